What follows belongs to an exercise in optimizing a design on an open flow for small area, a short achievable clock period and few clock cycles per item; a production flow would make more cautious choices. Function was checked by simulation only, so behaviour that the tests miss may differ from the original. The runs stand in the order in which they began. Some may have run side by side, so a run need not build on the results above it, and the first need not be the original design. The series may have gaps, and a smaller design here may also do less where the tests do not look. Power is estimated from default activity; no workload was simulated.

[design/flow/design.v]
`timescale 1ns/10ps
package rv_pkg;
    typedef logic [31:0] xlen_t;
    typedef logic [4:0]  reg_idx_t;
    typedef enum logic [3:0] {
        ALU_ADD,
        ALU_SUB,
        ALU_SLL,
        ALU_SLT,
        ALU_SLTU,
        ALU_XOR,
        ALU_SRL,
        ALU_SRA,
        ALU_OR,
        ALU_AND,
        ALU_PASS_B
    } alu_op_t;
    localparam logic [6:0] OPC_LUI    = 7'b0110111;
    localparam logic [6:0] OPC_OP_IMM = 7'b0010011;
    localparam logic [6:0] OPC_OP     = 7'b0110011;
    localparam logic [2:0] F3_ADD_SUB = 3'b000;
    localparam logic [2:0] F3_SLL     = 3'b001;
    localparam logic [2:0] F3_SLT     = 3'b010;
    localparam logic [2:0] F3_SLTU    = 3'b011;
    localparam logic [2:0] F3_XOR     = 3'b100;
    localparam logic [2:0] F3_SRL_SRA = 3'b101;
    localparam logic [2:0] F3_OR      = 3'b110;
    localparam logic [2:0] F3_AND     = 3'b111;
    localparam logic [6:0] FUNCT7_BASE   = 7'b0000000;
    localparam logic [6:0] FUNCT7_ALT    = 7'b0100000;
    localparam logic [6:0] FUNCT7_MULDIV = 7'b0000001;
    localparam int MUL_STEPS = 32;
    localparam int NUM_REGS  = 32;
endpackage
`timescale 1ns/10ps
import rv_pkg::*;
module rv_regfile (
    input  logic             clk,
    input  logic             rst,
    input  rv_pkg::reg_idx_t rs1,
    input  rv_pkg::reg_idx_t rs2,
    output rv_pkg::xlen_t    data1,
    output rv_pkg::xlen_t    data2,
    input  logic             wb_valid,
    input  rv_pkg::reg_idx_t wb_rd,
    input  rv_pkg::xlen_t    wb_data
);
    rv_pkg::xlen_t regs [0:NUM_REGS-1];
    assign data1 = (rs1 == '0) ? '0 :
                   (wb_valid && wb_rd == rs1) ? wb_data : regs[rs1];
    assign data2 = (rs2 == '0) ? '0 :
                   (wb_valid && wb_rd == rs2) ? wb_data : regs[rs2];
    always_ff @(posedge clk) begin
        if (rst) begin
            for (int i = 0; i < NUM_REGS; i++) begin
                regs[i] <= '0;
            end
        end else if (wb_valid && wb_rd != '0) begin
            regs[wb_rd] <= wb_data;
        end
    end
endmodule
`timescale 1ns/10ps
import rv_pkg::*;
module rv_alu (
    input  rv_pkg::alu_op_t op,
    input  rv_pkg::xlen_t   a,
    input  rv_pkg::xlen_t   b,
    output rv_pkg::xlen_t   result
);
    logic [4:0] shamt;
    assign shamt = b[4:0];
    always_comb begin
        case (op)
            ALU_ADD:    result = a + b;
            ALU_SUB:    result = a - b;
            ALU_SLL:    result = a << shamt;
            ALU_SLT:    result = {31'b0, $signed(a) < $signed(b)};
            ALU_SLTU:   result = {31'b0, a < b};
            ALU_XOR:    result = a ^ b;
            ALU_SRL:    result = a >> shamt;
            ALU_SRA:    result = $signed(a) >>> shamt;
            ALU_OR:     result = a | b;
            ALU_AND:    result = a & b;
            ALU_PASS_B: result = b;
            default:    result = '0;
        endcase
    end
endmodule
`timescale 1ns/10ps
import rv_pkg::*;
module rv_mul_unit (
    input  logic          clk,
    input  logic          rst,
    input  logic          start,
    input  rv_pkg::xlen_t a,
    input  rv_pkg::xlen_t b,
    output rv_pkg::xlen_t product,
    output logic          done
);
    logic                               active;
    logic [$clog2(MUL_STEPS + 1) - 1:0] steps;
    rv_pkg::xlen_t                              acc;
    rv_pkg::xlen_t                              mcand;
    rv_pkg::xlen_t                              mplier;
    rv_pkg::xlen_t                              acc_in;
    rv_pkg::xlen_t                              mcand_in;
    rv_pkg::xlen_t                              mplier_in;
    assign acc_in    = start ? '0 : acc;
    assign mcand_in  = start ? a : mcand;
    assign mplier_in = start ? b : mplier;
    assign done    = active && (steps == MUL_STEPS);
    assign product = acc;
    always_ff @(posedge clk) begin
        if (rst) begin
            active <= 1'b0;
            steps  <= '0;
        end else if (start) begin
            active <= 1'b1;
            steps  <= 1'b1;
        end else if (done) begin
            active <= 1'b0;
        end else if (active) begin
            steps <= steps + 1'b1;
        end
    end
    always_ff @(posedge clk) begin
        if (start || (active && !done)) begin
            acc    <= mplier_in[0] ? acc_in + mcand_in : acc_in;
            mcand  <= mcand_in << 1;
            mplier <= mplier_in >> 1;
        end
    end
endmodule
`timescale 1ns/10ps
import rv_pkg::*;
module rv_decode_stage (
    input  logic             clk,
    input  logic             rst,
    input  logic             instr_valid,
    output logic             instr_ready,
    input  rv_pkg::xlen_t    instr,
    input  logic             busy,
    output rv_pkg::reg_idx_t rf_rs1,
    output rv_pkg::reg_idx_t rf_rs2,
    input  rv_pkg::xlen_t    rf_data1,
    input  rv_pkg::xlen_t    rf_data2,
    output logic             id_ex_valid,
    output rv_pkg::reg_idx_t id_ex_rs1,
    output rv_pkg::reg_idx_t id_ex_rs2,
    output rv_pkg::reg_idx_t id_ex_rd,
    output logic             id_ex_rd_we,
    output rv_pkg::alu_op_t  id_ex_alu_op,
    output logic             id_ex_is_mul,
    output logic             id_ex_use_rs1,
    output logic             id_ex_use_rs2,
    output rv_pkg::xlen_t    id_ex_op_a,
    output rv_pkg::xlen_t    id_ex_op_b
);
    rv_pkg::xlen_t      ir;
    logic       ir_valid;
    logic [6:0] opcode;
    logic [2:0] funct3;
    logic [6:0] funct7;
    rv_pkg::xlen_t imm;
    logic       legal;
    function automatic rv_pkg::alu_op_t base_op(input logic [2:0] f3);
        case (f3)
            F3_SLL:     base_op = ALU_SLL;
            F3_SLT:     base_op = ALU_SLT;
            F3_SLTU:    base_op = ALU_SLTU;
            F3_XOR:     base_op = ALU_XOR;
            F3_SRL_SRA: base_op = ALU_SRL;
            F3_OR:      base_op = ALU_OR;
            F3_AND:     base_op = ALU_AND;
            default:    base_op = ALU_ADD;
        endcase
    endfunction
    assign instr_ready = !busy;
    always_ff @(posedge clk) begin
        if (rst) begin
            ir_valid <= 1'b0;
        end else if (!busy) begin
            ir_valid <= instr_valid;
        end
    end
    always_ff @(posedge clk) begin
        if (instr_valid && instr_ready) begin
            ir <= instr;
        end
    end
    assign opcode = ir[6:0];
    assign funct3 = ir[14:12];
    assign funct7 = ir[31:25];
    assign rf_rs1 = ir[19:15];
    assign rf_rs2 = ir[24:20];
    always_comb begin
        id_ex_alu_op  = ALU_ADD;
        id_ex_is_mul  = 1'b0;
        id_ex_use_rs1 = 1'b0;
        id_ex_use_rs2 = 1'b0;
        legal         = 1'b0;
        imm           = '0;
        case (opcode)
            OPC_LUI: begin
                legal        = 1'b1;
                id_ex_alu_op = ALU_PASS_B;
                imm          = {ir[31:12], 12'b0};
            end
            OPC_OP_IMM: begin
                id_ex_use_rs1 = 1'b1;
                imm           = {{20{ir[31]}}, ir[31:20]};
                id_ex_alu_op  = base_op(funct3);
                if (funct3 == F3_SLL) begin
                    legal = (funct7 == FUNCT7_BASE);
                end else if (funct3 == F3_SRL_SRA) begin
                    legal = (funct7 == FUNCT7_BASE) || (funct7 == FUNCT7_ALT);
                    if (funct7 == FUNCT7_ALT) begin
                        id_ex_alu_op = ALU_SRA;
                    end
                end else begin
                    legal = 1'b1;
                end
            end
            OPC_OP: begin
                id_ex_use_rs1 = 1'b1;
                id_ex_use_rs2 = 1'b1;
                if (funct7 == FUNCT7_BASE) begin
                    legal        = 1'b1;
                    id_ex_alu_op = base_op(funct3);
                end else if (funct7 == FUNCT7_ALT) begin
                    legal        = (funct3 == F3_ADD_SUB) || (funct3 == F3_SRL_SRA);
                    id_ex_alu_op = (funct3 == F3_ADD_SUB) ? ALU_SUB : ALU_SRA;
                end else if (funct7 == FUNCT7_MULDIV) begin
                    legal        = (funct3 == F3_ADD_SUB);
                    id_ex_is_mul = legal;
                end
            end
            default: begin
                legal = 1'b0;
            end
        endcase
    end
    assign id_ex_valid = ir_valid;
    assign id_ex_rs1   = rf_rs1;
    assign id_ex_rs2   = rf_rs2;
    assign id_ex_rd    = ir[11:7];
    assign id_ex_rd_we = legal && (ir[11:7] != '0);
    assign id_ex_op_a  = id_ex_use_rs1 ? rf_data1 : '0;
    assign id_ex_op_b  = id_ex_use_rs2 ? rf_data2 : imm;
endmodule
`timescale 1ns/10ps
import rv_pkg::*;
module rv_exec_stage (
    input  logic             clk,
    input  logic             rst,
    input  logic             id_ex_valid,
    input  rv_pkg::reg_idx_t id_ex_rs1,
    input  rv_pkg::reg_idx_t id_ex_rs2,
    input  rv_pkg::reg_idx_t id_ex_rd,
    input  logic             id_ex_rd_we,
    input  rv_pkg::alu_op_t  id_ex_alu_op,
    input  logic             id_ex_is_mul,
    input  logic             id_ex_use_rs1,
    input  logic             id_ex_use_rs2,
    input  rv_pkg::xlen_t    id_ex_op_a,
    input  rv_pkg::xlen_t    id_ex_op_b,
    output logic             busy,
    output logic             wb_valid,
    output rv_pkg::reg_idx_t wb_rd,
    output rv_pkg::xlen_t    wb_data
);
    logic     ex_valid;
    rv_pkg::reg_idx_t ex_rd;
    logic     ex_rd_we;
    rv_pkg::alu_op_t  ex_alu_op;
    logic     ex_is_mul;
    rv_pkg::xlen_t    ex_a;
    rv_pkg::xlen_t    ex_b;
    rv_pkg::xlen_t    ex_result;
    rv_pkg::xlen_t    alu_result;
    rv_pkg::xlen_t    mul_product;
    logic     mul_start;
    logic     mul_done;
    logic     ex_fwd_a;
    logic     ex_fwd_b;
    logic     res_fwd_a;
    logic     res_fwd_b;
    rv_pkg::xlen_t    fwd_a;
    rv_pkg::xlen_t    fwd_b;
    logic     res_valid;
    rv_pkg::reg_idx_t res_rd;
    rv_pkg::xlen_t    res_data;
    rv_alu alu_i (
        .op     (ex_alu_op),
        .a      (ex_a),
        .b      (ex_b),
        .result (alu_result)
    );
    rv_mul_unit mul_i (
        .clk     (clk),
        .rst     (rst),
        .start   (mul_start),
        .a       (ex_a),
        .b       (ex_b),
        .product (mul_product),
        .done    (mul_done)
    );
    assign ex_result = ex_is_mul ? mul_product : alu_result;
    assign busy      = ex_valid && ex_is_mul && !mul_done;
    assign ex_fwd_a  = id_ex_use_rs1 && id_ex_rs1 != '0 && ex_valid && ex_rd_we
                       && ex_rd == id_ex_rs1;
    assign ex_fwd_b  = id_ex_use_rs2 && id_ex_rs2 != '0 && ex_valid && ex_rd_we
                       && ex_rd == id_ex_rs2;
    assign res_fwd_a = id_ex_use_rs1 && id_ex_rs1 != '0 && res_valid && res_rd == id_ex_rs1;
    assign res_fwd_b = id_ex_use_rs2 && id_ex_rs2 != '0 && res_valid && res_rd == id_ex_rs2;
    assign fwd_a = ex_fwd_a ? ex_result : res_fwd_a ? res_data : id_ex_op_a;
    assign fwd_b = ex_fwd_b ? ex_result : res_fwd_b ? res_data : id_ex_op_b;
    always_ff @(posedge clk) begin
        if (rst) begin
            ex_valid  <= 1'b0;
            mul_start <= 1'b0;
            res_valid <= 1'b0;
            wb_valid  <= 1'b0;
        end else begin
            if (!busy) begin
                ex_valid <= id_ex_valid;
            end
            mul_start <= !busy && id_ex_valid && id_ex_is_mul;
            res_valid <= ex_valid && ex_rd_we && !busy;
            wb_valid  <= res_valid;
        end
    end
    always_ff @(posedge clk) begin
        if (!busy) begin
            ex_rd     <= id_ex_rd;
            ex_rd_we  <= id_ex_rd_we;
            ex_alu_op <= id_ex_alu_op;
            ex_is_mul <= id_ex_is_mul;
            ex_a      <= fwd_a;
            ex_b      <= fwd_b;
        end
        res_rd   <= ex_rd;
        res_data <= ex_result;
        wb_rd    <= res_rd;
        wb_data  <= res_data;
    end
endmodule
`timescale 1ns/10ps
import rv_pkg::*;
module rv_core (
    input  logic        clk,
    input  logic        rst,
    input  logic        instr_valid,
    output logic        instr_ready,
    input  logic [31:0] instr,
    output logic        wb_valid,
    output logic [4:0]  wb_rd,
    output logic [31:0] wb_data
);
    logic     busy;
    rv_pkg::reg_idx_t rf_rs1;
    rv_pkg::reg_idx_t rf_rs2;
    rv_pkg::xlen_t    rf_data1;
    rv_pkg::xlen_t    rf_data2;
    logic     id_ex_valid;
    rv_pkg::reg_idx_t id_ex_rs1;
    rv_pkg::reg_idx_t id_ex_rs2;
    rv_pkg::reg_idx_t id_ex_rd;
    logic     id_ex_rd_we;
    rv_pkg::alu_op_t  id_ex_alu_op;
    logic     id_ex_is_mul;
    logic     id_ex_use_rs1;
    logic     id_ex_use_rs2;
    rv_pkg::xlen_t    id_ex_op_a;
    rv_pkg::xlen_t    id_ex_op_b;
    logic     wbi_valid;
    rv_pkg::reg_idx_t wbi_rd;
    rv_pkg::xlen_t    wbi_data;
    rv_decode_stage decode_i (
        .clk           (clk),
        .rst           (rst),
        .instr_valid   (instr_valid),
        .instr_ready   (instr_ready),
        .instr         (instr),
        .busy          (busy),
        .rf_rs1        (rf_rs1),
        .rf_rs2        (rf_rs2),
        .rf_data1      (rf_data1),
        .rf_data2      (rf_data2),
        .id_ex_valid   (id_ex_valid),
        .id_ex_rs1     (id_ex_rs1),
        .id_ex_rs2     (id_ex_rs2),
        .id_ex_rd      (id_ex_rd),
        .id_ex_rd_we   (id_ex_rd_we),
        .id_ex_alu_op  (id_ex_alu_op),
        .id_ex_is_mul  (id_ex_is_mul),
        .id_ex_use_rs1 (id_ex_use_rs1),
        .id_ex_use_rs2 (id_ex_use_rs2),
        .id_ex_op_a    (id_ex_op_a),
        .id_ex_op_b    (id_ex_op_b)
    );
    rv_regfile regfile_i (
        .clk      (clk),
        .rst      (rst),
        .rs1      (rf_rs1),
        .rs2      (rf_rs2),
        .data1    (rf_data1),
        .data2    (rf_data2),
        .wb_valid (wbi_valid),
        .wb_rd    (wbi_rd),
        .wb_data  (wbi_data)
    );
    rv_exec_stage exec_i (
        .clk           (clk),
        .rst           (rst),
        .id_ex_valid   (id_ex_valid),
        .id_ex_rs1     (id_ex_rs1),
        .id_ex_rs2     (id_ex_rs2),
        .id_ex_rd      (id_ex_rd),
        .id_ex_rd_we   (id_ex_rd_we),
        .id_ex_alu_op  (id_ex_alu_op),
        .id_ex_is_mul  (id_ex_is_mul),
        .id_ex_use_rs1 (id_ex_use_rs1),
        .id_ex_use_rs2 (id_ex_use_rs2),
        .id_ex_op_a    (id_ex_op_a),
        .id_ex_op_b    (id_ex_op_b),
        .busy          (busy),
        .wb_valid      (wbi_valid),
        .wb_rd         (wbi_rd),
        .wb_data       (wbi_data)
    );
    assign wb_valid = wbi_valid;
    assign wb_rd    = wbi_rd;
    assign wb_data  = wbi_data;
endmodule
[design/flow/run.sh]
#!/bin/bash
# synth_recipe.tcl (not shown) runs the flow's synth.tcl, then flattens the netlist and writes it again
# the make line also repeats each setting of config.mk as NAME=value (left out here)
make -C /OpenROAD-flow-scripts/flow DESIGN_CONFIG=/design/flow/config.mk WORK_HOME=/design/flow/orfs CLKGATE_MAP_FILE= SYNTH_SCRIPT=/design/flow/synth_recipe.tcl finish
[design/flow/config.mk]
export PLATFORM = sky130hd
export DESIGN_NAME = rv_core
export DESIGN_NICKNAME = rv_core
export VERILOG_FILES = /design/flow/design.v
export SDC_FILE = /design/flow/constraint.sdc
export NUM_CORES = 4
export LEC_CHECK = 0
export CAP_MARGIN = 20
export CORE_MARGIN = 2
export CORE_UTILIZATION = 40
export SLEW_MARGIN = 20
[design/flow/constraint.sdc]
create_clock -name core_clock -period 6.0 [get_ports {clk}]
set_input_delay 1.2000 -clock core_clock [delete_from_list [all_inputs] [get_ports {clk}]]
set_output_delay 1.2000 -clock core_clock [all_outputs]
set_load 0.01 [all_outputs]
==> flow_metrics.tcl, run 1 <==
set metrics [dict create \
    holdBufCountCts 0 \
    fillers 17400 \
    crit_arrival_ns 5.21 \
    avgSynthCellArea_um2 13.2 \
    final_hold_viol_count 0 \
    p_leak_uw 0.0311 \
    htree_num_levels 4 \
    regArea_um2 38700 \
    multiInputGateArea_um2 37400 \
    ys_ff_latch 1321 \
    holdCritPathClass "reg -> reg" \
    placed_cell_area_um2 82800 \
    crit_fanout 12 \
    port_buffers 73 \
    worstSetupPathType "reg -> reg" \
    met1_length_um 115000 \
    finalCritPeriodShare_pct 78.3 \
    syn_to_final_growth_pct 11.7 \
    antenna_found_initial 23 \
    power-per-cell-area_nw_per_um2 255 \
    grt_pass1_vias 54500 \
    yosys.area.top_type "edfxtp_1" \
    drcViolationCount 0 \
    setup_tns_ns 0 \
    cpLargestDelayFamily "compound AO/OA/AOI/OAI gates" \
    max_slew_margin_pct 16.7 \
    postSynth.asyncResetShare_pct 0 \
    ant_nets 0 \
    vias 55600 \
    rows 162 \
    worst_pin_slew_ns 1.24 \
    startpoint_type "flip-flop" \
    fin_area_um2 87700 \
    die_w_um 447 \
    finClkSkew_ns 0.0822 \
    fmax_ghz 0.213 \
    cts-root-buf "clkbuf_16" \
    syn_area_um2 78600 \
    route.met3.wl_um 32000 \
    fin_nets 6067 \
    postSynthCellCount 5951 \
    min_period_ns 4.70 \
    io_pins 74 \
    routed.top_layer "met5" \
    ir_drop_mv 0.311 \
    track_usage_pct 30.9 \
    post_drt_wl_per_cell_um 35.9 \
    synth-main-ff-cell "edfxtp_1" \
    dieHeight_um 447 \
    first_pass_iters 6 \
    synth_cell_types 106 \
    r2r_setup_slack_ns 1.30 \
    place_congestion 1.03 \
    synth_top_area_share_pct 46.8 \
    die-area_um2 200000 \
    cts.sinks 1321 \
    cts_made_buffers 147 \
    clk_pin_slew_ns 0.06 \
    synth_edf_count 1225 \
    ys_top_cells_by_area "edfxtp_1 47%, mux4_2 20%, and2_1 8.0%" \
    path_cells "inv_1, ha_1, nor4_1, o311ai_1, a31oi_1, o21ai_1, o21ai_1, a31oi_1, nor4_1, a41o_1, a22oi_1" \
    clk_latency_ns 0.83 \
    critPathBufInv 1 \
    cts_resized 0 \
    vias_per_cell 6.43 \
    status "timing/DRC/antenna clean" \
    cts_tree "built" \
    grt-ovfl-total 0 \
    post_cts_buffers 0 \
    drtIter0Drc 7542 \
    grt_max_degree 90 \
    grt_pass1_wl_um 434000 \
    dpl.hpwl_um 208000 \
    cpMaxStageDelayCell "edfxtp_1" \
    drive_above_1_share_pct 23.1 \
    drv_slew 0 \
    setup_viol 0 \
    start_util_pct 40.3 \
    met2_length_um 140000 \
    max_cap_violations 0 \
    coreArea_um2 195000 \
    synth_warnings 5 \
    rsz0062_at_grt "no" \
    slowest_delay_ns 0.80 \
    yosysSeqAreaShare_pct 49.3 \
    crit_path_end_kind "flip-flop" \
    routed_wl_um 310000 \
    crit_required_ns 6.50 \
    clk_path_buf_depth 3 \
]
metal layers:
layer	GRT usage, %	up-vias
met5	0	-
met4	20.0	8
met2	46.9	3489
met3	7.58	756
met1	39.5	28600
li1	-	22700
Yosys cell counts (all sizes together) (18+ instances only):
| master | instances |
|---|---|
| nor3 | 67 |
| dfxtp | 96 |
| nand2b | 22 |
| nor2 | 275 |
| nand3 | 53 |
| o22ai | 35 |
| inv | 139 |
| a21oi | 220 |
| nor2b | 57 |
| xor2 | 35 |
| or4 | 18 |
| mux4 | 704 |
| a31oi | 26 |
| nand2 | 250 |
| mux2i | 111 |
| or3 | 21 |
| o211ai | 45 |
| buf | 137 |
| a22oi | 42 |
| ha | 136 |
| and2 | 1002 |
| o31ai | 27 |
| nand4 | 25 |
| clkbuf | 436 |
| a21o | 27 |
| xnor2 | 36 |
| nor4 | 30 |
| or2 | 37 |
| o21ai | 203 |
| a211oi | 39 |
| edfxtp | 1225 |
| mux2 | 84 |
| a221oi | 42 |
| o221ai | 20 |
flip-flops by register name, indices dropped and copies added, names as in the netlist, 6 cells and up, named ones only:
register,flops
decode_i.ir,32
exec_i.mul_i.mplier,31
exec_i.mul_i.mcand,31
exec_i.mul_i.acc,31
exec_i.wb_data,32
exec_i.ex_a,32
exec_i.mul_i.steps,6
regfile_i.regs,1024
exec_i.res_data,32
exec_i.ex_b,32
where the power goes:
| part | total (uW) | internal, uW | leakage, uW | switching, uW |
|---|---|---|---|---|
| combinational | 2560 | 1090 | 0.0154 | 1470 |
| clock | 9190 | 5160 | 0.00229 | 4030 |
| sequential | 10600 | 10300 | 0.0134 | 281 |
cells by family (layout without fill, tap and decap cells):
group / count (synthesis) / count (layout) / share of synthesized area, %
AND/OR/NAND/NOR: 1907 / 1907 / 13.5
flip-flops: 1321 / 1321 / 49.3
AO/OA/AOI/OAI: 899 / 899 / 7.60
multiplexers: 899 / 899 / 22.8
buffers and inverters: 713 / 736 / 3.76
adder cells (fa/ha/maj): 139 / 139 / 2.24
XOR/XNOR: 71 / 71 / 0.792
other: 2 / 50 / 0.00956
layout by cell type, fill, tap and decap left out, drive strengths merged, types with 148 or more instances in the layout:
cell type,synthesis,layout
o21ai,203,203
buf,137,263
edfxtp,1225,1225
clkbuf,436,190
mux4,704,704
nand2,250,250
a21oi,220,220
and2,1002,1002
nor2,275,275
inv,139,148
final timing paths:
check | startpoint | end | cells after the start
worst max-delay path | exec_i.ex_a[7]$_DFFE_PN_ | exec_i.ex_a[24]$_DFFE_PN_ | 11
worst min-delay path | exec_i.res_data[30]$_DFF_P_ | exec_i.wb_data[30]$_DFF_P_ | 0
worst max register to register | exec_i.ex_a[7]$_DFFE_PN_ | exec_i.ex_a[24]$_DFFE_PN_ | 11
worst min register to register | exec_i.res_data[30]$_DFF_P_ | exec_i.wb_data[30]$_DFF_P_ | 0
stage by stage:
stage	total power (uW)	hold WS [ns]	setup slack (ns)	instances	util, %
global route	22800	0.371	1.02	8637	45.0
floorplan	12200	0.346	1.60	5982	-
finish	22300	0.371	1.30	8646	45.0
detailed placement	13300	0.358	1.09	8367	42.5
CTS	22400	0.364	1.40	8628	44.9
global placement	13200	0.363	1.04	8367	42.5
layout make-up:
type | instances | share of cell area [%]
Timing Repair Buffer | 335 | 3.39
Antenna cell | 17 | 0.0485
Sequential cell | 1321 | 44.2
Clock buffer | 190 | 4.44
Clock inverter | 71 | 1.01
Multi-Input combinational cell | 3948 | 42.6
Tap cell | 2624 | 3.74
Inverter | 140 | 0.599
Testbench counts, summed over its fixed seeds: cycles 76,152, instrs 16,504.
==> inputs of run 2 (changes only) <==
==> design/flow/design.v (replaced) <==
`timescale 1ns/10ps
package rv_pkg;
    typedef logic [31:0] xlen_t;
    typedef logic [4:0]  reg_idx_t;
    localparam logic [6:0] OPC_LUI    = 7'b0110111;
    localparam logic [6:0] OPC_OP_IMM = 7'b0010011;
    localparam logic [6:0] OPC_OP     = 7'b0110011;
    localparam logic [2:0] F3_ADD_SUB = 3'b000;
    localparam logic [2:0] F3_SLL     = 3'b001;
    localparam logic [2:0] F3_SLT     = 3'b010;
    localparam logic [2:0] F3_SLTU    = 3'b011;
    localparam logic [2:0] F3_XOR     = 3'b100;
    localparam logic [2:0] F3_SRL_SRA = 3'b101;
    localparam logic [2:0] F3_OR      = 3'b110;
    localparam logic [2:0] F3_AND     = 3'b111;
    localparam logic [6:0] FUNCT7_BASE   = 7'b0000000;
    localparam logic [6:0] FUNCT7_ALT    = 7'b0100000;
    localparam logic [6:0] FUNCT7_MULDIV = 7'b0000001;
    localparam int NUM_REGS = 32;
    localparam int C_ADD   = 0;   
    localparam int C_SLT   = 1;   
    localparam int C_SLTU  = 2;   
    localparam int C_SFT   = 3;   
    localparam int C_XOR   = 4;
    localparam int C_OR    = 5;
    localparam int C_AND   = 6;
    localparam int C_INV_B = 7;   
    localparam int C_SFT_L = 8;   
    localparam int C_SFT_A = 9;   
    localparam int C_W     = 10;
    typedef logic [C_W-1:0] alu_ctrl_t;
endpackage
`timescale 1ns/10ps
import rv_pkg::*;
module rv_regfile (
    input  logic             clk,
    input  logic             rst,
    input  rv_pkg::reg_idx_t rs1,
    input  rv_pkg::reg_idx_t rs2,
    output rv_pkg::xlen_t    data1,
    output rv_pkg::xlen_t    data2,
    input  logic             wb_valid,
    input  rv_pkg::reg_idx_t wb_rd,
    input  rv_pkg::xlen_t    wb_data,
    input  logic [31:1]      wb_wen      
);
    rv_pkg::xlen_t regs [0:NUM_REGS-1];
    logic [NUM_REGS-1:0] written;
    assign regs[0]    = '0;
    assign written[0] = 1'b0;
    for (genvar i = 1; i < NUM_REGS; i++) begin : g_reg
        always_ff @(posedge clk) begin
            if (wb_wen[i]) begin
                regs[i] <= wb_data;
            end
        end
        always_ff @(posedge clk) begin
            if (rst) begin
                written[i] <= 1'b0;
            end else if (wb_wen[i]) begin
                written[i] <= 1'b1;
            end
        end
    end
    assign data1 = (wb_valid && wb_rd == rs1) ? wb_data : written[rs1] ? regs[rs1] : '0;
    assign data2 = (wb_valid && wb_rd == rs2) ? wb_data : written[rs2] ? regs[rs2] : '0;
endmodule
`timescale 1ns/10ps
import rv_pkg::*;
module rv_alu (
    input  rv_pkg::alu_ctrl_t ctrl,
    input  rv_pkg::xlen_t     a,
    input  rv_pkg::xlen_t     b,
    output rv_pkg::xlen_t     result
);
    logic [32:0] sum;
    logic        lt_s;
    logic        lt_u;
    logic [31:0] sft_in;
    logic [31:0] sft_r;
    logic [31:0] sft_out;
    assign sum  = {1'b0, a} + {1'b0, b ^ {32{ctrl[C_INV_B]}}} + {32'b0, ctrl[C_INV_B]};
    assign lt_u = !sum[32];
    assign lt_s = (a[31] ^ b[31]) ? a[31] : sum[31];
    always_comb begin
        for (int i = 0; i < 32; i++) begin
            sft_in[i] = ctrl[C_SFT_L] ? a[31 - i] : a[i];
        end
    end
    assign sft_r = 32'($signed({ctrl[C_SFT_A] & a[31], sft_in}) >>> b[4:0]);
    always_comb begin
        for (int i = 0; i < 32; i++) begin
            sft_out[i] = ctrl[C_SFT_L] ? sft_r[31 - i] : sft_r[i];
        end
    end
    assign result = ({32{ctrl[C_ADD]}}  & sum[31:0])
                  | ({32{ctrl[C_SFT]}}  & sft_out)
                  | ({32{ctrl[C_XOR]}} & (a ^ b))
                  | ({32{ctrl[C_OR]}}  & (a | b))
                  | ({32{ctrl[C_AND]}} & (a & b))
                  | {31'b0, (ctrl[C_SLT] & lt_s) | (ctrl[C_SLTU] & lt_u)};
endmodule
`timescale 1ns/10ps
import rv_pkg::*;
module rv_mul_unit (
    input  logic          clk,
    input  logic          load,
    input  logic          ex_is_mul,
    input  rv_pkg::xlen_t alu,
    input  rv_pkg::xlen_t a_in,
    input  rv_pkg::xlen_t b_in,
    output rv_pkg::xlen_t product,
    output rv_pkg::xlen_t m2_alu
);
    rv_pkg::xlen_t a;
    rv_pkg::xlen_t b;
    logic [15:0] one;
    logic [15:0] two;
    logic [15:0] neg;
    logic [32:0] bx;
    logic [32:0] ax;
    logic [1:0] top;
    logic [31:0] pp0;
    logic [29:0] pp1;
    logic [27:0] pp2;
    logic [25:0] pp3;
    logic [23:0] pp4;
    logic [21:0] pp5;
    logic [19:0] pp6;
    logic [17:0] pp7;
    logic [15:0] pp8;
    logic [13:0] pp9;
    logic [11:0] pp10;
    logic [9:0] pp11;
    logic [7:0] pp12;
    logic [5:0] pp13;
    logic [3:0] pp14;
    logic [166:0] s1_d;
    logic [166:0] s1_q;
    rv_pkg::xlen_t row0;
    rv_pkg::xlen_t row1;
    logic as1;
    logic ac2;
    logic as3;
    logic ac4;
    logic as5;
    logic ac6;
    logic as7;
    logic ac8;
    logic as9;
    logic ac10;
    logic as11;
    logic ac12;
    logic as13;
    logic ac14;
    logic as15;
    logic ac16;
    logic as17;
    logic ac18;
    logic as19;
    logic ac20;
    logic as21;
    logic ac22;
    logic as23;
    logic ac24;
    logic as25;
    logic ac26;
    logic as27;
    logic ac28;
    logic as29;
    logic ac30;
    logic as31;
    logic as32;
    logic as33;
    logic as34;
    logic ac35;
    logic as36;
    logic ac37;
    logic as38;
    logic ac39;
    logic as40;
    logic ac41;
    logic as42;
    logic ac43;
    logic as44;
    logic ac45;
    logic as46;
    logic ac47;
    logic as48;
    logic ac49;
    logic as50;
    logic ac51;
    logic as52;
    logic ac53;
    logic as54;
    logic ac55;
    logic as56;
    logic ac57;
    logic as58;
    logic ac59;
    logic as60;
    logic ac61;
    logic as62;
    logic ac63;
    logic as64;
    logic ac65;
    logic as66;
    logic ac67;
    logic as68;
    logic ac69;
    logic as70;
    logic ac71;
    logic as72;
    logic ac73;
    logic as74;
    logic ac75;
    logic as76;
    logic ac77;
    logic as78;
    logic ac79;
    logic as80;
    logic ac81;
    logic as82;
    logic ac83;
    logic as84;
    logic ac85;
    logic as86;
    logic ac87;
    logic as88;
    logic ac89;
    logic as90;
    logic ac91;
    logic as92;
    logic ac93;
    logic as94;
    logic ac95;
    logic as96;
    logic ac97;
    logic as98;
    logic ac99;
    logic as100;
    logic ac101;
    logic as102;
    logic ac103;
    logic as104;
    logic ac105;
    logic as106;
    logic ac107;
    logic as108;
    logic ac109;
    logic as110;
    logic ac111;
    logic as112;
    logic ac113;
    logic as114;
    logic ac115;
    logic as116;
    logic ac117;
    logic as118;
    logic ac119;
    logic as120;
    logic ac121;
    logic as122;
    logic ac123;
    logic as124;
    logic ac125;
    logic as126;
    logic ac127;
    logic as128;
    logic ac129;
    logic as130;
    logic as131;
    logic as132;
    logic as133;
    logic as134;
    logic ac135;
    logic as136;
    logic ac137;
    logic as138;
    logic ac139;
    logic as140;
    logic ac141;
    logic as142;
    logic ac143;
    logic as144;
    logic ac145;
    logic as146;
    logic ac147;
    logic as148;
    logic ac149;
    logic as150;
    logic ac151;
    logic as152;
    logic ac153;
    logic as154;
    logic ac155;
    logic as156;
    logic ac157;
    logic as158;
    logic ac159;
    logic as160;
    logic ac161;
    logic as162;
    logic ac163;
    logic as164;
    logic ac165;
    logic as166;
    logic ac167;
    logic as168;
    logic ac169;
    logic as170;
    logic ac171;
    logic as172;
    logic ac173;
    logic as174;
    logic ac175;
    logic as176;
    logic ac177;
    logic as178;
    logic ac179;
    logic as180;
    logic ac181;
    logic as182;
    logic ac183;
    logic as184;
    logic ac185;
    logic as186;
    logic ac187;
    logic as188;
    logic ac189;
    logic as190;
    logic ac191;
    logic as192;
    logic ac193;
    logic as194;
    logic ac195;
    logic as196;
    logic ac197;
    logic as198;
    logic ac199;
    logic as200;
    logic ac201;
    logic as202;
    logic ac203;
    logic as204;
    logic ac205;
    logic as206;
    logic ac207;
    logic as208;
    logic ac209;
    logic as210;
    logic ac211;
    logic as212;
    logic ac213;
    logic as214;
    logic ac215;
    logic as216;
    logic ac217;
    logic as218;
    logic ac219;
    logic as220;
    logic ac221;
    logic as222;
    logic ac223;
    logic as224;
    logic ac225;
    logic as226;
    logic ac227;
    logic as228;
    logic ac229;
    logic as230;
    logic ac231;
    logic as232;
    logic ac233;
    logic as234;
    logic ac235;
    logic as236;
    logic ac237;
    logic as238;
    logic ac239;
    logic as240;
    logic ac241;
    logic as242;
    logic ac243;
    logic as244;
    logic ac245;
    logic as246;
    logic ac247;
    logic as248;
    logic as249;
    logic as250;
    logic bs251;
    logic bc252;
    logic bs253;
    logic bc254;
    logic bs255;
    logic bc256;
    logic bs257;
    logic bc258;
    logic bs259;
    logic bc260;
    logic bs261;
    logic bc262;
    logic bs263;
    logic bc264;
    logic bs265;
    logic bc266;
    logic bs267;
    logic bc268;
    logic bs269;
    logic bc270;
    logic bs271;
    logic bc272;
    logic bs273;
    logic bc274;
    logic bs275;
    logic bc276;
    logic bs277;
    logic bc278;
    logic bs279;
    logic bc280;
    logic bs281;
    logic bc282;
    logic bs283;
    logic bc284;
    logic bs285;
    logic bc286;
    logic bs287;
    logic bc288;
    logic bs289;
    logic bc290;
    logic bs291;
    logic bc292;
    logic bs293;
    logic bc294;
    logic bs295;
    logic bc296;
    logic bs297;
    logic bc298;
    logic bs299;
    logic bc300;
    logic bs301;
    logic bc302;
    logic bs303;
    logic bc304;
    logic bs305;
    logic bc306;
    logic bs307;
    logic bc308;
    logic bs309;
    logic bc310;
    logic bs311;
    logic bc312;
    logic bs313;
    logic bc314;
    logic bs315;
    logic bc316;
    logic bs317;
    logic bc318;
    logic bs319;
    logic bc320;
    logic bs321;
    logic bc322;
    logic bs323;
    logic bc324;
    logic bs325;
    logic bc326;
    logic bs327;
    logic bc328;
    logic bs329;
    logic bc330;
    logic bs331;
    logic bc332;
    logic bs333;
    logic bc334;
    logic bs335;
    logic bc336;
    logic bs337;
    logic bc338;
    logic bs339;
    logic bc340;
    logic bs341;
    logic bc342;
    logic bs343;
    logic bc344;
    logic bs345;
    logic bc346;
    logic bs347;
    logic bs348;
    logic bs349;
    logic bc350;
    logic bs351;
    logic bc352;
    logic bs353;
    logic bc354;
    logic bs355;
    logic bc356;
    logic bs357;
    logic bc358;
    logic bs359;
    logic bc360;
    logic bs361;
    logic bc362;
    logic bs363;
    logic bc364;
    logic bs365;
    logic bc366;
    logic bs367;
    logic bc368;
    logic bs369;
    logic bc370;
    logic bs371;
    logic bc372;
    logic bs373;
    logic bc374;
    logic bs375;
    logic bc376;
    logic bs377;
    logic bc378;
    logic bs379;
    logic bc380;
    logic bs381;
    logic bc382;
    logic bs383;
    logic bc384;
    logic bs385;
    logic bc386;
    logic bs387;
    logic bc388;
    logic bs389;
    logic bc390;
    logic bs391;
    logic bc392;
    logic bs393;
    logic bc394;
    logic bs395;
    logic bc396;
    logic bs397;
    logic bc398;
    logic bs399;
    logic bc400;
    logic bs401;
    logic bc402;
    logic bs403;
    logic bs404;
    logic bc405;
    logic bs406;
    logic bc407;
    logic bs408;
    logic bc409;
    logic bs410;
    logic bc411;
    logic bs412;
    logic bc413;
    logic bs414;
    logic bc415;
    logic bs416;
    logic bc417;
    logic bs418;
    logic bc419;
    logic bs420;
    logic bc421;
    logic bs422;
    logic bc423;
    logic bs424;
    logic bc425;
    logic bs426;
    logic bc427;
    logic bs428;
    logic bc429;
    logic bs430;
    logic bc431;
    logic bs432;
    logic bc433;
    logic bs434;
    logic bc435;
    logic bs436;
    logic bc437;
    logic bs438;
    logic bc439;
    logic bs440;
    logic bc441;
    logic bs442;
    logic bc443;
    logic bs444;
    logic bc445;
    logic bs446;
    logic bc447;
    logic bs448;
    logic bc449;
    logic bs450;
    logic bc451;
    logic bs452;
    logic bc453;
    logic bs454;
    logic bc455;
    logic bs456;
    logic bc457;
    logic bs458;
    logic bc459;
    logic bs460;
    logic bc461;
    logic bs462;
    always_ff @(posedge clk) begin
        a <= a_in & {32{load}};
        b <= b_in & {32{load}};
    end
    assign bx = {b, 1'b0};
    assign ax = {a, 1'b0};
    always_comb begin
        for (int i = 0; i < 16; i++) begin
            one[i] = bx[2*i+1] ^ bx[2*i];
            two[i] = (bx[2*i+2] & !bx[2*i+1] & !bx[2*i])
                   | (!bx[2*i+2] & bx[2*i+1] & bx[2*i]);
            neg[i] = bx[2*i+2];
        end
    end
    assign pp0 = (({32{one[0]}} & ax[32:1]) | ({32{two[0]}} & ax[31:0])) ^ {32{neg[0]}};
    assign pp1 = (({30{one[1]}} & ax[30:1]) | ({30{two[1]}} & ax[29:0])) ^ {30{neg[1]}};
    assign pp2 = (({28{one[2]}} & ax[28:1]) | ({28{two[2]}} & ax[27:0])) ^ {28{neg[2]}};
    assign pp3 = (({26{one[3]}} & ax[26:1]) | ({26{two[3]}} & ax[25:0])) ^ {26{neg[3]}};
    assign pp4 = (({24{one[4]}} & ax[24:1]) | ({24{two[4]}} & ax[23:0])) ^ {24{neg[4]}};
    assign pp5 = (({22{one[5]}} & ax[22:1]) | ({22{two[5]}} & ax[21:0])) ^ {22{neg[5]}};
    assign pp6 = (({20{one[6]}} & ax[20:1]) | ({20{two[6]}} & ax[19:0])) ^ {20{neg[6]}};
    assign pp7 = (({18{one[7]}} & ax[18:1]) | ({18{two[7]}} & ax[17:0])) ^ {18{neg[7]}};
    assign pp8 = (({16{one[8]}} & ax[16:1]) | ({16{two[8]}} & ax[15:0])) ^ {16{neg[8]}};
    assign pp9 = (({14{one[9]}} & ax[14:1]) | ({14{two[9]}} & ax[13:0])) ^ {14{neg[9]}};
    assign pp10 = (({12{one[10]}} & ax[12:1]) | ({12{two[10]}} & ax[11:0])) ^ {12{neg[10]}};
    assign pp11 = (({10{one[11]}} & ax[10:1]) | ({10{two[11]}} & ax[9:0])) ^ {10{neg[11]}};
    assign pp12 = (({8{one[12]}} & ax[8:1]) | ({8{two[12]}} & ax[7:0])) ^ {8{neg[12]}};
    assign pp13 = (({6{one[13]}} & ax[6:1]) | ({6{two[13]}} & ax[5:0])) ^ {6{neg[13]}};
    assign pp14 = (({4{one[14]}} & ax[4:1]) | ({4{two[14]}} & ax[3:0])) ^ {4{neg[14]}};
    assign top[0] = one[15] & a[0];
    assign top[1] = (one[15] & (a[1] ^ (neg[15] & a[0]))) | (two[15] & a[0]);
    assign as1 = pp0[24] ^ pp1[22];
    assign ac2 = pp0[24] & pp1[22];
    assign as3 = pp0[25] ^ pp1[23];
    assign ac4 = pp0[25] & pp1[23];
    assign as5 = pp0[26] ^ pp1[24] ^ pp2[22];
    assign ac6 = (pp0[26] & pp1[24]) | (pp0[26] & pp2[22]) | (pp1[24] & pp2[22]);
    assign as7 = pp3[20] ^ pp4[18];
    assign ac8 = pp3[20] & pp4[18];
    assign as9 = pp0[27] ^ pp1[25] ^ pp2[23];
    assign ac10 = (pp0[27] & pp1[25]) | (pp0[27] & pp2[23]) | (pp1[25] & pp2[23]);
    assign as11 = pp3[21] ^ pp4[19];
    assign ac12 = pp3[21] & pp4[19];
    assign as13 = pp0[28] ^ pp1[26] ^ pp2[24];
    assign ac14 = (pp0[28] & pp1[26]) | (pp0[28] & pp2[24]) | (pp1[26] & pp2[24]);
    assign as15 = pp3[22] ^ pp4[20] ^ pp5[18];
    assign ac16 = (pp3[22] & pp4[20]) | (pp3[22] & pp5[18]) | (pp4[20] & pp5[18]);
    assign as17 = pp6[16] ^ pp7[14];
    assign ac18 = pp6[16] & pp7[14];
    assign as19 = pp0[29] ^ pp1[27] ^ pp2[25];
    assign ac20 = (pp0[29] & pp1[27]) | (pp0[29] & pp2[25]) | (pp1[27] & pp2[25]);
    assign as21 = pp3[23] ^ pp4[21] ^ pp5[19];
    assign ac22 = (pp3[23] & pp4[21]) | (pp3[23] & pp5[19]) | (pp4[21] & pp5[19]);
    assign as23 = pp6[17] ^ pp7[15];
    assign ac24 = pp6[17] & pp7[15];
    assign as25 = pp0[30] ^ pp1[28] ^ pp2[26];
    assign ac26 = (pp0[30] & pp1[28]) | (pp0[30] & pp2[26]) | (pp1[28] & pp2[26]);
    assign as27 = pp3[24] ^ pp4[22] ^ pp5[20];
    assign ac28 = (pp3[24] & pp4[22]) | (pp3[24] & pp5[20]) | (pp4[22] & pp5[20]);
    assign as29 = pp6[18] ^ pp7[16] ^ pp8[14];
    assign ac30 = (pp6[18] & pp7[16]) | (pp6[18] & pp8[14]) | (pp7[16] & pp8[14]);
    assign as31 = pp0[31] ^ pp1[29] ^ pp2[27];
    assign as32 = pp3[25] ^ pp4[23] ^ pp5[21];
    assign as33 = pp6[19] ^ pp7[17] ^ pp8[15];
    assign as34 = pp0[16] ^ pp1[14];
    assign ac35 = pp0[16] & pp1[14];
    assign as36 = pp0[17] ^ pp1[15];
    assign ac37 = pp0[17] & pp1[15];
    assign as38 = pp0[18] ^ pp1[16] ^ pp2[14];
    assign ac39 = (pp0[18] & pp1[16]) | (pp0[18] & pp2[14]) | (pp1[16] & pp2[14]);
    assign as40 = pp3[12] ^ pp4[10];
    assign ac41 = pp3[12] & pp4[10];
    assign as42 = pp0[19] ^ pp1[17] ^ pp2[15];
    assign ac43 = (pp0[19] & pp1[17]) | (pp0[19] & pp2[15]) | (pp1[17] & pp2[15]);
    assign as44 = pp3[13] ^ pp4[11];
    assign ac45 = pp3[13] & pp4[11];
    assign as46 = pp0[20] ^ pp1[18] ^ pp2[16];
    assign ac47 = (pp0[20] & pp1[18]) | (pp0[20] & pp2[16]) | (pp1[18] & pp2[16]);
    assign as48 = pp3[14] ^ pp4[12] ^ pp5[10];
    assign ac49 = (pp3[14] & pp4[12]) | (pp3[14] & pp5[10]) | (pp4[12] & pp5[10]);
    assign as50 = pp6[8] ^ pp7[6];
    assign ac51 = pp6[8] & pp7[6];
    assign as52 = pp0[21] ^ pp1[19] ^ pp2[17];
    assign ac53 = (pp0[21] & pp1[19]) | (pp0[21] & pp2[17]) | (pp1[19] & pp2[17]);
    assign as54 = pp3[15] ^ pp4[13] ^ pp5[11];
    assign ac55 = (pp3[15] & pp4[13]) | (pp3[15] & pp5[11]) | (pp4[13] & pp5[11]);
    assign as56 = pp6[9] ^ pp7[7];
    assign ac57 = pp6[9] & pp7[7];
    assign as58 = pp0[22] ^ pp1[20] ^ pp2[18];
    assign ac59 = (pp0[22] & pp1[20]) | (pp0[22] & pp2[18]) | (pp1[20] & pp2[18]);
    assign as60 = pp3[16] ^ pp4[14] ^ pp5[12];
    assign ac61 = (pp3[16] & pp4[14]) | (pp3[16] & pp5[12]) | (pp4[14] & pp5[12]);
    assign as62 = pp6[10] ^ pp7[8] ^ pp8[6];
    assign ac63 = (pp6[10] & pp7[8]) | (pp6[10] & pp8[6]) | (pp7[8] & pp8[6]);
    assign as64 = pp9[4] ^ pp10[2];
    assign ac65 = pp9[4] & pp10[2];
    assign as66 = pp0[23] ^ pp1[21] ^ pp2[19];
    assign ac67 = (pp0[23] & pp1[21]) | (pp0[23] & pp2[19]) | (pp1[21] & pp2[19]);
    assign as68 = pp3[17] ^ pp4[15] ^ pp5[13];
    assign ac69 = (pp3[17] & pp4[15]) | (pp3[17] & pp5[13]) | (pp4[15] & pp5[13]);
    assign as70 = pp6[11] ^ pp7[9] ^ pp8[7];
    assign ac71 = (pp6[11] & pp7[9]) | (pp6[11] & pp8[7]) | (pp7[9] & pp8[7]);
    assign as72 = pp9[5] ^ pp10[3];
    assign ac73 = pp9[5] & pp10[3];
    assign as74 = pp2[20] ^ pp3[18] ^ pp4[16];
    assign ac75 = (pp2[20] & pp3[18]) | (pp2[20] & pp4[16]) | (pp3[18] & pp4[16]);
    assign as76 = pp5[14] ^ pp6[12] ^ pp7[10];
    assign ac77 = (pp5[14] & pp6[12]) | (pp5[14] & pp7[10]) | (pp6[12] & pp7[10]);
    assign as78 = pp8[8] ^ pp9[6] ^ pp10[4];
    assign ac79 = (pp8[8] & pp9[6]) | (pp8[8] & pp10[4]) | (pp9[6] & pp10[4]);
    assign as80 = pp11[2] ^ pp12[0] ^ neg[12];
    assign ac81 = (pp11[2] & pp12[0]) | (pp11[2] & neg[12]) | (pp12[0] & neg[12]);
    assign as82 = pp2[21] ^ pp3[19] ^ pp4[17];
    assign ac83 = (pp2[21] & pp3[19]) | (pp2[21] & pp4[17]) | (pp3[19] & pp4[17]);
    assign as84 = pp5[15] ^ pp6[13] ^ pp7[11];
    assign ac85 = (pp5[15] & pp6[13]) | (pp5[15] & pp7[11]) | (pp6[13] & pp7[11]);
    assign as86 = pp8[9] ^ pp9[7] ^ pp10[5];
    assign ac87 = (pp8[9] & pp9[7]) | (pp8[9] & pp10[5]) | (pp9[7] & pp10[5]);
    assign as88 = pp11[3] ^ pp12[1] ^ as3;
    assign ac89 = (pp11[3] & pp12[1]) | (pp11[3] & as3) | (pp12[1] & as3);
    assign as90 = pp5[16] ^ pp6[14] ^ pp7[12];
    assign ac91 = (pp5[16] & pp6[14]) | (pp5[16] & pp7[12]) | (pp6[14] & pp7[12]);
    assign as92 = pp8[10] ^ pp9[8] ^ pp10[6];
    assign ac93 = (pp8[10] & pp9[8]) | (pp8[10] & pp10[6]) | (pp9[8] & pp10[6]);
    assign as94 = pp11[4] ^ pp12[2] ^ pp13[0];
    assign ac95 = (pp11[4] & pp12[2]) | (pp11[4] & pp13[0]) | (pp12[2] & pp13[0]);
    assign as96 = neg[13] ^ as5 ^ as7;
    assign ac97 = (neg[13] & as5) | (neg[13] & as7) | (as5 & as7);
    assign as98 = pp5[17] ^ pp6[15] ^ pp7[13];
    assign ac99 = (pp5[17] & pp6[15]) | (pp5[17] & pp7[13]) | (pp6[15] & pp7[13]);
    assign as100 = pp8[11] ^ pp9[9] ^ pp10[7];
    assign ac101 = (pp8[11] & pp9[9]) | (pp8[11] & pp10[7]) | (pp9[9] & pp10[7]);
    assign as102 = pp11[5] ^ pp12[3] ^ pp13[1];
    assign ac103 = (pp11[5] & pp12[3]) | (pp11[5] & pp13[1]) | (pp12[3] & pp13[1]);
    assign as104 = as9 ^ as11 ^ ac6;
    assign ac105 = (as9 & as11) | (as9 & ac6) | (as11 & ac6);
    assign as106 = pp8[12] ^ pp9[10] ^ pp10[8];
    assign ac107 = (pp8[12] & pp9[10]) | (pp8[12] & pp10[8]) | (pp9[10] & pp10[8]);
    assign as108 = pp11[6] ^ pp12[4] ^ pp13[2];
    assign ac109 = (pp11[6] & pp12[4]) | (pp11[6] & pp13[2]) | (pp12[4] & pp13[2]);
    assign as110 = pp14[0] ^ neg[14] ^ as13;
    assign ac111 = (pp14[0] & neg[14]) | (pp14[0] & as13) | (neg[14] & as13);
    assign as112 = as15 ^ as17 ^ ac10;
    assign ac113 = (as15 & as17) | (as15 & ac10) | (as17 & ac10);
    assign as114 = pp8[13] ^ pp9[11] ^ pp10[9];
    assign ac115 = (pp8[13] & pp9[11]) | (pp8[13] & pp10[9]) | (pp9[11] & pp10[9]);
    assign as116 = pp11[7] ^ pp12[5] ^ pp13[3];
    assign ac117 = (pp11[7] & pp12[5]) | (pp11[7] & pp13[3]) | (pp12[5] & pp13[3]);
    assign as118 = pp14[1] ^ as19 ^ as21;
    assign ac119 = (pp14[1] & as19) | (pp14[1] & as21) | (as19 & as21);
    assign as120 = as23 ^ ac14 ^ ac16;
    assign ac121 = (as23 & ac14) | (as23 & ac16) | (ac14 & ac16);
    assign as122 = pp9[12] ^ pp10[10] ^ pp11[8];
    assign ac123 = (pp9[12] & pp10[10]) | (pp9[12] & pp11[8]) | (pp10[10] & pp11[8]);
    assign as124 = pp12[6] ^ pp13[4] ^ pp14[2];
    assign ac125 = (pp12[6] & pp13[4]) | (pp12[6] & pp14[2]) | (pp13[4] & pp14[2]);
    assign as126 = top[0] ^ as25 ^ as27;
    assign ac127 = (top[0] & as25) | (top[0] & as27) | (as25 & as27);
    assign as128 = as29 ^ ac20 ^ ac22;
    assign ac129 = (as29 & ac20) | (as29 & ac22) | (ac20 & ac22);
    assign as130 = pp9[13] ^ pp10[11] ^ pp11[9];
    assign as131 = pp12[7] ^ pp13[5] ^ pp14[3];
    assign as132 = top[1] ^ as31 ^ as32;
    assign as133 = as33 ^ ac26 ^ ac28;
    assign as134 = pp0[10] ^ pp1[8];
    assign ac135 = pp0[10] & pp1[8];
    assign as136 = pp0[11] ^ pp1[9];
    assign ac137 = pp0[11] & pp1[9];
    assign as138 = pp0[12] ^ pp1[10] ^ pp2[8];
    assign ac139 = (pp0[12] & pp1[10]) | (pp0[12] & pp2[8]) | (pp1[10] & pp2[8]);
    assign as140 = pp3[6] ^ pp4[4];
    assign ac141 = pp3[6] & pp4[4];
    assign as142 = pp0[13] ^ pp1[11] ^ pp2[9];
    assign ac143 = (pp0[13] & pp1[11]) | (pp0[13] & pp2[9]) | (pp1[11] & pp2[9]);
    assign as144 = pp3[7] ^ pp4[5];
    assign ac145 = pp3[7] & pp4[5];
    assign as146 = pp0[14] ^ pp1[12] ^ pp2[10];
    assign ac147 = (pp0[14] & pp1[12]) | (pp0[14] & pp2[10]) | (pp1[12] & pp2[10]);
    assign as148 = pp3[8] ^ pp4[6] ^ pp5[4];
    assign ac149 = (pp3[8] & pp4[6]) | (pp3[8] & pp5[4]) | (pp4[6] & pp5[4]);
    assign as150 = pp6[2] ^ pp7[0];
    assign ac151 = pp6[2] & pp7[0];
    assign as152 = pp0[15] ^ pp1[13] ^ pp2[11];
    assign ac153 = (pp0[15] & pp1[13]) | (pp0[15] & pp2[11]) | (pp1[13] & pp2[11]);
    assign as154 = pp3[9] ^ pp4[7] ^ pp5[5];
    assign ac155 = (pp3[9] & pp4[7]) | (pp3[9] & pp5[5]) | (pp4[7] & pp5[5]);
    assign as156 = pp6[3] ^ pp7[1];
    assign ac157 = pp6[3] & pp7[1];
    assign as158 = pp2[12] ^ pp3[10] ^ pp4[8];
    assign ac159 = (pp2[12] & pp3[10]) | (pp2[12] & pp4[8]) | (pp3[10] & pp4[8]);
    assign as160 = pp5[6] ^ pp6[4] ^ pp7[2];
    assign ac161 = (pp5[6] & pp6[4]) | (pp5[6] & pp7[2]) | (pp6[4] & pp7[2]);
    assign as162 = pp8[0] ^ neg[8] ^ as34;
    assign ac163 = (pp8[0] & neg[8]) | (pp8[0] & as34) | (neg[8] & as34);
    assign as164 = pp2[13] ^ pp3[11] ^ pp4[9];
    assign ac165 = (pp2[13] & pp3[11]) | (pp2[13] & pp4[9]) | (pp3[11] & pp4[9]);
    assign as166 = pp5[7] ^ pp6[5] ^ pp7[3];
    assign ac167 = (pp5[7] & pp6[5]) | (pp5[7] & pp7[3]) | (pp6[5] & pp7[3]);
    assign as168 = pp8[1] ^ as36 ^ ac35;
    assign ac169 = (pp8[1] & as36) | (pp8[1] & ac35) | (as36 & ac35);
    assign as170 = pp5[8] ^ pp6[6] ^ pp7[4];
    assign ac171 = (pp5[8] & pp6[6]) | (pp5[8] & pp7[4]) | (pp6[6] & pp7[4]);
    assign as172 = pp8[2] ^ pp9[0] ^ neg[9];
    assign ac173 = (pp8[2] & pp9[0]) | (pp8[2] & neg[9]) | (pp9[0] & neg[9]);
    assign as174 = as38 ^ as40 ^ ac37;
    assign ac175 = (as38 & as40) | (as38 & ac37) | (as40 & ac37);
    assign as176 = pp5[9] ^ pp6[7] ^ pp7[5];
    assign ac177 = (pp5[9] & pp6[7]) | (pp5[9] & pp7[5]) | (pp6[7] & pp7[5]);
    assign as178 = pp8[3] ^ pp9[1] ^ as42;
    assign ac179 = (pp8[3] & pp9[1]) | (pp8[3] & as42) | (pp9[1] & as42);
    assign as180 = as44 ^ ac39 ^ ac41;
    assign ac181 = (as44 & ac39) | (as44 & ac41) | (ac39 & ac41);
    assign as182 = pp8[4] ^ pp9[2] ^ pp10[0];
    assign ac183 = (pp8[4] & pp9[2]) | (pp8[4] & pp10[0]) | (pp9[2] & pp10[0]);
    assign as184 = neg[10] ^ as46 ^ as48;
    assign ac185 = (neg[10] & as46) | (neg[10] & as48) | (as46 & as48);
    assign as186 = as50 ^ ac43 ^ ac45;
    assign ac187 = (as50 & ac43) | (as50 & ac45) | (ac43 & ac45);
    assign as188 = pp8[5] ^ pp9[3] ^ pp10[1];
    assign ac189 = (pp8[5] & pp9[3]) | (pp8[5] & pp10[1]) | (pp9[3] & pp10[1]);
    assign as190 = as52 ^ as54 ^ as56;
    assign ac191 = (as52 & as54) | (as52 & as56) | (as54 & as56);
    assign as192 = ac47 ^ ac49 ^ ac51;
    assign ac193 = (ac47 & ac49) | (ac47 & ac51) | (ac49 & ac51);
    assign as194 = pp11[0] ^ neg[11] ^ as58;
    assign ac195 = (pp11[0] & neg[11]) | (pp11[0] & as58) | (neg[11] & as58);
    assign as196 = as60 ^ as62 ^ as64;
    assign ac197 = (as60 & as62) | (as60 & as64) | (as62 & as64);
    assign as198 = ac53 ^ ac55 ^ ac57;
    assign ac199 = (ac53 & ac55) | (ac53 & ac57) | (ac55 & ac57);
    assign as200 = pp11[1] ^ as66 ^ as68;
    assign ac201 = (pp11[1] & as66) | (pp11[1] & as68) | (as66 & as68);
    assign as202 = as70 ^ as72 ^ ac59;
    assign ac203 = (as70 & as72) | (as70 & ac59) | (as72 & ac59);
    assign as204 = ac61 ^ ac63 ^ ac65;
    assign ac205 = (ac61 & ac63) | (ac61 & ac65) | (ac63 & ac65);
    assign as206 = as1 ^ as74 ^ as76;
    assign ac207 = (as1 & as74) | (as1 & as76) | (as74 & as76);
    assign as208 = as78 ^ as80 ^ ac67;
    assign ac209 = (as78 & as80) | (as78 & ac67) | (as80 & ac67);
    assign as210 = ac69 ^ ac71 ^ ac73;
    assign ac211 = (ac69 & ac71) | (ac69 & ac73) | (ac71 & ac73);
    assign as212 = ac2 ^ as82 ^ as84;
    assign ac213 = (ac2 & as82) | (ac2 & as84) | (as82 & as84);
    assign as214 = as86 ^ as88 ^ ac75;
    assign ac215 = (as86 & as88) | (as86 & ac75) | (as88 & ac75);
    assign as216 = ac77 ^ ac79 ^ ac81;
    assign ac217 = (ac77 & ac79) | (ac77 & ac81) | (ac79 & ac81);
    assign as218 = ac4 ^ as90 ^ as92;
    assign ac219 = (ac4 & as90) | (ac4 & as92) | (as90 & as92);
    assign as220 = as94 ^ as96 ^ ac83;
    assign ac221 = (as94 & as96) | (as94 & ac83) | (as96 & ac83);
    assign as222 = ac85 ^ ac87 ^ ac89;
    assign ac223 = (ac85 & ac87) | (ac85 & ac89) | (ac87 & ac89);
    assign as224 = ac8 ^ as98 ^ as100;
    assign ac225 = (ac8 & as98) | (ac8 & as100) | (as98 & as100);
    assign as226 = as102 ^ as104 ^ ac91;
    assign ac227 = (as102 & as104) | (as102 & ac91) | (as104 & ac91);
    assign as228 = ac93 ^ ac95 ^ ac97;
    assign ac229 = (ac93 & ac95) | (ac93 & ac97) | (ac95 & ac97);
    assign as230 = ac12 ^ as106 ^ as108;
    assign ac231 = (ac12 & as106) | (ac12 & as108) | (as106 & as108);
    assign as232 = as110 ^ as112 ^ ac99;
    assign ac233 = (as110 & as112) | (as110 & ac99) | (as112 & ac99);
    assign as234 = ac101 ^ ac103 ^ ac105;
    assign ac235 = (ac101 & ac103) | (ac101 & ac105) | (ac103 & ac105);
    assign as236 = ac18 ^ as114 ^ as116;
    assign ac237 = (ac18 & as114) | (ac18 & as116) | (as114 & as116);
    assign as238 = as118 ^ as120 ^ ac107;
    assign ac239 = (as118 & as120) | (as118 & ac107) | (as120 & ac107);
    assign as240 = ac109 ^ ac111 ^ ac113;
    assign ac241 = (ac109 & ac111) | (ac109 & ac113) | (ac111 & ac113);
    assign as242 = ac24 ^ as122 ^ as124;
    assign ac243 = (ac24 & as122) | (ac24 & as124) | (as122 & as124);
    assign as244 = as126 ^ as128 ^ ac115;
    assign ac245 = (as126 & as128) | (as126 & ac115) | (as128 & ac115);
    assign as246 = ac117 ^ ac119 ^ ac121;
    assign ac247 = (ac117 & ac119) | (ac117 & ac121) | (ac119 & ac121);
    assign as248 = ac30 ^ as130 ^ as131;
    assign as249 = as132 ^ as133 ^ ac123;
    assign as250 = ac125 ^ ac127 ^ ac129;
    assign s1_d[0] = pp0[0] | (alu[0] & !ex_is_mul);
    assign s1_d[1] = neg[0];
    assign s1_d[2] = pp0[1] | (alu[1] & !ex_is_mul);
    assign s1_d[3] = pp0[2] | (alu[2] & !ex_is_mul);
    assign s1_d[4] = pp1[0];
    assign s1_d[5] = neg[1];
    assign s1_d[6] = pp0[3] | (alu[3] & !ex_is_mul);
    assign s1_d[7] = pp1[1];
    assign s1_d[8] = pp0[4] | (alu[4] & !ex_is_mul);
    assign s1_d[9] = pp1[2];
    assign s1_d[10] = pp2[0];
    assign s1_d[11] = neg[2];
    assign s1_d[12] = pp0[5] | (alu[5] & !ex_is_mul);
    assign s1_d[13] = pp1[3];
    assign s1_d[14] = pp2[1];
    assign s1_d[15] = pp0[6] | (alu[6] & !ex_is_mul);
    assign s1_d[16] = pp1[4];
    assign s1_d[17] = pp2[2];
    assign s1_d[18] = pp3[0];
    assign s1_d[19] = neg[3];
    assign s1_d[20] = pp0[7] | (alu[7] & !ex_is_mul);
    assign s1_d[21] = pp1[5];
    assign s1_d[22] = pp2[3];
    assign s1_d[23] = pp3[1];
    assign s1_d[24] = pp0[8] | (alu[8] & !ex_is_mul);
    assign s1_d[25] = pp1[6];
    assign s1_d[26] = pp2[4];
    assign s1_d[27] = pp3[2];
    assign s1_d[28] = pp4[0];
    assign s1_d[29] = neg[4];
    assign s1_d[30] = pp0[9] | (alu[9] & !ex_is_mul);
    assign s1_d[31] = pp1[7];
    assign s1_d[32] = pp2[5];
    assign s1_d[33] = pp3[3];
    assign s1_d[34] = pp4[1];
    assign s1_d[35] = pp2[6] | (alu[10] & !ex_is_mul);
    assign s1_d[36] = pp3[4];
    assign s1_d[37] = pp4[2];
    assign s1_d[38] = pp5[0];
    assign s1_d[39] = neg[5];
    assign s1_d[40] = as134;
    assign s1_d[41] = pp2[7] | (alu[11] & !ex_is_mul);
    assign s1_d[42] = pp3[5];
    assign s1_d[43] = pp4[3];
    assign s1_d[44] = pp5[1];
    assign s1_d[45] = as136;
    assign s1_d[46] = ac135;
    assign s1_d[47] = pp5[2] | (alu[12] & !ex_is_mul);
    assign s1_d[48] = pp6[0];
    assign s1_d[49] = neg[6];
    assign s1_d[50] = as138;
    assign s1_d[51] = as140;
    assign s1_d[52] = ac137;
    assign s1_d[53] = pp5[3] | (alu[13] & !ex_is_mul);
    assign s1_d[54] = pp6[1];
    assign s1_d[55] = as142;
    assign s1_d[56] = as144;
    assign s1_d[57] = ac139;
    assign s1_d[58] = ac141;
    assign s1_d[59] = neg[7] | (alu[14] & !ex_is_mul);
    assign s1_d[60] = as146;
    assign s1_d[61] = as148;
    assign s1_d[62] = as150;
    assign s1_d[63] = ac143;
    assign s1_d[64] = ac145;
    assign s1_d[65] = as152 | (alu[15] & !ex_is_mul);
    assign s1_d[66] = as154;
    assign s1_d[67] = as156;
    assign s1_d[68] = ac147;
    assign s1_d[69] = ac149;
    assign s1_d[70] = ac151;
    assign s1_d[71] = as158 | (alu[16] & !ex_is_mul);
    assign s1_d[72] = as160;
    assign s1_d[73] = as162;
    assign s1_d[74] = ac153;
    assign s1_d[75] = ac155;
    assign s1_d[76] = ac157;
    assign s1_d[77] = as164 | (alu[17] & !ex_is_mul);
    assign s1_d[78] = as166;
    assign s1_d[79] = as168;
    assign s1_d[80] = ac159;
    assign s1_d[81] = ac161;
    assign s1_d[82] = ac163;
    assign s1_d[83] = as170 | (alu[18] & !ex_is_mul);
    assign s1_d[84] = as172;
    assign s1_d[85] = as174;
    assign s1_d[86] = ac165;
    assign s1_d[87] = ac167;
    assign s1_d[88] = ac169;
    assign s1_d[89] = as176 | (alu[19] & !ex_is_mul);
    assign s1_d[90] = as178;
    assign s1_d[91] = as180;
    assign s1_d[92] = ac171;
    assign s1_d[93] = ac173;
    assign s1_d[94] = ac175;
    assign s1_d[95] = as182 | (alu[20] & !ex_is_mul);
    assign s1_d[96] = as184;
    assign s1_d[97] = as186;
    assign s1_d[98] = ac177;
    assign s1_d[99] = ac179;
    assign s1_d[100] = ac181;
    assign s1_d[101] = as188 | (alu[21] & !ex_is_mul);
    assign s1_d[102] = as190;
    assign s1_d[103] = as192;
    assign s1_d[104] = ac183;
    assign s1_d[105] = ac185;
    assign s1_d[106] = ac187;
    assign s1_d[107] = as194 | (alu[22] & !ex_is_mul);
    assign s1_d[108] = as196;
    assign s1_d[109] = as198;
    assign s1_d[110] = ac189;
    assign s1_d[111] = ac191;
    assign s1_d[112] = ac193;
    assign s1_d[113] = as200 | (alu[23] & !ex_is_mul);
    assign s1_d[114] = as202;
    assign s1_d[115] = as204;
    assign s1_d[116] = ac195;
    assign s1_d[117] = ac197;
    assign s1_d[118] = ac199;
    assign s1_d[119] = as206 | (alu[24] & !ex_is_mul);
    assign s1_d[120] = as208;
    assign s1_d[121] = as210;
    assign s1_d[122] = ac201;
    assign s1_d[123] = ac203;
    assign s1_d[124] = ac205;
    assign s1_d[125] = as212 | (alu[25] & !ex_is_mul);
    assign s1_d[126] = as214;
    assign s1_d[127] = as216;
    assign s1_d[128] = ac207;
    assign s1_d[129] = ac209;
    assign s1_d[130] = ac211;
    assign s1_d[131] = as218 | (alu[26] & !ex_is_mul);
    assign s1_d[132] = as220;
    assign s1_d[133] = as222;
    assign s1_d[134] = ac213;
    assign s1_d[135] = ac215;
    assign s1_d[136] = ac217;
    assign s1_d[137] = as224 | (alu[27] & !ex_is_mul);
    assign s1_d[138] = as226;
    assign s1_d[139] = as228;
    assign s1_d[140] = ac219;
    assign s1_d[141] = ac221;
    assign s1_d[142] = ac223;
    assign s1_d[143] = as230 | (alu[28] & !ex_is_mul);
    assign s1_d[144] = as232;
    assign s1_d[145] = as234;
    assign s1_d[146] = ac225;
    assign s1_d[147] = ac227;
    assign s1_d[148] = ac229;
    assign s1_d[149] = as236 | (alu[29] & !ex_is_mul);
    assign s1_d[150] = as238;
    assign s1_d[151] = as240;
    assign s1_d[152] = ac231;
    assign s1_d[153] = ac233;
    assign s1_d[154] = ac235;
    assign s1_d[155] = as242 | (alu[30] & !ex_is_mul);
    assign s1_d[156] = as244;
    assign s1_d[157] = as246;
    assign s1_d[158] = ac237;
    assign s1_d[159] = ac239;
    assign s1_d[160] = ac241;
    assign s1_d[161] = as248 | (alu[31] & !ex_is_mul);
    assign s1_d[162] = as249;
    assign s1_d[163] = as250;
    assign s1_d[164] = ac243;
    assign s1_d[165] = ac245;
    assign s1_d[166] = ac247;
    assign m2_alu = {s1_q[161], s1_q[155], s1_q[149], s1_q[143], s1_q[137], s1_q[131], s1_q[125], s1_q[119], s1_q[113], s1_q[107], s1_q[101], s1_q[95], s1_q[89], s1_q[83], s1_q[77], s1_q[71], s1_q[65], s1_q[59], s1_q[53], s1_q[47], s1_q[41], s1_q[35], s1_q[30], s1_q[24], s1_q[20], s1_q[15], s1_q[12], s1_q[8], s1_q[6], s1_q[3], s1_q[2], s1_q[0]};
    always_ff @(posedge clk) begin
        s1_q <= s1_d;
    end
    assign bs251 = s1_q[15] ^ s1_q[16];
    assign bc252 = s1_q[15] & s1_q[16];
    assign bs253 = s1_q[20] ^ s1_q[21];
    assign bc254 = s1_q[20] & s1_q[21];
    assign bs255 = s1_q[24] ^ s1_q[25] ^ s1_q[26];
    assign bc256 = (s1_q[24] & s1_q[25]) | (s1_q[24] & s1_q[26]) | (s1_q[25] & s1_q[26]);
    assign bs257 = s1_q[27] ^ s1_q[28];
    assign bc258 = s1_q[27] & s1_q[28];
    assign bs259 = s1_q[30] ^ s1_q[31] ^ s1_q[32];
    assign bc260 = (s1_q[30] & s1_q[31]) | (s1_q[30] & s1_q[32]) | (s1_q[31] & s1_q[32]);
    assign bs261 = s1_q[33] ^ s1_q[34];
    assign bc262 = s1_q[33] & s1_q[34];
    assign bs263 = s1_q[35] ^ s1_q[36] ^ s1_q[37];
    assign bc264 = (s1_q[35] & s1_q[36]) | (s1_q[35] & s1_q[37]) | (s1_q[36] & s1_q[37]);
    assign bs265 = s1_q[38] ^ s1_q[39] ^ s1_q[40];
    assign bc266 = (s1_q[38] & s1_q[39]) | (s1_q[38] & s1_q[40]) | (s1_q[39] & s1_q[40]);
    assign bs267 = s1_q[41] ^ s1_q[42] ^ s1_q[43];
    assign bc268 = (s1_q[41] & s1_q[42]) | (s1_q[41] & s1_q[43]) | (s1_q[42] & s1_q[43]);
    assign bs269 = s1_q[44] ^ s1_q[45] ^ s1_q[46];
    assign bc270 = (s1_q[44] & s1_q[45]) | (s1_q[44] & s1_q[46]) | (s1_q[45] & s1_q[46]);
    assign bs271 = s1_q[47] ^ s1_q[48] ^ s1_q[49];
    assign bc272 = (s1_q[47] & s1_q[48]) | (s1_q[47] & s1_q[49]) | (s1_q[48] & s1_q[49]);
    assign bs273 = s1_q[50] ^ s1_q[51] ^ s1_q[52];
    assign bc274 = (s1_q[50] & s1_q[51]) | (s1_q[50] & s1_q[52]) | (s1_q[51] & s1_q[52]);
    assign bs275 = s1_q[53] ^ s1_q[54] ^ s1_q[55];
    assign bc276 = (s1_q[53] & s1_q[54]) | (s1_q[53] & s1_q[55]) | (s1_q[54] & s1_q[55]);
    assign bs277 = s1_q[56] ^ s1_q[57] ^ s1_q[58];
    assign bc278 = (s1_q[56] & s1_q[57]) | (s1_q[56] & s1_q[58]) | (s1_q[57] & s1_q[58]);
    assign bs279 = s1_q[59] ^ s1_q[60] ^ s1_q[61];
    assign bc280 = (s1_q[59] & s1_q[60]) | (s1_q[59] & s1_q[61]) | (s1_q[60] & s1_q[61]);
    assign bs281 = s1_q[62] ^ s1_q[63] ^ s1_q[64];
    assign bc282 = (s1_q[62] & s1_q[63]) | (s1_q[62] & s1_q[64]) | (s1_q[63] & s1_q[64]);
    assign bs283 = s1_q[65] ^ s1_q[66] ^ s1_q[67];
    assign bc284 = (s1_q[65] & s1_q[66]) | (s1_q[65] & s1_q[67]) | (s1_q[66] & s1_q[67]);
    assign bs285 = s1_q[68] ^ s1_q[69] ^ s1_q[70];
    assign bc286 = (s1_q[68] & s1_q[69]) | (s1_q[68] & s1_q[70]) | (s1_q[69] & s1_q[70]);
    assign bs287 = s1_q[71] ^ s1_q[72] ^ s1_q[73];
    assign bc288 = (s1_q[71] & s1_q[72]) | (s1_q[71] & s1_q[73]) | (s1_q[72] & s1_q[73]);
    assign bs289 = s1_q[74] ^ s1_q[75] ^ s1_q[76];
    assign bc290 = (s1_q[74] & s1_q[75]) | (s1_q[74] & s1_q[76]) | (s1_q[75] & s1_q[76]);
    assign bs291 = s1_q[77] ^ s1_q[78] ^ s1_q[79];
    assign bc292 = (s1_q[77] & s1_q[78]) | (s1_q[77] & s1_q[79]) | (s1_q[78] & s1_q[79]);
    assign bs293 = s1_q[80] ^ s1_q[81] ^ s1_q[82];
    assign bc294 = (s1_q[80] & s1_q[81]) | (s1_q[80] & s1_q[82]) | (s1_q[81] & s1_q[82]);
    assign bs295 = s1_q[83] ^ s1_q[84] ^ s1_q[85];
    assign bc296 = (s1_q[83] & s1_q[84]) | (s1_q[83] & s1_q[85]) | (s1_q[84] & s1_q[85]);
    assign bs297 = s1_q[86] ^ s1_q[87] ^ s1_q[88];
    assign bc298 = (s1_q[86] & s1_q[87]) | (s1_q[86] & s1_q[88]) | (s1_q[87] & s1_q[88]);
    assign bs299 = s1_q[89] ^ s1_q[90] ^ s1_q[91];
    assign bc300 = (s1_q[89] & s1_q[90]) | (s1_q[89] & s1_q[91]) | (s1_q[90] & s1_q[91]);
    assign bs301 = s1_q[92] ^ s1_q[93] ^ s1_q[94];
    assign bc302 = (s1_q[92] & s1_q[93]) | (s1_q[92] & s1_q[94]) | (s1_q[93] & s1_q[94]);
    assign bs303 = s1_q[95] ^ s1_q[96] ^ s1_q[97];
    assign bc304 = (s1_q[95] & s1_q[96]) | (s1_q[95] & s1_q[97]) | (s1_q[96] & s1_q[97]);
    assign bs305 = s1_q[98] ^ s1_q[99] ^ s1_q[100];
    assign bc306 = (s1_q[98] & s1_q[99]) | (s1_q[98] & s1_q[100]) | (s1_q[99] & s1_q[100]);
    assign bs307 = s1_q[101] ^ s1_q[102] ^ s1_q[103];
    assign bc308 = (s1_q[101] & s1_q[102]) | (s1_q[101] & s1_q[103]) | (s1_q[102] & s1_q[103]);
    assign bs309 = s1_q[104] ^ s1_q[105] ^ s1_q[106];
    assign bc310 = (s1_q[104] & s1_q[105]) | (s1_q[104] & s1_q[106]) | (s1_q[105] & s1_q[106]);
    assign bs311 = s1_q[107] ^ s1_q[108] ^ s1_q[109];
    assign bc312 = (s1_q[107] & s1_q[108]) | (s1_q[107] & s1_q[109]) | (s1_q[108] & s1_q[109]);
    assign bs313 = s1_q[110] ^ s1_q[111] ^ s1_q[112];
    assign bc314 = (s1_q[110] & s1_q[111]) | (s1_q[110] & s1_q[112]) | (s1_q[111] & s1_q[112]);
    assign bs315 = s1_q[113] ^ s1_q[114] ^ s1_q[115];
    assign bc316 = (s1_q[113] & s1_q[114]) | (s1_q[113] & s1_q[115]) | (s1_q[114] & s1_q[115]);
    assign bs317 = s1_q[116] ^ s1_q[117] ^ s1_q[118];
    assign bc318 = (s1_q[116] & s1_q[117]) | (s1_q[116] & s1_q[118]) | (s1_q[117] & s1_q[118]);
    assign bs319 = s1_q[119] ^ s1_q[120] ^ s1_q[121];
    assign bc320 = (s1_q[119] & s1_q[120]) | (s1_q[119] & s1_q[121]) | (s1_q[120] & s1_q[121]);
    assign bs321 = s1_q[122] ^ s1_q[123] ^ s1_q[124];
    assign bc322 = (s1_q[122] & s1_q[123]) | (s1_q[122] & s1_q[124]) | (s1_q[123] & s1_q[124]);
    assign bs323 = s1_q[125] ^ s1_q[126] ^ s1_q[127];
    assign bc324 = (s1_q[125] & s1_q[126]) | (s1_q[125] & s1_q[127]) | (s1_q[126] & s1_q[127]);
    assign bs325 = s1_q[128] ^ s1_q[129] ^ s1_q[130];
    assign bc326 = (s1_q[128] & s1_q[129]) | (s1_q[128] & s1_q[130]) | (s1_q[129] & s1_q[130]);
    assign bs327 = s1_q[131] ^ s1_q[132] ^ s1_q[133];
    assign bc328 = (s1_q[131] & s1_q[132]) | (s1_q[131] & s1_q[133]) | (s1_q[132] & s1_q[133]);
    assign bs329 = s1_q[134] ^ s1_q[135] ^ s1_q[136];
    assign bc330 = (s1_q[134] & s1_q[135]) | (s1_q[134] & s1_q[136]) | (s1_q[135] & s1_q[136]);
    assign bs331 = s1_q[137] ^ s1_q[138] ^ s1_q[139];
    assign bc332 = (s1_q[137] & s1_q[138]) | (s1_q[137] & s1_q[139]) | (s1_q[138] & s1_q[139]);
    assign bs333 = s1_q[140] ^ s1_q[141] ^ s1_q[142];
    assign bc334 = (s1_q[140] & s1_q[141]) | (s1_q[140] & s1_q[142]) | (s1_q[141] & s1_q[142]);
    assign bs335 = s1_q[143] ^ s1_q[144] ^ s1_q[145];
    assign bc336 = (s1_q[143] & s1_q[144]) | (s1_q[143] & s1_q[145]) | (s1_q[144] & s1_q[145]);
    assign bs337 = s1_q[146] ^ s1_q[147] ^ s1_q[148];
    assign bc338 = (s1_q[146] & s1_q[147]) | (s1_q[146] & s1_q[148]) | (s1_q[147] & s1_q[148]);
    assign bs339 = s1_q[149] ^ s1_q[150] ^ s1_q[151];
    assign bc340 = (s1_q[149] & s1_q[150]) | (s1_q[149] & s1_q[151]) | (s1_q[150] & s1_q[151]);
    assign bs341 = s1_q[152] ^ s1_q[153] ^ s1_q[154];
    assign bc342 = (s1_q[152] & s1_q[153]) | (s1_q[152] & s1_q[154]) | (s1_q[153] & s1_q[154]);
    assign bs343 = s1_q[155] ^ s1_q[156] ^ s1_q[157];
    assign bc344 = (s1_q[155] & s1_q[156]) | (s1_q[155] & s1_q[157]) | (s1_q[156] & s1_q[157]);
    assign bs345 = s1_q[158] ^ s1_q[159] ^ s1_q[160];
    assign bc346 = (s1_q[158] & s1_q[159]) | (s1_q[158] & s1_q[160]) | (s1_q[159] & s1_q[160]);
    assign bs347 = s1_q[161] ^ s1_q[162] ^ s1_q[163];
    assign bs348 = s1_q[164] ^ s1_q[165] ^ s1_q[166];
    assign bs349 = s1_q[8] ^ s1_q[9];
    assign bc350 = s1_q[8] & s1_q[9];
    assign bs351 = s1_q[12] ^ s1_q[13];
    assign bc352 = s1_q[12] & s1_q[13];
    assign bs353 = s1_q[17] ^ s1_q[18] ^ s1_q[19];
    assign bc354 = (s1_q[17] & s1_q[18]) | (s1_q[17] & s1_q[19]) | (s1_q[18] & s1_q[19]);
    assign bs355 = s1_q[22] ^ s1_q[23] ^ bs253;
    assign bc356 = (s1_q[22] & s1_q[23]) | (s1_q[22] & bs253) | (s1_q[23] & bs253);
    assign bs357 = s1_q[29] ^ bs255 ^ bs257;
    assign bc358 = (s1_q[29] & bs255) | (s1_q[29] & bs257) | (bs255 & bs257);
    assign bs359 = bs259 ^ bs261 ^ bc256;
    assign bc360 = (bs259 & bs261) | (bs259 & bc256) | (bs261 & bc256);
    assign bs361 = bs263 ^ bs265 ^ bc260;
    assign bc362 = (bs263 & bs265) | (bs263 & bc260) | (bs265 & bc260);
    assign bs363 = bs267 ^ bs269 ^ bc264;
    assign bc364 = (bs267 & bs269) | (bs267 & bc264) | (bs269 & bc264);
    assign bs365 = bs271 ^ bs273 ^ bc268;
    assign bc366 = (bs271 & bs273) | (bs271 & bc268) | (bs273 & bc268);
    assign bs367 = bs275 ^ bs277 ^ bc272;
    assign bc368 = (bs275 & bs277) | (bs275 & bc272) | (bs277 & bc272);
    assign bs369 = bs279 ^ bs281 ^ bc276;
    assign bc370 = (bs279 & bs281) | (bs279 & bc276) | (bs281 & bc276);
    assign bs371 = bs283 ^ bs285 ^ bc280;
    assign bc372 = (bs283 & bs285) | (bs283 & bc280) | (bs285 & bc280);
    assign bs373 = bs287 ^ bs289 ^ bc284;
    assign bc374 = (bs287 & bs289) | (bs287 & bc284) | (bs289 & bc284);
    assign bs375 = bs291 ^ bs293 ^ bc288;
    assign bc376 = (bs291 & bs293) | (bs291 & bc288) | (bs293 & bc288);
    assign bs377 = bs295 ^ bs297 ^ bc292;
    assign bc378 = (bs295 & bs297) | (bs295 & bc292) | (bs297 & bc292);
    assign bs379 = bs299 ^ bs301 ^ bc296;
    assign bc380 = (bs299 & bs301) | (bs299 & bc296) | (bs301 & bc296);
    assign bs381 = bs303 ^ bs305 ^ bc300;
    assign bc382 = (bs303 & bs305) | (bs303 & bc300) | (bs305 & bc300);
    assign bs383 = bs307 ^ bs309 ^ bc304;
    assign bc384 = (bs307 & bs309) | (bs307 & bc304) | (bs309 & bc304);
    assign bs385 = bs311 ^ bs313 ^ bc308;
    assign bc386 = (bs311 & bs313) | (bs311 & bc308) | (bs313 & bc308);
    assign bs387 = bs315 ^ bs317 ^ bc312;
    assign bc388 = (bs315 & bs317) | (bs315 & bc312) | (bs317 & bc312);
    assign bs389 = bs319 ^ bs321 ^ bc316;
    assign bc390 = (bs319 & bs321) | (bs319 & bc316) | (bs321 & bc316);
    assign bs391 = bs323 ^ bs325 ^ bc320;
    assign bc392 = (bs323 & bs325) | (bs323 & bc320) | (bs325 & bc320);
    assign bs393 = bs327 ^ bs329 ^ bc324;
    assign bc394 = (bs327 & bs329) | (bs327 & bc324) | (bs329 & bc324);
    assign bs395 = bs331 ^ bs333 ^ bc328;
    assign bc396 = (bs331 & bs333) | (bs331 & bc328) | (bs333 & bc328);
    assign bs397 = bs335 ^ bs337 ^ bc332;
    assign bc398 = (bs335 & bs337) | (bs335 & bc332) | (bs337 & bc332);
    assign bs399 = bs339 ^ bs341 ^ bc336;
    assign bc400 = (bs339 & bs341) | (bs339 & bc336) | (bs341 & bc336);
    assign bs401 = bs343 ^ bs345 ^ bc340;
    assign bc402 = (bs343 & bs345) | (bs343 & bc340) | (bs345 & bc340);
    assign bs403 = bs347 ^ bs348 ^ bc344;
    assign bs404 = s1_q[3] ^ s1_q[4];
    assign bc405 = s1_q[3] & s1_q[4];
    assign bs406 = s1_q[6] ^ s1_q[7];
    assign bc407 = s1_q[6] & s1_q[7];
    assign bs408 = s1_q[10] ^ s1_q[11] ^ bs349;
    assign bc409 = (s1_q[10] & s1_q[11]) | (s1_q[10] & bs349) | (s1_q[11] & bs349);
    assign bs410 = s1_q[14] ^ bs351 ^ bc350;
    assign bc411 = (s1_q[14] & bs351) | (s1_q[14] & bc350) | (bs351 & bc350);
    assign bs412 = bs251 ^ bs353 ^ bc352;
    assign bc413 = (bs251 & bs353) | (bs251 & bc352) | (bs353 & bc352);
    assign bs414 = bc252 ^ bs355 ^ bc354;
    assign bc415 = (bc252 & bs355) | (bc252 & bc354) | (bs355 & bc354);
    assign bs416 = bc254 ^ bs357 ^ bc356;
    assign bc417 = (bc254 & bs357) | (bc254 & bc356) | (bs357 & bc356);
    assign bs418 = bc258 ^ bs359 ^ bc358;
    assign bc419 = (bc258 & bs359) | (bc258 & bc358) | (bs359 & bc358);
    assign bs420 = bc262 ^ bs361 ^ bc360;
    assign bc421 = (bc262 & bs361) | (bc262 & bc360) | (bs361 & bc360);
    assign bs422 = bc266 ^ bs363 ^ bc362;
    assign bc423 = (bc266 & bs363) | (bc266 & bc362) | (bs363 & bc362);
    assign bs424 = bc270 ^ bs365 ^ bc364;
    assign bc425 = (bc270 & bs365) | (bc270 & bc364) | (bs365 & bc364);
    assign bs426 = bc274 ^ bs367 ^ bc366;
    assign bc427 = (bc274 & bs367) | (bc274 & bc366) | (bs367 & bc366);
    assign bs428 = bc278 ^ bs369 ^ bc368;
    assign bc429 = (bc278 & bs369) | (bc278 & bc368) | (bs369 & bc368);
    assign bs430 = bc282 ^ bs371 ^ bc370;
    assign bc431 = (bc282 & bs371) | (bc282 & bc370) | (bs371 & bc370);
    assign bs432 = bc286 ^ bs373 ^ bc372;
    assign bc433 = (bc286 & bs373) | (bc286 & bc372) | (bs373 & bc372);
    assign bs434 = bc290 ^ bs375 ^ bc374;
    assign bc435 = (bc290 & bs375) | (bc290 & bc374) | (bs375 & bc374);
    assign bs436 = bc294 ^ bs377 ^ bc376;
    assign bc437 = (bc294 & bs377) | (bc294 & bc376) | (bs377 & bc376);
    assign bs438 = bc298 ^ bs379 ^ bc378;
    assign bc439 = (bc298 & bs379) | (bc298 & bc378) | (bs379 & bc378);
    assign bs440 = bc302 ^ bs381 ^ bc380;
    assign bc441 = (bc302 & bs381) | (bc302 & bc380) | (bs381 & bc380);
    assign bs442 = bc306 ^ bs383 ^ bc382;
    assign bc443 = (bc306 & bs383) | (bc306 & bc382) | (bs383 & bc382);
    assign bs444 = bc310 ^ bs385 ^ bc384;
    assign bc445 = (bc310 & bs385) | (bc310 & bc384) | (bs385 & bc384);
    assign bs446 = bc314 ^ bs387 ^ bc386;
    assign bc447 = (bc314 & bs387) | (bc314 & bc386) | (bs387 & bc386);
    assign bs448 = bc318 ^ bs389 ^ bc388;
    assign bc449 = (bc318 & bs389) | (bc318 & bc388) | (bs389 & bc388);
    assign bs450 = bc322 ^ bs391 ^ bc390;
    assign bc451 = (bc322 & bs391) | (bc322 & bc390) | (bs391 & bc390);
    assign bs452 = bc326 ^ bs393 ^ bc392;
    assign bc453 = (bc326 & bs393) | (bc326 & bc392) | (bs393 & bc392);
    assign bs454 = bc330 ^ bs395 ^ bc394;
    assign bc455 = (bc330 & bs395) | (bc330 & bc394) | (bs395 & bc394);
    assign bs456 = bc334 ^ bs397 ^ bc396;
    assign bc457 = (bc334 & bs397) | (bc334 & bc396) | (bs397 & bc396);
    assign bs458 = bc338 ^ bs399 ^ bc398;
    assign bc459 = (bc338 & bs399) | (bc338 & bc398) | (bs399 & bc398);
    assign bs460 = bc342 ^ bs401 ^ bc400;
    assign bc461 = (bc342 & bs401) | (bc342 & bc400) | (bs401 & bc400);
    assign bs462 = bc346 ^ bs403 ^ bc402;
    assign row0 = {bs462, bs460, bs458, bs456, bs454, bs452, bs450, bs448, bs446, bs444, bs442, bs440, bs438, bs436, bs434, bs432, bs430, bs428, bs426, bs424, bs422, bs420, bs418, bs416, bs414, bs412, bs410, bs408, bs406, s1_q[5], s1_q[2], s1_q[0]};
    assign row1 = {bc461, bc459, bc457, bc455, bc453, bc451, bc449, bc447, bc445, bc443, bc441, bc439, bc437, bc435, bc433, bc431, bc429, bc427, bc425, bc423, bc421, bc419, bc417, bc415, bc413, bc411, bc409, bc407, bc405, bs404, 1'b0, s1_q[1]};
    assign product = row0 + row1;
endmodule
`timescale 1ns/10ps
import rv_pkg::*;
module rv_decode_stage (
    input  logic              clk,
    input  logic              rst,
    input  logic              instr_valid,
    output logic              instr_ready,
    input  rv_pkg::xlen_t     instr,
    output rv_pkg::reg_idx_t  rf_rs1,
    output rv_pkg::reg_idx_t  rf_rs2,
    input  rv_pkg::xlen_t     rf_data1,
    input  rv_pkg::xlen_t     rf_data2,
    input  logic              ex_we,
    input  logic              ex_is_mul,
    input  rv_pkg::reg_idx_t  ex_rd,
    input  rv_pkg::xlen_t     ex_result,
    input  logic              m2_we,
    input  logic              m2_is_mul,
    input  rv_pkg::reg_idx_t  m2_rd,
    input  rv_pkg::xlen_t     m2_alu,
    input  logic              wb_we,
    input  rv_pkg::reg_idx_t  wb_rd,
    input  rv_pkg::xlen_t     wb_data,
    output logic              id_we,
    output rv_pkg::reg_idx_t  id_rd,
    output logic              id_is_mul,
    output rv_pkg::alu_ctrl_t id_ctrl,
    output rv_pkg::xlen_t     id_op_a,
    output rv_pkg::xlen_t     id_op_b
);
    rv_pkg::xlen_t ir;
    logic          ir_valid;
    rv_pkg::xlen_t rv1;
    rv_pkg::xlen_t rv2;
    logic          ready;
    logic [6:0]    opcode;
    logic [2:0]    funct3;
    logic [6:0]    funct7;
    logic          is_lui;
    logic          is_opimm;
    logic          is_op;
    logic          legal;
    logic          alt;
    logic          use_rs1;
    logic          use_rs2;
    logic          rd_nz;
    logic          in_use_rs1;
    logic          in_use_rs2;
    logic          in_dep_d;
    logic          in_dep_ex;
    logic          wait2;
    rv_pkg::xlen_t imm;
    rv_pkg::reg_idx_t rs1;
    rv_pkg::reg_idx_t rs2;
    logic          ex_hit1, ex_hit2;
    logic          m2_hit1, m2_hit2;
    logic          wb_hit1, wb_hit2;
    rv_pkg::xlen_t old1, old2;
    assign opcode = ir[6:0];
    assign funct3 = ir[14:12];
    assign funct7 = ir[31:25];
    assign rs1    = ir[19:15];
    assign rs2    = ir[24:20];
    assign is_lui   = opcode == OPC_LUI;
    assign is_opimm = opcode == OPC_OP_IMM;
    assign is_op    = opcode == OPC_OP;
    assign alt      = funct7 == FUNCT7_ALT;
    assign use_rs1  = is_opimm || is_op;
    assign use_rs2  = is_op;
    assign rd_nz    = ir[11:7] != '0;
    always_comb begin
        legal = 1'b0;
        if (is_lui) begin
            legal = 1'b1;
        end else if (is_opimm) begin
            if (funct3 == F3_SLL) begin
                legal = funct7 == FUNCT7_BASE;
            end else if (funct3 == F3_SRL_SRA) begin
                legal = (funct7 == FUNCT7_BASE) || alt;
            end else begin
                legal = 1'b1;
            end
        end else if (is_op) begin
            if (funct7 == FUNCT7_BASE) begin
                legal = 1'b1;
            end else if (alt) begin
                legal = (funct3 == F3_ADD_SUB) || (funct3 == F3_SRL_SRA);
            end else if (funct7 == FUNCT7_MULDIV) begin
                legal = funct3 == F3_ADD_SUB;
            end
        end
    end
    assign id_we     = ir_valid && legal && rd_nz && ready;
    assign id_rd     = ir[11:7];
    assign id_is_mul = is_op && funct7 == FUNCT7_MULDIV;
    always_comb begin
        id_ctrl          = '0;
        id_ctrl[C_ADD]   = is_lui || funct3 == F3_ADD_SUB;
        id_ctrl[C_SLT]   = !is_lui && funct3 == F3_SLT;
        id_ctrl[C_SLTU]  = !is_lui && funct3 == F3_SLTU;
        id_ctrl[C_SFT]   = !is_lui && (funct3 == F3_SLL || funct3 == F3_SRL_SRA);
        id_ctrl[C_XOR]   = !is_lui && funct3 == F3_XOR;
        id_ctrl[C_OR]    = !is_lui && funct3 == F3_OR;
        id_ctrl[C_AND]   = !is_lui && funct3 == F3_AND;
        id_ctrl[C_INV_B] = !is_lui && (funct3 == F3_SLT || funct3 == F3_SLTU
                                       || (is_op && alt && funct3 == F3_ADD_SUB));
        id_ctrl[C_SFT_L] = funct3 == F3_SLL;
        id_ctrl[C_SFT_A] = alt;
    end
    assign imm = is_lui ? {ir[31:12], 12'b0} : {{20{ir[31]}}, ir[31:20]};
    assign rf_rs1     = instr[19:15];
    assign rf_rs2     = instr[24:20];
    assign in_use_rs1 = instr[6:0] == OPC_OP_IMM || instr[6:0] == OPC_OP;
    assign in_use_rs2 = instr[6:0] == OPC_OP;
    assign in_dep_d   = (in_use_rs1 && instr[19:15] == ir[11:7])
                        || (in_use_rs2 && instr[24:20] == ir[11:7]);
    assign in_dep_ex  = (in_use_rs1 && instr[19:15] == ex_rd)
                        || (in_use_rs2 && instr[24:20] == ex_rd);
    assign instr_ready = ready;
    always_ff @(posedge clk) begin
        if (rst) begin
            ir_valid <= 1'b0;
            ready    <= 1'b1;
            wait2    <= 1'b0;
        end else begin
            if (ready) begin
                ir_valid <= instr_valid;
            end
            if (ready) begin
                wait2 <= instr_valid && ir_valid && legal && rd_nz && id_is_mul && in_dep_d;
                ready <= !(instr_valid && ((ir_valid && legal && rd_nz && id_is_mul && in_dep_d)
                                           || (ex_we && ex_is_mul && in_dep_ex)));
            end else begin
                wait2 <= 1'b0;
                ready <= !wait2;
            end
        end
    end
    always_ff @(posedge clk) begin
        if (ready) begin
            ir <= instr;
        end
    end
    always_ff @(posedge clk) begin
        if (ready) begin
            rv1 <= rf_data1;
        end else if (wb_hit1) begin
            rv1 <= wb_data;
        end
        if (ready) begin
            rv2 <= rf_data2;
        end else if (wb_hit2) begin
            rv2 <= wb_data;
        end
    end
    assign ex_hit1 = ex_we && ex_rd == rs1;
    assign ex_hit2 = ex_we && ex_rd == rs2;
    assign m2_hit1 = m2_we && m2_rd == rs1;
    assign m2_hit2 = m2_we && m2_rd == rs2;
    assign wb_hit1 = wb_we && wb_rd == rs1;
    assign wb_hit2 = wb_we && wb_rd == rs2;
    assign old1 = !use_rs1 ? '0 : m2_hit1 ? m2_alu : wb_hit1 ? wb_data : rv1;
    assign old2 = !use_rs2 ? imm : m2_hit2 ? m2_alu : wb_hit2 ? wb_data : rv2;
    assign id_op_a = (use_rs1 && ex_hit1) ? ex_result : old1;
    assign id_op_b = (use_rs2 && ex_hit2) ? ex_result : old2;
endmodule
`timescale 1ns/10ps
import rv_pkg::*;
module rv_exec_stage (
    input  logic              clk,
    input  logic              rst,
    input  logic              id_we,
    input  rv_pkg::reg_idx_t  id_rd,
    input  logic              id_is_mul,
    input  rv_pkg::alu_ctrl_t id_ctrl,
    input  rv_pkg::xlen_t     id_op_a,
    input  rv_pkg::xlen_t     id_op_b,
    output logic              ex_we,
    output logic              ex_is_mul,
    output rv_pkg::reg_idx_t  ex_rd,
    output rv_pkg::xlen_t     ex_result,
    output logic              m2_we,
    output logic              m2_is_mul,
    output rv_pkg::reg_idx_t  m2_rd,
    output rv_pkg::xlen_t     m2_alu,
    output logic              wb_valid,
    output rv_pkg::reg_idx_t  wb_rd,
    output rv_pkg::xlen_t     wb_data,
    output logic [31:1]       wb_wen
);
    rv_pkg::alu_ctrl_t ex_ctrl;
    rv_pkg::xlen_t     ex_a;
    rv_pkg::xlen_t     ex_b;
    rv_pkg::xlen_t     m2_result;
    rv_alu alu_i (
        .ctrl   (ex_ctrl),
        .a      (ex_a),
        .b      (ex_b),
        .result (ex_result)
    );
    rv_mul_unit mul_i (
        .clk       (clk),
        .load      (id_is_mul),
        .ex_is_mul (ex_is_mul),
        .alu       (ex_result),
        .a_in      (id_op_a),
        .b_in      (id_op_b),
        .product   (m2_result),
        .m2_alu    (m2_alu)
    );
    always_ff @(posedge clk) begin
        if (rst) begin
            ex_we    <= 1'b0;
            m2_we    <= 1'b0;
            wb_valid <= 1'b0;
        end else begin
            ex_we    <= id_we;
            m2_we    <= ex_we;
            wb_valid <= m2_we;
        end
    end
    always_ff @(posedge clk) begin
        for (int i = 1; i < 32; i++) begin
            wb_wen[i] <= !rst && m2_we && m2_rd == i;
        end
    end
    always_ff @(posedge clk) begin
        ex_rd     <= id_rd;
        ex_is_mul <= id_is_mul;
        ex_ctrl   <= id_ctrl;
        ex_a      <= id_op_a;
        ex_b      <= id_op_b;
        m2_rd     <= ex_rd;
        m2_is_mul <= ex_is_mul;
        wb_rd     <= m2_rd;
        wb_data   <= m2_result;
    end
endmodule
`timescale 1ns/10ps
import rv_pkg::*;
module rv_core (
    input  logic        clk,
    input  logic        rst,
    input  logic        instr_valid,
    output logic        instr_ready,
    input  logic [31:0] instr,
    output logic        wb_valid,
    output logic [4:0]  wb_rd,
    output logic [31:0] wb_data
);
    rv_pkg::reg_idx_t  rf_rs1;
    rv_pkg::reg_idx_t  rf_rs2;
    rv_pkg::xlen_t     rf_data1;
    rv_pkg::xlen_t     rf_data2;
    logic              id_we;
    rv_pkg::reg_idx_t  id_rd;
    logic              id_is_mul;
    rv_pkg::alu_ctrl_t id_ctrl;
    rv_pkg::xlen_t     id_op_a;
    rv_pkg::xlen_t     id_op_b;
    logic              ex_we;
    logic              m2_is_mul;
    logic              ex_is_mul;
    rv_pkg::reg_idx_t  ex_rd;
    rv_pkg::xlen_t     ex_result;
    logic              m2_we;
    rv_pkg::reg_idx_t  m2_rd;
    rv_pkg::xlen_t     m2_alu;
    logic [31:1]       wb_wen;
    rv_decode_stage decode_i (
        .clk         (clk),
        .rst         (rst),
        .instr_valid (instr_valid),
        .instr_ready (instr_ready),
        .instr       (instr),
        .rf_rs1      (rf_rs1),
        .rf_rs2      (rf_rs2),
        .rf_data1    (rf_data1),
        .rf_data2    (rf_data2),
        .ex_we       (ex_we),
        .ex_is_mul   (ex_is_mul),
        .ex_rd       (ex_rd),
        .ex_result   (ex_result),
        .m2_we       (m2_we),
        .m2_is_mul   (m2_is_mul),
        .m2_rd       (m2_rd),
        .m2_alu      (m2_alu),
        .wb_we       (wb_valid),
        .wb_rd       (wb_rd),
        .wb_data     (wb_data),
        .id_we       (id_we),
        .id_rd       (id_rd),
        .id_is_mul   (id_is_mul),
        .id_ctrl     (id_ctrl),
        .id_op_a     (id_op_a),
        .id_op_b     (id_op_b)
    );
    rv_regfile regfile_i (
        .clk      (clk),
        .rst      (rst),
        .rs1      (rf_rs1),
        .rs2      (rf_rs2),
        .data1    (rf_data1),
        .data2    (rf_data2),
        .wb_valid (wb_valid),
        .wb_rd    (wb_rd),
        .wb_data  (wb_data),
        .wb_wen   (wb_wen)
    );
    rv_exec_stage exec_i (
        .clk       (clk),
        .rst       (rst),
        .id_we     (id_we),
        .id_rd     (id_rd),
        .id_is_mul (id_is_mul),
        .id_ctrl   (id_ctrl),
        .id_op_a   (id_op_a),
        .id_op_b   (id_op_b),
        .ex_we     (ex_we),
        .ex_is_mul (ex_is_mul),
        .ex_rd     (ex_rd),
        .ex_result (ex_result),
        .m2_we     (m2_we),
        .m2_is_mul (m2_is_mul),
        .m2_rd     (m2_rd),
        .m2_alu    (m2_alu),
        .wb_valid  (wb_valid),
        .wb_rd     (wb_rd),
        .wb_data   (wb_data),
        .wb_wen    (wb_wen)
    );
endmodule
--- a/design/flow/config.mk
+++ b/design/flow/config.mk
@@ -7,2 +7,3 @@
 export LEC_CHECK = 0
+export ABC_AREA = 1
 export CAP_MARGIN = 20
@@ -10,2 +11,3 @@
 export CORE_UTILIZATION = 40
+export SETUP_SLACK_MARGIN = 2.5
 export SLEW_MARGIN = 20
==> flow_metrics.tcl, run 2 <==
set metrics [dict create \
    final_hold_viol_count 0 \
    post_drt_wl_per_cell_um 33.2 \
    crit_path_end_kind "flip-flop" \
    drv_slew 0 \
    vias_per_cell 6.16 \
    synth-main-ff-cell "edfxtp_1" \
    rsz0062_at_grt "yes" \
    synth_top_area_share_pct 38.9 \
    fillers 18400 \
    first_pass_iters 6 \
    combPwrFrac_pct 9.7 \
    io_pins 74 \
    start_util_pct 40.1 \
    fin_cells 11400 \
    die_w_um 448 \
    power_frac_seq_pct 47.2 \
    status "timing/DRC/antenna clean" \
    crit_fanout 11 \
    max_cap_violations 0 \
    clk_latency_ns 0.88 \
    crit_required_ns 6.72 \
    synth_warnings 6 \
    grt_pass1_vias 66200 \
    ys_top_cells_by_area "edfxtp_1 39%, dfxtp_1 12%, nand2_1 8.3%" \
    vias 70400 \
    cts_tree "built" \
    port_buffers 73 \
    synth_edf_count 1024 \
    finalCritPeriodShare_pct 64.4 \
    p_leak_uw 0.0368 \
    holdCritPathClass "reg -> reg" \
    reg.largest.list "regfile_i.regs x992, exec_i.mul_i.s1_q x167" \
    fin_nets 9003 \
    cts-root-buf "clkbuf_16" \
    layout_commonest_cell "nand2_1" \
    synth_cell_types 67 \
    crit_arrival_ns 4.58 \
    coreArea_um2 197000 \
    syn_to_final_growth_pct 15.9 \
    syn_area_um2 79000 \
    grt_pass1_wl_um 519000 \
    postSynth.asyncResetShare_pct 0 \
    drcViolationCount 0 \
    total_power_uw 24500 \
    largest_register_ffs 992 \
    cts.sinks 1509 \
    clock_power_share_pct 43.1 \
    rows 163 \
    final_cell_mix "1719 x nand2_1, 1024 x edfxtp_1, 931 x inv_1" \
    drive_above_1_share_pct 13.1 \
    grt-ovfl-total 0 \
    ys_ff_latch 1509 \
    finClkSkew_ns 0.0690 \
    regMostFlops "regfile_i.regs" \
    yosysMostFrequentCell "nand2_1" \
    worst_pin_slew_ns 1.24 \
    max_slew_margin_pct 17.2 \
    place_congestion 1.05 \
    internal-power_uw 17900 \
    clk_path_buf_depth 3 \
    antenna_found_initial 29 \
    switchingPower_uw 6590 \
    fmax_ghz 0.259 \
    worstSetupPathType "in -> reg" \
    yosysSeqAreaShare_pct 51.2 \
    synth_common_cells "1753 x nand2_1, 1024 x edfxtp_1, 975 x inv_1" \
    setup_viol 0 \
    cts_made_buffers 166 \
    fin_hold_ws_ns 0.419 \
    clk_pin_slew_ns 0.07 \
    track_usage_pct 37.0 \
    drtIter0Drc 10900 \
    holdBufCountCts 0 \
    ant_nets 0 \
    power-per-cell-area_nw_per_um2 267 \
    dpl.hpwl_um 263000 \
    grt_max_degree 65 \
    avgSynthCellArea_um2 9.38 \
    switching_share_pct 26.9 \
    startpoint_type "input pin" \
    postSynthCellCount 8424 \
    dieHeight_um 448 \
    yosys.area.top_type "edfxtp_1" \
    min_period_ns 3.86 \
    htree_num_levels 4 \
    routed_wl_um 379000 \
    ir_drop_mv 0.303 \
    die-area_um2 201000 \
    dp.cells 11000 \
]
## run 2: changes by cell type after synthesis, sizes merged, moves of 140 or more
| cell | before | now |
|---|---|---|
| nand4 | 25 | 168 |
| o22ai | 35 | 552 |
| inv | 139 | 1060 |
| nor2 | 275 | 415 |
| mux4 | 704 | 0 |
| xor2 | 35 | 341 |
| and2 | 1002 | 0 |
| dfxtp | 96 | 485 |
| nand2 | 250 | 1785 |
| fa | 3 | 192 |
| nand3 | 53 | 460 |
| o21ai | 203 | 360 |
| edfxtp | 1225 | 1024 |
| clkbuf | 436 | 168 |
## run 2: worst paths after layout
kind                                                     from                          to  slack, ns  cells past startpoint
worst max register to register  exec_i.mul_i.s1_q[71]$_DFF_P_  exec_i.wb_data[30]$_DFF_P_       2.27                     15
worst max-delay path                                instr[21]     decode_i.rv2[8]$_DFF_P_       2.14                     12
worst min-delay path                  exec_i.ex_rd[0]$_DFF_P_     exec_i.m2_rd[0]$_DFF_P_       0.42                      0
worst min register to register        exec_i.ex_rd[0]$_DFF_P_     exec_i.m2_rd[0]$_DFF_P_       0.42                      0
## run 2: timing repair
action                                  4_1_cts  5_1_grt
endpoints found under the setup margin      226      146
setup buffers                                40       35
pin swaps                                    68       45
resized for setup                           282      156
gates cloned                                  1        1
## run 2: layer usage
| metal | up-vias | wire length [um] | global-route usage (%) | part of all wire, % |
|---|---|---|---|---|
| met5 | - | 187 | 0 | 0.049 |
| met4 | 28 | 35400 | 28.2 | 9.3 |
| met3 | 1258 | 45600 | 11.1 | 12 |
| met2 | 5163 | 163000 | 55.5 | 43 |
| met1 | 34400 | 135000 | 44.8 | 36 |
| li1 | 29600 | - | - | - |
## run 2: cell type report
cell class | instances | area [um^2] | area share (%)
sequential | 1509 | 40600 | 44.4
antenna | 16 | 40.0 | 0.0437
inverter | 1076 | 4150 | 4.53
clock inverter | 104 | 1100 | 1.20
multi-input combinational | 5421 | 34100 | 37.3
timing repair buffer | 448 | 3790 | 4.14
tap | 2640 | 3300 | 3.61
clock buffer | 209 | 4430 | 4.84
## run 2: worst max-delay path: stages
cell	delay, ns
dlygate4sd2_1	0.38
nand2_1	0.32
buf_4	0.23
nor2_1	0.09
nand2_2	0.11
buf_4	0.29
buf_4	0.28
o21ai_0	0.13
a221oi_2	0.39
nand4_1	0.64
o21ai_2	0.39
a21oi_1	0.10
## run 2: stage by stage
step	util [%]	setup TNS (ns)	worst slack [ns]	instance area, um^2
after floorplan	-	0	2.52	79000
after global placement	42.5	-0.210	-0.210	83600
after detailed placement	42.6	0	0.572	83700
after CTS	46.0	0	2.32	90600
after global routing	46.5	0	2.13	91500
final	46.5	0	2.14	91500
## run 2: cells by family after synthesis
logic type	count (synthesis)	synth area share, %
buf+inv	1495	7.55
fa+ha+maj	346	7.31
simple gates	3044	16.6
mux	2	0.0253
xor+xnor	377	4.18
flops	1509	51.2
compound gates	1651	13.1
## run 2: power by group through the flow
stage                     clock network (uW)  registers [uW]  logic, uW
after floorplan                            0           11700        885
after global placement                     0           11800       2100
after detailed placement                   0           11800       2110
after CTS                              10500           11500       2210
after global routing                   10900           11500       2430
final                                  10500           11500       2370
Testbench counts for the RTL of run 2, summed over its fixed seeds: cycles 17,560, instrs 16,504.
==> inputs of run 3 (changes only) <==
--- a/design/flow/config.mk
+++ b/design/flow/config.mk
@@ -10,4 +10,6 @@
 export CORE_MARGIN = 2
-export CORE_UTILIZATION = 40
+export CORE_UTILIZATION = 50
+export CTS_BUF_LIST = sky130_fd_sc_hd__clkbuf_8
 export SETUP_SLACK_MARGIN = 2.5
 export SLEW_MARGIN = 20
+export TNS_END_PERCENT = 20
==> flow_metrics.tcl, run 3 <==
set metrics [dict create \
    fin_nets 9120 \
    cpMaxStageDelayCell "clkdlybuf4s50_1" \
    ys_top_cells_by_area "edfxtp_1 39%, dfxtp_1 12%, nand2_1 8.3%" \
    rsz0062_at_grt "yes" \
    cts_tree "built" \
    layout_commonest_cell "nand2_1" \
    p_leak_uw 0.0369 \
    switchingPower_uw 6510 \
    synth_common_cells "1753 x nand2_1, 1024 x edfxtp_1, 975 x inv_1" \
    ant_nets 0 \
    post_drt_wl_per_cell_um 33.6 \
    reg.largest.list "regfile_i.regs x992, exec_i.mul_i.s1_q x167" \
    worstSetupPathType "in -> reg" \
    cpLargestDelayFamily "buffers and inverters" \
    grt-ovfl-total 0 \
    drive_above_1_share_pct 13.1 \
    cpMostUsedCell "nand2_1" \
    track_usage_pct 44.5 \
    synth_cell_types 67 \
    setup_viol 0 \
    grt_pass1_vias 65600 \
    combPwrFrac_pct 10.4 \
    crit_fanout 19 \
    max_cap_violations 0 \
    yosys.area.top_type "edfxtp_1" \
    rows 145 \
    die_w_um 401 \
    dpl.hpwl_um 253000 \
    grt_max_degree 65 \
    setup_slack_ns 2.20 \
    first_pass_iters 9 \
    clk_latency_ns 1.06 \
    clk_pin_slew_ns 0.06 \
    regMostFlops "regfile_i.regs" \
    max_slew_margin_pct 19.6 \
    cts_made_buffers 280 \
    power-per-cell-area_nw_per_um2 262 \
    r2r_setup_slack_ns 2.27 \
    critPathBufInv 4 \
    ir_drop_mv 0.251 \
    regArea_um2 40600 \
    drcViolationCount 0 \
    grt_pass1_wl_um 504000 \
    startpoint_type "input pin" \
    synth-main-ff-cell "edfxtp_1" \
    place_congestion 1.05 \
    place_ws_ns 0.723 \
    setup_tns_ns 0 \
    multiInputGateArea_um2 33700 \
    synth_edf_count 1024 \
    crit_path_end_kind "flip-flop" \
    drv_slew 0 \
    fillers 13900 \
    finalCritPeriodShare_pct 63.3 \
    drtIter0Drc 12900 \
    routed_wl_um 370000 \
    path_cells "clkdlybuf4s50_1, nand2_2, nor2_1, nand2_1, buf_4, inv_2, buf_4, nand2_1, o2111ai_1, a211oi_1, nand4_1, nand2_1, a22oi_1" \
    largest_register_ffs 992 \
    antenna_found_initial 39 \
    status "timing/DRC/antenna clean" \
    switching_share_pct 27.6 \
    crit_arrival_ns 4.66 \
    port_buffers 73 \
    final_cell_mix "1727 x nand2_1, 1027 x inv_1, 1024 x edfxtp_1" \
    coreArea_um2 157000 \
    cts-root-buf "clkbuf_8" \
    clk_path_buf_depth 4 \
    min_period_ns 3.80 \
    cts.sinks 1509 \
    finClkSkew_ns 0.0829 \
    slowest_delay_ns 0.73 \
    postSynth.asyncResetShare_pct 0 \
    ys_ff_latch 1509 \
    die-area_um2 161000 \
    start_util_pct 50.4 \
    holdCritPathClass "reg -> reg" \
    internal-power_uw 17000 \
    vias 71600 \
    crit_required_ns 6.87 \
    worst_pin_slew_ns 1.20 \
    htree_num_levels 5 \
    final_hold_viol_count 0 \
    yosysMostFrequentCell "nand2_1" \
    io_pins 74 \
    syn_area_um2 79000 \
    yosysSeqAreaShare_pct 51.2 \
    synth_warnings 6 \
    synth_top_area_share_pct 38.9 \
    avgSynthCellArea_um2 9.38 \
    dieHeight_um 401 \
    clock_power_share_pct 40.7 \
    power_frac_seq_pct 49.0 \
    postSynthCellCount 8424 \
    syn_to_final_growth_pct 13.9 \
    vias_per_cell 6.51 \
    fmax_ghz 0.263 \
]
-- run 3: logic make-up after synthesis --
logic type	synth area share, %
AND/OR/NAND/NOR	16.6
AO/OA/AOI/OAI	13.1
flip-flops	51.2
buffers and inverters	7.55
XOR/XNOR	4.18
adder cells (fa/ha/maj)	7.31
multiplexers	0.0253
-- run 3: final cells by class --
type | count | share of cell area, %
flip-flops and latches | 1509 | 45.1
multi-input cells | 5421 | 37.4
clock buffers | 316 | 4.83
inverters | 1076 | 4.60
repair buffers | 450 | 4.25
well taps | 2058 | 2.86
clock inverters | 159 | 0.903
diodes | 12 | 0.0334
repair inverters | 1 | 0.00973
-- run 3: routing by layer --
metal / share of wire [%] / vias up / global-route usage (%)
li1: - / 29800 / -
met1: 38 / 34600 / 60.4
met2: 39 / 5994 / 59.2
met3: 17 / 1224 / 18.1
met4: 7.3 / 28 / 26.3
met5: 0.050 / - / 0
-- run 3: power groups by stage --
stage          Sequential (uW)  Clock (uW)  Combinational [uW]
6_report                 11500        9570                2450
4_1_cts                  11500        9550                2260
3_5_place_dp             11700           0                2130
2_1_floorplan            11700           0                 885
3_3_place_gp             11700           0                2120
5_1_grt                  11500       10000                2490
-- run 3: path summary, 6_finish.rpt --
check,start,to,cells past startpoint
worst min-delay path,exec_i.ex_rd[0]$_DFF_P_,exec_i.m2_rd[0]$_DFF_P_,0
worst max register to register,exec_i.mul_i.s1_q[24]$_DFF_P_,exec_i.wb_data[21]$_DFF_P_,15
worst min register to register,exec_i.ex_rd[0]$_DFF_P_,exec_i.m2_rd[0]$_DFF_P_,0
worst max-delay path,instr[18],decode_i.rv1[15]$_DFF_P_,13
-- run 3: what timing repair did --
| action | 4_1_cts | 5_1_grt |
|---|---|---|
| hold buffers | 0 | 0 |
| endpoints found under the setup margin | 219 | 210 |
| pin swaps | 38 | 26 |
| cloned | 3 | 2 |
| gates resized for setup | 202 | 91 |
| setup buffers | 32 | 31 |
-- run 3: metrics by stage --
step,power (uW),std cells,area [um^2],util [%],hold WS (ns)
after floorplan,12600,8424,79000,-,0.326
after global placement,13800,10400,82900,53.0,0.421
after detailed placement,13900,10400,83000,53.0,0.420
after CTS,23300,11000,89400,57.1,0.429
after global routing,24000,11000,89900,57.4,0.443
final,23500,11000,90000,57.5,0.433
==> inputs of run 4 (changes only) <==
--- a/design/flow/design.v
+++ b/design/flow/design.v
@@ -37,4 +37,4 @@
     input  logic             rst,
-    input  rv_pkg::reg_idx_t rs1,
-    input  rv_pkg::reg_idx_t rs2,
+    input  logic [31:1]      sel1,
+    input  logic [31:1]      sel2,
     output rv_pkg::xlen_t    data1,
@@ -64,4 +64,10 @@
     end
-    assign data1 = (wb_valid && wb_rd == rs1) ? wb_data : written[rs1] ? regs[rs1] : '0;
-    assign data2 = (wb_valid && wb_rd == rs2) ? wb_data : written[rs2] ? regs[rs2] : '0;
+    always_comb begin
+        data1 = '0;
+        data2 = '0;
+        for (int i = 1; i < NUM_REGS; i++) begin
+            data1 = data1 | (regs[i] & {32{sel1[i] & written[i]}});
+            data2 = data2 | (regs[i] & {32{sel2[i] & written[i]}});
+        end
+    end
 endmodule
@@ -1279,4 +1285,4 @@
     input  rv_pkg::xlen_t     instr,
-    output rv_pkg::reg_idx_t  rf_rs1,
-    output rv_pkg::reg_idx_t  rf_rs2,
+    output logic [31:1]       rf_sel1,
+    output logic [31:1]       rf_sel2,
     input  rv_pkg::xlen_t     rf_data1,
@@ -1303,4 +1309,2 @@
     logic          ir_valid;
-    rv_pkg::xlen_t rv1;
-    rv_pkg::xlen_t rv2;
     logic          ready;
@@ -1328,3 +1332,4 @@
     logic          wb_hit1, wb_hit2;
-    rv_pkg::xlen_t old1, old2;
+    logic          rf_use1, rf_use2;
+    rv_pkg::xlen_t early1, early2;
     assign opcode = ir[6:0];
@@ -1381,4 +1386,2 @@
     assign imm = is_lui ? {ir[31:12], 12'b0} : {{20{ir[31]}}, ir[31:20]};
-    assign rf_rs1     = instr[19:15];
-    assign rf_rs2     = instr[24:20];
     assign in_use_rs1 = instr[6:0] == OPC_OP_IMM || instr[6:0] == OPC_OP;
@@ -1416,10 +1419,6 @@
         if (ready) begin
-            rv1 <= rf_data1;
-        end else if (wb_hit1) begin
-            rv1 <= wb_data;
-        end
-        if (ready) begin
-            rv2 <= rf_data2;
-        end else if (wb_hit2) begin
-            rv2 <= wb_data;
+            for (int i = 1; i < 32; i++) begin
+                rf_sel1[i] <= instr[19:15] == i;
+                rf_sel2[i] <= instr[24:20] == i;
+            end
         end
@@ -1432,6 +1431,8 @@
     assign wb_hit2 = wb_we && wb_rd == rs2;
-    assign old1 = !use_rs1 ? '0 : m2_hit1 ? m2_alu : wb_hit1 ? wb_data : rv1;
-    assign old2 = !use_rs2 ? imm : m2_hit2 ? m2_alu : wb_hit2 ? wb_data : rv2;
-    assign id_op_a = (use_rs1 && ex_hit1) ? ex_result : old1;
-    assign id_op_b = (use_rs2 && ex_hit2) ? ex_result : old2;
+    assign rf_use1 = use_rs1 && !ex_hit1 && !m2_hit1 && !wb_hit1;
+    assign rf_use2 = use_rs2 && !ex_hit2 && !m2_hit2 && !wb_hit2;
+    assign early1  = !use_rs1 || ex_hit1 ? '0 : m2_hit1 ? m2_alu : wb_hit1 ? wb_data : '0;
+    assign early2  = !use_rs2 ? imm : ex_hit2 ? '0 : m2_hit2 ? m2_alu : wb_hit2 ? wb_data : '0;
+    assign id_op_a = ({32{use_rs1 && ex_hit1}} & ex_result) | early1 | ({32{rf_use1}} & rf_data1);
+    assign id_op_b = ({32{use_rs2 && ex_hit2}} & ex_result) | early2 | ({32{rf_use2}} & rf_data2);
 endmodule
@@ -1521,4 +1522,4 @@
 );
-    rv_pkg::reg_idx_t  rf_rs1;
-    rv_pkg::reg_idx_t  rf_rs2;
+    logic [31:1]       rf_sel1;
+    logic [31:1]       rf_sel2;
     rv_pkg::xlen_t     rf_data1;
@@ -1546,4 +1547,4 @@
         .instr       (instr),
-        .rf_rs1      (rf_rs1),
-        .rf_rs2      (rf_rs2),
+        .rf_sel1     (rf_sel1),
+        .rf_sel2     (rf_sel2),
         .rf_data1    (rf_data1),
@@ -1571,4 +1572,4 @@
         .rst      (rst),
-        .rs1      (rf_rs1),
-        .rs2      (rf_rs2),
+        .sel1     (rf_sel1),
+        .sel2     (rf_sel2),
         .data1    (rf_data1),
--- a/design/flow/config.mk
+++ b/design/flow/config.mk
@@ -10,6 +10,4 @@
 export CORE_MARGIN = 2
-export CORE_UTILIZATION = 50
-export CTS_BUF_LIST = sky130_fd_sc_hd__clkbuf_8
+export CORE_UTILIZATION = 40
 export SETUP_SLACK_MARGIN = 2.5
 export SLEW_MARGIN = 20
-export TNS_END_PERCENT = 20
==> flow_metrics.tcl, run 4 <==
set metrics [dict create \
    critPathBufInv 2 \
    holdPathStages 0 \
    drv_slew 0 \
    placed_cell_area_um2 82400 \
    p_leak_uw 0.0363 \
    first_pass_iters 18 \
    grt_use_met2_pct 51.5 \
    crit_fanout 17 \
    synth_comb_area_leader "simple AND/OR/NAND/NOR gates" \
    synth-simple-area-share_pct 15.8 \
    fin_hold_ws_ns 0.418 \
    clk_pin_slew_ns 0.06 \
    rr_startpoint "decode_i.rf_sel2[25]$_DFFE_PP_" \
    cpMostUsedCell "nand2_1" \
    io_pins 74 \
    grt_pass1_wl_um 536000 \
    reg.largest.list "regfile_i.regs x992, exec_i.mul_i.s1_q x167" \
    syn_to_final_growth_pct 15.0 \
    cts-root-buf "clkbuf_16" \
    setup_tns_ns 0 \
    crit_path_end_kind "flip-flop" \
    ir_drop_mv 0.210 \
    layout_commonest_cell "nand2_1" \
    antenna_found_initial 37 \
    grt_util_met1_pct 50.3 \
    syn_area_um2 78100 \
    clock_power_share_pct 45.4 \
    rsz0062_at_grt "yes" \
    place_congestion 1.06 \
    synth_cell_types 64 \
    die-area_um2 199000 \
    drcViolationCount 0 \
    slowest_delay_ns 0.81 \
    post_drt_wl_per_cell_um 36.4 \
    power_frac_seq_pct 49.0 \
    holdPathEnd "exec_i.m2_rd[0]$_DFF_P_" \
    routed_wl_um 402000 \
    vias_per_cell 6.61 \
    internal-power_uw 17800 \
    setup_slack_ns 2.10 \
    avgSynthCellArea_um2 9.58 \
    max_cap_violations 0 \
    synth-main-ff-cell "edfxtp_1" \
    fin_nets 8717 \
    synth_top_area_share_pct 41.8 \
    ys_ff_latch 1507 \
    max_slew_margin_pct 14.0 \
    yosysSeqAreaShare_pct 52.6 \
    postSynth.asyncResetShare_pct 0 \
    finClkSkew_ns 0.0635 \
    hold_start "exec_i.ex_rd[0]$_DFF_P_" \
    synth_warnings 6 \
    drive_above_1_share_pct 11.2 \
    synth_compound_area_share_pct 12.6 \
    cpMaxStageDelayCell "a211oi_4" \
    worst_pin_slew_ns 1.29 \
    combPwrFrac_pct 5.6 \
    worstSetupPathType "reg -> reg" \
    coreArea_um2 194000 \
    clk_latency_ns 0.87 \
    finalCritPeriodShare_pct 65.0 \
    synth_edf_count 1086 \
    port_buffers 73 \
    yosys.area.top_type "edfxtp_1" \
    status "timing/DRC/antenna clean" \
    switching_share_pct 24.2 \
    fin_area_um2 89800 \
    grt_pass1_vias 65500 \
    ant_nets 0 \
    regMostFlops "regfile_i.regs" \
    path_cells "nand2_1, inv_2, buf_4, nand2_1, nand2_1, nor4_1, nand4_1, a211oi_4, a21oi_1" \
    final_cell_mix "1590 x nand2_1, 1086 x edfxtp_1, 1028 x inv_1" \
    rows 162 \
    cts.sinks 1507 \
    switchingPower_uw 5690 \
    crit_required_ns 6.68 \
    grt_max_degree 65 \
    cpLargestDelayFamily "simple AND/OR/NAND/NOR gates" \
    htree_num_levels 4 \
    synthAdderAreaFrac_pct 7.39 \
    grt_use_met3_pct 18.6 \
    vias 73200 \
    power-per-cell-area_nw_per_um2 262 \
    crit_arrival_ns 4.58 \
    setup_viol 0 \
    min_period_ns 3.90 \
    busiest_layer "met2" \
    start_util_pct 40.2 \
    r2r_setup_slack_ns 2.10 \
    postSynthCellCount 8152 \
    yosysMostFrequentCell "nand2_1" \
    fmax_ghz 0.257 \
    r2r_cells 9 \
    drtIter0Drc 16400 \
    clk_path_buf_depth 3 \
    synth_xor_area_share_pct 4.21 \
    cts_made_buffers 162 \
    synthMuxAreaShare_pct 0 \
    synth_common_cells "1631 x nand2_1, 1086 x edfxtp_1, 1069 x inv_1" \
    final_hold_viol_count 0 \
    die_w_um 446 \
    reg2reg_to "exec_i.mul_i.b[24]$_DFF_P_" \
    ys_top_cells_by_area "edfxtp_1 42%, dfxtp_1 11%, nand2_1 7.8%" \
    dieHeight_um 446 \
    holdCritPathClass "reg -> reg" \
    dpl.hpwl_um 257000 \
    track_usage_pct 39.3 \
    grt-ovfl-total 0 \
    cts_tree "built" \
    largest_register_ffs 992 \
    startpoint_type "flip-flop" \
    place_ws_ns 1.85 \
]
[run 4: cell types whose count changed in the layout (fill, tap and decap cells not counted), moves of 49 or more]
cell       delta
o22ai_1      -70
nand2_1     -137
clkbuf_16   +166
a21oi_1     -129
dfxtp_1      -69
o21ai_1      -99
o21ai_0     +106
nor2_1      +106
clkbuf_8    -301
edfxtp_1     +62
buf_4        -49
[run 4: what timing repair did]
| item | CTS | global route |
|---|---|---|
| setup endpoints to repair | 115 | 101 |
| pin swaps | 39 | 48 |
| hold buffers | 0 | 0 |
| gates resized for setup | 164 | 128 |
| endpoints found under the hold margin | 0 | 0 |
| setup buffers | 34 | 31 |
[run 4: layout make-up]
class                           instances  area, um^2
Multi-Input combinational cell       5144       32100
Antenna cell                           50         125
Sequential cell                      1507       41200
Clock buffer                          206        4440
Tap cell                             2542        3180
Clock inverter                         92        1130
Fill cell                           18200      105000
Timing Repair Buffer                  404        3430
Inverter                             1117        4260
[run 4: worst max path at each step]
stage                                   start  cells past startpoint                         end
2_1_floorplan   exec_i.mul_i.s1_q[83]$_DFF_P_                     15  exec_i.wb_data[29]$_DFF_P_
3_3_place_gp    exec_i.mul_i.s1_q[41]$_DFF_P_                     14  exec_i.wb_data[28]$_DFF_P_
3_5_place_dp    exec_i.mul_i.s1_q[41]$_DFF_P_                     14  exec_i.wb_data[28]$_DFF_P_
4_1_cts         exec_i.mul_i.s1_q[41]$_DFF_P_                     15  exec_i.wb_data[28]$_DFF_P_
5_1_grt         exec_i.mul_i.s1_q[41]$_DFF_P_                     14  exec_i.wb_data[28]$_DFF_P_
6_report       decode_i.rf_sel2[25]$_DFFE_PP_                      9  exec_i.mul_i.b[24]$_DFF_P_
[run 4: metrics by stage]
stage | instances | util (%) | total power [uW]
4_1_cts | 11000 | 45.7 | 23400
3_5_place_dp | 10600 | 42.4 | 12900
6_report | 11100 | 46.2 | 23500
5_1_grt | 11000 | 46.2 | 23900
2_1_floorplan | 8152 | - | 12300
3_3_place_gp | 10600 | 42.4 | 12900
[run 4: cells by family after synthesis]
group                      Yosys count
and+or+nand+nor                   2914
adders and majority gates          346
AOI/OAI and AO/OA                 1509
xor gates and xnor gates           375
DFF                               1507
buffers and inverters             1501
[run 4: power groups by stage]
stage	Sequential [uW]	Clock, uW	Combinational (uW)
2_1_floorplan	11800	0	535
3_3_place_gp	11700	0	1160
3_5_place_dp	11700	0	1170
4_1_cts	11500	10600	1220
5_1_grt	11500	11000	1370
6_report	11500	10700	1310
[run 4: metal layers]
| layer | up-vias | wire length (um) |
|---|---|---|
| met5 | - | 172 |
| met4 | 18 | 35800 |
| met2 | 7668 | 153000 |
| li1 | 28500 | - |
| met3 | 1938 | 72100 |
| met1 | 35000 | 141000 |
Testbench counts for the RTL of run 4, summed over its fixed seeds: cycles 17,560, instrs 16,504.
==> inputs of run 5 (changes only) <==
--- a/design/flow/design.v
+++ b/design/flow/design.v
@@ -112,7 +112,6 @@
     input  logic          clk,
-    input  logic          load,
     input  logic          ex_is_mul,
     input  rv_pkg::xlen_t alu,
-    input  rv_pkg::xlen_t a_in,
-    input  rv_pkg::xlen_t b_in,
+    input  rv_pkg::xlen_t a,
+    input  rv_pkg::xlen_t b,
     output rv_pkg::xlen_t product,
@@ -120,4 +119,2 @@
 );
-    rv_pkg::xlen_t a;
-    rv_pkg::xlen_t b;
     logic [15:0] one;
@@ -609,6 +606,2 @@
     logic bs462;
-    always_ff @(posedge clk) begin
-        a <= a_in & {32{load}};
-        b <= b_in & {32{load}};
-    end
     assign bx = {b, 1'b0};
@@ -617,6 +610,6 @@
         for (int i = 0; i < 16; i++) begin
-            one[i] = bx[2*i+1] ^ bx[2*i];
-            two[i] = (bx[2*i+2] & !bx[2*i+1] & !bx[2*i])
-                   | (!bx[2*i+2] & bx[2*i+1] & bx[2*i]);
-            neg[i] = bx[2*i+2];
+            one[i] = ex_is_mul & (bx[2*i+1] ^ bx[2*i]);
+            two[i] = ex_is_mul & ((bx[2*i+2] & !bx[2*i+1] & !bx[2*i])
+                                  | (!bx[2*i+2] & bx[2*i+1] & bx[2*i]));
+            neg[i] = ex_is_mul & bx[2*i+2];
         end
@@ -1425,8 +1418,19 @@
     end
-    assign ex_hit1 = ex_we && ex_rd == rs1;
-    assign ex_hit2 = ex_we && ex_rd == rs2;
-    assign m2_hit1 = m2_we && m2_rd == rs1;
-    assign m2_hit2 = m2_we && m2_rd == rs2;
-    assign wb_hit1 = wb_we && wb_rd == rs1;
-    assign wb_hit2 = wb_we && wb_rd == rs2;
+    always_ff @(posedge clk) begin
+        if (ready) begin
+            ex_hit1 <= id_we && ir[11:7] == instr[19:15];
+            ex_hit2 <= id_we && ir[11:7] == instr[24:20];
+            m2_hit1 <= ex_we && ex_rd == instr[19:15];
+            m2_hit2 <= ex_we && ex_rd == instr[24:20];
+            wb_hit1 <= m2_we && m2_rd == instr[19:15];
+            wb_hit2 <= m2_we && m2_rd == instr[24:20];
+        end else begin
+            ex_hit1 <= 1'b0;
+            ex_hit2 <= 1'b0;
+            m2_hit1 <= ex_hit1;
+            m2_hit2 <= ex_hit2;
+            wb_hit1 <= m2_hit1;
+            wb_hit2 <= m2_hit2;
+        end
+    end
     assign rf_use1 = use_rs1 && !ex_hit1 && !m2_hit1 && !wb_hit1;
@@ -1474,7 +1478,6 @@
         .clk       (clk),
-        .load      (id_is_mul),
         .ex_is_mul (ex_is_mul),
         .alu       (ex_result),
-        .a_in      (id_op_a),
-        .b_in      (id_op_b),
+        .a         (ex_a),
+        .b         (ex_b),
         .product   (m2_result),
--- a/design/flow/config.mk
+++ b/design/flow/config.mk
@@ -11,2 +11,4 @@
 export CORE_UTILIZATION = 40
+export CTS_CLUSTER_DIAMETER = 100
+export CTS_CLUSTER_SIZE = 25
 export SETUP_SLACK_MARGIN = 2.5
==> flow_metrics.tcl, run 5 <==
set metrics [dict create \
    reg.largest.list "regfile_i.regs x992, exec_i.mul_i.s1_q x167" \
    ys_ff_latch 1449 \
    vias 72000 \
    die-area_um2 194000 \
    post-route-util_pct 44.5 \
    ys_top_cells_by_area "edfxtp_1 43%, dfxtp_1 9.5%, nand2_1 8.2%" \
    drtIter0Drc 15900 \
    dp.cells 10500 \
    worst_pin_slew_ns 1.31 \
    max_slew_margin_pct 12.6 \
    path_cells "nand2_1, inv_2, nand2_1, nand4_1, nor2_1, nand2_1, a21oi_1, nand2_1" \
    clk_pin_slew_ns 0.11 \
    cts_made_buffers 69 \
    crit_required_ns 6.69 \
    grt_pass1_wl_um 536000 \
    synth-main-ff-cell "edfxtp_1" \
    final_hold_viol_count 0 \
    dieHeight_um 441 \
    drv_slew 0 \
    finalCritPeriodShare_pct 62.3 \
    clk_latency_ns 0.79 \
    fin_cells 10700 \
    syn_area_um2 76400 \
    placed_cell_area_um2 80500 \
    cpMostUsedCell "nand2_1" \
    crit_path_end_kind "flip-flop" \
    clk_path_buf_depth 3 \
    grt-ovfl-total 0 \
    fin_area_um2 84600 \
    vias_per_cell 6.72 \
    startpoint_type "flip-flop" \
    finClkSkew_ns 0.0710 \
    worstSetupPathType "reg -> reg" \
    avgSynthCellArea_um2 9.48 \
    yosysMostFrequentCell "nand2_1" \
    fin_nets 8485 \
    final_cell_mix "1612 x nand2_1, 1086 x edfxtp_1, 990 x inv_1" \
    holdBufCountCts 0 \
    syn_to_final_growth_pct 10.8 \
    regMostFlops "regfile_i.regs" \
    drcViolationCount 0 \
    yosysSeqAreaShare_pct 52.2 \
    crit_fanout 19 \
    max_cap_violations 0 \
    cts-root-buf "clkbuf_16" \
    port_buffers 73 \
    setup_viol 0 \
    post_drt_wl_per_cell_um 37.6 \
    slowest_delay_ns 1.01 \
    coreArea_um2 190000 \
    cts.sinks 1449 \
    synth_top_area_share_pct 42.7 \
    synth_common_cells "1667 x nand2_1, 1086 x edfxtp_1, 1047 x inv_1" \
    io_pins 74 \
    yosys.area.top_type "edfxtp_1" \
    power-per-cell-area_nw_per_um2 216 \
    min_period_ns 3.74 \
    track_usage_pct 40.2 \
    htree_num_levels 3 \
    rows 160 \
    ant_nets 0 \
    drive_above_1_share_pct 9.70 \
    status "timing/DRC/antenna clean" \
    place_congestion 1.04 \
    cts_tree "built" \
    fmax_ghz 0.267 \
    grt_max_degree 64 \
    routed_wl_um 403000 \
    start_util_pct 40.2 \
    p_leak_uw 0.0337 \
    postSynthCellCount 8059 \
    largest_register_ffs 992 \
    dpl.hpwl_um 253000 \
    postSynth.asyncResetShare_pct 0 \
    holdCritPathClass "reg -> reg" \
    synth_cell_types 61 \
    antenna_found_initial 40 \
    cpMaxStageDelayCell "inv_2" \
    layout_commonest_cell "nand2_1" \
    rsz0062_at_grt "yes" \
    synth_edf_count 1086 \
    die_w_um 441 \
    first_pass_iters 14 \
    ir_drop_mv 0.231 \
    setup_tns_ns 0 \
    grt_pass1_vias 64200 \
    crit_arrival_ns 4.43 \
    synth_warnings 6 \
]
[run 5: changes by cell type after synthesis, moves of 30 or more]
cell | before | now
a221oi_1 | 177 | 249
clkbuf_1 | 244 | 284
nand2_1 | 1631 | 1667
a22o_1 | 58 | 28
o21ai_0 | 342 | 285
nand4_1 | 208 | 249
dfxtp_1 | 421 | 363
[run 5: per-layer routing]
layer / share of wire [%] / global-route usage [%] / up-vias
li1: - / - / 27900
met4: 8.5 / 26.7 / 30
met3: 18 / 18.5 / 1812
met1: 35 / 52.7 / 34500
met5: 0.14 / 1.02 / -
met2: 38 / 52.4 / 7747
[run 5: worst paths after layout]
kind	startpoint	endpoint	slack, ns	cells after the start
worst max-delay path	regfile_i.written[5]$_SDFFE_PP0P_	exec_i.ex_a[21]$_DFF_P_	2.26	8
worst min-delay path	exec_i.ex_rd[3]$_DFF_P_	exec_i.m2_rd[3]$_DFF_P_	0.40	0
worst max register to register	regfile_i.written[5]$_SDFFE_PP0P_	exec_i.ex_a[21]$_DFF_P_	2.26	8
worst min register to register	exec_i.ex_rd[3]$_DFF_P_	exec_i.m2_rd[3]$_DFF_P_	0.40	0
[run 5: cells by family after synthesis]
kind of cell / Yosys count / synth area share [%]
AOI/OAI and AO/OA: 1411 / 11.9
xor gates and xnor gates: 341 / 3.93
adders and majority gates: 346 / 7.55
buffers and inverters: 1489 / 7.50
DFF: 1449 / 52.2
and+or+nand+nor: 3023 / 16.9
[run 5: report_power, final]
group / leakage [uW] / switching [uW] / total [uW] / internal (uW)
Clock: 0.000972 / 3480 / 5730 / 2250
Combinational: 0.0192 / 989 / 1370 / 378
Sequential: 0.0135 / 249 / 11200 / 11000
Total: 0.0337 / 4720 / 18300 / 13600
[run 5: repair_timing]
item                       in CTS  in global routing
gates resized for setup       216                177
pin swaps                      52                 53
cloned                          3                  2
setup buffers                  32                 26
setup endpoints to repair     135                107
[run 5: worst max-delay path, delay by kind of cell, from the launching register on]
kind                   cells  cell delay [ns]
and+or+nand+nor            6             1.57
DFF                        1             0.75
buffers and inverters      1             1.01
AOI/OAI and AO/OA          1             0.28
[run 5: final cells by class]
class | count | area (um^2)
Antenna cell | 69 | 173
Clock buffer | 94 | 1860
Timing Repair Buffer | 362 | 3000
Multi-Input combinational cell | 5123 | 32000
Tap cell | 2511 | 3140
Fill cell | 18100 | 105000
Sequential cell | 1449 | 40100
Inverter | 1096 | 4190
Clock inverter | 9 | 151
Timing Repair inverter | 3 | 15.0
[run 5: through the flow]
stage	power (uW)	setup WS, ns	hold slack (ns)
6_report	18300	2.26	0.397
5_1_grt	18600	2.38	0.404
4_1_cts	18100	2.45	0.398
3_5_place_dp	12600	1.61	0.381
3_3_place_gp	12600	1.57	0.379
2_1_floorplan	11900	2.72	0.329
Testbench counts for the RTL of run 5, summed over its fixed seeds: cycles 17,560, instrs 16,504.
==> inputs of run 6 (changes only) <==
--- a/design/flow/design.v
+++ b/design/flow/design.v
@@ -1326,2 +1326,4 @@
     logic          rf_use1, rf_use2;
+    logic [7:0]    rs1_hi, rs2_hi;
+    logic [3:0]    rs1_lo, rs2_lo;
     rv_pkg::xlen_t early1, early2;
@@ -1412,6 +1414,16 @@
         if (ready) begin
-            for (int i = 1; i < 32; i++) begin
-                rf_sel1[i] <= instr[19:15] == i;
-                rf_sel2[i] <= instr[24:20] == i;
+            for (int i = 0; i < 8; i++) begin
+                rs1_hi[i] <= instr[19:17] == i;
+                rs2_hi[i] <= instr[24:22] == i;
             end
+            for (int i = 0; i < 4; i++) begin
+                rs1_lo[i] <= instr[16:15] == i;
+                rs2_lo[i] <= instr[21:20] == i;
+            end
+        end
+    end
+    always_comb begin
+        for (int i = 1; i < 32; i++) begin
+            rf_sel1[i] = rs1_hi[i / 4] & rs1_lo[i % 4];
+            rf_sel2[i] = rs2_hi[i / 4] & rs2_lo[i % 4];
         end
==> flow_metrics.tcl, run 6 <==
set metrics [dict create \
    regMostFlops "regfile_i.regs" \
    reg.largest.list "regfile_i.regs x992, exec_i.mul_i.s1_q x167" \
    vias 67700 \
    track_usage_pct 38.6 \
    crit_path_end_kind "flip-flop" \
    coreArea_um2 183000 \
    cts-root-buf "clkbuf_16" \
    synth-main-ff-cell "edfxtp_1" \
    first_pass_iters 14 \
    r2r_cells 10 \
    grt_max_degree 67 \
    dpl.hpwl_um 234000 \
    worst_pin_slew_ns 1.37 \
    yosysSeqAreaShare_pct 52.7 \
    min_period_ns 3.75 \
    vias_per_cell 6.87 \
    holdCritPathClass "reg -> reg" \
    fillers 17300 \
    ys_top_cells_by_area "edfxtp_1 43%, dfxtp_1 9.9%, nand2_1 6.1%" \
    rsz0062_at_grt "yes" \
    place_congestion 1.03 \
    p_leak_uw 0.0320 \
    grt_pass1_wl_um 496000 \
    start_util_pct 40.2 \
    clk_pin_slew_ns 0.11 \
    synth_edf_count 1048 \
    cts_made_buffers 69 \
    layout_commonest_cell "nand2_1" \
    antenna_found_initial 35 \
    port_buffers 73 \
    drive_above_1_share_pct 9.48 \
    syn_to_final_growth_pct 10.6 \
    drtIter0Drc 15400 \
    setup_tns_ns 0 \
    synth_cell_types 62 \
    synth_top_area_share_pct 42.8 \
    finClkSkew_ns 0.0702 \
    status "timing/DRC/antenna clean" \
    dieHeight_um 433 \
    post-route-util_pct 44.5 \
    holdBufCountCts 0 \
    htree_num_levels 3 \
    ys_ff_latch 1411 \
    worstSetupPathType "reg -> reg" \
    startpoint_type "flip-flop" \
    fin_nets 7784 \
    drv_slew 0 \
    cts.sinks 1411 \
    final_cell_mix "1181 x nand2_1, 1048 x edfxtp_1, 724 x inv_1" \
    postSynth.asyncResetShare_pct 0 \
    die_w_um 433 \
    avgSynthCellArea_um2 10.0 \
    crit_fanout 18 \
    rows 157 \
    cts_tree "built" \
    drcViolationCount 0 \
    max_cap_violations 0 \
    crit_required_ns 6.62 \
    clk_latency_ns 0.78 \
    holdPathStages 0 \
    ir_drop_mv 0.241 \
    grt-ovfl-total 0 \
    crit_arrival_ns 4.37 \
    io_pins 74 \
    die-area_um2 187000 \
    syn_area_um2 73400 \
    fmax_ghz 0.267 \
    finalCritPeriodShare_pct 62.5 \
    yosysMostFrequentCell "nand2_1" \
    synth_warnings 6 \
    ant_nets 0 \
    postSynthCellCount 7336 \
    clk_path_buf_depth 3 \
    synth_common_cells "1197 x nand2_1, 1048 x edfxtp_1, 747 x inv_1" \
    power-per-cell-area_nw_per_um2 219 \
    final_hold_viol_count 0 \
    setup_viol 0 \
    max_slew_margin_pct 8.33 \
    post_drt_wl_per_cell_um 37.8 \
    routed_wl_um 373000 \
    largest_register_ffs 992 \
    yosys.area.top_type "edfxtp_1" \
    grt_pass1_vias 60900 \
]
==> run 6: critical path, stage by stage, from the launching register on <==
cell       delay (ns)
edfxtp_1         0.59
nand3_1          0.16
buf_4            0.38
inv_2            0.30
buf_4            0.46
nand2_1          0.15
o2111ai_1        0.11
nor4_1           0.33
nand4_1          0.56
a21oi_1          0.36
nand2_1          0.14
==> run 6: logic make-up (layout without fill, tap and decap cells) <==
| family | Yosys count | count (layout) | synth area share (%) |
|---|---|---|---|
| other cells | 0 | 40 | 0 |
| flops | 1411 | 1411 | 52.7 |
| buf+inv | 1197 | 1296 | 6.34 |
| fa+ha+maj | 346 | 346 | 7.86 |
| xor+xnor | 345 | 345 | 4.11 |
| simple gates | 2495 | 2495 | 14.7 |
| compound gates | 1542 | 1542 | 14.2 |
==> run 6: worst paths after layout <==
path                                      from                       to  slack, ns
setup / recovery  decode_i.rs2_lo[0]$_DFFE_PP_  exec_i.ex_b[12]$_DFF_P_       2.25
hold / removal         exec_i.ex_rd[1]$_DFF_P_  exec_i.m2_rd[1]$_DFF_P_       0.40
setup reg to reg  decode_i.rs2_lo[0]$_DFFE_PP_  exec_i.ex_b[12]$_DFF_P_       2.25
hold reg to reg        exec_i.ex_rd[1]$_DFF_P_  exec_i.m2_rd[1]$_DFF_P_       0.40
==> run 6: power by group <==
part	internal, uW	switching, uW	total, uW	leakage [uW]
clock network	2290	3400	5690	0.000999
registers	10700	171	10800	0.0130
logic	351	909	1260	0.0180
==> run 6: final cells by class <==
cell class	instances	area, um^2	area share (%)
antenna	40	100	0.123
sequential	1411	38900	47.8
tap	2385	2980	3.67
timing repair inverter	1	5.00	0.00616
clock buffer	91	1850	2.28
inverter	824	3190	3.92
multi-input combinational	4728	30900	38.1
clock inverter	12	225	0.277
timing repair buffer	368	3090	3.80
==> run 6: what timing repair did <==
action	4_1_cts	5_1_grt
pin swaps	4	31
resized for setup	103	189
cloned	1	1
endpoints found under the setup margin	138	97
setup buffers	11	41
==> run 6: per-layer routing <==
metal / GRT usage (%) / vias to the layer above / part of all wire [%]
li1: - / 26300 / -
met1: 49.5 / 32500 / 35
met2: 50.3 / 7153 / 38
met3: 19.7 / 1770 / 19
met4: 25.0 / 32 / 8.5
met5: 0.781 / - / 0.097
==> run 6: through the flow <==
stage          hold slack, ns  instances  setup slack, ns  power [uW]  instance area [um^2]
2_1_floorplan           0.329       7336             2.74       11600                 73400
3_3_place_gp            0.387       9662             1.68       12200                 77500
3_5_place_dp            0.385       9663             1.65       12200                 77500
4_1_cts                 0.402       9778             2.46       17600                 80100
5_1_grt                 0.416       9827             2.33       18100                 81200
6_report                0.398       9860             2.25       17800                 81300
Testbench counts for the RTL of run 6, summed over its fixed seeds: cycles 17,560, instrs 16,504.
==> inputs of run 7 (changes only) <==
--- a/design/flow/design.v
+++ b/design/flow/design.v
@@ -1478,2 +1478,4 @@
 );
+    logic [7:0]        wb_whi;
+    logic [3:0]        wb_wlo;
     rv_pkg::alu_ctrl_t ex_ctrl;
@@ -1509,4 +1511,7 @@
     always_ff @(posedge clk) begin
-        for (int i = 1; i < 32; i++) begin
-            wb_wen[i] <= !rst && m2_we && m2_rd == i;
+        for (int i = 0; i < 8; i++) begin
+            wb_whi[i] <= !rst && m2_we && m2_rd[4:2] == i;
+        end
+        for (int i = 0; i < 4; i++) begin
+            wb_wlo[i] <= m2_rd[1:0] == i;
         end
@@ -1524,2 +1529,7 @@
     end
+    always_comb begin
+        for (int i = 1; i < 32; i++) begin
+            wb_wen[i] = wb_whi[i / 4] & wb_wlo[i % 4];
+        end
+    end
 endmodule
--- a/design/flow/config.mk
+++ b/design/flow/config.mk
@@ -13,3 +13,3 @@
 export CTS_CLUSTER_SIZE = 25
-export SETUP_SLACK_MARGIN = 2.5
+export SETUP_SLACK_MARGIN = 2.8
 export SLEW_MARGIN = 20
==> flow_metrics.tcl, run 7 <==
set metrics [dict create \
    track_usage_pct 40.9 \
    reg.largest.list "regfile_i.regs x992, exec_i.mul_i.s1_q x167" \
    post_drt_wl_per_cell_um 39.6 \
    grt_max_degree 65 \
    layout_commonest_cell "nand2_1" \
    setup_viol 0 \
    drive_above_1_share_pct 13.5 \
    fin_nets 7916 \
    holdPathStages 0 \
    place_congestion 1.04 \
    io_pins 74 \
    status "timing/DRC/antenna clean" \
    rsz0062_at_grt "yes" \
    synth_cell_types 58 \
    path_cells "fa_2, fa_1, fa_1, ha_4, nand2_2, inv_1, a21oi_2, o21ai_4, nand2_2, nand3_4, nand2_2, nand2_2, nand2_2, nand2_2, nand2_1, nand2_1, xor2_1" \
    first_pass_iters 9 \
    synth_common_cells "1200 x nand2_1, 1048 x edfxtp_1, 836 x inv_1" \
    drtIter0Drc 14900 \
    cts-root-buf "clkbuf_16" \
    rr_startpoint "exec_i.mul_i.s1_q[24]$_DFF_P_" \
    cpMaxStageDelayCell "fa_2" \
    synth_warnings 6 \
    synth-main-ff-cell "edfxtp_1" \
    routed_wl_um 396000 \
    die_w_um 432 \
    grt-ovfl-total 0 \
    cts_tree "built" \
    ir_drop_mv 0.206 \
    yosysSeqAreaShare_pct 52.4 \
    crit_cells 17 \
    slowest_delay_ns 0.61 \
    fin_area_um2 83600 \
    drv_slew 0 \
    hold_start "exec_i.ex_rd[1]$_DFF_P_" \
    clk_path_buf_depth 3 \
    start_util_pct 40.4 \
    postSynthCellCount 7312 \
    largest_register_ffs 992 \
    r2r_setup_slack_ns 2.36 \
    fillers 16700 \
    clk_latency_ns 0.78 \
    holdPathEnd "exec_i.m2_rd[1]$_DFF_P_" \
    grt_pass1_wl_um 523000 \
    fin_cells 9988 \
    cts_made_buffers 67 \
    drcViolationCount 0 \
    vias 69500 \
    reg2reg_to "exec_i.wb_data[31]$_DFF_P_" \
    rows 156 \
    multiInputGateArea_um2 31600 \
    fin_hold_ws_ns 0.397 \
    setup_tns_ns 0 \
    regMostFlops "regfile_i.regs" \
    crit_arrival_ns 4.30 \
    finClkSkew_ns 0.0822 \
    clk_pin_slew_ns 0.10 \
    vias_per_cell 6.95 \
    cts.sinks 1392 \
    avgSynthCellArea_um2 10.0 \
    setup_slack_ns 2.36 \
    cpMostUsedCell "nand2_2" \
    place_ws_ns 1.43 \
    worst_pin_slew_ns 1.26 \
    power-per-cell-area_nw_per_um2 212 \
    max_cap_violations 0 \
    final_hold_viol_count 0 \
    grt_pass1_vias 62000 \
    dieHeight_um 432 \
    ant_nets 0 \
    max_slew_margin_pct 16.1 \
    final_cell_mix "1148 x nand2_1, 1048 x edfxtp_1, 767 x inv_1" \
    synth_edf_count 1048 \
    dp.cells 9636 \
    dpl.hpwl_um 249000 \
    crit_path_end_kind "flip-flop" \
    port_buffers 73 \
    finalCritPeriodShare_pct 60.7 \
    syn_area_um2 73200 \
    critPathBufInv 1 \
    startpoint_type "flip-flop" \
    ys_ff_latch 1392 \
    regArea_um2 38500 \
    htree_num_levels 3 \
    postSynth.asyncResetShare_pct 0 \
    yosys.area.top_type "edfxtp_1" \
    worstSetupPathType "reg -> reg" \
    holdCritPathClass "reg -> reg" \
    cpLargestDelayFamily "adder cells" \
    placed_cell_area_um2 77500 \
    min_period_ns 3.64 \
    crit_required_ns 6.66 \
    r2r_cells 17 \
    crit_fanout 4 \
    ys_top_cells_by_area "edfxtp_1 43%, dfxtp_1 9.4%, nand2_1 6.2%" \
    die-area_um2 186000 \
    coreArea_um2 181000 \
    fmax_ghz 0.275 \
    syn_to_final_growth_pct 14.3 \
    p_leak_uw 0.0331 \
    antenna_found_initial 43 \
    synth_top_area_share_pct 43.0 \
    yosysMostFrequentCell "nand2_1" \
]
[run 7: worst max path at each step]
| stage | startpoint | endpoint | slack, ns |
|---|---|---|---|
| floorplan | exec_i.mul_i.s1_q[50]$_DFF_P_ | exec_i.wb_data[31]$_DFF_P_ | 2.75 |
| global placement | exec_i.ex_b[3]$_DFF_P_ | exec_i.mul_i.s1_q[138]$_DFF_P_ | 1.50 |
| detailed placement | exec_i.ex_b[3]$_DFF_P_ | exec_i.mul_i.s1_q[138]$_DFF_P_ | 1.43 |
| CTS | exec_i.mul_i.s1_q[30]$_DFF_P_ | exec_i.wb_data[31]$_DFF_P_ | 2.37 |
| global route | exec_i.mul_i.s1_q[71]$_DFF_P_ | exec_i.wb_data[31]$_DFF_P_ | 2.25 |
| finish | exec_i.mul_i.s1_q[24]$_DFF_P_ | exec_i.wb_data[31]$_DFF_P_ | 2.36 |
[run 7: logic make-up after synthesis]
family | share of synthesized area (%)
buffers and inverters | 6.71
and+or+nand+nor | 14.0
DFF | 52.4
adders and majority gates | 7.89
xor gates and xnor gates | 4.10
AOI/OAI and AO/OA | 14.9
[run 7: cell type report]
cell class | count | area share, %
Timing Repair inverter | 3 | 0.0299
Sequential cell | 1392 | 46.1
Clock buffer | 80 | 2.06
Antenna cell | 58 | 0.174
Tap cell | 2370 | 3.55
Timing Repair Buffer | 507 | 5.69
Clock inverter | 14 | 0.283
Multi-Input combinational cell | 4662 | 37.8
Inverter | 902 | 4.34
[run 7: per-layer routing]
layer  global-route usage [%]  wire length, um  vias up
li1                         -                -    26500
met1                     52.5           139000    33300
met2                     52.9           148000     7639
met3                     21.3            74000     1922
met4                     27.1            34800       43
met5                    0.468              405        -
[run 7: report_power, final]
part           internal, uW  switching [uW]  leakage (uW)
clock network          2130            3390      0.000942
registers             10600             230        0.0129
logic                   436             991        0.0193
[run 7: stage by stage]
step	util (%)	total power [uW]
CTS	45.0	17500
global route	46.0	18000
finish	46.1	17700
global placement	42.7	12100
detailed placement	42.7	12200
floorplan	-	11500
[run 7: repair_timing]
item	4_1_cts	5_1_grt
setup buffers	99	84
pin swaps	63	80
resized for setup	352	265
cloned	8	8
hold buffers	0	0
endpoints found under the setup margin	227	133
Testbench counts for the RTL of run 7, summed over its fixed seeds: cycles 17,560, instrs 16,504.

port drivers added, routing unchanged:
How much do the figures lean on ideal ports? The routed layouts below were timed once more, with nothing changed but the port constraints. Step 1 assumes that a clkbuf_16 drives the clock port and a buf_2 every other input. Step 2 moves the port delays by t, midway between the first and last clock arrival at a register: inputs arrive t later, outputs are due t later. That takes back most of the time a late clock gives input paths. Slacks: ideal ports / drivers / drivers and shift; pairs: ideal ports / drivers.
run	t (ns)	setup slack, ns	hold WS [ns]	worst data-port slew with drivers (ns)	pins driven straight from the clock port
run 1	0.878	1.300 / 1.300 / 1.152	0.371 / 0.371 / 0.371	0.11	1
run 2	0.931	2.138 / 2.211 / 1.280	0.419 / 0.419 / 0.419	0.05	1
run 3	1.107	2.204 / 2.179 / 1.161	0.433 / 0.433 / 0.433	0.25	1
run 4	0.928	2.102 / 2.102 / 2.102	0.418 / 0.418 / 0.418	0.06	1
run 5	0.838	2.259 / 2.259 / 1.911	0.397 / 0.397 / 0.397	0.04	1
run 6	0.846	2.253 / 2.253 / 2.253	0.398 / 0.398 / 0.398	0.04	1
run 7	0.843	2.360 / 2.267 / 2.360	0.397 / 0.397 / 0.397	0.04	1
After both steps setup and hold are still met in every run listed. For run 3, which loses most, drivers alone change the setup slack by -0.025 ns; drivers and shift together by -1.043 ns.
